This is an optimization exercise on Yosys and OpenROAD, whose aim is small area, a short achievable clock period and few clock cycles, not a production implementation.
At most, simulation tests tie the RTL to the original design; equivalence was not proved.
The runs stand in the order in which they began. Some may have run side by side, so a run need not build on the results above it, and the first need not be the original design.
Some runs may be left out. An edit can pass the tests and still lose a function that they never use.
The RTL of runs 3 to 6, 12 and 18 was laid out without a check of its function.
No activity file was given, so power comes from the tool's default toggle rates.

<file path="flow/design.v">
`timescale 1ns/10ps
`default_nettype none
module udp_rx_csr (
    input  wire                            clk,
    input  wire                            rst_i,
    input  wire [8-1:0]      awaddr_i,
    input  wire                            awvalid_i,
    input  wire [32-1:0]      wdata_i,
    input  wire [32/8-1:0]    wstrb_i,
    input  wire                            wvalid_i,
    input  wire                            bready_i,
    input  wire [8-1:0]      araddr_i,
    input  wire                            arvalid_i,
    input  wire                            rready_i,
    output wire                            awready_o,
    output wire                            wready_o,
    output wire [1:0]                      bresp_o,
    output wire                            bvalid_o,
    output wire                            arready_o,
    output wire [32-1:0]      rdata_o,
    output wire [1:0]                      rresp_o,
    output wire                            rvalid_o,
    output wire                            cfg_enable_o,
    output wire [31:0]                     cfg_local_ip_o,
    output wire [15:0]                     cfg_port_o,
    input  wire                            drop_i,
    input  wire [112-1:0]        head_hdr_i,
    input  wire [64-1:0]       head_word_i,
    input  wire [3-1:0]      count_i,
    output wire                            pop_o,
    output wire [3-1:0]   rd_word_o
);
    localparam [7:0] CTRL        = 8'h00;
    localparam [7:0] LOCAL_IP    = 8'h04;
    localparam [7:0] STATUS      = 8'h08;
    localparam [7:0] DROPS       = 8'h0C;
    localparam [7:0] HEAD_SRC_IP = 8'h10;
    localparam [7:0] HEAD_PORTS  = 8'h14;
    localparam [7:0] HEAD_LEN    = 8'h18;
    localparam [7:0] POP         = 8'h1C;
    localparam [7:0] DATA        = 8'h40;
    wire                       aw_hs;
    wire                       ar_hs;
    reg                        bvalid_q;
    reg                        rvalid_q;
    reg  [32-1:0] rdata_d;
    reg  [32-1:0] rdata_q;
    reg                        enable_q;
    reg  [15:0]                port_q;
    reg  [31:0]                local_ip_q;
    reg  [31:0]                drops_q;
    wire [31:0]                ctrl_old;
    wire [31:0]                ctrl_merged;
    wire [31:0]                ip_merged;
    wire                       in_window;
    wire [8-1:0] win_off;
    genvar b;
    assign ctrl_old = {port_q, 15'd0, enable_q};
    generate
        for (b = 0; b < 4; b = b + 1) begin : g_merge
            assign ctrl_merged[8*b +: 8] = wstrb_i[b] ? wdata_i[8*b +: 8] : ctrl_old[8*b +: 8];
            assign ip_merged[8*b +: 8]   = wstrb_i[b] ? wdata_i[8*b +: 8] : local_ip_q[8*b +: 8];
        end
    endgenerate
    assign aw_hs = awvalid_i && wvalid_i && !bvalid_q;
    assign ar_hs = arvalid_i && !rvalid_q;
    assign pop_o = aw_hs && (awaddr_i == POP);
    assign in_window = (araddr_i >= DATA) && (araddr_i < DATA + (8 * 8));
    assign win_off   = araddr_i - DATA;
    assign rd_word_o = win_off[3 +: 3];
    always @(*) begin
        rdata_d = {32{1'b0}};
        if (in_window) begin
            rdata_d = win_off[2] ? head_word_i[63:32] : head_word_i[31:0];
        end else begin
            case (araddr_i)
                CTRL:        rdata_d = {port_q, 15'd0, enable_q};
                LOCAL_IP:    rdata_d = local_ip_q;
                STATUS:      rdata_d = {{(32-3){1'b0}}, count_i};
                DROPS:       rdata_d = drops_q;
                HEAD_SRC_IP: rdata_d = head_hdr_i[111:80];
                HEAD_PORTS:  rdata_d = {head_hdr_i[79:64], head_hdr_i[31:16]};
                HEAD_LEN:    rdata_d = {16'd0, head_hdr_i[15:0]};
                default:     rdata_d = {32{1'b0}};
            endcase
        end
    end
    always @(posedge clk) begin
        if (rst_i) begin
            bvalid_q   <= 1'b0;
            rvalid_q   <= 1'b0;
            enable_q   <= 1'b0;
            port_q     <= 16'd0;
            local_ip_q <= 32'd0;
            drops_q    <= 32'd0;
        end else begin
            if (aw_hs) begin
                bvalid_q <= 1'b1;
            end else if (bready_i) begin
                bvalid_q <= 1'b0;
            end
            if (ar_hs) begin
                rvalid_q <= 1'b1;
            end else if (rready_i) begin
                rvalid_q <= 1'b0;
            end
            if (drop_i) begin
                drops_q <= drops_q + 32'd1;
            end
            if (aw_hs) begin
                case (awaddr_i)
                    CTRL: begin
                        enable_q <= ctrl_merged[0];
                        port_q   <= ctrl_merged[31:16];
                    end
                    LOCAL_IP: local_ip_q <= ip_merged;
                    default: ;
                endcase
            end
        end
    end
    always @(posedge clk) begin
        if (ar_hs) begin
            rdata_q <= rdata_d;
        end
    end
    assign awready_o = aw_hs;
    assign wready_o  = aw_hs;
    assign bresp_o   = 2'b00;
    assign bvalid_o  = bvalid_q;
    assign arready_o = ar_hs;
    assign rdata_o   = rdata_q;
    assign rresp_o   = 2'b00;
    assign rvalid_o  = rvalid_q;
    assign cfg_enable_o   = enable_q;
    assign cfg_local_ip_o = local_ip_q;
    assign cfg_port_o     = port_q;
endmodule
`default_nettype wire
`timescale 1ns/10ps
`default_nettype none
module udp_rx_ctrl (
    input  wire                            clk,
    input  wire                            rst_i,
    input  wire                            cfg_enable_i,
    input  wire [31:0]                     cfg_local_ip_i,
    input  wire [15:0]                     cfg_port_i,
    input  wire                            full_i,
    input  wire [112-1:0]        hdr_i,
    input  wire                            hdr_valid_i,
    output wire                            hdr_ready_o,
    input  wire [64-1:0]       beat_data_i,
    input  wire                            beat_last_i,
    input  wire                            beat_valid_i,
    output wire                            beat_ready_o,
    output wire                            wr_we_o,
    output wire [3-1:0]   wr_idx_o,
    output wire [64-1:0]       wr_data_o,
    output wire                            wr_commit_o,
    output wire [112-1:0]        wr_hdr_o,
    output wire                            drop_o,
    output wire                            rx_irq_o
);
    localparam [1:0] S_IDLE    = 2'd0;
    localparam [1:0] S_CHECK   = 2'd1;
    localparam [1:0] S_STORE   = 2'd2;
    localparam [1:0] S_DISCARD = 2'd3;
    reg  [1:0]                     state_q;
    reg  [1:0]                     state_d;
    reg  [112-1:0]       hdr_q;
    reg                            hdr_ready_q;
    reg  [3-1:0]  word_q;
    reg                            commit_q;
    reg                            drop_q;
    wire                           hdr_hs;
    wire                           beat_hs;
    wire [15:0]                    pay_len;
    wire                           accept;
    wire [15:0] hdr_length = hdr_q[15:0];
    assign hdr_hs  = hdr_valid_i && hdr_ready_q;
    assign beat_hs = beat_valid_i && beat_ready_o;
    assign pay_len = hdr_length - 16'd8;
    assign accept  = cfg_enable_i
                  && (hdr_q[63:32] == cfg_local_ip_i)
                  && (hdr_q[31:16] == cfg_port_i)
                  && (pay_len <= (8 * 8))
                  && !full_i;
    always @(*) begin
        state_d = state_q;
        case (state_q)
            S_IDLE:    if (hdr_hs) state_d = S_CHECK;
            S_CHECK:   state_d = accept ? S_STORE : S_DISCARD;
            S_STORE,
            S_DISCARD: if (beat_hs && beat_last_i) state_d = S_IDLE;
            default:   state_d = S_IDLE;
        endcase
    end
    always @(posedge clk) begin
        if (rst_i) begin
            state_q     <= S_IDLE;
            hdr_ready_q <= 1'b0;
            word_q      <= {3{1'b0}};
            commit_q    <= 1'b0;
            drop_q      <= 1'b0;
        end else begin
            state_q     <= state_d;
            hdr_ready_q <= (state_d == S_IDLE);
            commit_q    <= (state_q == S_STORE) && beat_hs && beat_last_i;
            drop_q      <= (state_q == S_DISCARD) && beat_hs && beat_last_i;
            if (hdr_hs) begin
                word_q <= {3{1'b0}};
            end else if (beat_hs) begin
                word_q <= word_q + 1'b1;
            end
        end
    end
    always @(posedge clk) begin
        if (hdr_hs) begin
            hdr_q <= hdr_i;
        end
    end
    assign hdr_ready_o  = hdr_ready_q;
    assign beat_ready_o = (state_q == S_STORE) || (state_q == S_DISCARD);
    assign wr_we_o     = beat_hs && (state_q == S_STORE);
    assign wr_idx_o    = word_q;
    assign wr_data_o   = beat_data_i;
    assign wr_commit_o = commit_q;
    assign wr_hdr_o    = hdr_q;
    assign rx_irq_o = commit_q;
    assign drop_o   = drop_q;
endmodule
`default_nettype wire
`timescale 1ns/10ps
`default_nettype none
module udp_rx_buffer (
    input  wire                            clk,
    input  wire                            rst_i,
    input  wire                            wr_we_i,
    input  wire [3-1:0]   wr_idx_i,
    input  wire [64-1:0]       wr_data_i,
    input  wire                            wr_commit_i,
    input  wire [112-1:0]        wr_hdr_i,
    input  wire                            pop_i,
    input  wire [3-1:0]   rd_word_i,
    output wire [112-1:0]        head_hdr_o,
    output wire [64-1:0]       head_word_o,
    output wire [3-1:0]      count_o,
    output wire                            full_o
);
    localparam integer DEPTH = 4 * 8;
    reg  [64-1:0]     word_mem [0:DEPTH-1];
    reg  [112-1:0]      hdr_mem  [0:4-1];
    reg  [2-1:0] wr_ptr_q;
    reg  [2-1:0] rd_ptr_q;
    reg  [3-1:0]    count_q;
    wire                          do_pop;
    assign do_pop = pop_i && (count_q != {3{1'b0}});
    always @(posedge clk) begin
        if (wr_we_i) begin
            word_mem[{wr_ptr_q, wr_idx_i}] <= wr_data_i;
        end
        if (wr_commit_i) begin
            hdr_mem[wr_ptr_q] <= wr_hdr_i;
        end
    end
    always @(posedge clk) begin
        if (rst_i) begin
            wr_ptr_q <= {2{1'b0}};
            rd_ptr_q <= {2{1'b0}};
            count_q  <= {3{1'b0}};
        end else begin
            if (wr_commit_i) begin
                wr_ptr_q <= wr_ptr_q + 1'b1;
            end
            if (do_pop) begin
                rd_ptr_q <= rd_ptr_q + 1'b1;
            end
            case ({wr_commit_i, do_pop})
                2'b10:   count_q <= count_q + 1'b1;
                2'b01:   count_q <= count_q - 1'b1;
                default: count_q <= count_q;
            endcase
        end
    end
    assign head_hdr_o  = hdr_mem[rd_ptr_q];
    assign head_word_o = word_mem[{rd_ptr_q, rd_word_i}];
    assign count_o     = count_q;
    assign full_o      = (count_q == 4);
endmodule
`default_nettype wire
`timescale 1ns/10ps
`default_nettype none
module udp_rx_top (
    input  wire                            clk,
    input  wire                            rst_i,
    input  wire [31:0]                     hdr_src_ip_i,
    input  wire [15:0]                     hdr_src_port_i,
    input  wire [31:0]                     hdr_dst_ip_i,
    input  wire [15:0]                     hdr_dst_port_i,
    input  wire [15:0]                     hdr_length_i,
    input  wire                            hdr_valid_i,
    output wire                            hdr_ready_o,
    input  wire [64-1:0]       beat_data_i,
    input  wire                            beat_last_i,
    input  wire                            beat_valid_i,
    output wire                            beat_ready_o,
    input  wire [8-1:0]      axil_awaddr_i,
    input  wire                            axil_awvalid_i,
    input  wire [32-1:0]      axil_wdata_i,
    input  wire [32/8-1:0]    axil_wstrb_i,
    input  wire                            axil_wvalid_i,
    input  wire                            axil_bready_i,
    input  wire [8-1:0]      axil_araddr_i,
    input  wire                            axil_arvalid_i,
    input  wire                            axil_rready_i,
    output wire                            axil_awready_o,
    output wire                            axil_wready_o,
    output wire [1:0]                      axil_bresp_o,
    output wire                            axil_bvalid_o,
    output wire                            axil_arready_o,
    output wire [32-1:0]      axil_rdata_o,
    output wire [1:0]                      axil_rresp_o,
    output wire                            axil_rvalid_o,
    output wire                            rx_irq_o
);
    wire                          cfg_enable;
    wire [31:0]                   cfg_local_ip;
    wire [15:0]                   cfg_port;
    wire                          drop;
    wire                          wr_we;
    wire [3-1:0] wr_idx;
    wire [64-1:0]     wr_data;
    wire                          wr_commit;
    wire [112-1:0]      wr_hdr;
    wire                          full;
    wire                          pop;
    wire [3-1:0] rd_word;
    wire [112-1:0]      head_hdr;
    wire [64-1:0]     head_word;
    wire [3-1:0]    count;
    udp_rx_csr u_csr (
        .clk            (clk),
        .rst_i          (rst_i),
        .awaddr_i       (axil_awaddr_i),
        .awvalid_i      (axil_awvalid_i),
        .wdata_i        (axil_wdata_i),
        .wstrb_i        (axil_wstrb_i),
        .wvalid_i       (axil_wvalid_i),
        .bready_i       (axil_bready_i),
        .araddr_i       (axil_araddr_i),
        .arvalid_i      (axil_arvalid_i),
        .rready_i       (axil_rready_i),
        .awready_o      (axil_awready_o),
        .wready_o       (axil_wready_o),
        .bresp_o        (axil_bresp_o),
        .bvalid_o       (axil_bvalid_o),
        .arready_o      (axil_arready_o),
        .rdata_o        (axil_rdata_o),
        .rresp_o        (axil_rresp_o),
        .rvalid_o       (axil_rvalid_o),
        .cfg_enable_o   (cfg_enable),
        .cfg_local_ip_o (cfg_local_ip),
        .cfg_port_o     (cfg_port),
        .drop_i         (drop),
        .head_hdr_i     (head_hdr),
        .head_word_i    (head_word),
        .count_i        (count),
        .pop_o          (pop),
        .rd_word_o      (rd_word)
    );
    udp_rx_ctrl u_ctrl (
        .clk            (clk),
        .rst_i          (rst_i),
        .cfg_enable_i   (cfg_enable),
        .cfg_local_ip_i (cfg_local_ip),
        .cfg_port_i     (cfg_port),
        .full_i         (full),
        .hdr_i          ({hdr_src_ip_i, hdr_src_port_i, hdr_dst_ip_i, hdr_dst_port_i,
                          hdr_length_i}),
        .hdr_valid_i    (hdr_valid_i),
        .hdr_ready_o    (hdr_ready_o),
        .beat_data_i    (beat_data_i),
        .beat_last_i    (beat_last_i),
        .beat_valid_i   (beat_valid_i),
        .beat_ready_o   (beat_ready_o),
        .wr_we_o        (wr_we),
        .wr_idx_o       (wr_idx),
        .wr_data_o      (wr_data),
        .wr_commit_o    (wr_commit),
        .wr_hdr_o       (wr_hdr),
        .drop_o         (drop),
        .rx_irq_o       (rx_irq_o)
    );
    udp_rx_buffer u_buffer (
        .clk            (clk),
        .rst_i          (rst_i),
        .wr_we_i        (wr_we),
        .wr_idx_i       (wr_idx),
        .wr_data_i      (wr_data),
        .wr_commit_i    (wr_commit),
        .wr_hdr_i       (wr_hdr),
        .pop_i          (pop),
        .rd_word_i      (rd_word),
        .head_hdr_o     (head_hdr),
        .head_word_o    (head_word),
        .count_o        (count),
        .full_o         (full)
    );
endmodule
`default_nettype wire
</file>
<file path="flow/run.sh">
#!/bin/bash
# synth_recipe.tcl (not shown) runs the flow's synth.tcl, then flattens the netlist and writes it again
# the make line also repeats each setting of config.mk as NAME=value (left out here)
make -C /OpenROAD-flow-scripts/flow DESIGN_CONFIG=/design/flow/config.mk WORK_HOME=/design/flow/orfs CLKGATE_MAP_FILE= SYNTH_SCRIPT=/design/flow/synth_recipe.tcl finish
</file>
<file path="flow/config.mk">
export PLATFORM = sky130hd
export DESIGN_NAME = udp_rx_top
export DESIGN_NICKNAME = udp_rx_top
export VERILOG_FILES = /design/flow/design.v
export SDC_FILE = /design/flow/constraint.sdc
export NUM_CORES = 4
export LEC_CHECK = 0
export CAP_MARGIN = 20
export CORE_MARGIN = 2
export CORE_UTILIZATION = 40
export SLEW_MARGIN = 20
</file>
<file path="flow/constraint.sdc">
create_clock -name core_clock -period 5.0 [get_ports {clk}]
set_input_delay 1.0000 -clock core_clock [delete_from_list [all_inputs] [get_ports {clk}]]
set_output_delay 1.0000 -clock core_clock [all_outputs]
set_load 0.01 [all_outputs]
</file>
==> results of run 1 <==
worst max path at each step:
stage	slack (ps)	from	cells after the start	endpoint
after floorplan	220	hdr_valid_i	4	u_ctrl.hdr_ready_q
after global placement	350	axil_araddr_i[3]	8	u_csr.rdata_q[2]
after detailed placement	460	axil_araddr_i[3]	7	u_csr.rdata_q[2]
after CTS	1280	axil_arvalid_i	3	axil_arready_o
after global routing	1190	axil_arvalid_i	3	axil_arready_o
final	1320	axil_arvalid_i	3	axil_arready_o
cell type report:
type,instances,share of cell area (%)
antenna,13,0.0276
clock buffer,352,6.39
clock inverter,117,0.941
inverter,23,0.0785
multi-input combinational,2053,18.5
sequential,2612,65.7
tap,3348,3.55
timing repair buffer,529,4.85
cells in the mapped netlist, types with 46 or more instances:
cell	instances	area [sq um]
sky130_fd_sc_hd__a21oi_1	134	671
sky130_fd_sc_hd__buf_2	46	230
sky130_fd_sc_hd__buf_4	66	495
sky130_fd_sc_hd__clkbuf_1	111	417
sky130_fd_sc_hd__dfxtp_1	100	2000
sky130_fd_sc_hd__edfxtp_1	2512	75400
sky130_fd_sc_hd__mux2i_1	475	4750
sky130_fd_sc_hd__mux4_2	417	9390
sky130_fd_sc_hd__nand2_1	55	206
sky130_fd_sc_hd__nor2_1	180	676
sky130_fd_sc_hd__nor3_1	107	536
sky130_fd_sc_hd__o21ai_0	65	325
sky130_fd_sc_hd__o221ai_1	192	1680
sky130_fd_sc_hd__o22ai_1	103	644
sky130_fd_sc_hd__xor2_1	60	526
power breakdown:
part,internal (mW),total (mW),switching [mW]
Sequential,24.1,24.2,0.128
Combinational,0.736,1.85,1.11
Clock,11.7,20.0,8.30
cells in the final DEF (no fill, tap or decap), types with 55 or more instances in the layout:
master and count:
sky130_fd_sc_hd__edfxtp_1 2512, sky130_fd_sc_hd__o221ai_1 192, sky130_fd_sc_hd__a21oi_1 134, sky130_fd_sc_hd__nor3_1 105, sky130_fd_sc_hd__buf_12 94, sky130_fd_sc_hd__mux2i_1 475, sky130_fd_sc_hd__dfxtp_1 96, sky130_fd_sc_hd__o22ai_1 103
sky130_fd_sc_hd__mux4_2 417, sky130_fd_sc_hd__xor2_1 60, sky130_fd_sc_hd__clkbuf_1 58, sky130_fd_sc_hd__o21ai_0 65, sky130_fd_sc_hd__clkbuf_16 290, sky130_fd_sc_hd__nand2_1 55, sky130_fd_sc_hd__buf_4 159, sky130_fd_sc_hd__nor2_1 147
sky130_fd_sc_hd__clkdlybuf4s50_1 247
registers in the layout, summed over array words and instances (netlist names), named ones only:
signal / cells
u_csr.rvalid_q: 1
u_buffer.word_mem: 2048
u_csr.rdata_q: 32
u_csr.enable_q: 1
u_buffer.wr_ptr_q: 2
u_csr.bvalid_q: 1
u_ctrl.hdr_q: 112
u_csr.port_q: 16
u_ctrl.state_q: 2
u_buffer.count_q: 3
u_buffer.rd_ptr_q: 2
u_ctrl.commit_q: 1
u_csr.drops_q: 32
u_ctrl.word_q: 3
u_buffer.hdr_mem: 320
u_ctrl.drop_q: 1
u_ctrl.hdr_ready_q: 1
u_csr.local_ip_q: 32
per-layer routing:
layer  share of wire [%]  vias up  GRT usage [%]
met4                 2.6       14           6.13
li1                    -    21800              -
met5               0.027        -              0
met2                  48     2468           36.4
met3                 7.8      450           4.36
met1                  41    28700           31.3
metrics by stage:
| step | utilization, % | worst slack (ps) | hold slack [ps] | total power [mW] | instance area (sq um) |
|---|---|---|---|---|---|
| CTS | 47.1 | 1280 | 480 | 46.4 | 118000 |
| global route | 47.0 | 1190 | 511 | 47.3 | 118000 |
| detailed placement | 43.6 | 463 | 479 | 26.6 | 109000 |
| finish | 47.0 | 1320 | 479 | 46.1 | 118000 |
| floorplan | - | 216 | 459 | 25.6 | 101000 |
| global placement | 43.6 | 347 | 466 | 26.5 | 109000 |
worst reg2reg max path: stages, from the launching register on:
cell and delay, ps:
sky130_fd_sc_hd__edfxtp_1 430, sky130_fd_sc_hd__xor2_1 190, sky130_fd_sc_hd__nor4_1 830, sky130_fd_sc_hd__nand4_1 410, sky130_fd_sc_hd__or4_1 610, sky130_fd_sc_hd__nor4_1 710
sky130_fd_sc_hd__o22ai_1 150
cell families (layout without fill, tap and decap cells):
family	count (synthesis)	count (layout)	synth area share [%]
flip-flops	2612	2612	77.0
AND/OR/NAND/NOR	454	454	2.15
AO/OA/AOI/OAI	589	589	4.07
buffers and inverters	298	1021	1.57
multiplexers	910	910	14.3
adder cells (fa/ha/maj)	12	12	0.157
XOR/XNOR	84	84	0.732
other	1	17	0.00373
==> notes.md, run 1 <==
result of the run finished clean; startpoint of the worst-slack reg-to-reg timing path u_ctrl.hdr_q[63]; TritonCTS clock tree built; first-iteration detailed-routing DRC count 6781; largest net degree at the start of global routing 82; Worst Hold Depth 0; share of the yosys chip area belonging to registers 77.0%; number of cell instances on the worst register-to-register path 6; global placement routability congestion 0.864; predominant post-synthesis flop cell sky130_fd_sc_hd__edfxtp_1; number of top-level pins 282; ratio of total power to cell area 391 mW/mm^2; minimum clock period 3680 ps; DIE WIDTH 505 um; vias per cell 5.90; hold-critical path endpoint u_buffer.hdr_mem[3][82]; fillcell total 20.6k; period utilization 73.7%; cell family with the largest share of critical-path delay buffers and inverters; DRC violation count after routing 0; share of flip-flops with an asynchronous set or reset after synthesis 0%; clock network latency to the later pin of the worst-skew pair 920 ps; via count 53.4k; number of flops mapped to enable cells by yosys 2512; I/O Buffers 277; vertical extent of the die 505 um; Final nets 5752; Max Clock Freq 271 MHz; start-to-end type of the worst setup path in -> out; max capacitance violation total 0; Die Outline Area 0.255 sq mm; number of global-route vias before repair 52.5k; count of final max-slew check failures 0; number of nets with antenna violations after detailed routing 0; highest net fanout along the worst path 2; H-tree depth 5; slack of the worst reg-to-reg path 1510 ps; standard cell with the maximum stage delay on the critical path sky130_fd_sc_hd__clkdlybuf4s50_1; instance count of the mapped netlist 4960; Critical Path Max Stage Delay 660 ps; combined buffer and inverter count along the critical path 2; placeable core area 0.251 sq mm; syn_area_per_cell 20.3 sq um; critical path's most frequent cell sky130_fd_sc_hd__clkdlybuf4s50_1; total area of multi-input combinational cells 0.0218 sq mm; capturing element type of the critical path output pin; endpoints failing hold 0; root buffer cell sky130_fd_sc_hd__clkbuf_16; number of placed cells counting well taps 8565; Synth Cell Area 0.101 sq mm; worst min-delay path class reg -> reg; setup total negative slack 0 ps; TritonCTS Buffers 283; Area growth syn-to-layout 17.3%; RR Endpoint u_ctrl.state_q[0]; hold path startpoint u_ctrl.hdr_q[82]; number of buffers inserted for hold repair after clock tree synthesis 0; effective utilization at floorplan 40.1%; total routing resource utilization after global routing 22.5%; FF/Latch Area 0.0774 sq mm; skew final 64.0 ps; RSZ-0062 raised after global routing no; Worst Max-Slew Pin Slew 1160 ps; yosys warns 3; CTS clk-pin slew, worst paths 60 ps; headroom to the max-slew limit 22.1%; Gates resized, CTS repair 0; number of cell rows 184; filler-free cell count of the finished design 9047; global-route wire length before repair 409000 um; maximum number of buffers from clock root to sink 4; number of iterations in the first detailed-routing pass 9; flip-flop and latch count after synthesis 2612; fraction of layout cells with a size suffix above 1 20.1%; # Post-CTS Setup Buffers 0; Final setup violation count 0; leakage dissipation 37.4 nW; final wirelength 293000 um; clock tree sinks 2612; remaining global-route overflow 0; library cells used by synthesis 65; number of antenna violations at the first check in global routing 30; cell breakdown of the critical path clkdlybuf4s50_1 -> nor2b_4 -> clkdlybuf4s50_1; Critical Path RT 4000 ps; placed wire-length estimate 173000 um; data arrival time of the worst path 2680 ps; kind of start point of the critical path input port; average wire per standard cell 32.4 um; worst vdd ir 0.388 mV
Testbench counts, summed over its fixed seeds: cycles 32,339.
==> run 2, diff against run 1 <==
==> flow/design.v (replaced) <==
`timescale 1ns/10ps
`default_nettype none
module udp_rx_csr #(
    parameter integer RD_PIPE = 0    
) (
    input  wire                            clk,
    input  wire                            rst_i,
    input  wire [8-1:0]      awaddr_i,
    input  wire                            awvalid_i,
    input  wire [32-1:0]      wdata_i,
    input  wire [32/8-1:0]    wstrb_i,
    input  wire                            wvalid_i,
    input  wire                            bready_i,
    input  wire [8-1:0]      araddr_i,
    input  wire                            arvalid_i,
    input  wire                            rready_i,
    output wire                            awready_o,
    output wire                            wready_o,
    output wire [1:0]                      bresp_o,
    output wire                            bvalid_o,
    output wire                            arready_o,
    output wire [32-1:0]      rdata_o,
    output wire [1:0]                      rresp_o,
    output wire                            rvalid_o,
    output wire                            cfg_enable_o,
    output wire [31:0]                     cfg_local_ip_o,
    output wire [15:0]                     cfg_port_o,
    input  wire                            drop_i,
    input  wire [70:0]                     head_hdr_i,
    input  wire [8*64-1:0] head_words_i,
    input  wire [3-1:0]   head_base_i,
    input  wire [3-1:0]      count_i,
    output wire                            pop_o
);
    localparam [5:0] W_CTRL     = 6'h00;
    localparam [5:0] W_LOCAL_IP = 6'h01;
    localparam [5:0] W_POP      = 6'h07;
    reg                        awready_q;
    reg                        bvalid_q;
    reg  [1:0]                 bcnt_q;
    reg                        arready_q;
    reg                        rvalid_q;
    reg  [32-1:0] rdata_q;
    reg                        enable_q;
    reg  [15:0]                port_q;
    reg  [31:0]                local_ip_q;
    reg  [31:0]                drops_q;
    reg  [1:0]                 bcnt_d;
    wire                       aw_hs;
    wire                       ar_hs;
    wire                       b_hs;
    wire                       r_free;
    wire                       load_r;
    wire [5:0]                 sel;
    reg  [32-1:0] rdata_d;
    wire [3-1:0] stage;
    wire [5:0]                 wa;
    assign wa    = awaddr_i[7:2];
    assign aw_hs = awvalid_i && wvalid_i && awready_q;
    assign b_hs  = bvalid_q && bready_i;
    assign pop_o = aw_hs && (wa == W_POP) && (awaddr_i[1:0] == 2'b00);
    always @(*) begin
        bcnt_d = bcnt_q + {1'b0, aw_hs} - {1'b0, b_hs};
    end
    always @(posedge clk) begin
        if (rst_i) begin
            awready_q  <= 1'b0;
            bvalid_q   <= 1'b0;
            bcnt_q     <= 2'd0;
            enable_q   <= 1'b0;
            port_q     <= 16'd0;
            local_ip_q <= 32'd0;
            drops_q    <= 32'd0;
        end else begin
            bcnt_q    <= bcnt_d;
            bvalid_q  <= (bcnt_d != 2'd0);
            awready_q <= (bcnt_d != 2'd2);
            if (drop_i) begin
                drops_q <= drops_q + 32'd1;
            end
            if (aw_hs && awaddr_i[1:0] == 2'b00 && wa == W_CTRL) begin
                if (wstrb_i[0]) enable_q     <= wdata_i[0];
                if (wstrb_i[2]) port_q[7:0]  <= wdata_i[23:16];
                if (wstrb_i[3]) port_q[15:8] <= wdata_i[31:24];
            end
            if (aw_hs && awaddr_i[1:0] == 2'b00 && wa == W_LOCAL_IP) begin
                if (wstrb_i[0]) local_ip_q[7:0]   <= wdata_i[7:0];
                if (wstrb_i[1]) local_ip_q[15:8]  <= wdata_i[15:8];
                if (wstrb_i[2]) local_ip_q[23:16] <= wdata_i[23:16];
                if (wstrb_i[3]) local_ip_q[31:24] <= wdata_i[31:24];
            end
        end
    end
    wire [3:0]  widx;
    wire [31:0] win_m [0:3];
    wire [31:0] win_d;
    wire [31:0] reg_lo;
    wire [31:0] reg_hi;
    wire [31:0] reg_d;
    assign stage = head_base_i - sel[3:1];
    assign widx  = {stage, sel[0]};
    genvar g;
    generate
        for (g = 0; g < 4; g = g + 1) begin : g_win
            assign win_m[g] = widx[1] ? (widx[0] ? head_words_i[32*(4*g+3) +: 32]
                                                  : head_words_i[32*(4*g+2) +: 32])
                                      : (widx[0] ? head_words_i[32*(4*g+1) +: 32]
                                                  : head_words_i[32*(4*g+0) +: 32]);
        end
    endgenerate
    assign win_d = widx[3] ? (widx[2] ? win_m[3] : win_m[2]) : (widx[2] ? win_m[1] : win_m[0]);
    assign reg_lo = sel[1] ? (sel[0] ? drops_q : {{(32-3){1'b0}}, count_i})
                           : (sel[0] ? local_ip_q : {port_q, 15'd0, enable_q});
    assign reg_hi = sel[1] ? (sel[0] ? 32'd0 : {25'd0, head_hdr_i[6:0]})
                           : (sel[0] ? head_hdr_i[38:7] : head_hdr_i[70:39]);
    assign reg_d  = sel[2] ? reg_hi : reg_lo;
    always @(*) begin
        if (sel[5:4] == 2'b01) begin
            rdata_d = win_d;
        end else if (sel[5:3] == 3'b000) begin
            rdata_d = reg_d;
        end else begin
            rdata_d = 32'd0;
        end
    end
    assign ar_hs  = arvalid_i && arready_q;
    assign r_free = !rvalid_q || rready_i;
    generate
        if (RD_PIPE == 0) begin : g_p0
            reg       q0v_q;
            reg [5:0] q0a_q;
            wire      q0v_d;
            wire      rv_d;
            assign sel    = q0v_q ? q0a_q : araddr_i[7:2];
            assign load_r = r_free && (q0v_q || ar_hs);
            assign q0v_d  = q0v_q ? (!load_r || ar_hs) : (ar_hs && !load_r);
            assign rv_d   = load_r || (rvalid_q && !rready_i);
            always @(posedge clk) begin
                if (rst_i) begin
                    q0v_q     <= 1'b0;
                    rvalid_q  <= 1'b0;
                    arready_q <= 1'b0;
                end else begin
                    q0v_q     <= q0v_d;
                    rvalid_q  <= rv_d;
                    arready_q <= !(q0v_d && rv_d);
                end
            end
            always @(posedge clk) begin
                if (ar_hs && (!q0v_q || load_r) && !(load_r && !q0v_q)) begin
                    q0a_q <= araddr_i[7:2];
                end
            end
        end else begin : g_p1
            reg       q0v_q, q1v_q;
            reg [5:0] q0a_q, q1a_q;
            wire      rv_d;
            reg       q0v_d, q1v_d;
            assign sel    = q0a_q;
            assign load_r = r_free && q0v_q;
            assign rv_d   = load_r || (rvalid_q && !rready_i);
            always @(*) begin
                q0v_d = q0v_q;
                q1v_d = q1v_q;
                if (load_r) begin
                    q0v_d = q1v_q || ar_hs;
                    q1v_d = q1v_q && ar_hs;
                end else if (ar_hs) begin
                    q0v_d = 1'b1;
                    q1v_d = q0v_q;
                end
            end
            always @(posedge clk) begin
                if (rst_i) begin
                    q0v_q     <= 1'b0;
                    q1v_q     <= 1'b0;
                    rvalid_q  <= 1'b0;
                    arready_q <= 1'b0;
                end else begin
                    q0v_q     <= q0v_d;
                    q1v_q     <= q1v_d;
                    rvalid_q  <= rv_d;
                    arready_q <= !(q1v_d && rv_d);
                end
            end
            always @(posedge clk) begin
                if (load_r || !q0v_q) begin
                    q0a_q <= q1v_q ? q1a_q : araddr_i[7:2];
                end
                if (ar_hs) begin
                    q1a_q <= araddr_i[7:2];
                end
            end
        end
    endgenerate
    always @(posedge clk) begin
        if (load_r) begin
            rdata_q <= rdata_d;
        end
    end
    assign awready_o = awready_q;
    assign wready_o  = awready_q;
    assign bresp_o   = 2'b00;
    assign bvalid_o  = bvalid_q;
    assign arready_o = arready_q;
    assign rdata_o   = rdata_q;
    assign rresp_o   = 2'b00;
    assign rvalid_o  = rvalid_q;
    assign cfg_enable_o   = enable_q;
    assign cfg_local_ip_o = local_ip_q;
    assign cfg_port_o     = port_q;
endmodule
`default_nettype wire
`timescale 1ns/10ps
`default_nettype none
module udp_rx_ctrl (
    input  wire                            clk,
    input  wire                            rst_i,
    input  wire                            cfg_enable_i,
    input  wire [31:0]                     cfg_local_ip_i,
    input  wire [15:0]                     cfg_port_i,
    input  wire                            full_i,
    input  wire [31:0]                     hdr_src_ip_i,
    input  wire [15:0]                     hdr_src_port_i,
    input  wire [31:0]                     hdr_dst_ip_i,
    input  wire [15:0]                     hdr_dst_port_i,
    input  wire [15:0]                     hdr_length_i,
    input  wire                            hdr_valid_i,
    output wire                            hdr_ready_o,
    input  wire [64-1:0]       beat_data_i,
    input  wire                            beat_last_i,
    input  wire                            beat_valid_i,
    output wire                            beat_ready_o,
    output wire                            hdr_we_o,
    output wire [70:0]                     hdr_o,
    output wire                            wr_we_o,
    output wire [3-1:0]   wr_idx_o,
    output wire [64-1:0]       wr_data_o,
    output wire                            wr_commit_o,
    output wire                            drop_o,
    output wire                            rx_irq_o
);
    reg                           busy_q;      
    reg                           acc_q;       
    reg  [3-1:0] cnt_q;       
    reg                           irq_q;
    reg                           brdy_q;      
    reg                           first_q;     
    reg  [2:0]                    gap_q;       
    wire                          hdr_hs;
    wire                          beat_hs;
    wire                          accept;
    wire [15:0]                   pay_len;
    assign hdr_hs  = hdr_valid_i && !busy_q;
    assign beat_hs = beat_valid_i && brdy_q;
    assign pay_len = hdr_length_i - 16'd8;
    assign accept  = cfg_enable_i
                  && (hdr_dst_ip_i == cfg_local_ip_i)
                  && (hdr_dst_port_i == cfg_port_i)
                  && (pay_len <= (8 * 8))
                  && !full_i;
    always @(posedge clk) begin
        if (rst_i) begin
            busy_q  <= 1'b0;
            acc_q   <= 1'b0;
            irq_q   <= 1'b0;
            cnt_q   <= {3{1'b0}};
            brdy_q  <= 1'b0;
            first_q <= 1'b0;
            gap_q   <= 3'd0;
        end else begin
            irq_q <= beat_hs && beat_last_i && acc_q;
            if (hdr_hs) begin
                busy_q <= 1'b1;
            end else if (beat_hs && beat_last_i) begin
                busy_q <= 1'b0;
            end
            if (hdr_hs) begin
                acc_q <= accept;
            end
            if (hdr_hs) begin
                cnt_q <= {3{1'b0}};
            end else if (beat_hs) begin
                cnt_q <= cnt_q + 1'b1;
            end
            gap_q   <= beat_hs ? 3'd1 : gap_q + 3'd1;
            first_q <= hdr_hs || (first_q && !beat_hs);
            brdy_q  <= hdr_hs || (busy_q && !(beat_hs && beat_last_i) &&
                                  ((first_q && !beat_hs) || (beat_hs ? 1'b1 : (gap_q == 3'd0))));
        end
    end
    assign hdr_ready_o  = !busy_q;
    assign beat_ready_o = brdy_q;
    assign hdr_we_o    = hdr_hs && !full_i;
    assign hdr_o       = {hdr_src_ip_i, hdr_src_port_i, hdr_dst_port_i, hdr_length_i[6:0]};
    assign wr_we_o     = beat_hs && acc_q;
    assign wr_idx_o    = cnt_q;
    assign wr_data_o   = beat_data_i;
    assign wr_commit_o = beat_hs && beat_last_i && acc_q;
    assign drop_o      = beat_hs && beat_last_i && !acc_q;
    assign rx_irq_o    = irq_q;
endmodule
`default_nettype wire
`timescale 1ns/10ps
`default_nettype none
module udp_rx_buffer (
    input  wire                            clk,
    input  wire                            rst_i,
    input  wire                            hdr_we_i,
    input  wire [70:0]                     hdr_i,
    input  wire                            wr_we_i,
    input  wire [3-1:0]   wr_idx_i,
    input  wire [64-1:0]       wr_data_i,
    input  wire                            wr_commit_i,
    input  wire                            pop_i,
    output wire [70:0]                     head_hdr_o,
    output wire [8*64-1:0] head_words_o,
    output wire [3-1:0]   head_base_o,
    output wire [3-1:0]      count_o,
    output wire                            full_o
);
    localparam integer SW = 8 * 64;
    reg  [SW-1:0]                 slot_q [0:4-1];
    reg  [70:0]                   hdr_q  [0:4-1];
    reg  [2-1:0] wr_ptr_q;
    reg  [2-1:0] rd_ptr_q;
    reg  [3-1:0]    count_q;
    reg  [3-1:0] pos_q  [0:4-1];    
    reg  [3-1:0] pos_d  [0:4-1];
    reg  [3-1:0] hpos_q;                         
    wire [2-1:0] rd_ptr_d;
    wire                          do_pop;
    assign do_pop = pop_i && (count_q != {3{1'b0}});
    genvar s, w;
    generate
        for (s = 0; s < 4; s = s + 1) begin : g_slot
            always @(posedge clk) begin
                slot_q[s][64 +: SW-64] <= slot_q[s][0 +: SW-64];
                if (wr_we_i && wr_ptr_q == s) begin
                    slot_q[s][0 +: 64] <= wr_data_i;
                end else begin
                    slot_q[s][0 +: 64] <= slot_q[s][SW-64 +: 64];
                end
                pos_q[s] <= pos_d[s];
            end
            always @(*) begin
                if (wr_we_i && wr_ptr_q == s && wr_idx_i == {3{1'b0}}) begin
                    pos_d[s] = {3{1'b0}};
                end else begin
                    pos_d[s] = pos_q[s] + 1'b1;
                end
            end
            always @(posedge clk) begin
                if (hdr_we_i && wr_ptr_q == s) begin
                    hdr_q[s] <= hdr_i;
                end
            end
        end
    endgenerate
    assign rd_ptr_d = rd_ptr_q + {{(2-1){1'b0}}, do_pop};
    always @(posedge clk) begin
        hpos_q <= pos_d[rd_ptr_d];
    end
    always @(posedge clk) begin
        if (rst_i) begin
            wr_ptr_q <= {2{1'b0}};
            rd_ptr_q <= {2{1'b0}};
            count_q  <= {3{1'b0}};
        end else begin
            if (wr_commit_i) begin
                wr_ptr_q <= wr_ptr_q + 1'b1;
            end
            if (do_pop) begin
                rd_ptr_q <= rd_ptr_q + 1'b1;
            end
            case ({wr_commit_i, do_pop})
                2'b10:   count_q <= count_q + 1'b1;
                2'b01:   count_q <= count_q - 1'b1;
                default: count_q <= count_q;
            endcase
        end
    end
    assign head_hdr_o   = rd_ptr_q[1] ? (rd_ptr_q[0] ? hdr_q[3] : hdr_q[2])
                                      : (rd_ptr_q[0] ? hdr_q[1] : hdr_q[0]);
    assign head_words_o = rd_ptr_q[1] ? (rd_ptr_q[0] ? slot_q[3] : slot_q[2])
                                      : (rd_ptr_q[0] ? slot_q[1] : slot_q[0]);
    assign head_base_o  = hpos_q;
    assign count_o      = count_q;
    assign full_o       = count_q[2];
endmodule
`default_nettype wire
`timescale 1ns/10ps
`default_nettype none
module udp_rx_top (
    input  wire                            clk,
    input  wire                            rst_i,
    input  wire [31:0]                     hdr_src_ip_i,
    input  wire [15:0]                     hdr_src_port_i,
    input  wire [31:0]                     hdr_dst_ip_i,
    input  wire [15:0]                     hdr_dst_port_i,
    input  wire [15:0]                     hdr_length_i,
    input  wire                            hdr_valid_i,
    output wire                            hdr_ready_o,
    input  wire [64-1:0]       beat_data_i,
    input  wire                            beat_last_i,
    input  wire                            beat_valid_i,
    output wire                            beat_ready_o,
    input  wire [8-1:0]      axil_awaddr_i,
    input  wire                            axil_awvalid_i,
    input  wire [32-1:0]      axil_wdata_i,
    input  wire [32/8-1:0]    axil_wstrb_i,
    input  wire                            axil_wvalid_i,
    input  wire                            axil_bready_i,
    input  wire [8-1:0]      axil_araddr_i,
    input  wire                            axil_arvalid_i,
    input  wire                            axil_rready_i,
    output wire                            axil_awready_o,
    output wire                            axil_wready_o,
    output wire [1:0]                      axil_bresp_o,
    output wire                            axil_bvalid_o,
    output wire                            axil_arready_o,
    output wire [32-1:0]      axil_rdata_o,
    output wire [1:0]                      axil_rresp_o,
    output wire                            axil_rvalid_o,
    output wire                            rx_irq_o
);
    wire                                     cfg_enable;
    wire [31:0]                              cfg_local_ip;
    wire [15:0]                              cfg_port;
    wire                                     drop;
    wire                                     hdr_we;
    wire [70:0]                              hdr;
    wire                                     wr_we;
    wire [3-1:0]            wr_idx;
    wire [64-1:0]                wr_data;
    wire                                     wr_commit;
    wire                                     full;
    wire                                     pop;
    wire [70:0]                              head_hdr;
    wire [8*64-1:0] head_words;
    wire [3-1:0]            head_base;
    wire [3-1:0]               count;
    udp_rx_csr #(.RD_PIPE(0)) u_csr (
        .clk            (clk),
        .rst_i          (rst_i),
        .awaddr_i       (axil_awaddr_i),
        .awvalid_i      (axil_awvalid_i),
        .wdata_i        (axil_wdata_i),
        .wstrb_i        (axil_wstrb_i),
        .wvalid_i       (axil_wvalid_i),
        .bready_i       (axil_bready_i),
        .araddr_i       (axil_araddr_i),
        .arvalid_i      (axil_arvalid_i),
        .rready_i       (axil_rready_i),
        .awready_o      (axil_awready_o),
        .wready_o       (axil_wready_o),
        .bresp_o        (axil_bresp_o),
        .bvalid_o       (axil_bvalid_o),
        .arready_o      (axil_arready_o),
        .rdata_o        (axil_rdata_o),
        .rresp_o        (axil_rresp_o),
        .rvalid_o       (axil_rvalid_o),
        .cfg_enable_o   (cfg_enable),
        .cfg_local_ip_o (cfg_local_ip),
        .cfg_port_o     (cfg_port),
        .drop_i         (drop),
        .head_hdr_i     (head_hdr),
        .head_words_i   (head_words),
        .head_base_i    (head_base),
        .count_i        (count),
        .pop_o          (pop)
    );
    udp_rx_ctrl u_ctrl (
        .clk            (clk),
        .rst_i          (rst_i),
        .cfg_enable_i   (cfg_enable),
        .cfg_local_ip_i (cfg_local_ip),
        .cfg_port_i     (cfg_port),
        .full_i         (full),
        .hdr_src_ip_i   (hdr_src_ip_i),
        .hdr_src_port_i (hdr_src_port_i),
        .hdr_dst_ip_i   (hdr_dst_ip_i),
        .hdr_dst_port_i (hdr_dst_port_i),
        .hdr_length_i   (hdr_length_i),
        .hdr_valid_i    (hdr_valid_i),
        .hdr_ready_o    (hdr_ready_o),
        .beat_data_i    (beat_data_i),
        .beat_last_i    (beat_last_i),
        .beat_valid_i   (beat_valid_i),
        .beat_ready_o   (beat_ready_o),
        .hdr_we_o       (hdr_we),
        .hdr_o          (hdr),
        .wr_we_o        (wr_we),
        .wr_idx_o       (wr_idx),
        .wr_data_o      (wr_data),
        .wr_commit_o    (wr_commit),
        .drop_o         (drop),
        .rx_irq_o       (rx_irq_o)
    );
    udp_rx_buffer u_buffer (
        .clk            (clk),
        .rst_i          (rst_i),
        .hdr_we_i       (hdr_we),
        .hdr_i          (hdr),
        .wr_we_i        (wr_we),
        .wr_idx_i       (wr_idx),
        .wr_data_i      (wr_data),
        .wr_commit_i    (wr_commit),
        .pop_i          (pop),
        .head_hdr_o     (head_hdr),
        .head_words_o   (head_words),
        .head_base_o    (head_base),
        .count_o        (count),
        .full_o         (full)
    );
endmodule
`default_nettype wire
--- a/flow/config.mk
+++ b/flow/config.mk
@@ -8,4 +8,5 @@
 export CAP_MARGIN = 20
 export CORE_MARGIN = 2
 export CORE_UTILIZATION = 40
+export SETUP_SLACK_MARGIN = 2.5
 export SLEW_MARGIN = 20
==> run 2 against run 1 <==
Net effect: highest routed layer unchanged; first-iteration DRC count decreased by 49%; still clean on timing, DRC and antenna; largest power group unchanged; design area decreased by 20%; worst hold slack got worse by 190 ps.
==> notes.md, run 2 <==
leading cell types by count after synthesis sky130_fd_sc_hd__dfxtp_1, sky130_fd_sc_hd__nand2_1, sky130_fd_sc_hd__mux4_2; Post-Layout Inst Area 0.0943 sq mm; ratio of total power to cell area 432 mW/mm^2; worst-case setup slack after placement 653 ps; via count 43.5k; number of nets with antenna violations after detailed routing 0; Worst Hold Depth 0; effective utilization at floorplan 40.4%; placed wire-length estimate 122000 um; final wirelength 200000 um; Area growth syn-to-layout 19.6%; post-route total power 40.8 mW; CTS clk-pin slew, worst paths 60 ps; worst vdd ir 0.438 mV; TritonCTS Buffers 234; most frequent cells in the layout sky130_fd_sc_hd__dfxtp_1, sky130_fd_sc_hd__mux4_2, sky130_fd_sc_hd__nand2_1, sky130_fd_sc_hd__edfxtp_1, sky130_fd_sc_hd__mux2_2; number of cell instances on the worst register-to-register path 14; number of flops mapped to enable cells by yosys 322; minimum clock period 2980 ps; skew final 65.3 ps; syn_area_per_cell 15.3 sq um; Final nets 5796; ranking of synthesized cells by area sky130_fd_sc_hd__dfxtp_1, sky130_fd_sc_hd__mux4_2, sky130_fd_sc_hd__edfxtp_1; headroom to the max-slew limit 23.5%; fraction of synthesized cell area taken by the top area cell type 55.1%; number of iterations in the first detailed-routing pass 5; slack of the worst reg-to-reg path 2050 ps; dpl cell area 0.0848 sq mm; global placement routability congestion 0.862; largest net degree at the start of global routing 128; flip-flop and latch count after synthesis 2491; setup total negative slack 0 ps; vertical extent of the die 448 um; average wire per standard cell 23.9 um; number of antenna violations at the first check in global routing 35; instance count of the mapped netlist 5153; root buffer cell sky130_fd_sc_hd__clkbuf_16; clock network latency to the later pin of the worst-skew pair 870 ps; final worst hold slack 285 ps; fillcell total 16.7k; flip-flop count of the largest register after layout 2048; clock tree sinks 2491; global-route wire length before repair 292000 um; library cells used by synthesis 57; Worst Max-Slew Pin Slew 1150 ps; Critical Path RT 5580 ps; endpoints failing hold 0; remaining global-route overflow 0; maximum number of buffers from clock root to sink 3; number of global-route vias before repair 45.0k; total routing resource utilization after global routing 19.5%; TritonCTS clock tree built; placeable core area 0.195 sq mm; Die Outline Area 0.201 sq mm; number of top-level pins 282; RR Endpoint u_csr.rdata_q[24]; number of cell rows 162; most frequent cell after synthesis sky130_fd_sc_hd__dfxtp_1; result of the run finished clean; share of the yosys chip area belonging to registers 67.3%; DRC violation count after routing 0; vias per cell 5.20; fraction of layout cells with a size suffix above 1 26.8%; H-tree depth 4; capturing element type of the critical path flip-flop; period utilization 59.5%; share of flip-flops with an asynchronous set or reset after synthesis 0%; first-iteration detailed-routing DRC count 3460; DIE WIDTH 448 um; leakage dissipation 33.8 nW; worst setup margin 2020 ps; number of buffers inserted for hold repair after clock tree synthesis 0; start-to-end type of the worst setup path in -> reg; yosys warns 7; top cell type by total area after synthesis sky130_fd_sc_hd__dfxtp_1; count of final max-slew check failures 0; hold-critical path endpoint u_buffer.slot_q[1][245]; I/O Buffers 275; predominant post-synthesis flop cell sky130_fd_sc_hd__dfxtp_1; startpoint of the worst-slack reg-to-reg timing path u_csr.g_p0.q0v_q; hold path startpoint u_buffer.slot_q[1][181]; max capacitance violation total 0; Max Clock Freq 336 MHz; Synth Cell Area 0.0789 sq mm; most common library cell in the layout ignoring fill and taps sky130_fd_sc_hd__dfxtp_1; RSZ-0062 raised after global routing yes; Regs by FF count u_buffer.slot_q (2048), u_buffer.hdr_q (284); data arrival time of the worst path 3550 ps; Final setup violation count 0; Top reg by flops u_buffer.slot_q; highest net fanout along the worst path 7; kind of start point of the critical path input port; worst min-delay path class reg -> reg
[run 2: cell types whose count changed after synthesis, sizes merged, moves of 110 or more]
cell,previous run,this run
nand3,27,209
mux2i,475,50
nand2,55,593
mux2,18,259
mux4,417,596
o221ai,192,7
edfxtp,2512,322
nor2,180,70
dfxtp,100,2169
[run 2: repair_timing]
| item | 4_1_cts | 5_1_grt |
|---|---|---|
| cloned | 15 | 8 |
| setup buffers | 43 | 8 |
| pin swaps | 13 | 41 |
| resized for setup | 224 | 63 |
| endpoints found under the setup margin | 458 | 84 |
[run 2: power breakdown]
part / switching, mW / internal (mW) / total, mW
Combinational: 1.29 / 0.949 / 2.24
Clock: 7.67 / 10.4 / 18.1
Sequential: 0.0534 / 20.4 / 20.4
Total: 9.01 / 31.8 / 40.8
[run 2: layer usage]
layer / vias to the layer above / part of all wire [%] / track usage, %
met3: 366 / 4.7 / 3.32
li1: 19700 / - / -
met5: - / 0.053 / 0
met4: 18 / 3.2 / 7.08
met2: 1049 / 48 / 31.6
met1: 22300 / 44 / 26.3
[run 2: cell type report]
type | count | area, sq um | share of cell area (%)
Inverter | 27 | 101 | 0.107
Antenna cell | 6 | 15.0 | 0.0159
Multi-Input combinational cell | 2347 | 24800 | 26.3
Clock buffer | 339 | 6930 | 7.34
Tap cell | 2624 | 3280 | 3.48
Timing Repair Buffer | 436 | 4960 | 5.26
Clock inverter | 91 | 1140 | 1.20
Sequential cell | 2491 | 53100 | 56.3
[run 2: worst max-delay path by stage]
stage	end	startpoint	slack [ps]
global placement	u_csr.rdata_q[26]	axil_araddr_i[3]	740
detailed placement	u_csr.rdata_q[16]	axil_araddr_i[3]	650
floorplan	u_csr.rdata_q[24]	axil_araddr_i[3]	1720
CTS	u_csr.rdata_q[26]	u_csr.g_p0.q0v_q	2090
global route	u_csr.rdata_q[13]	u_csr.g_p0.q0v_q	1980
finish	u_csr.rdata_q[17]	axil_araddr_i[4]	2020
[run 2: worst max-delay path, cell delays in order]
cell	delay, ps
sky130_fd_sc_hd__clkdlybuf4s50_1	470
sky130_fd_sc_hd__mux2_2	180
sky130_fd_sc_hd__inv_2	50
sky130_fd_sc_hd__fa_2	610
sky130_fd_sc_hd__buf_6	110
sky130_fd_sc_hd__buf_8	120
sky130_fd_sc_hd__nor2b_4	210
sky130_fd_sc_hd__buf_12	200
sky130_fd_sc_hd__buf_12	140
sky130_fd_sc_hd__buf_16	150
sky130_fd_sc_hd__nand3_2	70
sky130_fd_sc_hd__nand4_1	120
sky130_fd_sc_hd__o211ai_1	100
[run 2: cell families after synthesis]
family | count (synthesis) | share of synthesized area, %
flops | 2491 | 67.3
simple gates | 1011 | 5.58
mux | 905 | 21.4
buf+inv | 324 | 1.96
compound gates | 313 | 2.41
xor+xnor | 87 | 0.966
fa+ha+maj | 21 | 0.352
other cells | 1 | 0.00476
[run 2: metrics by stage]
stage / std cells / util (%)
finish: 8361 / 48.3
global route: 8359 / 48.3
global placement: 7851 / 43.4
floorplan: 5156 / -
detailed placement: 7851 / 43.4
CTS: 8339 / 48.0
Testbench counts for the RTL of run 2, summed over its fixed seeds: cycles 21,360.
==> run 3, diff against run 2 <==
--- a/flow/design.v
+++ b/flow/design.v
@@ -28,7 +28,7 @@
     input  wire                            drop_i,
     input  wire [70:0]                     head_hdr_i,
     input  wire [8*64-1:0] head_words_i,
-    input  wire [3-1:0]   head_base_i,
+    input  wire [8*3-1:0] head_wid_i,
     input  wire [3-1:0]      count_i,
     output wire                            pop_o
 );
@@ -53,7 +53,6 @@
     wire                       load_r;
     wire [5:0]                 sel;
     reg  [32-1:0] rdata_d;
-    wire [3-1:0] stage;
     wire [5:0]                 wa;
     assign wa    = awaddr_i[7:2];
     assign aw_hs = awvalid_i && wvalid_i && awready_q;
@@ -91,24 +90,19 @@
             end
         end
     end
-    wire [3:0]  widx;
-    wire [31:0] win_m [0:3];
-    wire [31:0] win_d;
+    reg  [31:0] win_d;
     wire [31:0] reg_lo;
     wire [31:0] reg_hi;
     wire [31:0] reg_d;
-    assign stage = head_base_i - sel[3:1];
-    assign widx  = {stage, sel[0]};
-    genvar g;
-    generate
-        for (g = 0; g < 4; g = g + 1) begin : g_win
-            assign win_m[g] = widx[1] ? (widx[0] ? head_words_i[32*(4*g+3) +: 32]
-                                                  : head_words_i[32*(4*g+2) +: 32])
-                                      : (widx[0] ? head_words_i[32*(4*g+1) +: 32]
-                                                  : head_words_i[32*(4*g+0) +: 32]);
+    integer     j;
+    always @(*) begin
+        win_d = 32'd0;
+        for (j = 0; j < 8; j = j + 1) begin
+            if (head_wid_i[j*3 +: 3] == sel[3:1]) begin
+                win_d = win_d | (sel[0] ? head_words_i[64*j+32 +: 32] : head_words_i[64*j +: 32]);
+            end
         end
-    endgenerate
-    assign win_d = widx[3] ? (widx[2] ? win_m[3] : win_m[2]) : (widx[2] ? win_m[1] : win_m[0]);
+    end
     assign reg_lo = sel[1] ? (sel[0] ? drops_q : {{(32-3){1'b0}}, count_i})
                            : (sel[0] ? local_ip_q : {port_q, 15'd0, enable_q});
     assign reg_hi = sel[1] ? (sel[0] ? 32'd0 : {25'd0, head_hdr_i[6:0]})
@@ -315,7 +309,7 @@
     input  wire                            pop_i,
     output wire [70:0]                     head_hdr_o,
     output wire [8*64-1:0] head_words_o,
-    output wire [3-1:0]   head_base_o,
+    output wire [8*3-1:0] head_wid_o,
     output wire [3-1:0]      count_o,
     output wire                            full_o
 );
@@ -327,7 +321,8 @@
     reg  [3-1:0]    count_q;
     reg  [3-1:0] pos_q  [0:4-1];    
     reg  [3-1:0] pos_d  [0:4-1];
-    reg  [3-1:0] hpos_q;                         
+    reg  [8*3-1:0] wid_q;        
+    wire [3-1:0] hpos_d;
     wire [2-1:0] rd_ptr_d;
     wire                          do_pop;
     assign do_pop = pop_i && (count_q != {3{1'b0}});
@@ -358,9 +353,15 @@
         end
     endgenerate
     assign rd_ptr_d = rd_ptr_q + {{(2-1){1'b0}}, do_pop};
-    always @(posedge clk) begin
-        hpos_q <= pos_d[rd_ptr_d];
-    end
+    assign hpos_d = pos_d[rd_ptr_d];
+    genvar j;
+    generate
+        for (j = 0; j < 8; j = j + 1) begin : g_wid
+            always @(posedge clk) begin
+                wid_q[j*3 +: 3] <= hpos_d - j;
+            end
+        end
+    endgenerate
     always @(posedge clk) begin
         if (rst_i) begin
             wr_ptr_q <= {2{1'b0}};
@@ -384,7 +385,7 @@
                                       : (rd_ptr_q[0] ? hdr_q[1] : hdr_q[0]);
     assign head_words_o = rd_ptr_q[1] ? (rd_ptr_q[0] ? slot_q[3] : slot_q[2])
                                       : (rd_ptr_q[0] ? slot_q[1] : slot_q[0]);
-    assign head_base_o  = hpos_q;
+    assign head_wid_o   = wid_q;
     assign count_o      = count_q;
     assign full_o       = count_q[2];
 endmodule
@@ -438,7 +439,7 @@
     wire                                     pop;
     wire [70:0]                              head_hdr;
     wire [8*64-1:0] head_words;
-    wire [3-1:0]            head_base;
+    wire [8*3-1:0] head_wid;
     wire [3-1:0]               count;
     udp_rx_csr #(.RD_PIPE(0)) u_csr (
         .clk            (clk),
@@ -466,7 +467,7 @@
         .drop_i         (drop),
         .head_hdr_i     (head_hdr),
         .head_words_i   (head_words),
-        .head_base_i    (head_base),
+        .head_wid_i     (head_wid),
         .count_i        (count),
         .pop_o          (pop)
     );
@@ -509,7 +510,7 @@
         .pop_i          (pop),
         .head_hdr_o     (head_hdr),
         .head_words_o   (head_words),
-        .head_base_o    (head_base),
+        .head_wid_o     (head_wid),
         .count_o        (count),
         .full_o         (full)
     );
==> run 3 against run 2 <==
Net effect: non-clock buffer count increased by 190; clock power about the same; critical path depth decreased by 2; still clean; worst hold slack improved by 17 ps; maximum frequency increased by 3.8%; synthesized cell count increased by 2.7%; register-to-register slack improved by 80 ps; largest power group unchanged.
==> notes.md, run 3 <==
result of the run finished clean; cell family with the largest share of critical-path delay buffers and inverters; cell breakdown of the critical path mux2i_4 -> buf_12 -> buf_4 -> buf_12 -> xnor2_4 -> buf_4 -> buf_4 -> a2111oi_2 -> a2111oi_4 -> nand3_4 -> a22o_1; number of iterations in the first detailed-routing pass 6; TritonCTS Buffers 228; count of final max-slew check failures 0; share of flip-flops with an asynchronous set or reset after synthesis 0%; global-route wire length before repair 312000 um; CTS clk-pin slew, worst paths 60 ps; placeable core area 0.199 sq mm; Post-Route Utilization 49.8%; TritonCTS clock tree built; vias per cell 5.27; cell internal power dissipation 31.9 mW; worst vdd ir 0.412 mV; switch share 23.3%; clock tree sinks 2502; flip-flop and latch count after synthesis 2502; Final setup violation count 0; H-tree depth 4; kind of start point of the critical path flip-flop; skew final 52.6 ps; relative contribution of sequential cells to total power 49.4%; endpoints failing hold 0; Critical Path RT 5600 ps; Final nets 6094; DRC violation count after routing 0; Regs by FF count u_buffer.slot_q (2048), u_buffer.hdr_q (284); most frequent cells in the layout sky130_fd_sc_hd__dfxtp_1, sky130_fd_sc_hd__nand2_1, sky130_fd_sc_hd__mux4_2, sky130_fd_sc_hd__edfxtp_1, sky130_fd_sc_hd__mux2_2; post-route total power 41.7 mW; data arrival time of the worst path 3470 ps; highest net fanout along the worst path 8; ranking of synthesized cells by area sky130_fd_sc_hd__dfxtp_1, sky130_fd_sc_hd__mux4_2, sky130_fd_sc_hd__edfxtp_1; number of global-route vias before repair 47.2k; yosys warns 7; capturing element type of the critical path flip-flop; global placement routability congestion 0.849; worst min-delay path class reg -> reg; number of buffers inserted for hold repair after clock tree synthesis 0; effective utilization at floorplan 40.2%; DIE WIDTH 452 um; share of the yosys chip area belonging to registers 66.5%; number of antenna violations at the first check in global routing 35; final wirelength 215000 um; number of cell rows 164; fraction of synthesized cell area taken by the top area cell type 54.4%; Top reg by flops u_buffer.slot_q; minimum clock period 2870 ps; I/O Buffers 275; number of nets with antenna violations after detailed routing 0; syn_area_per_cell 15.2 sq um; ratio of total power to cell area 420 mW/mm^2; RSZ-0062 raised after global routing yes; flip-flop count of the largest register after layout 2048; Worst Max-Slew Pin Slew 857 ps; combinational share of power 7.3%; first-iteration detailed-routing DRC count 3518; clock network latency to the later pin of the worst-skew pair 860 ps; largest net degree at the start of global routing 70; total routing resource utilization after global routing 20.4%; start-to-end type of the worst setup path reg -> reg; fraction of layout cells with a size suffix above 1 31.0%; fillcell total 16.7k; vertical extent of the die 452 um; maximum number of buffers from clock root to sink 3; leakage dissipation 35.9 nW; combined buffer and inverter count along the critical path 5; number of flops mapped to enable cells by yosys 322; final worst hold slack 302 ps; most frequent cell after synthesis sky130_fd_sc_hd__dfxtp_1; library cells used by synthesis 56; placed wire-length estimate 127000 um; Area growth syn-to-layout 23.8%; average wire per standard cell 24.7 um; via count 45.9k; setup total negative slack 0 ps; critical path's most frequent cell sky130_fd_sc_hd__buf_4; switching power 9.72 mW; Critical Path Max Stage Delay 450 ps; Clk pwr share 43.3%; Die Outline Area 0.204 sq mm; Max Clock Freq 349 MHz; period utilization 57.3%; Synth Cell Area 0.0802 sq mm; predominant post-synthesis flop cell sky130_fd_sc_hd__dfxtp_1; top cell type by total area after synthesis sky130_fd_sc_hd__dfxtp_1; max capacitance violation total 0; remaining global-route overflow 0; most common library cell in the layout ignoring fill and taps sky130_fd_sc_hd__dfxtp_1; number of top-level pins 282; root buffer cell sky130_fd_sc_hd__clkbuf_16; Post-Layout Inst Area 0.0993 sq mm; headroom to the max-slew limit 41.4%; dpl cell area 0.0869 sq mm; standard cell with the maximum stage delay on the critical path sky130_fd_sc_hd__dfxtp_4; instance count of the mapped netlist 5293; leading cell types by count after synthesis sky130_fd_sc_hd__dfxtp_1, sky130_fd_sc_hd__nand2_1, sky130_fd_sc_hd__mux4_2
## run 3: power by group through the flow
stage / sequential [mW] / combinational, mW / clock [mW]
finish: 20.6 / 3.04 / 18.1
global route: 20.6 / 3.07 / 19.2
CTS: 20.6 / 2.71 / 18.3
detailed placement: 21.0 / 2.26 / 0
global placement: 21.0 / 2.24 / 0
floorplan: 21.0 / 0.888 / 0
## run 3: cell families after synthesis
family	after synthesis	share of synthesized area (%)
other	1	0.00468
adders and majority gates	21	0.337
and+or+nand+nor	963	4.93
xor gates and xnor gates	116	1.35
DFF	2502	66.5
buffers and inverters	344	2.11
muxes	903	20.9
AOI/OAI and AO/OA	443	3.91
## run 3: cell type report
| class | instances | area, sq um | share of cell area (%) |
|---|---|---|---|
| well taps | 2656 | 3320 | 3.35 |
| inverters | 22 | 82.6 | 0.0832 |
| diodes | 14 | 35.0 | 0.0353 |
| multi-input cells | 2455 | 26900 | 27.1 |
| repair buffers | 626 | 7690 | 7.74 |
| flip-flops and latches | 2502 | 53300 | 53.7 |
| clock inverters | 115 | 1320 | 1.33 |
| clock buffers | 316 | 6610 | 6.66 |
## run 3: path summary, 6_finish.rpt
kind,start,to,slack [ps],depth (start not counted)
hold reg to reg,u_buffer.slot_q[2][49],u_buffer.slot_q[2][113],300,0
hold / removal,u_buffer.slot_q[2][49],u_buffer.slot_q[2][113],300,0
setup reg to reg,u_csr.g_p0.q0v_q,u_csr.rdata_q[17],2130,11
setup / recovery,u_csr.g_p0.q0v_q,u_csr.rdata_q[17],2130,11
## run 3: metal layers
| metal | part of all wire [%] | global-route usage, % | up-vias |
|---|---|---|---|
| met5 | 0.015 | 0 | - |
| met4 | 3.4 | 7.20 | 4 |
| met3 | 4.9 | 3.23 | 384 |
| met2 | 49 | 34.1 | 1302 |
| met1 | 42 | 26.9 | 23600 |
| li1 | - | - | 20600 |
## run 3: what timing repair did
action | CTS | global route
endpoints found under the setup margin | 239 | 68
pin swaps | 61 | 88
gates resized for setup | 381 | 231
setup buffers | 97 | 81
gates cloned | 25 | 19
## run 3: stage by stage
stage | setup WS, ps | std cells
global placement | 281 | 8037
finish | 2130 | 8706
detailed placement | 357 | 8039
global route | 2100 | 8705
floorplan | 1840 | 5296
CTS | 2140 | 8592
==> run 4, diff against run 3 <==
--- a/flow/design.v
+++ b/flow/design.v
@@ -187,17 +187,19 @@
             end
         end
     endgenerate
+    reg  [32-1:0] out_q;
     always @(posedge clk) begin
         if (load_r) begin
             rdata_q <= rdata_d;
         end
+        out_q <= load_r ? rdata_d : rdata_q;
     end
     assign awready_o = awready_q;
     assign wready_o  = awready_q;
     assign bresp_o   = 2'b00;
     assign bvalid_o  = bvalid_q;
     assign arready_o = arready_q;
-    assign rdata_o   = rdata_q;
+    assign rdata_o   = out_q;
     assign rresp_o   = 2'b00;
     assign rvalid_o  = rvalid_q;
     assign cfg_enable_o   = enable_q;
@@ -235,6 +237,7 @@
     output wire                            rx_irq_o
 );
     reg                           busy_q;      
+    reg                           hrdy_q;      
     reg                           acc_q;       
     reg  [3-1:0] cnt_q;       
     reg                           irq_q;
@@ -256,6 +259,7 @@
     always @(posedge clk) begin
         if (rst_i) begin
             busy_q  <= 1'b0;
+            hrdy_q  <= 1'b0;
             acc_q   <= 1'b0;
             irq_q   <= 1'b0;
             cnt_q   <= {3{1'b0}};
@@ -266,8 +270,12 @@
             irq_q <= beat_hs && beat_last_i && acc_q;
             if (hdr_hs) begin
                 busy_q <= 1'b1;
+                hrdy_q <= 1'b0;
             end else if (beat_hs && beat_last_i) begin
                 busy_q <= 1'b0;
+                hrdy_q <= 1'b1;
+            end else begin
+                hrdy_q <= !busy_q;
             end
             if (hdr_hs) begin
                 acc_q <= accept;
@@ -283,7 +291,7 @@
                                   ((first_q && !beat_hs) || (beat_hs ? 1'b1 : (gap_q == 3'd0))));
         end
     end
-    assign hdr_ready_o  = !busy_q;
+    assign hdr_ready_o  = hrdy_q;
     assign beat_ready_o = brdy_q;
     assign hdr_we_o    = hdr_hs && !full_i;
     assign hdr_o       = {hdr_src_ip_i, hdr_src_port_i, hdr_dst_port_i, hdr_length_i[6:0]};
==> run 4 against run 3 <==
Net effect: still clean; design area grew 2.1%; global-route usage grew 0.93 points; sequential share of layout area shrank 1.1 points; count of clock-buffer cells in the layout grew 21; power shrank 5.6%; clock skew shrank 21 ps; non-clock buffer count grew 126; area after synthesis is essentially flat.
==> notes.md, run 4 <==
Die Outline Area 0.204 sq mm; skew final 31.3 ps; number of nets with antenna violations after detailed routing 0; leading cell types by count after synthesis sky130_fd_sc_hd__dfxtp_1, sky130_fd_sc_hd__nand2_1, sky130_fd_sc_hd__mux4_2; Final nets 6265; kind of start point of the critical path flip-flop; TritonCTS clock tree built; predominant post-synthesis flop cell sky130_fd_sc_hd__dfxtp_1; final wirelength 228000 um; number of antenna violations at the first check in global routing 33; placed wire-length estimate 128000 um; ratio of total power to cell area 388 mW/mm^2; root buffer cell sky130_fd_sc_hd__clkbuf_16; leakage dissipation 37.0 nW; max capacitance violation total 0; fillcell total 16.4k; H-tree depth 4; placeable core area 0.200 sq mm; Critical Path RT 5710 ps; post-route total power 39.3 mW; number of global-route vias before repair 48.7k; worst setup margin 2080 ps; vertical extent of the die 452 um; most frequent cell after synthesis sky130_fd_sc_hd__dfxtp_1; number of buffers inserted for hold repair after clock tree synthesis 0; number of top-level pins 282; global-route wire length before repair 324000 um; number of iterations in the first detailed-routing pass 8; worst min-delay path class reg -> reg; total area of multi-input combinational cells 0.0271 sq mm; headroom to the max-slew limit 27.4%; RSZ-0062 raised after global routing yes; yosys warns 7; fraction of synthesized cell area taken by the top area cell type 54.4%; number of cell rows 164; clock tree sinks 2503; syn_area_per_cell 15.0 sq um; count of final max-slew check failures 0; average wire per standard cell 25.7 um; effective utilization at floorplan 40.2%; global placement routability congestion 0.841; maximum number of buffers from clock root to sink 3; TritonCTS Buffers 226; worst-case setup slack after placement 433 ps; flip-flop count of the largest register after layout 2048; Regs by FF count u_buffer.slot_q (2048), u_buffer.hdr_q (284); minimum clock period 2920 ps; Worst Max-Slew Pin Slew 1090 ps; total routing resource utilization after global routing 21.3%; endpoints failing hold 0; flip-flop and latch count after synthesis 2503; clock network latency to the later pin of the worst-skew pair 850 ps; I/O Buffers 275; via count 47.2k; Final setup violation count 0; DIE WIDTH 452 um; most common library cell in the layout ignoring fill and taps sky130_fd_sc_hd__dfxtp_1; slack of the worst reg-to-reg path 2080 ps; first-iteration detailed-routing DRC count 4046; largest net degree at the start of global routing 93; instance count of the mapped netlist 5341; worst vdd ir 0.399 mV; fraction of layout cells with a size suffix above 1 32.3%; vias per cell 5.33; setup total negative slack 0 ps; highest net fanout along the worst path 14; DRC violation count after routing 0; number of placed cells counting well taps 8066; Area growth syn-to-layout 26.2%; Max Clock Freq 342 MHz; number of flops mapped to enable cells by yosys 322; capturing element type of the critical path flip-flop; period utilization 58.4%; Synth Cell Area 0.0803 sq mm; most frequent cells in the layout sky130_fd_sc_hd__dfxtp_1, sky130_fd_sc_hd__nand2_1, sky130_fd_sc_hd__mux4_2, sky130_fd_sc_hd__edfxtp_1, sky130_fd_sc_hd__mux2_2; FF/Latch Area 0.0533 sq mm; filler-free cell count of the finished design 8861; remaining global-route overflow 0; CTS clk-pin slew, worst paths 70 ps; Top reg by flops u_buffer.slot_q; share of flip-flops with an asynchronous set or reset after synthesis 0%; start-to-end type of the worst setup path reg -> reg; top cell type by total area after synthesis sky130_fd_sc_hd__dfxtp_1; data arrival time of the worst path 3630 ps; result of the run finished clean; share of the yosys chip area belonging to registers 66.4%; library cells used by synthesis 55; ranking of synthesized cells by area sky130_fd_sc_hd__dfxtp_1, sky130_fd_sc_hd__mux4_2, sky130_fd_sc_hd__edfxtp_1
[run 4: changes by cell type in the layout (fill, tap and decap cells not counted), sizes merged, moves of 7 or more]
cell	previous run	this run
xnor2	85	48
buf	371	490
a21oi	154	191
nand4	22	14
clkinv	68	55
clkbuf	332	353
bufinv	21	13
clkinvlp	14	7
nand2	713	746
nand3	63	97
xor2	32	61
nor2	103	75
mux2i	57	24
[run 4: logic make-up (layout without fill, tap and decap cells)]
family / Yosys count / count (layout) / synth area share [%]
buf+inv: 350 / 1197 / 2.14
mux: 870 / 874 / 20.5
xor+xnor: 109 / 109 / 1.30
simple gates: 999 / 1001 / 5.10
other cells: 1 / 12 / 0.00467
compound gates: 488 / 488 / 4.22
flops: 2503 / 2503 / 66.4
fa+ha+maj: 21 / 21 / 0.337
[run 4: final cells by class]
class	instances	area share (%)
Clock inverter	82	0.940
Inverter	26	0.0963
Tap cell	2656	3.28
Multi-Input combinational cell	2497	26.8
Sequential cell	2503	52.7
Antenna cell	8	0.0198
Clock buffer	337	6.62
Timing Repair Buffer	752	9.60
[run 4: final timing paths]
check,start,end,cells past startpoint
worst max-delay path,u_csr.g_p0.q0v_q,u_csr.rdata_q[19],11
worst min-delay path,u_buffer.slot_q[0][373],u_buffer.slot_q[0][437],0
worst max register to register,u_csr.g_p0.q0v_q,u_csr.rdata_q[19],11
worst min register to register,u_buffer.slot_q[0][373],u_buffer.slot_q[0][437],0
[run 4: critical path, stage by stage (launching register included)]
cell	delay, ps
sky130_fd_sc_hd__dfxtp_4	380
sky130_fd_sc_hd__buf_12	130
sky130_fd_sc_hd__buf_4	120
sky130_fd_sc_hd__mux2i_4	250
sky130_fd_sc_hd__buf_12	210
sky130_fd_sc_hd__buf_16	210
sky130_fd_sc_hd__buf_12	140
sky130_fd_sc_hd__nand2_1	50
sky130_fd_sc_hd__a2111oi_0	850
sky130_fd_sc_hd__a2111oi_4	40
sky130_fd_sc_hd__nand3_2	210
sky130_fd_sc_hd__a22o_1	150
[run 4: routing by layer]
metal	part of all wire [%]	vias to the layer above	routed length (um)	track usage, %
met3	6.2	426	14100	4.27
met1	43	24200	97500	28.5
met4	3.2	10	7370	7.51
met5	0.032	-	72	0
met2	48	1564	108000	34.6
li1	-	21000	-	-
[run 4: power by group]
group	internal (mW)	switching [mW]	total (mW)
clock	9.99	7.62	17.6
sequential	20.4	0.0340	20.5
combinational	0.527	0.738	1.27
[run 4: metrics by stage]
step	util (%)	area (sq um)	hold WS [ps]
floorplan	-	80700	326
detailed placement	43.3	86500	331
CTS	49.6	98900	326
global placement	43.3	86500	328
global route	50.7	101000	344
finish	50.7	101000	333
[run 4: repair_timing]
action                     CTS  global route
pin swaps                  103           108
gates cloned                57            16
setup buffers              177           117
hold endpoints to repair     0             0
gates resized for setup    541           219
setup endpoints to repair  127           152
==> run 5, diff against run 4 <==
--- a/flow/design.v
+++ b/flow/design.v
@@ -1,8 +1,6 @@
 `timescale 1ns/10ps
 `default_nettype none
-module udp_rx_csr #(
-    parameter integer RD_PIPE = 0    
-) (
+module udp_rx_csr (
     input  wire                            clk,
     input  wire                            rst_i,
     input  wire [8-1:0]      awaddr_i,
@@ -117,82 +115,38 @@
             rdata_d = 32'd0;
         end
     end
+    reg                        sv_q;
+    reg  [32-1:0] skid_q;
+    reg  [32-1:0] out_q;        
+    wire [32-1:0] r_d;
+    wire                       sv_d;
+    wire                       rv_d;
+    assign sel    = araddr_i[7:2];
     assign ar_hs  = arvalid_i && arready_q;
     assign r_free = !rvalid_q || rready_i;
-    generate
-        if (RD_PIPE == 0) begin : g_p0
-            reg       q0v_q;
-            reg [5:0] q0a_q;
-            wire      q0v_d;
-            wire      rv_d;
-            assign sel    = q0v_q ? q0a_q : araddr_i[7:2];
-            assign load_r = r_free && (q0v_q || ar_hs);
-            assign q0v_d  = q0v_q ? (!load_r || ar_hs) : (ar_hs && !load_r);
-            assign rv_d   = load_r || (rvalid_q && !rready_i);
-            always @(posedge clk) begin
-                if (rst_i) begin
-                    q0v_q     <= 1'b0;
-                    rvalid_q  <= 1'b0;
-                    arready_q <= 1'b0;
-                end else begin
-                    q0v_q     <= q0v_d;
-                    rvalid_q  <= rv_d;
-                    arready_q <= !(q0v_d && rv_d);
-                end
-            end
-            always @(posedge clk) begin
-                if (ar_hs && (!q0v_q || load_r) && !(load_r && !q0v_q)) begin
-                    q0a_q <= araddr_i[7:2];
-                end
-            end
-        end else begin : g_p1
-            reg       q0v_q, q1v_q;
-            reg [5:0] q0a_q, q1a_q;
-            wire      rv_d;
-            reg       q0v_d, q1v_d;
-            assign sel    = q0a_q;
-            assign load_r = r_free && q0v_q;
-            assign rv_d   = load_r || (rvalid_q && !rready_i);
-            always @(*) begin
-                q0v_d = q0v_q;
-                q1v_d = q1v_q;
-                if (load_r) begin
-                    q0v_d = q1v_q || ar_hs;
-                    q1v_d = q1v_q && ar_hs;
-                end else if (ar_hs) begin
-                    q0v_d = 1'b1;
-                    q1v_d = q0v_q;
-                end
-            end
-            always @(posedge clk) begin
-                if (rst_i) begin
-                    q0v_q     <= 1'b0;
-                    q1v_q     <= 1'b0;
-                    rvalid_q  <= 1'b0;
-                    arready_q <= 1'b0;
-                end else begin
-                    q0v_q     <= q0v_d;
-                    q1v_q     <= q1v_d;
-                    rvalid_q  <= rv_d;
-                    arready_q <= !(q1v_d && rv_d);
-                end
-            end
-            always @(posedge clk) begin
-                if (load_r || !q0v_q) begin
-                    q0a_q <= q1v_q ? q1a_q : araddr_i[7:2];
-                end
-                if (ar_hs) begin
-                    q1a_q <= araddr_i[7:2];
-                end
-            end
+    assign load_r = r_free && (sv_q || ar_hs);
+    assign r_d    = sv_q ? skid_q : rdata_d;
+    assign rv_d   = load_r || !r_free;
+    assign sv_d   = r_free ? (sv_q && ar_hs) : (sv_q || ar_hs);
+    always @(posedge clk) begin
+        if (rst_i) begin
+            sv_q      <= 1'b0;
+            rvalid_q  <= 1'b0;
+            arready_q <= 1'b0;
+        end else begin
+            sv_q      <= sv_d;
+            rvalid_q  <= rv_d;
+            arready_q <= !sv_d;
         end
-    endgenerate
-    reg  [32-1:0] out_q;
+    end
     always @(posedge clk) begin
         if (load_r) begin
-            rdata_q <= rdata_d;
+            rdata_q <= r_d;
+        end
+        out_q <= load_r ? r_d : rdata_q;
+        if (ar_hs && !(r_free && !sv_q)) begin
+            skid_q <= rdata_d;
         end
-        out_q <= load_r ? rdata_d : rdata_q;
     end
     assign awready_o = awready_q;
     assign wready_o  = awready_q;
@@ -332,7 +286,9 @@
     reg  [8*3-1:0] wid_q;        
     wire [3-1:0] hpos_d;
     wire [2-1:0] rd_ptr_d;
+    reg  [2-1:0] rd_cp_q [0:3];
     wire                          do_pop;
+    integer                       i;
     assign do_pop = pop_i && (count_q != {3{1'b0}});
     genvar s, w;
     generate
@@ -374,6 +330,9 @@
         if (rst_i) begin
             wr_ptr_q <= {2{1'b0}};
             rd_ptr_q <= {2{1'b0}};
+            for (i = 0; i < 4; i = i + 1) begin
+                rd_cp_q[i] <= {2{1'b0}};
+            end
             count_q  <= {3{1'b0}};
         end else begin
             if (wr_commit_i) begin
@@ -382,6 +341,11 @@
             if (do_pop) begin
                 rd_ptr_q <= rd_ptr_q + 1'b1;
             end
+            for (i = 0; i < 4; i = i + 1) begin
+                if (do_pop) begin
+                    rd_cp_q[i] <= rd_cp_q[i] + 1'b1;
+                end
+            end
             case ({wr_commit_i, do_pop})
                 2'b10:   count_q <= count_q + 1'b1;
                 2'b01:   count_q <= count_q - 1'b1;
@@ -389,10 +353,15 @@
             endcase
         end
     end
-    assign head_hdr_o   = rd_ptr_q[1] ? (rd_ptr_q[0] ? hdr_q[3] : hdr_q[2])
-                                      : (rd_ptr_q[0] ? hdr_q[1] : hdr_q[0]);
-    assign head_words_o = rd_ptr_q[1] ? (rd_ptr_q[0] ? slot_q[3] : slot_q[2])
-                                      : (rd_ptr_q[0] ? slot_q[1] : slot_q[0]);
+    assign head_hdr_o   = rd_cp_q[0][1] ? (rd_cp_q[0][0] ? hdr_q[3] : hdr_q[2])
+                                        : (rd_cp_q[0][0] ? hdr_q[1] : hdr_q[0]);
+    generate
+        for (s = 0; s < 4; s = s + 1) begin : g_head
+            assign head_words_o[128*s +: 128] =
+                rd_cp_q[s][1] ? (rd_cp_q[s][0] ? slot_q[3][128*s +: 128] : slot_q[2][128*s +: 128])
+                              : (rd_cp_q[s][0] ? slot_q[1][128*s +: 128] : slot_q[0][128*s +: 128]);
+        end
+    endgenerate
     assign head_wid_o   = wid_q;
     assign count_o      = count_q;
     assign full_o       = count_q[2];
@@ -449,7 +418,7 @@
     wire [8*64-1:0] head_words;
     wire [8*3-1:0] head_wid;
     wire [3-1:0]               count;
-    udp_rx_csr #(.RD_PIPE(0)) u_csr (
+    udp_rx_csr u_csr (
         .clk            (clk),
         .rst_i          (rst_i),
         .awaddr_i       (axil_awaddr_i),
--- a/flow/config.mk
+++ b/flow/config.mk
@@ -8,5 +8,5 @@
 export CAP_MARGIN = 20
 export CORE_MARGIN = 2
 export CORE_UTILIZATION = 40
-export SETUP_SLACK_MARGIN = 2.5
+export SETUP_SLACK_MARGIN = 2.3
 export SLEW_MARGIN = 20
==> run 5 against run 4 <==
Net effect: still clean on timing, DRC and antenna; clock power rose by 7%; worst setup slack improved by 180 ps; utilization fell by 1.8 points; flip-flop and latch count rose by 34; combinational power rose by 39%; sequential share of layout area rose by 2.1 points; sequential power rose by 2%; maximum frequency rose by 6.6%; design area fell by 2.1%.
==> notes.md, run 5 <==
library cells used by synthesis 53; relative contribution of sequential cells to total power 50.3%; Critical Path RT 5580 ps; worst min-delay path class reg -> reg; Critical Path Max Stage Delay 490 ps; vertical extent of the die 456 um; startpoint of the worst-slack reg-to-reg timing path u_buffer.rd_cp_q[1][0]; headroom to the max-slew limit 15.9%; via count 47.3k; Clk pwr share 45.4%; hold path startpoint u_buffer.slot_q[1][318]; TritonCTS clock tree built; simple-gate share of the synthesized area 4.08%; number of global-route vias before repair 48.7k; leading cell types by count after synthesis sky130_fd_sc_hd__dfxtp_1, sky130_fd_sc_hd__mux2i_1, sky130_fd_sc_hd__mux2_2; Top reg by flops u_buffer.slot_q; average wire per standard cell 26.2 um; global placement routability congestion 0.849; most common library cell in the layout ignoring fill and taps sky130_fd_sc_hd__dfxtp_1; first-iteration detailed-routing DRC count 3597; Regs by FF count u_buffer.slot_q (2048), u_buffer.hdr_q (284); total routing resource utilization after global routing 21.8%; combinational share of power 4.3%; Post-Layout Inst Area 0.0992 sq mm; capturing element type of the critical path flip-flop; XOR/XNOR share of the synthesized area 1.27%; clock network latency to the later pin of the worst-skew pair 870 ps; number of nets with antenna violations after detailed routing 0; number of top-level pins 282; share of the yosys chip area belonging to registers 66.5%; fraction of synthesized area in multiplexers 21.0%; number of antenna violations at the first check in global routing 37; most frequent cells in the layout sky130_fd_sc_hd__dfxtp_1, sky130_fd_sc_hd__mux2i_1, sky130_fd_sc_hd__mux2_2, sky130_fd_sc_hd__edfxtp_1, sky130_fd_sc_hd__a22oi_1; switching power 9.09 mW; Final setup violation count 0; Critical Path Source u_buffer.rd_cp_q[1][0]; post-synthesis adder-cell area fraction 0.331%; Worst Max-Slew Pin Slew 1260 ps; DRC violation count after routing 0; TritonCTS Buffers 233; result of the run finished clean; top cell type by total area after synthesis sky130_fd_sc_hd__dfxtp_1; period utilization 54.8%; global-route wire length before repair 334000 um; combined buffer and inverter count along the critical path 4; clock tree sinks 2537; flip-flop and latch count after synthesis 2537; placed wire-length estimate 144000 um; share of flip-flops with an asynchronous set or reset after synthesis 0%; instance count of the mapped netlist 5570; vias per cell 5.28; effective utilization at floorplan 40.3%; Post-Route Utilization 49.0%; max capacitance violation total 0; endpoints failing hold 0; DIE WIDTH 456 um; flip-flop count of the largest register after layout 2048; fraction of synthesized cell area taken by the top area cell type 53.7%; setup total negative slack 0 ps; cell internal power dissipation 32.3 mW; dpl cell area 0.0879 sq mm; leakage dissipation 36.3 nW; skew final 72.5 ps; count of final max-slew check failures 0; most frequent cell after synthesis sky130_fd_sc_hd__dfxtp_1; ratio of total power to cell area 418 mW/mm^2; number of cell rows 165; CTS clk-pin slew, worst paths 60 ps; fraction of the mapped netlist area in compound gates 4.69%; highest net fanout along the worst path 7; ranking of synthesized cells by area sky130_fd_sc_hd__dfxtp_1, sky130_fd_sc_hd__edfxtp_1, sky130_fd_sc_hd__mux4_2; placeable core area 0.203 sq mm; Max Clock Freq 365 MHz; fraction of layout cells with a size suffix above 1 24.2%; maximum number of buffers from clock root to sink 3; remaining global-route overflow 0; root buffer cell sky130_fd_sc_hd__clkbuf_16; syn_area_per_cell 14.6 sq um; worst vdd ir 0.389 mV; start-to-end type of the worst setup path reg -> reg; predominant post-synthesis flop cell sky130_fd_sc_hd__dfxtp_1; Area growth syn-to-layout 21.6%; standard cell with the maximum stage delay on the critical path sky130_fd_sc_hd__mux4_2; dominant combinational cell family by area after synthesis multiplexers; largest net degree at the start of global routing 72; cell breakdown of the critical path buf_16 -> buf_12 -> clkbuf_16 -> buf_12 -> mux4_2 -> mux2_4 -> a22oi_2 -> nand2_2 -> o21ai_4 -> a31oi_1; switch share 21.9%; number of iterations in the first detailed-routing pass 6; critical path's most frequent cell sky130_fd_sc_hd__buf_12; yosys warns 8; kind of start point of the critical path flip-flop; data arrival time of the worst path 3320 ps; I/O Buffers 275; Die Outline Area 0.208 sq mm; cell family with the largest share of critical-path delay multiplexers; Final nets 6320; number of flops mapped to enable cells by yosys 348; Synth Cell Area 0.0816 sq mm; RSZ-0062 raised after global routing yes; minimum clock period 2740 ps; H-tree depth 4; final wirelength 234000 um
==> run 5: layout make-up <==
type | count | area [sq um]
Multi-Input combinational cell | 2689 | 26400
Inverter | 26 | 97.6
Tap cell | 2672 | 3340
Clock inverter | 95 | 1270
Antenna cell | 8 | 20.0
Timing Repair Buffer | 574 | 6750
Fill cell | 17200 | 103000
Sequential cell | 2537 | 54300
Clock buffer | 347 | 7020
==> run 5: repair_timing <==
item / CTS / global route
cloned: 15 / 7
hold buffers: 0 / 0
pin swaps: 9 / 48
setup buffers: 75 / 68
endpoints found under the setup margin: 189 / 72
resized for setup: 161 / 95
==> run 5: cells by family after synthesis <==
group | after synthesis
AND/OR/NAND/NOR | 704
flip-flops | 2537
adder cells (fa/ha/maj) | 21
buffers and inverters | 347
other | 1
AO/OA/AOI/OAI | 562
XOR/XNOR | 118
multiplexers | 1280
==> run 5: power by group through the flow <==
stage	registers [mW]	logic, mW	clock network, mW
after detailed placement	21.3	1.68	0
after floorplan	21.3	0.737	0
after global placement	21.3	1.67	0
after global routing	20.9	1.83	19.8
after CTS	20.9	1.72	19.0
final	20.9	1.77	18.8
==> run 5: final timing paths <==
kind,end,slack [ps],cells after the start
worst max register to register,u_csr.rdata_q[16],2260,10
worst min-delay path,u_buffer.slot_q[1][382],290,0
worst max-delay path,u_csr.rdata_q[16],2260,10
worst min register to register,u_buffer.slot_q[1][382],290,0
==> run 5: routing by layer <==
layer,share of wire [%],wire length (um),vias up,global-route usage [%]
li1,-,-,21500,-
met1,43,100000,23900,28.5
met2,48,113000,1520,36.5
met3,6.3,14700,402,4.46
met4,2.8,6600,26,6.53
met5,0.068,159,-,0
==> run 5: stage by stage <==
stage / power (mW) / setup slack [ps] / hold WS (ps) / cells
floorplan: 22.0 / 1930 / 326 / 5573
global placement: 23.0 / 941 / 328 / 8333
detailed placement: 23.0 / 929 / 331 / 8333
CTS: 41.6 / 2160 / 281 / 8865
global route: 42.5 / 2220 / 301 / 8944
finish: 41.4 / 2260 / 285 / 8948
==> run 6, diff against run 5 <==
==> flow/flow/run.sh (new file) <==
#!/bin/bash
# The standard layout, except that the port buffers are plain buffers (buf_2) rather than the
# delay cell buffer_ports picks by default. Every port still gets its buffer.
set -euo pipefail
export BUFFER_PORTS_ARGS="-buffer_cell sky130_fd_sc_hd__buf_2"
bash standard.sh > standard_flow.log 2>&1
==> flow/standard.sh (new file) <==
#!/bin/bash
# synth_recipe.tcl (not shown) runs the flow's synth.tcl, then flattens the netlist and writes it again
# the make line also repeats each setting of config.mk as NAME=value (left out here)
make -C /OpenROAD-flow-scripts/flow DESIGN_CONFIG=/design/flow/config.mk WORK_HOME=/design/flow/orfs CLKGATE_MAP_FILE= SYNTH_SCRIPT=/design/flow/synth_recipe.tcl "${@:-finish}"
--- a/flow/config.mk
+++ b/flow/config.mk
@@ -7,6 +7,6 @@
 export LEC_CHECK = 0
 export CAP_MARGIN = 20
 export CORE_MARGIN = 2
-export CORE_UTILIZATION = 40
+export CORE_UTILIZATION = 60
 export SETUP_SLACK_MARGIN = 2.3
 export SLEW_MARGIN = 20
removed: flow/run.sh
==> run 6 against run 5 <==
Net effect: worst hold slack improved by 52 ps; power decreased by 1.8%; first-iteration DRC count increased by 20%; still clean on timing, DRC and antenna; sequential share of layout area increased by 2.3 points; non-clock buffer count decreased by 76; largest cell class unchanged; wire length decreased by 4.5%; critical path type unchanged.
==> notes.md, run 6 <==
number of global-route vias before repair 47.8k; syn_area_per_cell 14.6 sq um; worst vdd ir 0.319 mV; highest net fanout along the worst path 7; most frequent cells in the layout sky130_fd_sc_hd__dfxtp_1, sky130_fd_sc_hd__mux2i_1, sky130_fd_sc_hd__mux2_2, sky130_fd_sc_hd__edfxtp_1, sky130_fd_sc_hd__a22oi_1; Max Clock Freq 362 MHz; clock tree sinks 2537; number of placed cells counting well taps 7442; post-synthesis adder-cell area fraction 0.331%; global placement routability congestion 0.833; standard cell with the maximum stage delay on the critical path sky130_fd_sc_hd__dfxtp_4; number of antenna violations at the first check in global routing 24; CTS clk-pin slew, worst paths 60 ps; simple-gate share of the synthesized area 4.08%; worst min-delay path class reg -> reg; data arrival time of the worst path 3300 ps; Worst Max-Slew Pin Slew 1090 ps; number of buffers inserted for hold repair after clock tree synthesis 0; average wire per standard cell 28.1 um; maximum number of buffers from clock root to sink 3; endpoints failing hold 0; startpoint of the worst-slack reg-to-reg timing path u_buffer.rd_cp_q[0][1]; clock network latency to the later pin of the worst-skew pair 840 ps; vertical extent of the die 373 um; cell breakdown of the critical path buf_4 -> buf_4 -> and2_1 -> a22oi_1 -> nand3_1 -> nand4_1 -> nor3_2 -> o221ai_1; post-route total power 40.7 mW; combinational share of power 4.1%; ratio of total power to cell area 427 mW/mm^2; hold path startpoint u_buffer.slot_q[1][186]; flip-flop and latch count after synthesis 2537; vias per cell 5.92; leading cell types by count after synthesis sky130_fd_sc_hd__dfxtp_1, sky130_fd_sc_hd__mux2i_1, sky130_fd_sc_hd__mux2_2; filler-free cell count of the finished design 7966; number of top-level pins 282; DRC violation count after routing 0; placed wire-length estimate 137000 um; switch share 21.7%; remaining global-route overflow 0; number of cell instances on the worst register-to-register path 8; Area growth syn-to-layout 16.7%; H-tree depth 4; number of cell rows 135; period utilization 55.3%; max capacitance violation total 0; yosys warns 8; instance count of the mapped netlist 5570; library cells used by synthesis 53; effective utilization at floorplan 60.4%; ranking of synthesized cells by area sky130_fd_sc_hd__dfxtp_1, sky130_fd_sc_hd__edfxtp_1, sky130_fd_sc_hd__mux4_2; number of flops mapped to enable cells by yosys 348; share of flip-flops with an asynchronous set or reset after synthesis 0%; total area of multi-input combinational cells 0.0262 sq mm; minimum clock period 2760 ps; slack of the worst reg-to-reg path 2240 ps; Synth Cell Area 0.0816 sq mm; XOR/XNOR share of the synthesized area 1.27%; predominant post-synthesis flop cell sky130_fd_sc_hd__dfxtp_1; hold-critical path endpoint u_buffer.slot_q[1][250]; total routing resource utilization after global routing 31.5%; result of the run finished clean; Regs by FF count u_buffer.slot_q (2048), u_buffer.hdr_q (284); critical path's most frequent cell sky130_fd_sc_hd__buf_4; Final nets 6243; fraction of synthesized cell area taken by the top area cell type 53.7%; fraction of layout cells with a size suffix above 1 26.9%; headroom to the max-slew limit 27.5%; global-route wire length before repair 318000 um; DIE WIDTH 373 um; final wirelength 224000 um; share of the yosys chip area belonging to registers 66.5%; Top reg by flops u_buffer.slot_q; kind of start point of the critical path flip-flop; top cell type by total area after synthesis sky130_fd_sc_hd__dfxtp_1; FF/Latch Area 0.0543 sq mm; largest net degree at the start of global routing 73; setup total negative slack 0 ps; capturing element type of the critical path flip-flop; dominant combinational cell family by area after synthesis multiplexers; root buffer cell sky130_fd_sc_hd__clkbuf_16; Die Outline Area 0.139 sq mm; Clk pwr share 44.6%; I/O Buffers 275; fraction of synthesized area in multiplexers 21.0%; Critical Path RT 5540 ps; count of final max-slew check failures 0; most common library cell in the layout ignoring fill and taps sky130_fd_sc_hd__dfxtp_1; Final setup violation count 0; fillcell total 9297; start-to-end type of the worst setup path reg -> reg; placeable core area 0.135 sq mm; leakage dissipation 35.4 nW; TritonCTS Buffers 232; RSZ-0062 raised after global routing yes; Worst Hold Depth 0; RR Endpoint u_csr.rdata_q[3]; skew final 20.3 ps; switching power 8.82 mW; most frequent cell after synthesis sky130_fd_sc_hd__dfxtp_1; first-iteration detailed-routing DRC count 4306; via count 47.1k; fraction of the mapped netlist area in compound gates 4.69%; cell internal power dissipation 31.8 mW; Critical Path Max Stage Delay 530 ps; TritonCTS clock tree built; flip-flop count of the largest register after layout 2048; relative contribution of sequential cells to total power 51.3%; number of nets with antenna violations after detailed routing 0; number of iterations in the first detailed-routing pass 5
-- run 6: cell count changes in the layout (fill, tap and decap cells not counted), sizes merged, moves of 5 or more --
| cell | change |
|---|---|
| dlygate4sd2 | -30 |
| clkdlybuf4s15 | -6 |
| clkinvlp | -5 |
| clkbuf | -18 |
| dlymetal6s2s | -6 |
| clkdlybuf4s50 | -224 |
| clkinv | +12 |
| buf | +188 |
-- run 6: logic make-up (layout without fill, tap and decap cells) --
| family | Yosys count | in the layout |
|---|---|---|
| adders and majority gates | 21 | 21 |
| AOI/OAI and AO/OA | 562 | 562 |
| and+or+nand+nor | 704 | 704 |
| muxes | 1280 | 1280 |
| DFF | 2537 | 2537 |
| buffers and inverters | 347 | 955 |
| other | 1 | 8 |
| xor gates and xnor gates | 118 | 118 |
-- run 6: worst max-delay path: cells and delay by family, from the launching register on --
kind	cells	cell delay [ps]
buffers and inverters	2	450
AOI/OAI and AO/OA	2	390
and+or+nand+nor	4	1100
DFF	1	530
-- run 6: how the worst max path moves through the flow --
stage / cells after the start / startpoint / endpoint
3_3_place_gp: 9 / axil_araddr_i[2] / u_csr.rdata_q[18]
3_5_place_dp: 9 / axil_araddr_i[2] / u_csr.rdata_q[18]
6_report: 8 / u_buffer.rd_cp_q[0][1] / u_csr.rdata_q[3]
5_1_grt: 9 / u_buffer.rd_cp_q[0][0] / u_csr.rdata_q[11]
2_1_floorplan: 9 / axil_awaddr_i[5] / u_buffer.wid_q[23]
4_1_cts: 9 / u_buffer.rd_cp_q[2][0] / u_csr.rdata_q[15]
-- run 6: layout make-up --
cell class                      count  area share [%]
Sequential cell                  2537            57.0
Multi-Input combinational cell   2689            27.5
Antenna cell                        4          0.0105
Timing Repair Buffer              498            4.69
Tap cell                         1781            2.34
Clock inverter                    102            1.31
Clock buffer                      329            7.03
Inverter                           26           0.103
-- run 6: what timing repair did --
item | 4_1_cts | 5_1_grt
cloned | 12 | 7
pin swaps | 2 | 6
setup buffers | 39 | 30
endpoints found under the setup margin | 99 | 119
resized for setup | 80 | 49
-- run 6: metal layers --
metal	up-vias	share of wire, %	GRT usage [%]
li1	21300	-	-
met3	395	7.2	6.65
met5	-	0.057	0
met2	1629	48	51.7
met4	22	2.9	9.38
met1	23800	42	42.2
-- run 6: power by group through the flow --
| stage | Combinational (mW) | Clock, mW | Sequential, mW |
|---|---|---|---|
| 3_3_place_gp | 1.55 | 0 | 21.3 |
| 3_5_place_dp | 1.56 | 0 | 21.3 |
| 2_1_floorplan | 0.737 | 0 | 21.3 |
| 6_report | 1.66 | 18.1 | 20.9 |
| 4_1_cts | 1.62 | 18.3 | 20.9 |
| 5_1_grt | 1.72 | 19.2 | 20.9 |
-- run 6: per-stage QoR --
step	hold WS (ps)	utilization, %	setup slack, ps	area, sq um
floorplan	326	-	1930	81900
global placement	328	63.2	938	85400
detailed placement	331	63.2	931	85400
CTS	318	70.0	2180	94500
global route	334	70.5	2230	95200
finish	337	70.5	2240	95200
==> run 7, diff against run 6 <==
==> flow/design.v: back to that of run 2 <==
==> flow/run.sh (new file) <==
#!/bin/bash
# synth_recipe.tcl (not shown) runs the flow's synth.tcl, then flattens the netlist and writes it again
# the make line also repeats each setting of config.mk as NAME=value (left out here)
make -C /OpenROAD-flow-scripts/flow DESIGN_CONFIG=/design/flow/config.mk WORK_HOME=/design/flow/orfs CLKGATE_MAP_FILE= SYNTH_SCRIPT=/design/flow/synth_recipe.tcl finish
--- a/flow/config.mk
+++ b/flow/config.mk
@@ -8,5 +8,5 @@
 export CAP_MARGIN = 20
 export CORE_MARGIN = 2
 export CORE_UTILIZATION = 60
-export SETUP_SLACK_MARGIN = 2.3
+export SETUP_SLACK_MARGIN = 2.5
 export SLEW_MARGIN = 20
removed: flow/flow/run.sh
removed: flow/standard.sh
==> run 7 against run 6 <==
Net effect: first-iteration DRC count is 9.5% lower; die area fell by 3.3%; flip-flop and latch count shrank 46; wire length decreased by 11%; design area fell by 1.2%; synthesized cell count down 7.5%; worst hold slack got worse by 8.8 ps; utilization rose by 1.4 points; worst setup slack lost 26 ps; critical path type unchanged.
==> notes.md, run 7 <==
count of final max-slew check failures 0; vertical extent of the die 367 um; Regs by FF count u_buffer.slot_q (2048), u_buffer.hdr_q (284); post-route total power 41.0 mW; first-iteration detailed-routing DRC count 3899; RSZ-0062 raised after global routing yes; worst vdd ir 0.363 mV; DIE WIDTH 367 um; fillcell total 8688; Area growth syn-to-layout 19.3%; maximum number of buffers from clock root to sink 3; slack of the worst reg-to-reg path 2210 ps; headroom to the max-slew limit 27.9%; Die Outline Area 0.134 sq mm; Final nets 5827; clock tree sinks 2491; Top reg by flops u_buffer.slot_q; final worst hold slack 329 ps; flip-flop and latch count after synthesis 2491; top cell type by total area after synthesis sky130_fd_sc_hd__dfxtp_1; number of antenna violations at the first check in global routing 19; largest net degree at the start of global routing 131; hold path startpoint u_buffer.slot_q[3][161]; TritonCTS clock tree built; root buffer cell sky130_fd_sc_hd__clkbuf_16; share of the yosys chip area belonging to registers 67.3%; number of cell rows 133; RR Endpoint u_csr.rdata_q[28]; number of nets with antenna violations after detailed routing 0; TritonCTS Buffers 228; total area of multi-input combinational cells 0.0250 sq mm; Worst Max-Slew Pin Slew 1080 ps; syn_area_per_cell 15.3 sq um; result of the run finished clean; via count 44.1k; cell internal power dissipation 32.0 mW; filler-free cell count of the finished design 7534; number of flops mapped to enable cells by yosys 322; kind of start point of the critical path flip-flop; clock network latency to the later pin of the worst-skew pair 850 ps; switching power 9.03 mW; effective utilization at floorplan 60.2%; fraction of synthesized cell area taken by the top area cell type 55.1%; ratio of total power to cell area 436 mW/mm^2; number of placed cells counting well taps 6990; Synth Cell Area 0.0789 sq mm; Clk pwr share 44.0%; Critical Path RT 5570 ps; CTS clk-pin slew, worst paths 70 ps; I/O Buffers 275; skew final 39.4 ps; relative contribution of sequential cells to total power 49.8%; library cells used by synthesis 57; leading cell types by count after synthesis sky130_fd_sc_hd__dfxtp_1, sky130_fd_sc_hd__nand2_1, sky130_fd_sc_hd__mux4_2; ranking of synthesized cells by area sky130_fd_sc_hd__dfxtp_1, sky130_fd_sc_hd__mux4_2, sky130_fd_sc_hd__edfxtp_1; FF/Latch Area 0.0531 sq mm; setup total negative slack 0 ps; most frequent cells in the layout sky130_fd_sc_hd__dfxtp_1, sky130_fd_sc_hd__mux4_2, sky130_fd_sc_hd__nand2_1, sky130_fd_sc_hd__edfxtp_1, sky130_fd_sc_hd__mux2_2; number of global-route vias before repair 45.1k; worst-case setup slack after placement 489 ps; hold-critical path endpoint u_buffer.slot_q[3][225]; placed wire-length estimate 115000 um; highest net fanout along the worst path 8; final wirelength 199000 um; startpoint of the worst-slack reg-to-reg timing path u_csr.g_p0.q0v_q; most common library cell in the layout ignoring fill and taps sky130_fd_sc_hd__dfxtp_1; Max Clock Freq 359 MHz; flip-flop count of the largest register after layout 2048; max capacitance violation total 0; remaining global-route overflow 0; predominant post-synthesis flop cell sky130_fd_sc_hd__dfxtp_1; worst min-delay path class reg -> reg; start-to-end type of the worst setup path reg -> reg; minimum clock period 2790 ps; average wire per standard cell 26.4 um; DRC violation count after routing 0; instance count of the mapped netlist 5153; number of cell instances on the worst register-to-register path 13; switch share 22.0%; period utilization 55.8%; total routing resource utilization after global routing 28.9%; Worst Hold Depth 0; data arrival time of the worst path 3360 ps; worst setup margin 2210 ps; capturing element type of the critical path flip-flop; endpoints failing hold 0; fraction of layout cells with a size suffix above 1 27.4%; share of flip-flops with an asynchronous set or reset after synthesis 0%; leakage dissipation 34.1 nW; number of iterations in the first detailed-routing pass 5; global placement routability congestion 0.853; yosys warns 7; Final setup violation count 0; most frequent cell after synthesis sky130_fd_sc_hd__dfxtp_1; placeable core area 0.131 sq mm; vias per cell 5.85; global-route wire length before repair 288000 um; number of top-level pins 282; combinational share of power 6.2%; H-tree depth 4
run 7: critical path: stages (launching register included):
cell	delay, ps
sky130_fd_sc_hd__dfxtp_4	370
sky130_fd_sc_hd__buf_4	140
sky130_fd_sc_hd__mux2_4	210
sky130_fd_sc_hd__inv_4	40
sky130_fd_sc_hd__fa_2	390
sky130_fd_sc_hd__xor2_2	170
sky130_fd_sc_hd__xnor2_2	270
sky130_fd_sc_hd__buf_4	160
sky130_fd_sc_hd__nand2b_4	220
sky130_fd_sc_hd__buf_12	150
sky130_fd_sc_hd__buf_12	150
sky130_fd_sc_hd__a31oi_1	50
sky130_fd_sc_hd__nand4_1	110
sky130_fd_sc_hd__o211ai_1	90
run 7: how the worst max path moves through the flow:
stage,start,endpoint,slack [ps]
2_1_floorplan,axil_araddr_i[3],u_csr.rdata_q[24],1720
6_report,u_csr.g_p0.q0v_q,u_csr.rdata_q[28],2210
4_1_cts,u_csr.g_p0.q0v_q,u_csr.rdata_q[15],2240
3_3_place_gp,axil_araddr_i[3],u_csr.rdata_q[15],540
3_5_place_dp,axil_araddr_i[3],u_csr.rdata_q[15],490
5_1_grt,u_csr.g_p0.q0v_q,u_csr.rdata_q[15],2150
run 7: cells by family (layout without fill, tap and decap cells):
group,count (synthesis),after routing,share of synthesized area [%]
simple gates,1011,1016,5.58
compound gates,313,313,2.41
flops,2491,2491,67.3
mux,905,907,21.4
xor+xnor,87,87,0.966
fa+ha+maj,21,21,0.352
other cells,1,14,0.00476
buf+inv,324,930,1.96
run 7: power by group through the flow:
stage | logic, mW | registers, mW | clock network [mW]
4_1_cts | 2.20 | 20.4 | 18.2
2_1_floorplan | 0.847 | 20.9 | 0
5_1_grt | 2.65 | 20.4 | 19.0
3_5_place_dp | 1.73 | 20.9 | 0
6_report | 2.56 | 20.4 | 18.0
3_3_place_gp | 1.71 | 20.9 | 0
run 7: through the flow:
| stage | instance area (sq um) | utilization [%] |
|---|---|---|
| after CTS | 93100 | 71.1 |
| after floorplan | 79100 | - |
| after global routing | 94100 | 71.8 |
| after detailed placement | 83700 | 63.9 |
| final | 94100 | 71.8 |
| after global placement | 83700 | 63.9 |
run 7: per-layer routing:
| metal | wire length, um | global-route usage [%] | share of wire, % | vias up |
|---|---|---|---|---|
| met5 | 59 | 0 | 0.030 | - |
| met4 | 6710 | 10.5 | 3.4 | 12 |
| li1 | - | - | - | 19800 |
| met2 | 92900 | 45.0 | 47 | 1360 |
| met3 | 14200 | 6.17 | 7.1 | 309 |
| met1 | 85300 | 40.5 | 43 | 22600 |
run 7: area by class of cell:
type	count	share of cell area, %
repair buffers	472	6.09
well taps	1755	2.33
multi-input cells	2348	26.5
clock buffers	342	7.25
inverters	27	0.110
diodes	10	0.0266
clock inverters	89	1.21
flip-flops and latches	2491	56.4
run 7: timing repair:
item,4_1_cts,5_1_grt
endpoints found under the setup margin,247,112
hold buffers,0,0
pin swaps,17,49
setup buffers,43,18
gates resized for setup,265,74
cloned,27,15
Testbench counts for the RTL of run 7, summed over its fixed seeds: cycles 21,360.
==> run 8, diff against run 7 <==
--- a/flow/design.v
+++ b/flow/design.v
@@ -28,7 +28,7 @@
     input  wire                            drop_i,
     input  wire [70:0]                     head_hdr_i,
     input  wire [8*64-1:0] head_words_i,
-    input  wire [3-1:0]   head_base_i,
+    input  wire [8*3-1:0] head_stage_i,
     input  wire [3-1:0]      count_i,
     output wire                            pop_o
 );
@@ -97,7 +97,7 @@
     wire [31:0] reg_lo;
     wire [31:0] reg_hi;
     wire [31:0] reg_d;
-    assign stage = head_base_i - sel[3:1];
+    assign stage = head_stage_i[sel[3:1]*3 +: 3];
     assign widx  = {stage, sel[0]};
     genvar g;
     generate
@@ -315,7 +315,7 @@
     input  wire                            pop_i,
     output wire [70:0]                     head_hdr_o,
     output wire [8*64-1:0] head_words_o,
-    output wire [3-1:0]   head_base_o,
+    output wire [8*3-1:0] head_stage_o,
     output wire [3-1:0]      count_o,
     output wire                            full_o
 );
@@ -327,7 +327,8 @@
     reg  [3-1:0]    count_q;
     reg  [3-1:0] pos_q  [0:4-1];    
     reg  [3-1:0] pos_d  [0:4-1];
-    reg  [3-1:0] hpos_q;                         
+    reg  [8*3-1:0] stg_q;        
+    wire [3-1:0] hpos_d;
     wire [2-1:0] rd_ptr_d;
     wire                          do_pop;
     assign do_pop = pop_i && (count_q != {3{1'b0}});
@@ -358,9 +359,15 @@
         end
     endgenerate
     assign rd_ptr_d = rd_ptr_q + {{(2-1){1'b0}}, do_pop};
-    always @(posedge clk) begin
-        hpos_q <= pos_d[rd_ptr_d];
-    end
+    assign hpos_d = pos_d[rd_ptr_d];
+    genvar j;
+    generate
+        for (j = 0; j < 8; j = j + 1) begin : g_stg
+            always @(posedge clk) begin
+                stg_q[j*3 +: 3] <= hpos_d - j;
+            end
+        end
+    endgenerate
     always @(posedge clk) begin
         if (rst_i) begin
             wr_ptr_q <= {2{1'b0}};
@@ -384,7 +391,7 @@
                                       : (rd_ptr_q[0] ? hdr_q[1] : hdr_q[0]);
     assign head_words_o = rd_ptr_q[1] ? (rd_ptr_q[0] ? slot_q[3] : slot_q[2])
                                       : (rd_ptr_q[0] ? slot_q[1] : slot_q[0]);
-    assign head_base_o  = hpos_q;
+    assign head_stage_o = stg_q;
     assign count_o      = count_q;
     assign full_o       = count_q[2];
 endmodule
@@ -438,7 +445,7 @@
     wire                                     pop;
     wire [70:0]                              head_hdr;
     wire [8*64-1:0] head_words;
-    wire [3-1:0]            head_base;
+    wire [8*3-1:0] head_stage;
     wire [3-1:0]               count;
     udp_rx_csr #(.RD_PIPE(0)) u_csr (
         .clk            (clk),
@@ -466,7 +473,7 @@
         .drop_i         (drop),
         .head_hdr_i     (head_hdr),
         .head_words_i   (head_words),
-        .head_base_i    (head_base),
+        .head_stage_i   (head_stage),
         .count_i        (count),
         .pop_o          (pop)
     );
@@ -509,7 +516,7 @@
         .pop_i          (pop),
         .head_hdr_o     (head_hdr),
         .head_words_o   (head_words),
-        .head_base_o    (head_base),
+        .head_stage_o   (head_stage),
         .count_o        (count),
         .full_o         (full)
     );
==> run 8 against run 7 <==
Net effect: highest routed layer unchanged; register-to-register slack improved by 96 ps; die area increased by 1.2%; via count increased by 4.0%; utilization is 1.2 points higher; still clean; global-route usage rose by 1.2 points; design area grew 2.4%; largest cell class unchanged.
==> notes.md, run 8 <==
share of flip-flops with an asynchronous set or reset after synthesis 0%; leading cell types by count after synthesis sky130_fd_sc_hd__dfxtp_1, sky130_fd_sc_hd__nand2_1, sky130_fd_sc_hd__mux4_2; period utilization 53.8%; combinational share of power 5.8%; average wire per standard cell 27.2 um; total routing resource utilization after global routing 30.2%; cell family with the largest share of critical-path delay compound AO/OA/AOI/OAI gates; top cell type by total area after synthesis sky130_fd_sc_hd__dfxtp_1; most common library cell in the layout ignoring fill and taps sky130_fd_sc_hd__dfxtp_1; ranking of synthesized cells by area sky130_fd_sc_hd__dfxtp_1, sky130_fd_sc_hd__mux4_2, sky130_fd_sc_hd__edfxtp_1; effective utilization at floorplan 60.6%; post-route total power 40.7 mW; syn_area_per_cell 15.1 sq um; stages on the worst setup path 7; via count 45.8k; start-to-end type of the worst setup path reg -> reg; final wirelength 210000 um; worst setup margin 2310 ps; most frequent cell after synthesis sky130_fd_sc_hd__dfxtp_1; skew final 31.9 ps; TritonCTS clock tree built; fillcell total 8433; number of cell rows 133; combined buffer and inverter count along the critical path 1; switch share 22.0%; highest net fanout along the worst path 13; number of global-route vias before repair 47.2k; CTS clk-pin slew, worst paths 60 ps; fraction of layout cells with a size suffix above 1 28.5%; remaining global-route overflow 0; vias per cell 5.94; most frequent cells in the layout sky130_fd_sc_hd__dfxtp_1, sky130_fd_sc_hd__nand2_1, sky130_fd_sc_hd__mux4_2, sky130_fd_sc_hd__edfxtp_1, sky130_fd_sc_hd__mux2_2; capturing element type of the critical path flip-flop; Post-Route Utilization 73.1%; cell internal power dissipation 31.7 mW; data arrival time of the worst path 3250 ps; worst-case setup slack after placement 880 ps; standard cell with the maximum stage delay on the critical path sky130_fd_sc_hd__edfxtp_1; share of the yosys chip area belonging to registers 66.8%; relative contribution of sequential cells to total power 50.5%; DRC violation count after routing 0; max capacitance violation total 0; number of cell instances on the worst register-to-register path 7; Final nets 6019; number of buffers inserted for hold repair after clock tree synthesis 0; flip-flop and latch count after synthesis 2502; Final setup violation count 0; number of antenna violations at the first check in global routing 21; Max Clock Freq 371 MHz; FF/Latch Area 0.0533 sq mm; TritonCTS Buffers 227; number of iterations in the first detailed-routing pass 5; Area growth syn-to-layout 20.6%; worst min-delay path class reg -> reg; global-route wire length before repair 303000 um; number of top-level pins 282; end of the critical path u_csr.rdata_q[14]; Critical Path RT 5560 ps; Die Outline Area 0.136 sq mm; setup total negative slack 0 ps; kind of start point of the critical path flip-flop; endpoints failing hold 0; final worst hold slack 326 ps; I/O Buffers 275; vertical extent of the die 369 um; Top reg by flops u_buffer.slot_q; DIE WIDTH 369 um; fraction of synthesized cell area taken by the top area cell type 54.7%; root buffer cell sky130_fd_sc_hd__clkbuf_16; ratio of total power to cell area 422 mW/mm^2; RSZ-0062 raised after global routing yes; number of nets with antenna violations after detailed routing 0; number of flops mapped to enable cells by yosys 322; RR Endpoint u_csr.rdata_q[14]; minimum clock period 2690 ps; maximum number of buffers from clock root to sink 3; Synth Cell Area 0.0798 sq mm; Regs by FF count u_buffer.slot_q (2048), u_buffer.hdr_q (284); flip-flop count of the largest register after layout 2048; clock network latency to the later pin of the worst-skew pair 840 ps; switching power 8.94 mW; cell breakdown of the critical path mux2_4 -> nor2_2 -> a22oi_1 -> a21oi_1 -> o21ai_0 -> buf_4 -> o2111ai_1; Critical Path Max Stage Delay 580 ps; instance count of the mapped netlist 5296; startpoint of the worst-slack reg-to-reg timing path u_csr.g_p0.q0a_q[2]; global placement routability congestion 0.878; Critical Path Source u_csr.g_p0.q0a_q[2]; result of the run finished clean; Worst Max-Slew Pin Slew 1130 ps; headroom to the max-slew limit 24.5%; H-tree depth 4; clock tree sinks 2502; first-iteration detailed-routing DRC count 3983; yosys warns 7; placeable core area 0.132 sq mm; worst vdd ir 0.353 mV; placed wire-length estimate 116000 um; library cells used by synthesis 58; count of final max-slew check failures 0; largest net degree at the start of global routing 114; total area of multi-input combinational cells 0.0261 sq mm; leakage dissipation 35.3 nW; predominant post-synthesis flop cell sky130_fd_sc_hd__dfxtp_1; slack of the worst reg-to-reg path 2310 ps; Clk pwr share 43.7%
run 8: changes by cell type after synthesis, sizes merged, moves of 17 or more:
| cell | previous run | this run |
|---|---|---|
| a21oi | 145 | 86 |
| a22oi | 7 | 25 |
| a311oi | 7 | 44 |
| a31oi | 48 | 26 |
| and3 | 12 | 57 |
| clkbuf | 125 | 149 |
| mux2 | 259 | 277 |
| nand2 | 593 | 651 |
| nand3 | 209 | 237 |
| o2111ai | 5 | 34 |
| o21ai | 39 | 22 |
run 8: per-stage QoR:
step | instances | instance area, sq um
after detailed placement | 7106 | 84800
after global placement | 7106 | 84800
after CTS | 7675 | 95400
final | 7722 | 96300
after floorplan | 5299 | 80100
after global routing | 7717 | 96300
run 8: kinds of logic (layout without fill, tap and decap cells):
logic type / count (synthesis) / count (layout) / synth area share [%]
adders and majority gates: 21 / 21 / 0.339
AOI/OAI and AO/OA: 281 / 281 / 2.40
muxes: 907 / 918 / 21.0
other: 1 / 13 / 0.00470
xor gates and xnor gates: 96 / 96 / 1.05
and+or+nand+nor: 1142 / 1148 / 6.39
DFF: 2502 / 2502 / 66.8
buffers and inverters: 346 / 988 / 1.99
run 8: worst min path at each step:
stage | startpoint | end | slack [ps] | depth (start not counted)
floorplan | u_buffer.slot_q[2][36] | u_buffer.slot_q[2][100] | 330 | 0
global placement | u_buffer.slot_q[2][281] | u_buffer.slot_q[2][345] | 330 | 0
detailed placement | u_buffer.slot_q[2][72] | u_buffer.slot_q[2][136] | 330 | 0
CTS | u_buffer.slot_q[0][230] | u_buffer.slot_q[0][294] | 320 | 0
global route | u_buffer.slot_q[3][410] | u_buffer.slot_q[3][474] | 330 | 0
finish | u_buffer.slot_q[0][230] | u_buffer.slot_q[0][294] | 330 | 0
run 8: what timing repair did:
| action | CTS | global route |
|---|---|---|
| setup endpoints to repair | 228 | 142 |
| setup buffers | 94 | 25 |
| gates cloned | 48 | 13 |
| gates resized for setup | 345 | 77 |
| pin swaps | 29 | 27 |
run 8: final cells by class:
cell class                      instances  area share (%)
Antenna cell                            9          0.0234
Timing Repair Buffer                  528            6.95
Multi-Input combinational cell       2468            27.1
Sequential cell                      2502            55.4
Clock buffer                          346            7.16
Clock inverter                         81           0.964
Inverter                               33           0.129
Tap cell                             1755            2.28
run 8: layer usage:
layer | global-route usage, % | routed length, um
met4 | 10.2 | 6610
met5 | 0.962 | 294
met1 | 41.4 | 88600
met2 | 48.4 | 99200
met3 | 5.99 | 14900
run 8: power by group through the flow:
| stage | Clock (mW) | Combinational [mW] | Sequential, mW |
|---|---|---|---|
| finish | 17.8 | 2.35 | 20.6 |
| global route | 18.8 | 2.42 | 20.6 |
| global placement | 0 | 1.50 | 21.0 |
| floorplan | 0 | 0.749 | 21.0 |
| detailed placement | 0 | 1.52 | 21.0 |
| CTS | 17.9 | 2.09 | 20.6 |
Testbench counts for the RTL of run 8, summed over its fixed seeds: cycles 21,360.
==> run 9, diff against run 8 <==
==> flow/design.v: back to that of run 2 <==
--- a/flow/config.mk
+++ b/flow/config.mk
@@ -8,5 +8,7 @@
 export CAP_MARGIN = 20
 export CORE_MARGIN = 2
 export CORE_UTILIZATION = 60
+export CTS_CLUSTER_DIAMETER = 100
+export CTS_CLUSTER_SIZE = 24
 export SETUP_SLACK_MARGIN = 2.5
 export SLEW_MARGIN = 20
==> run 9 against run 8 <==
Net effect: die area decreased by 1.2%; register-to-register slack got worse by 220 ps; maximum frequency decreased by 7.7%; global-route usage decreased by 2.5 points; wire length decreased by 10%; final cell count decreased by 6.1%; utilization decreased by 5.2 points; combinational power increased by 5%; clock power decreased by 42%; critical path depth increased by 8; worst setup slack got worse by 220 ps; via count decreased by 6.6%.
==> notes.md, run 9 <==
result of the run finished clean; vias per cell 5.90; CTS clk-pin slew, worst paths 90 ps; endpoints failing hold 0; Synth Cell Area 0.0789 sq mm; top cell type by total area after synthesis sky130_fd_sc_hd__dfxtp_1; number of iterations in the first detailed-routing pass 5; period utilization 58.3%; DRC violation count after routing 0; Area growth syn-to-layout 12.7%; filler-free cell count of the finished design 7253; effective utilization at floorplan 60.2%; most frequent cell after synthesis sky130_fd_sc_hd__dfxtp_1; flip-flop count of the largest register after layout 2048; vertical extent of the die 367 um; Regs by FF count u_buffer.slot_q (2048), u_buffer.hdr_q (284); post-synthesis adder-cell area fraction 0.352%; setup total negative slack 0 ps; total routing resource utilization after global routing 27.7%; number of nets with antenna violations after detailed routing 0; Final setup violation count 0; Final nets 5704; syn_area_per_cell 15.3 sq um; global-route wire length before repair 278000 um; placed wire-length estimate 115000 um; yosys warns 7; placeable core area 0.131 sq mm; headroom to the max-slew limit 29.0%; library cells used by synthesis 57; dominant combinational cell family by area after synthesis multiplexers; most frequent cells in the layout sky130_fd_sc_hd__dfxtp_1, sky130_fd_sc_hd__mux4_2, sky130_fd_sc_hd__nand2_1, sky130_fd_sc_hd__edfxtp_1, sky130_fd_sc_hd__mux2_2; average wire per standard cell 26.0 um; TritonCTS Buffers 113; post-route total power 33.1 mW; worst vdd ir 0.304 mV; flip-flop and latch count after synthesis 2491; Die Outline Area 0.134 sq mm; DIE WIDTH 367 um; number of top-level pins 282; fraction of the mapped netlist area in compound gates 2.41%; standard cell with the maximum stage delay on the critical path sky130_fd_sc_hd__fa_2; root buffer cell sky130_fd_sc_hd__clkbuf_16; critical path's most frequent cell sky130_fd_sc_hd__buf_6; data arrival time of the worst path 3400 ps; Worst Max-Slew Pin Slew 1060 ps; I/O Buffers 275; number of buffers inserted for hold repair after clock tree synthesis 0; count of final max-slew check failures 0; number of placed cells counting well taps 6990; Critical Path RT 5480 ps; Top reg by flops u_buffer.slot_q; highest net fanout along the worst path 7; final wirelength 188000 um; H-tree depth 3; simple-gate share of the synthesized area 5.58%; kind of start point of the critical path input port; largest net degree at the start of global routing 131; ratio of total power to cell area 373 mW/mm^2; clock tree sinks 2491; clock network latency to the later pin of the worst-skew pair 750 ps; number of cell rows 133; worst min-delay path class reg -> reg; max capacitance violation total 0; capturing element type of the critical path flip-flop; cell breakdown of the critical path clkdlybuf4s15_1 -> mux2i_4 -> inv_2 -> ha_4 -> inv_2 -> fa_2 -> buf_6 -> buf_6 -> and2_4 -> buf_8 -> buf_6 -> buf_12 -> a31oi_4 -> nand4_1 -> o211ai_1; via count 42.8k; leading cell types by count after synthesis sky130_fd_sc_hd__dfxtp_1, sky130_fd_sc_hd__nand2_1, sky130_fd_sc_hd__mux4_2; number of flops mapped to enable cells by yosys 322; fraction of synthesized area in multiplexers 21.4%; instance count of the mapped netlist 5153; maximum number of buffers from clock root to sink 3; minimum clock period 2920 ps; predominant post-synthesis flop cell sky130_fd_sc_hd__dfxtp_1; first-iteration detailed-routing DRC count 4048; number of global-route vias before repair 43.4k; global placement routability congestion 0.853; fraction of layout cells with a size suffix above 1 23.5%; share of the yosys chip area belonging to registers 67.3%; XOR/XNOR share of the synthesized area 0.966%; final worst hold slack 331 ps; remaining global-route overflow 0; Critical Path Max Stage Delay 630 ps; Max Clock Freq 343 MHz; leakage dissipation 31.6 nW; share of flip-flops with an asynchronous set or reset after synthesis 0%; Post-Layout Inst Area 0.0889 sq mm; ranking of synthesized cells by area sky130_fd_sc_hd__dfxtp_1, sky130_fd_sc_hd__mux4_2, sky130_fd_sc_hd__edfxtp_1; start-to-end type of the worst setup path in -> reg; RSZ-0062 raised after global routing yes; most common library cell in the layout ignoring fill and taps sky130_fd_sc_hd__dfxtp_1; TritonCTS clock tree built; skew final 36.5 ps; dpl cell area 0.0837 sq mm; fraction of synthesized cell area taken by the top area cell type 55.1%; number of antenna violations at the first check in global routing 16
-- run 9: per-layer routing --
layer  track usage (%)  up-vias  routed length, um
met3              3.83      225              11100
met2              43.9     1197              88600
met1              40.9    22000              84300
li1                  -    19400                  -
met5                 0        -                 66
met4              6.49       12               4280
-- run 9: kinds of logic after synthesis --
logic type,after synthesis
and+or+nand+nor,1011
AOI/OAI and AO/OA,313
DFF,2491
buffers and inverters,324
other,1
adders and majority gates,21
xor gates and xnor gates,87
muxes,905
-- run 9: timing repair --
item,4_1_cts,5_1_grt
gates resized for setup,228,43
endpoints found under the setup margin,268,153
cloned,22,6
pin swaps,46,45
setup buffers,54,13
-- run 9: worst paths after layout --
path / startpoint / endpoint / depth (start not counted) / slack [ps]
max: axil_araddr_i[3] / u_csr.rdata_q[16] / 15 / 2080
min: u_buffer.slot_q[1][347] / u_buffer.slot_q[1][411] / 0 / 330
max reg2reg: u_csr.g_p0.q0v_q / u_csr.rdata_q[16] / 14 / 2080
min reg2reg: u_buffer.slot_q[1][347] / u_buffer.slot_q[1][411] / 0 / 330
-- run 9: critical path, delay by kind of cell --
family,cells,cell delay [ps]
simple gates,2,360
buf+inv,8,980
mux,1,80
fa+ha+maj,2,760
compound gates,2,190
-- run 9: power by group --
group	total [mW]	switching, mW	internal [mW]
sequential	20.4	0.0498	20.4
clock	10.3	5.98	4.28
combinational	2.47	1.38	1.09
total	33.1	7.41	25.7
-- run 9: cell type report --
class / instances / area (sq um)
Inverter: 27 / 104
Antenna cell: 1 / 2.50
Timing Repair Buffer: 464 / 5430
Clock inverter: 5 / 72.6
Tap cell: 1755 / 2200
Fill cell: 9293 / 42100
Sequential cell: 2491 / 53100
Multi-Input combinational cell: 2348 / 24900
Clock buffer: 162 / 3060
-- run 9: metrics by stage --
stage	setup slack (ps)	utilization, %
detailed placement	489	63.9
CTS	2130	67.5
global route	1990	67.9
floorplan	1720	-
finish	2080	67.9
global placement	545	63.9
Testbench counts for the RTL of run 9, summed over its fixed seeds: cycles 21,360.
==> run 10, diff against run 9 <==
--- a/flow/config.mk
+++ b/flow/config.mk
@@ -8,7 +8,7 @@
 export CAP_MARGIN = 20
 export CORE_MARGIN = 2
 export CORE_UTILIZATION = 60
-export CTS_CLUSTER_DIAMETER = 100
-export CTS_CLUSTER_SIZE = 24
+export CTS_CLUSTER_DIAMETER = 120
+export CTS_CLUSTER_SIZE = 30
 export SETUP_SLACK_MARGIN = 2.5
 export SLEW_MARGIN = 20
==> run 10 against run 9 <==
Net effect: combinational power fell by 5%; register-to-register slack improved by 60 ps; area after synthesis did not move; synthesized cell count did not move; critical path depth did not move; count of clock-buffer cells in the layout fell by 31; clock skew fell by 14 ps; final cell count fell by 0.43%; first-iteration DRC count fell by 6.6%; clock power fell by 8%; utilization fell by 0.51 points; die area did not move; largest cell class unchanged; largest power group unchanged.
==> notes.md, run 10 <==
result of the run finished clean; average wire per standard cell 26.2 um; Final nets 5678; Worst Max-Slew Pin Slew 1060 ps; vertical extent of the die 367 um; period utilization 57.5%; fraction of layout cells with a size suffix above 1 23.2%; number of global-route vias before repair 43.4k; leakage dissipation 31.2 nW; final wirelength 189000 um; number of iterations in the first detailed-routing pass 5; placed wire-length estimate 115000 um; DIE WIDTH 367 um; cell family with the largest share of critical-path delay buffers and inverters; Worst Hold Depth 0; clock network latency to the later pin of the worst-skew pair 750 ps; ranking of synthesized cells by area sky130_fd_sc_hd__dfxtp_1, sky130_fd_sc_hd__mux4_2, sky130_fd_sc_hd__edfxtp_1; most common library cell in the layout ignoring fill and taps sky130_fd_sc_hd__dfxtp_1; start-to-end type of the worst setup path in -> reg; placeable core area 0.131 sq mm; startpoint of the worst-slack reg-to-reg timing path u_csr.g_p0.q0v_q; global-route wire length before repair 278000 um; share of the yosys chip area belonging to registers 67.3%; flip-flop and latch count after synthesis 2491; cell internal power dissipation 24.9 mW; GRT met3 Usage 4.07%; number of top-level pins 282; met2 GRT Util 44.1%; Die Outline Area 0.134 sq mm; effective utilization at floorplan 60.2%; most frequent cells in the layout sky130_fd_sc_hd__dfxtp_1, sky130_fd_sc_hd__mux4_2, sky130_fd_sc_hd__nand2_1, sky130_fd_sc_hd__edfxtp_1, sky130_fd_sc_hd__mux2_2; vias per cell 5.88; total routing resource utilization after global routing 27.7%; RR Endpoint u_csr.rdata_q[20]; number of placed cells counting well taps 6990; via count 42.5k; RSZ-0062 raised after global routing yes; slack of the worst reg-to-reg path 2140 ps; number of antenna violations at the first check in global routing 16; predominant post-synthesis flop cell sky130_fd_sc_hd__dfxtp_1; switch share 22.5%; Area growth syn-to-layout 11.8%; end of the critical path u_csr.rdata_q[20]; capturing element type of the critical path flip-flop; combined buffer and inverter count along the critical path 8; Synth Cell Area 0.0789 sq mm; number of cell instances on the worst register-to-register path 14; combinational share of power 7.3%; number of buffers inserted for hold repair after clock tree synthesis 0; share of flip-flops with an asynchronous set or reset after synthesis 0%; standard cell with the maximum stage delay on the critical path sky130_fd_sc_hd__fa_2; worst vdd ir 0.300 mV; global placement routability congestion 0.853; cell breakdown of the critical path dlygate4sd2_1 -> mux2i_4 -> inv_2 -> ha_4 -> inv_2 -> fa_2 -> buf_6 -> buf_6 -> nor2b_4 -> buf_12 -> buf_12 -> buf_16 -> a31oi_1 -> nand4_1 -> o211ai_1; relative contribution of sequential cells to total power 63.4%; worst min-delay path class reg -> reg; fraction of synthesized cell area taken by the top area cell type 55.1%; largest net degree at the start of global routing 131; clock tree sinks 2491; maximum number of buffers from clock root to sink 3; count of final max-slew check failures 0; number of nets with antenna violations after detailed routing 0; number of flops mapped to enable cells by yosys 322; most frequent cell after synthesis sky130_fd_sc_hd__dfxtp_1; number of cell rows 133; Regs by FF count u_buffer.slot_q (2048), u_buffer.hdr_q (284); library cells used by synthesis 57; syn_area_per_cell 15.3 sq um; highest net fanout along the worst path 6; remaining global-route overflow 0; setup total negative slack 0 ps; Top reg by flops u_buffer.slot_q; skew final 22.9 ps; switching power 7.26 mW; stages on the worst setup path 15; DRC violation count after routing 0; yosys warns 7; flip-flop count of the largest register after layout 2048; max capacitance violation total 0; TritonCTS Buffers 93; headroom to the max-slew limit 29.1%; ratio of total power to cell area 365 mW/mm^2; first-iteration detailed-routing DRC count 3782; fraction of met1 tracks used by global routing 40.5%; I/O Buffers 275; filler-free cell count of the finished design 7222; H-tree depth 3; CTS clk-pin slew, worst paths 110 ps; Max Clock Freq 348 MHz; Critical Path Source axil_araddr_i[3]; kind of start point of the critical path input port; top cell type by total area after synthesis sky130_fd_sc_hd__dfxtp_1; Clk pwr share 29.3%; Most Used Layer, Global Route met2; leading cell types by count after synthesis sky130_fd_sc_hd__dfxtp_1, sky130_fd_sc_hd__nand2_1, sky130_fd_sc_hd__mux4_2; instance count of the mapped netlist 5153; TritonCTS clock tree built; endpoints failing hold 0; Final setup violation count 0; minimum clock period 2870 ps; data arrival time of the worst path 3350 ps; root buffer cell sky130_fd_sc_hd__clkbuf_16; Critical Path RT 5480 ps; Critical Path Max Stage Delay 590 ps
run 10: cell counts after synthesis:
No cell type changed its count.
run 10: layer usage:
layer | vias to the layer above | routed length (um)
li1 | 19300 | -
met1 | 21800 | 83900
met5 | - | 66
met2 | 1139 | 88900
met4 | 12 | 5070
met3 | 224 | 11200
run 10: repair_timing:
item,CTS,global route
resized for setup,201,59
setup endpoints to repair,267,111
pin swaps,28,35
setup buffers,46,17
cloned,20,6
run 10: kinds of logic after synthesis:
family,after synthesis,synth area share (%)
DFF,2491,67.3
adders and majority gates,21,0.352
and+or+nand+nor,1011,5.58
muxes,905,21.4
AOI/OAI and AO/OA,313,2.41
buffers and inverters,324,1.96
xor gates and xnor gates,87,0.966
other,1,0.00476
run 10: worst min path at each step:
| stage | start | end | slack, ps |
|---|---|---|---|
| finish | u_buffer.slot_q[3][117] | u_buffer.slot_q[3][181] | 330 |
| global route | u_buffer.slot_q[0][182] | u_buffer.slot_q[0][246] | 330 |
| CTS | u_buffer.slot_q[2][255] | u_buffer.slot_q[2][319] | 320 |
| detailed placement | u_buffer.slot_q[2][178] | u_buffer.slot_q[2][242] | 330 |
| global placement | u_buffer.slot_q[2][67] | u_buffer.slot_q[2][131] | 330 |
| floorplan | u_buffer.slot_q[1][109] | u_buffer.slot_q[1][173] | 320 |
run 10: through the flow:
stage          util [%]  setup slack, ps  total power, mW  hold slack [ps]  area, sq um
3_3_place_gp       63.9              545             22.6              327        83700
4_1_cts            66.8             2160             32.2              325        87500
5_1_grt            67.3             2030             33.1              329        88200
3_5_place_dp       63.9              489             22.6              331        83700
2_1_floorplan         -             1720             21.7              323        79100
6_report           67.3             2130             32.2              330        88200
run 10: area by class of cell:
cell class,count,area (sq um)
Timing Repair Buffer,458,5250
Sequential cell,2491,53100
Antenna cell,3,7.51
Clock buffer,131,2490
Fill cell,9361,42800
Clock inverter,9,146
Tap cell,1755,2200
Inverter,27,104
Multi-Input combinational cell,2348,24900
run 10: power groups by stage:
stage	registers, mW	clock network (mW)	logic, mW
detailed placement	20.9	0	1.73
finish	20.4	9.45	2.35
global route	20.4	10.3	2.46
CTS	20.4	9.62	2.14
global placement	20.9	0	1.71
floorplan	20.9	0	0.847
==> run 11, diff against run 10 <==
==> flow/design.v: back to that of run 8 <==
--- a/flow/config.mk
+++ b/flow/config.mk
@@ -8,7 +8,7 @@
 export CAP_MARGIN = 20
 export CORE_MARGIN = 2
 export CORE_UTILIZATION = 60
-export CTS_CLUSTER_DIAMETER = 120
-export CTS_CLUSTER_SIZE = 30
+export CTS_CLUSTER_DIAMETER = 100
+export CTS_CLUSTER_SIZE = 24
 export SETUP_SLACK_MARGIN = 2.5
 export SLEW_MARGIN = 20
==> run 11 against run 10 <==
Net effect: clock skew grew 9.2 ps; final cell count grew 3.8%; maximum frequency grew 7.1%; wire length grew 11%; critical endpoint is now u_csr.rdata_q[1]; flip-flop and latch count grew 11; utilization grew 2.9 points; count of clock-buffer cells in the layout grew 30; via count grew 6.5%; design area grew 5.0%; sequential share of layout area shrank 2.6 points; clock power grew about 10%.
==> notes.md, run 11 <==
remaining global-route overflow 0; yosys warns 7; Final nets 5938; max capacitance violation total 0; number of global-route vias before repair 45.9k; predominant post-synthesis flop cell sky130_fd_sc_hd__dfxtp_1; total routing resource utilization after global routing 30.6%; DRC violation count after routing 0; flip-flop and latch count after synthesis 2502; start-to-end type of the worst setup path reg -> reg; ratio of total power to cell area 363 mW/mm^2; final worst hold slack 339 ps; RSZ-0062 raised after global routing yes; maximum number of buffers from clock root to sink 3; number of iterations in the first detailed-routing pass 9; number of nets with antenna violations after detailed routing 0; number of top-level pins 282; library cells used by synthesis 58; global-route wire length before repair 304000 um; number of cell rows 133; relative contribution of sequential cells to total power 61.2%; H-tree depth 3; syn_area_per_cell 15.1 sq um; Area growth syn-to-layout 16.0%; Final setup violation count 0; clock network latency to the later pin of the worst-skew pair 760 ps; skew final 32.1 ps; first-iteration detailed-routing DRC count 4106; endpoints failing hold 0; headroom to the max-slew limit 25.0%; switching power 7.64 mW; share of flip-flops with an asynchronous set or reset after synthesis 0%; final wirelength 210000 um; placeable core area 0.132 sq mm; data arrival time of the worst path 3140 ps; capturing element type of the critical path flip-flop; average wire per standard cell 28.0 um; standard cell with the maximum stage delay on the critical path sky130_fd_sc_hd__o211ai_1; worst vdd ir 0.409 mV; clock tree sinks 2502; Regs by FF count u_buffer.slot_q (2048), u_buffer.hdr_q (284); fraction of layout cells with a size suffix above 1 26.0%; cell family with the largest share of critical-path delay compound AO/OA/AOI/OAI gates; Critical Path Max Stage Delay 480 ps; critical path's most frequent cell sky130_fd_sc_hd__buf_12; ranking of synthesized cells by area sky130_fd_sc_hd__dfxtp_1, sky130_fd_sc_hd__mux4_2, sky130_fd_sc_hd__edfxtp_1; TritonCTS Buffers 114; instance count of the mapped netlist 5296; cell breakdown of the critical path buf_12 -> mux2_8 -> buf_12 -> buf_4 -> a31oi_1 -> o21ai_0 -> o211ai_1 -> o2111ai_1; number of flops mapped to enable cells by yosys 322; placed wire-length estimate 116000 um; highest net fanout along the worst path 9; fraction of synthesized cell area taken by the top area cell type 54.7%; leading cell types by count after synthesis sky130_fd_sc_hd__dfxtp_1, sky130_fd_sc_hd__nand2_1, sky130_fd_sc_hd__mux4_2; share of the yosys chip area belonging to registers 66.8%; Worst Max-Slew Pin Slew 1120 ps; Top reg by flops u_buffer.slot_q; result of the run finished clean; most frequent cells in the layout sky130_fd_sc_hd__dfxtp_1, sky130_fd_sc_hd__nand2_1, sky130_fd_sc_hd__mux4_2, sky130_fd_sc_hd__edfxtp_1, sky130_fd_sc_hd__mux2_2; kind of start point of the critical path flip-flop; DIE WIDTH 369 um; Synth Cell Area 0.0798 sq mm; Post-Layout Inst Area 0.0926 sq mm; vias per cell 6.04; root buffer cell sky130_fd_sc_hd__clkbuf_16; most common library cell in the layout ignoring fill and taps sky130_fd_sc_hd__dfxtp_1; most frequent cell after synthesis sky130_fd_sc_hd__dfxtp_1; global placement routability congestion 0.878; top cell type by total area after synthesis sky130_fd_sc_hd__dfxtp_1; TritonCTS clock tree built; dpl cell area 0.0848 sq mm; Clk pwr share 30.9%; worst min-delay path class reg -> reg; combinational share of power 7.9%; Critical Path RT 5450 ps; vertical extent of the die 369 um; switch share 22.7%; Die Outline Area 0.136 sq mm; CTS clk-pin slew, worst paths 100 ps; largest net degree at the start of global routing 114; Max Clock Freq 373 MHz; cell internal power dissipation 25.9 mW; I/O Buffers 275; number of antenna violations at the first check in global routing 29; effective utilization at floorplan 60.6%; leakage dissipation 33.4 nW; minimum clock period 2680 ps; setup total negative slack 0 ps; count of final max-slew check failures 0; combined buffer and inverter count along the critical path 3; period utilization 53.7%; via count 45.3k; flip-flop count of the largest register after layout 2048
[run 11: cell count changes after synthesis, sizes merged, moves of 18 or more]
cell     delta
o2111ai    +29
clkbuf     +24
a31oi      -22
a21oi      -59
and3       +45
mux2       +18
a22oi      +18
nand3      +28
nand2      +58
a311oi     +37
[run 11: power groups by stage]
stage	Clock (mW)	Sequential [mW]	Combinational, mW
final	10.4	20.5	2.66
after global routing	11.3	20.6	2.72
after CTS	10.5	20.5	2.40
after detailed placement	0	21.0	1.52
after global placement	0	21.0	1.50
after floorplan	0	21.0	0.749
[run 11: area by class of cell]
class,count,area (sq um)
fillers,8864,39200
flip-flops and latches,2502,53300
clock inverters,6,93.8
well taps,1755,2200
multi-input cells,2465,26300
diodes,13,32.5
inverters,33,124
clock buffers,161,3070
repair buffers,563,7460
[run 11: per-stage QoR]
stage	total power, mW	cells	util (%)	worst slack, ps
5_1_grt	34.6	7490	70.2	2290
4_1_cts	33.4	7451	69.6	2340
2_1_floorplan	21.7	5299	-	1990
6_report	33.6	7498	70.3	2320
3_5_place_dp	22.5	7106	64.3	880
3_3_place_gp	22.5	7106	64.3	899
[run 11: repair_timing]
| action | 4_1_cts | 5_1_grt |
|---|---|---|
| endpoints found under the setup margin | 365 | 179 |
| gates resized for setup | 351 | 85 |
| pin swaps | 44 | 52 |
| hold buffers | 0 | 0 |
| gates cloned | 65 | 8 |
| setup buffers | 113 | 26 |
| hold endpoints to repair | 0 | 0 |
[run 11: cell families (layout without fill, tap and decap cells)]
kind of cell	count (synthesis)	count (layout)	share of synthesized area, %
flops	2502	2502	66.8
simple gates	1142	1146	6.39
mux	907	917	21.0
buf+inv	346	763	1.99
compound gates	281	281	2.40
xor+xnor	96	96	1.05
fa+ha+maj	21	21	0.339
other cells	1	17	0.00470
[run 11: layer usage]
metal / GRT usage (%) / up-vias / share of wire (%)
li1: - / 20100 / -
met1: 42.9 / 23300 / 43
met2: 48.9 / 1523 / 47
met3: 5.91 / 309 / 7.1
met4: 8.75 / 28 / 2.9
met5: 0 / - / 0.090
[run 11: path summary, 6_finish.rpt]
check / endpoint / depth (start not counted) / slack (ps) / startpoint
setup / recovery: u_csr.rdata_q[1] / 8 / 2320 / u_csr.g_p0.q0v_q
hold reg to reg: u_buffer.slot_q[1][367] / 0 / 340 / u_buffer.slot_q[1][303]
setup reg to reg: u_csr.rdata_q[1] / 8 / 2320 / u_csr.g_p0.q0v_q
hold / removal: u_buffer.slot_q[1][367] / 0 / 340 / u_buffer.slot_q[1][303]
Testbench counts for the RTL of run 11, summed over its fixed seeds: cycles 21,360.
==> run 12, diff against run 11 <==
--- a/flow/design.v
+++ b/flow/design.v
@@ -1,8 +1,6 @@
 `timescale 1ns/10ps
 `default_nettype none
-module udp_rx_csr #(
-    parameter integer RD_PIPE = 0    
-) (
+module udp_rx_csr (
     input  wire                            clk,
     input  wire                            rst_i,
     input  wire [8-1:0]      awaddr_i,
@@ -123,79 +121,35 @@
             rdata_d = 32'd0;
         end
     end
+    reg                        sv_q;
+    reg  [32-1:0] skid_q;
+    wire [32-1:0] r_d;
+    wire                       sv_d;
+    wire                       rv_d;
+    assign sel    = araddr_i[7:2];
     assign ar_hs  = arvalid_i && arready_q;
     assign r_free = !rvalid_q || rready_i;
-    generate
-        if (RD_PIPE == 0) begin : g_p0
-            reg       q0v_q;
-            reg [5:0] q0a_q;
-            wire      q0v_d;
-            wire      rv_d;
-            assign sel    = q0v_q ? q0a_q : araddr_i[7:2];
-            assign load_r = r_free && (q0v_q || ar_hs);
-            assign q0v_d  = q0v_q ? (!load_r || ar_hs) : (ar_hs && !load_r);
-            assign rv_d   = load_r || (rvalid_q && !rready_i);
-            always @(posedge clk) begin
-                if (rst_i) begin
-                    q0v_q     <= 1'b0;
-                    rvalid_q  <= 1'b0;
-                    arready_q <= 1'b0;
-                end else begin
-                    q0v_q     <= q0v_d;
-                    rvalid_q  <= rv_d;
-                    arready_q <= !(q0v_d && rv_d);
-                end
-            end
-            always @(posedge clk) begin
-                if (ar_hs && (!q0v_q || load_r) && !(load_r && !q0v_q)) begin
-                    q0a_q <= araddr_i[7:2];
-                end
-            end
-        end else begin : g_p1
-            reg       q0v_q, q1v_q;
-            reg [5:0] q0a_q, q1a_q;
-            wire      rv_d;
-            reg       q0v_d, q1v_d;
-            assign sel    = q0a_q;
-            assign load_r = r_free && q0v_q;
-            assign rv_d   = load_r || (rvalid_q && !rready_i);
-            always @(*) begin
-                q0v_d = q0v_q;
-                q1v_d = q1v_q;
-                if (load_r) begin
-                    q0v_d = q1v_q || ar_hs;
-                    q1v_d = q1v_q && ar_hs;
-                end else if (ar_hs) begin
-                    q0v_d = 1'b1;
-                    q1v_d = q0v_q;
-                end
-            end
-            always @(posedge clk) begin
-                if (rst_i) begin
-                    q0v_q     <= 1'b0;
-                    q1v_q     <= 1'b0;
-                    rvalid_q  <= 1'b0;
-                    arready_q <= 1'b0;
-                end else begin
-                    q0v_q     <= q0v_d;
-                    q1v_q     <= q1v_d;
-                    rvalid_q  <= rv_d;
-                    arready_q <= !(q1v_d && rv_d);
-                end
-            end
-            always @(posedge clk) begin
-                if (load_r || !q0v_q) begin
-                    q0a_q <= q1v_q ? q1a_q : araddr_i[7:2];
-                end
-                if (ar_hs) begin
-                    q1a_q <= araddr_i[7:2];
-                end
-            end
+    assign load_r = r_free && (sv_q || ar_hs);
+    assign r_d    = sv_q ? skid_q : rdata_d;
+    assign rv_d   = load_r || !r_free;
+    assign sv_d   = r_free ? (sv_q && ar_hs) : (sv_q || ar_hs);
+    always @(posedge clk) begin
+        if (rst_i) begin
+            sv_q      <= 1'b0;
+            rvalid_q  <= 1'b0;
+            arready_q <= 1'b0;
+        end else begin
+            sv_q      <= sv_d;
+            rvalid_q  <= rv_d;
+            arready_q <= !sv_d;
         end
-    endgenerate
+    end
     always @(posedge clk) begin
         if (load_r) begin
-            rdata_q <= rdata_d;
+            rdata_q <= r_d;
+        end
+        if (ar_hs && !(r_free && !sv_q)) begin
+            skid_q <= rdata_d;
         end
     end
     assign awready_o = awready_q;
@@ -447,7 +401,7 @@
     wire [8*64-1:0] head_words;
     wire [8*3-1:0] head_stage;
     wire [3-1:0]               count;
-    udp_rx_csr #(.RD_PIPE(0)) u_csr (
+    udp_rx_csr u_csr (
         .clk            (clk),
         .rst_i          (rst_i),
         .awaddr_i       (axil_awaddr_i),
--- a/flow/config.mk
+++ b/flow/config.mk
@@ -8,7 +8,7 @@
 export CAP_MARGIN = 20
 export CORE_MARGIN = 2
 export CORE_UTILIZATION = 60
-export CTS_CLUSTER_DIAMETER = 100
-export CTS_CLUSTER_SIZE = 24
+export CTS_CLUSTER_DIAMETER = 120
+export CTS_CLUSTER_SIZE = 30
 export SETUP_SLACK_MARGIN = 2.5
 export SLEW_MARGIN = 20
==> run 12 against run 11 <==
Net effect: still clean on timing, DRC and antenna; wire length increased by 0.62%; synthesized cell count decreased by 1.2%; clock skew increased by 3.9 ps; final cell count increased by 0.57%; die area increased by 1.6%; first-iteration DRC count increased by 0.85%; flip-flop and latch count increased by 26; critical path depth unchanged; combinational power decreased by 12%; sequential power about the same; register-to-register slack got worse by 220 ps.
==> notes.md, run 12 <==
H-tree depth 3; top metal layer carrying routed signals met5; filler-free cell count of the finished design 7541; number of flops mapped to enable cells by yosys 348; number of antenna violations at the first check in global routing 25; number of placed cells counting well taps 7104; capturing element type of the critical path flip-flop; flip-flop and latch count after synthesis 2528; period utilization 58.0%; length of routed met2 wiring 99700 um; count of final max-slew check failures 0; clock tree sinks 2528; DIE WIDTH 372 um; ranking of synthesized cells by area sky130_fd_sc_hd__dfxtp_1, sky130_fd_sc_hd__mux4_2, sky130_fd_sc_hd__edfxtp_1; placed wire-length estimate 128000 um; library cells used by synthesis 73; endpoints failing hold 0; Area growth syn-to-layout 15.0%; number of cell instances on the worst register-to-register path 8; worst min-delay path class reg -> reg; number of nets with antenna violations after detailed routing 0; TritonCTS Buffers 94; root buffer cell sky130_fd_sc_hd__clkbuf_16; top cell type by total area after synthesis sky130_fd_sc_hd__dfxtp_1; RSZ-0062 raised after global routing yes; Regs by FF count u_buffer.slot_q (2048), u_buffer.hdr_q (284); routed length on met1 92500 um; setup total negative slack 0 ps; most frequent cell after synthesis sky130_fd_sc_hd__dfxtp_1; slack of the worst reg-to-reg path 2100 ps; remaining global-route overflow 0; final wirelength 211000 um; Final nets 5968; most common library cell in the layout ignoring fill and taps sky130_fd_sc_hd__dfxtp_1; global placement routability congestion 0.843; CTS clk-pin slew, worst paths 110 ps; leakage dissipation 34.5 nW; Worst Max-Slew Pin Slew 960 ps; Top reg by flops u_buffer.slot_q; skew final 36.0 ps; startpoint of the worst-slack reg-to-reg timing path u_buffer.rd_ptr_q[0]; effective utilization at floorplan 60.6%; syn_area_per_cell 15.5 sq um; first-iteration detailed-routing DRC count 4141; fillcell total 9152; global-route wire length before repair 300000 um; highest net fanout along the worst path 8; start-to-end type of the worst setup path reg -> reg; flip-flop count of the largest register after layout 2048; DRC violation count after routing 0; leading cell types by count after synthesis sky130_fd_sc_hd__dfxtp_1, sky130_fd_sc_hd__mux4_2, sky130_fd_sc_hd__edfxtp_1; kind of start point of the critical path flip-flop; average wire per standard cell 28.0 um; worst vdd ir 0.317 mV; predominant post-synthesis flop cell sky130_fd_sc_hd__dfxtp_1; number of buffers inserted for hold repair after clock tree synthesis 0; Max Clock Freq 345 MHz; instance count of the mapped netlist 5233; vertical extent of the die 372 um; Die Outline Area 0.138 sq mm; maximum number of buffers from clock root to sink 3; vias per cell 6.02; share of flip-flops with an asynchronous set or reset after synthesis 0%; largest net degree at the start of global routing 85; number of global-route vias before repair 45.2k; Critical Path Source u_buffer.rd_ptr_q[0]; number of iterations in the first detailed-routing pass 5; most frequent cells in the layout sky130_fd_sc_hd__dfxtp_1, sky130_fd_sc_hd__mux4_2, sky130_fd_sc_hd__edfxtp_1, sky130_fd_sc_hd__nand2_1, sky130_fd_sc_hd__mux2_2; total routing resource utilization after global routing 29.7%; end of the critical path u_csr.rdata_q[11]; clock network latency to the later pin of the worst-skew pair 740 ps; number of top-level pins 282; Synth Cell Area 0.0811 sq mm; max capacitance violation total 0; result of the run finished clean; placeable core area 0.134 sq mm; fraction of synthesized cell area taken by the top area cell type 53.8%; data arrival time of the worst path 3400 ps; RR Endpoint u_csr.rdata_q[11]; share of the yosys chip area belonging to registers 66.7%; met3 wirelength from detailed routing 13300 um; number of cell rows 134; minimum clock period 2900 ps; via count 45.4k; fraction of layout cells with a size suffix above 1 26.4%; I/O Buffers 275; Critical Path RT 5490 ps; Final setup violation count 0; TritonCTS clock tree built; Worst Hold Depth 0; ratio of total power to cell area 352 mW/mm^2; yosys warns 7; headroom to the max-slew limit 36.0%
[run 12: stage by stage]
| step | instance area (sq um) | hold slack (ps) | total power [mW] | util (%) | setup slack, ps |
|---|---|---|---|---|---|
| after floorplan | 81900 | 323 | 22.3 | - | 1990 |
| after global placement | 85900 | 328 | 23.2 | 64.2 | 858 |
| after detailed placement | 85900 | 331 | 23.2 | 64.2 | 834 |
| after CTS | 91000 | 338 | 32.8 | 68.0 | 2120 |
| after global routing | 93200 | 342 | 33.7 | 69.7 | 2070 |
| final | 93300 | 337 | 32.8 | 69.7 | 2100 |
[run 12: how the worst min path moves through the flow]
| stage | end | slack, ps | start |
|---|---|---|---|
| final | u_buffer.slot_q[0][215] | 340 | u_buffer.slot_q[0][151] |
| after global routing | u_buffer.slot_q[0][247] | 340 | u_buffer.slot_q[0][183] |
| after CTS | u_buffer.slot_q[0][247] | 340 | u_buffer.slot_q[0][183] |
| after detailed placement | u_buffer.slot_q[0][234] | 330 | u_buffer.slot_q[0][170] |
| after global placement | u_buffer.slot_q[0][232] | 330 | u_buffer.slot_q[0][168] |
| after floorplan | u_buffer.slot_q[1][158] | 320 | u_buffer.slot_q[1][94] |
[run 12: critical path, cell delays in order, from the launching register on]
cell                      delay (ps)
sky130_fd_sc_hd__dfxtp_4         460
sky130_fd_sc_hd__buf_12          190
sky130_fd_sc_hd__buf_16          150
sky130_fd_sc_hd__mux4_2          500
sky130_fd_sc_hd__mux4_2          470
sky130_fd_sc_hd__nor2_1           90
sky130_fd_sc_hd__and4b_1         230
sky130_fd_sc_hd__a211o_1         260
sky130_fd_sc_hd__mux2_2          270
[run 12: final cells by class]
cell class	instances	area [sq um]	area share (%)
sequential	2528	54100	58.0
multi-input combinational	2383	26300	28.2
timing repair buffer	670	7810	8.38
clock buffer	147	2620	2.80
tap	1768	2210	2.37
inverter	32	125	0.134
clock inverter	4	71.3	0.0765
antenna	9	22.5	0.0242
[run 12: logic make-up after synthesis]
family	after synthesis	share of synthesized area [%]
AND/OR/NAND/NOR	796	4.55
AO/OA/AOI/OAI	394	3.37
buffers and inverters	335	2.36
multiplexers	1065	21.7
other	1	0.00463
adder cells (fa/ha/maj)	21	0.333
flip-flops	2528	66.7
XOR/XNOR	93	1.00
[run 12: power by group]
group          total [mW]  internal, mW  switching [mW]  leakage (nW)
Sequential           20.8          20.7          0.0657          20.8
Combinational        2.35         0.959            1.39          12.4
Clock                9.63          3.68            5.95          1.28
[run 12: what timing repair did]
item                                    CTS  global route
endpoints found under the setup margin  459           323
pin swaps                                30            80
setup buffers                            98           128
endpoints found under the hold margin     0             0
resized for setup                       274           196
cloned                                   31            20
[run 12: routing by layer]
metal,track usage (%),vias up
li1,-,20200
met1,43.0,23400
met2,47.5,1425
met3,4.84,289
met4,7.15,28
met5,0,-
==> run 13, diff against run 12 <==
==> flow/design.v: back to that of run 8 <==
==> flow/flow/run.sh (new file) <==
#!/bin/bash
# The standard layout, except that the port buffers are plain buffers (buf_2) rather than the
# delay cell buffer_ports picks by default. Every port still gets its buffer.
set -euo pipefail
export BUFFER_PORTS_ARGS="-buffer_cell sky130_fd_sc_hd__buf_2"
bash standard.sh > standard_flow.log 2>&1
==> flow/standard.sh (new file) <==
#!/bin/bash
# synth_recipe.tcl (not shown) runs the flow's synth.tcl, then flattens the netlist and writes it again
# the make line also repeats each setting of config.mk as NAME=value (left out here)
make -C /OpenROAD-flow-scripts/flow DESIGN_CONFIG=/design/flow/config.mk WORK_HOME=/design/flow/orfs CLKGATE_MAP_FILE= SYNTH_SCRIPT=/design/flow/synth_recipe.tcl "${@:-finish}"
--- a/flow/config.mk
+++ b/flow/config.mk
@@ -8,7 +8,7 @@
 export CAP_MARGIN = 20
 export CORE_MARGIN = 2
 export CORE_UTILIZATION = 60
-export CTS_CLUSTER_DIAMETER = 120
-export CTS_CLUSTER_SIZE = 30
+export CTS_CLUSTER_DIAMETER = 100
+export CTS_CLUSTER_SIZE = 24
 export SETUP_SLACK_MARGIN = 2.5
 export SLEW_MARGIN = 20
removed: flow/run.sh
==> run 13 against run 12 <==
Net effect: clock skew grew 2.1 ps; synthesized cell count grew 1.2%; global-route usage grew 1.1 points; utilization about the same; wire length increased by 4.2%; count of clock-buffer cells in the layout grew 14; first-iteration DRC count grew 11%; critical path type unchanged.
==> notes.md, run 13 <==
Synth Cell Area 0.0798 sq mm; data arrival time of the worst path 3230 ps; TritonCTS Buffers 114; number of antenna violations at the first check in global routing 41; Critical Path RT 5470 ps; Top reg by flops u_buffer.slot_q; number of cell rows 133; Regs by FF count u_buffer.slot_q (2048), u_buffer.hdr_q (284); most common library cell in the layout ignoring fill and taps sky130_fd_sc_hd__dfxtp_1; kind of start point of the critical path flip-flop; clock network latency to the later pin of the worst-skew pair 780 ps; vertical extent of the die 369 um; root buffer cell sky130_fd_sc_hd__clkbuf_16; largest net degree at the start of global routing 133; CTS clk-pin slew, worst paths 100 ps; leakage dissipation 33.5 nW; maximum number of buffers from clock root to sink 3; clock tree sinks 2502; fraction of layout cells with a size suffix above 1 30.5%; capturing element type of the critical path flip-flop; Final nets 5977; ratio of total power to cell area 364 mW/mm^2; dpl cell area 0.0832 sq mm; average wire per standard cell 29.2 um; yosys warns 7; Post-Route Utilization 69.7%; ranking of synthesized cells by area sky130_fd_sc_hd__dfxtp_1, sky130_fd_sc_hd__mux4_2, sky130_fd_sc_hd__edfxtp_1; flip-flop count of the largest register after layout 2048; vias per cell 6.10; total routing resource utilization after global routing 30.9%; via count 46.0k; share of the yosys chip area belonging to registers 66.8%; period utilization 55.1%; placeable core area 0.132 sq mm; filler-free cell count of the finished design 7536; I/O Buffers 275; most frequent cell after synthesis sky130_fd_sc_hd__dfxtp_1; highest net fanout along the worst path 7; global-route wire length before repair 307000 um; skew final 38.1 ps; number of top-level pins 282; predominant post-synthesis flop cell sky130_fd_sc_hd__dfxtp_1; max capacitance violation total 0; headroom to the max-slew limit 27.1%; remaining global-route overflow 0; DRC violation count after routing 0; instance count of the mapped netlist 5296; RSZ-0062 raised after global routing yes; number of global-route vias before repair 45.8k; number of iterations in the first detailed-routing pass 5; Area growth syn-to-layout 15.1%; Die Outline Area 0.136 sq mm; top cell type by total area after synthesis sky130_fd_sc_hd__dfxtp_1; Post-Layout Inst Area 0.0919 sq mm; syn_area_per_cell 15.1 sq um; flip-flop and latch count after synthesis 2502; number of flops mapped to enable cells by yosys 322; count of final max-slew check failures 0; setup total negative slack 0 ps; global placement routability congestion 0.884; final wirelength 220000 um; Max Clock Freq 363 MHz; endpoints failing hold 0; start-to-end type of the worst setup path reg -> reg; placed wire-length estimate 116000 um; result of the run finished clean; share of flip-flops with an asynchronous set or reset after synthesis 0%; effective utilization at floorplan 60.6%; H-tree depth 3; fraction of synthesized cell area taken by the top area cell type 54.7%; library cells used by synthesis 58; leading cell types by count after synthesis sky130_fd_sc_hd__dfxtp_1, sky130_fd_sc_hd__nand2_1, sky130_fd_sc_hd__mux4_2; worst min-delay path class reg -> reg; number of placed cells counting well taps 7098; most frequent cells in the layout sky130_fd_sc_hd__dfxtp_1, sky130_fd_sc_hd__nand2_1, sky130_fd_sc_hd__mux4_2, sky130_fd_sc_hd__edfxtp_1; number of buffers inserted for hold repair after clock tree synthesis 0; TritonCTS clock tree built; Final setup violation count 0; minimum clock period 2750 ps; DIE WIDTH 369 um; Worst Max-Slew Pin Slew 1090 ps; number of nets with antenna violations after detailed routing 0; worst vdd ir 0.302 mV; first-iteration detailed-routing DRC count 4580
## run 13: power by group
| group | switching, mW | internal, mW |
|---|---|---|
| Sequential | 0.0699 | 20.5 |
| Clock | 6.14 | 4.36 |
| Combinational | 1.48 | 0.928 |
| Total | 7.69 | 25.7 |
## run 13: routing by layer
metal  share of wire, %  wire (um)  global-route usage [%]  vias to the layer above
met5              0.064        140                       0                        -
met2                 47     104000                    49.0                     1775
met3                7.5      16600                    5.32                      358
met4                3.3       7280                    9.32                       22
li1                   -          -                       -                    20200
met1                 42      92800                    43.9                    23600
## run 13: final cells by class
class	count	area [sq um]
Clock buffer	161	3070
Fill cell	9123	39900
Clock inverter	6	114
Sequential cell	2502	53300
Multi-Input combinational cell	2465	26200
Tap cell	1755	2200
Inverter	33	124
Antenna cell	12	30.0
Timing Repair Buffer	602	6880
## run 13: critical path, stage by stage (launching register included)
cell and delay, ps:
sky130_fd_sc_hd__dfxtp_4 480, sky130_fd_sc_hd__buf_12 150, sky130_fd_sc_hd__buf_4 110, sky130_fd_sc_hd__mux4_2 520, sky130_fd_sc_hd__a21oi_4 160, sky130_fd_sc_hd__a31oi_4 50
sky130_fd_sc_hd__o211ai_1 770, sky130_fd_sc_hd__o2111ai_1 210
## run 13: kinds of logic (layout without fill, tap and decap cells)
family	count (synthesis)	after routing	share of synthesized area, %
flip-flops	2502	2502	66.8
AO/OA/AOI/OAI	281	281	2.40
other	1	16	0.00470
multiplexers	907	919	21.0
adder cells (fa/ha/maj)	21	21	0.339
buffers and inverters	346	802	1.99
XOR/XNOR	96	96	1.05
AND/OR/NAND/NOR	1142	1144	6.39
## run 13: path summary, 6_finish.rpt
check                               start                       to  slack (ps)  cells past startpoint
hold / removal    u_buffer.slot_q[1][243]  u_buffer.slot_q[1][307]         330                      0
setup / recovery     u_buffer.rd_ptr_q[0]         u_csr.rdata_q[1]        2250                      7
setup reg to reg     u_buffer.rd_ptr_q[0]         u_csr.rdata_q[1]        2250                      7
hold reg to reg   u_buffer.slot_q[1][243]  u_buffer.slot_q[1][307]         330                      0
## run 13: stage by stage
stage | setup slack, ps | total power, mW | hold slack (ps)
2_1_floorplan | 1990 | 21.7 | 326
5_1_grt | 2300 | 34.3 | 339
3_5_place_dp | 1110 | 22.4 | 331
4_1_cts | 2350 | 33.1 | 338
6_report | 2250 | 33.4 | 328
3_3_place_gp | 1160 | 22.4 | 328
## run 13: what timing repair did
action,4_1_cts,5_1_grt
endpoints found under the setup margin,239,128
gates resized for setup,203,112
pin swaps,29,51
cloned,62,36
setup buffers,93,68
Testbench counts for the RTL of run 13, summed over its fixed seeds: cycles 21,360.
==> run 14, diff against run 13 <==
==> flow/run.sh (new file) <==
#!/bin/bash
# synth_recipe.tcl (not shown) runs the flow's synth.tcl, then flattens the netlist and writes it again
# the make line also repeats each setting of config.mk as NAME=value (left out here)
make -C /OpenROAD-flow-scripts/flow DESIGN_CONFIG=/design/flow/config.mk WORK_HOME=/design/flow/orfs CLKGATE_MAP_FILE= SYNTH_SCRIPT=/design/flow/synth_recipe.tcl finish
--- a/flow/config.mk
+++ b/flow/config.mk
@@ -7,7 +7,7 @@
 export LEC_CHECK = 0
 export CAP_MARGIN = 20
 export CORE_MARGIN = 2
-export CORE_UTILIZATION = 60
+export CORE_UTILIZATION = 66
 export CTS_CLUSTER_DIAMETER = 100
 export CTS_CLUSTER_SIZE = 24
 export SETUP_SLACK_MARGIN = 2.5
removed: flow/flow/run.sh
removed: flow/standard.sh
==> run 14 against run 13 <==
Net effect: still clean; combinational power down 16%; maximum frequency up 1.5%; final cell count down 2.1%; worst hold slack better by 4.6 ps; sequential power about the same; power down 1.5%; register-to-register slack better by 40 ps; sequential share of layout area about the same; clock power about the same; design area about the same; via count up 0.13%; wire length down 7.5%; critical path type unchanged; largest cell class unchanged.
==> notes.md, run 14 <==
result of the run finished clean; cell internal power dissipation 25.6 mW; most common library cell in the layout ignoring fill and taps sky130_fd_sc_hd__dfxtp_1; FF/Latch Area 0.0533 sq mm; Worst Max-Slew Pin Slew 1130 ps; flip-flop count of the largest register after layout 2048; worst min-delay path class reg -> reg; DIE WIDTH 352 um; highest net fanout along the worst path 10; most frequent cell after synthesis sky130_fd_sc_hd__dfxtp_1; kind of start point of the critical path flip-flop; Area growth syn-to-layout 15.2%; minimum clock period 2710 ps; root buffer cell sky130_fd_sc_hd__clkbuf_16; hold path startpoint u_buffer.slot_q[3][375]; Synth Cell Area 0.0798 sq mm; period utilization 54.3%; instance count of the mapped netlist 5296; global placement routability congestion 0.939; placed wire-length estimate 116000 um; Clk pwr share 31.5%; worst vdd ir 0.371 mV; Die Outline Area 0.124 sq mm; Critical Path RT 5570 ps; final worst hold slack 333 ps; simple-gate share of the synthesized area 6.39%; number of flops mapped to enable cells by yosys 322; RSZ-0062 raised after global routing yes; ranking of synthesized cells by area sky130_fd_sc_hd__dfxtp_1, sky130_fd_sc_hd__mux4_2, sky130_fd_sc_hd__edfxtp_1; DRC violation count after routing 0; max capacitance violation total 0; number of nets with antenna violations after detailed routing 0; vertical extent of the die 352 um; fraction of the mapped netlist area in compound gates 2.40%; fraction of synthesized cell area taken by the top area cell type 54.7%; relative contribution of sequential cells to total power 62.4%; clock network latency to the later pin of the worst-skew pair 750 ps; switch share 22.2%; library cells used by synthesis 58; clock tree sinks 2502; average wire per standard cell 27.6 um; first-iteration detailed-routing DRC count 4772; Critical Path Source u_csr.g_p0.q0a_q[1]; data arrival time of the worst path 3290 ps; number of antenna violations at the first check in global routing 22; via count 46.0k; top cell type by total area after synthesis sky130_fd_sc_hd__dfxtp_1; endpoints failing hold 0; flip-flop and latch count after synthesis 2502; number of iterations in the first detailed-routing pass 6; effective utilization at floorplan 66.5%; fraction of layout cells with a size suffix above 1 25.6%; total routing resource utilization after global routing 31.2%; setup total negative slack 0 ps; Top reg by flops u_buffer.slot_q; final wirelength 204000 um; startpoint of the worst-slack reg-to-reg timing path u_csr.g_p0.q0a_q[1]; number of top-level pins 282; fraction of synthesized area in multiplexers 21.0%; Post-Layout Inst Area 0.0919 sq mm; number of global-route vias before repair 45.3k; share of the yosys chip area belonging to registers 66.8%; XOR/XNOR share of the synthesized area 1.05%; number of cell rows 127; combinational share of power 6.2%; Regs by FF count u_buffer.slot_q (2048), u_buffer.hdr_q (284); Max Clock Freq 368 MHz; TritonCTS clock tree built; count of final max-slew check failures 0; TritonCTS Buffers 114; fillcell total 7169; vias per cell 6.24; predominant post-synthesis flop cell sky130_fd_sc_hd__dfxtp_1; maximum number of buffers from clock root to sink 3; H-tree depth 3; total area of multi-input combinational cells 0.0261 sq mm; leakage dissipation 33.1 nW; dpl cell area 0.0845 sq mm; skew final 28.6 ps; dominant combinational cell family by area after synthesis multiplexers; largest net degree at the start of global routing 105; headroom to the max-slew limit 24.5%; most frequent cells in the layout sky130_fd_sc_hd__dfxtp_1, sky130_fd_sc_hd__nand2_1, sky130_fd_sc_hd__mux4_2, sky130_fd_sc_hd__edfxtp_1, sky130_fd_sc_hd__mux2_2; CTS clk-pin slew, worst paths 100 ps; Final nets 5960; I/O Buffers 275; Final setup violation count 0; syn_area_per_cell 15.1 sq um; global-route wire length before repair 286000 um; share of flip-flops with an asynchronous set or reset after synthesis 0%; ratio of total power to cell area 358 mW/mm^2; yosys warns 7; capturing element type of the critical path flip-flop; remaining global-route overflow 0; placeable core area 0.120 sq mm; switching power 7.32 mW; post-synthesis adder-cell area fraction 0.339%; start-to-end type of the worst setup path reg -> reg; leading cell types by count after synthesis sky130_fd_sc_hd__dfxtp_1, sky130_fd_sc_hd__nand2_1, sky130_fd_sc_hd__mux4_2
==> run 14: cell counts after synthesis <==
No cell type changed its count.
==> run 14: cell families after synthesis <==
kind of cell    after synthesis
mux                         907
fa+ha+maj                    21
other cells                   1
buf+inv                     346
compound gates              281
simple gates               1142
xor+xnor                     96
flops                      2502
==> run 14: path summary, 6_finish.rpt <==
check / end / slack, ps / cells past startpoint
max: u_csr.rdata_q[1] / 2290 / 7
min: u_buffer.slot_q[3][439] / 330 / 0
max reg2reg: u_csr.rdata_q[1] / 2290 / 7
min reg2reg: u_buffer.slot_q[3][439] / 330 / 0
==> run 14: routing by layer <==
| metal | wire (um) | up-vias | global-route usage (%) |
|---|---|---|---|
| li1 | - | 20200 | - |
| met1 | 83700 | 23500 | 44.4 |
| met2 | 96500 | 1983 | 49.5 |
| met3 | 16500 | 365 | 5.30 |
| met4 | 7160 | 12 | 10.5 |
| met5 | 78 | - | 0 |
==> run 14: final cells by class <==
class / instances / area share (%)
Sequential cell: 2502 / 58.0
Multi-Input combinational cell: 2469 / 28.4
Timing Repair Buffer: 581 / 7.77
Clock buffer: 165 / 3.36
Tap cell: 1612 / 2.19
Inverter: 33 / 0.135
Clock inverter: 6 / 0.101
Antenna cell: 12 / 0.0327
==> run 14: stage by stage <==
| step | power (mW) | instances | worst slack [ps] | util (%) |
|---|---|---|---|---|
| 3_3_place_gp | 22.5 | 6976 | 882 | 70.5 |
| 4_1_cts | 32.8 | 7269 | 2330 | 74.9 |
| 3_5_place_dp | 22.5 | 6976 | 804 | 70.5 |
| 5_1_grt | 33.8 | 7375 | 2270 | 76.6 |
| 6_report | 32.9 | 7380 | 2290 | 76.6 |
| 2_1_floorplan | 21.7 | 5299 | 1990 | - |
==> run 14: power by group through the flow <==
stage | combinational, mW | clock [mW] | sequential, mW
CTS | 1.79 | 10.4 | 20.5
global route | 2.08 | 11.2 | 20.6
finish | 2.03 | 10.4 | 20.5
detailed placement | 1.48 | 0 | 21.0
floorplan | 0.749 | 0 | 21.0
global placement | 1.46 | 0 | 21.0
==> run 14: what timing repair did <==
item / 4_1_cts / 5_1_grt
setup buffers: 86 / 66
cloned: 36 / 33
pin swaps: 23 / 39
resized for setup: 256 / 149
setup endpoints to repair: 311 / 157
hold buffers: 0 / 0
==> run 14: critical path, stage by stage, from the launching register on <==
cell and delay (ps):
sky130_fd_sc_hd__edfxtp_1 510, sky130_fd_sc_hd__buf_4 190, sky130_fd_sc_hd__buf_4 120, sky130_fd_sc_hd__mux2_2 390, sky130_fd_sc_hd__mux2i_1 160, sky130_fd_sc_hd__o21ai_0 420, sky130_fd_sc_hd__o211ai_1 470, sky130_fd_sc_hd__o2111ai_1 270
==> run 15, diff against run 14 <==
--- a/flow/config.mk
+++ b/flow/config.mk
@@ -7,8 +7,8 @@
 export LEC_CHECK = 0
 export CAP_MARGIN = 20
 export CORE_MARGIN = 2
-export CORE_UTILIZATION = 66
+export CORE_UTILIZATION = 60
 export CTS_CLUSTER_DIAMETER = 100
 export CTS_CLUSTER_SIZE = 24
-export SETUP_SLACK_MARGIN = 2.5
+export SETUP_SLACK_MARGIN = 2.8
 export SLEW_MARGIN = 20
==> run 15 against run 14 <==
Net effect: design area rose by 2.7%; critical endpoint is now u_csr.rdata_q[2]; register-to-register slack improved by 110 ps; worst hold slack got worse by 23 ps; via count rose by 1.1%; clock skew rose by 21 ps.
==> notes.md, run 15 <==
fillcell total 8754; flip-flop count of the largest register after layout 2048; yosys warns 7; relative contribution of sequential cells to total power 60.8%; remaining global-route overflow 0; period utilization 52.0%; average wire per standard cell 29.5 um; highest net fanout along the worst path 6; minimum clock period 2600 ps; final wirelength 225000 um; number of cell rows 133; filler-free cell count of the finished design 7624; DIE WIDTH 369 um; switch share 23.0%; combinational share of power 8.1%; largest net degree at the start of global routing 80; Final nets 6056; I/O Buffers 275; most frequent cells in the layout sky130_fd_sc_hd__dfxtp_1, sky130_fd_sc_hd__nand2_1, sky130_fd_sc_hd__mux4_2, sky130_fd_sc_hd__edfxtp_1, sky130_fd_sc_hd__mux2_2; number of antenna violations at the first check in global routing 36; number of top-level pins 282; global placement routability congestion 0.862; Critical Path RT 5490 ps; cell internal power dissipation 26.0 mW; vertical extent of the die 369 um; switching power 7.79 mW; number of nets with antenna violations after detailed routing 0; setup total negative slack 0 ps; instance count of the mapped netlist 5296; headroom to the max-slew limit 38.7%; share of flip-flops with an asynchronous set or reset after synthesis 0%; maximum number of buffers from clock root to sink 3; start-to-end type of the worst setup path reg -> reg; number of placed cells counting well taps 7107; vias per cell 6.10; Top reg by flops u_buffer.slot_q; dpl cell area 0.0847 sq mm; kind of start point of the critical path flip-flop; most common library cell in the layout ignoring fill and taps sky130_fd_sc_hd__dfxtp_1; via count 46.5k; H-tree depth 3; Die Outline Area 0.136 sq mm; Regs by FF count u_buffer.slot_q (2048), u_buffer.hdr_q (284); skew final 50.0 ps; first-iteration detailed-routing DRC count 4353; Max Clock Freq 385 MHz; number of global-route vias before repair 46.5k; number of buffers inserted for hold repair after clock tree synthesis 0; clock tree sinks 2502; Clk pwr share 31.2%; RSZ-0062 raised after global routing yes; fraction of layout cells with a size suffix above 1 28.7%; flip-flop and latch count after synthesis 2502; Post-Layout Inst Area 0.0944 sq mm; number of iterations in the first detailed-routing pass 6; leakage dissipation 34.2 nW; max capacitance violation total 0; placeable core area 0.132 sq mm; total routing resource utilization after global routing 32.5%; clock network latency to the later pin of the worst-skew pair 780 ps; share of the yosys chip area belonging to registers 66.8%; ratio of total power to cell area 358 mW/mm^2; data arrival time of the worst path 3090 ps; Area growth syn-to-layout 18.3%; number of flops mapped to enable cells by yosys 322; count of final max-slew check failures 0; leading cell types by count after synthesis sky130_fd_sc_hd__dfxtp_1, sky130_fd_sc_hd__nand2_1, sky130_fd_sc_hd__mux4_2; capturing element type of the critical path flip-flop; root buffer cell sky130_fd_sc_hd__clkbuf_16; Final setup violation count 0; TritonCTS Buffers 114; top cell type by total area after synthesis sky130_fd_sc_hd__dfxtp_1; most frequent cell after synthesis sky130_fd_sc_hd__dfxtp_1; predominant post-synthesis flop cell sky130_fd_sc_hd__dfxtp_1; result of the run finished clean; DRC violation count after routing 0; fraction of synthesized cell area taken by the top area cell type 54.7%; TritonCTS clock tree built; Synth Cell Area 0.0798 sq mm; effective utilization at floorplan 60.6%; library cells used by synthesis 58; global-route wire length before repair 319000 um; syn_area_per_cell 15.1 sq um; placed wire-length estimate 116000 um; Worst Max-Slew Pin Slew 920 ps; worst min-delay path class reg -> reg; endpoints failing hold 0; worst vdd ir 0.333 mV; CTS clk-pin slew, worst paths 100 ps; ranking of synthesized cells by area sky130_fd_sc_hd__dfxtp_1, sky130_fd_sc_hd__mux4_2, sky130_fd_sc_hd__edfxtp_1
[run 15: cell counts after synthesis]
Identical to the previous run, type by type.
[run 15: final cells by class]
class	count	area, sq um	share of cell area [%]
Clock buffer	167	3090	3.28
Multi-Input combinational cell	2471	26600	28.1
Antenna cell	14	35.0	0.0371
Clock inverter	7	148	0.156
Timing Repair Buffer	675	8930	9.46
Inverter	33	124	0.131
Sequential cell	2502	53300	56.5
Tap cell	1755	2200	2.33
[run 15: cells by family (layout without fill, tap and decap cells)]
group,Yosys count,count (layout),share of synthesized area (%)
and+or+nand+nor,1142,1155,6.39
other,1,18,0.00470
adders and majority gates,21,21,0.339
xor gates and xnor gates,96,96,1.05
AOI/OAI and AO/OA,281,281,2.40
muxes,907,914,21.0
buffers and inverters,346,882,1.99
DFF,2502,2502,66.8
[run 15: timing repair]
item | CTS | global route
gates cloned | 89 | 12
setup buffers | 165 | 63
resized for setup | 569 | 100
pin swaps | 65 | 44
endpoints found under the setup margin | 573 | 283
[run 15: per-layer routing]
metal / vias up / track usage (%) / wire length [um]
met5: - / 0 / 134
met4: 20 / 10.5 / 8460
met3: 419 / 6.73 / 19000
met2: 1913 / 51.9 / 106000
met1: 23800 / 44.9 / 91700
li1: 20400 / - / -
[run 15: final timing paths]
| path | slack, ps | from | cells after the start | endpoint |
|---|---|---|---|---|
| max | 2400 | u_buffer.rd_ptr_q[0] | 7 | u_csr.rdata_q[2] |
| min | 310 | u_buffer.slot_q[1][48] | 0 | u_buffer.slot_q[1][112] |
| max reg2reg | 2400 | u_buffer.rd_ptr_q[0] | 7 | u_csr.rdata_q[2] |
| min reg2reg | 310 | u_buffer.slot_q[1][48] | 0 | u_buffer.slot_q[1][112] |
[run 15: power groups by stage]
stage	sequential, mW	combinational (mW)	clock, mW
2_1_floorplan	21.0	0.762	0
3_3_place_gp	21.0	1.51	0
3_5_place_dp	21.0	1.53	0
4_1_cts	20.5	2.55	10.6
5_1_grt	20.6	2.76	11.4
6_report	20.5	2.72	10.5
[run 15: stage by stage]
| stage | util, % | setup WS, ps | power [mW] | hold slack [ps] |
|---|---|---|---|---|
| final | 71.7 | 2400 | 33.8 | 310 |
| after floorplan | - | 1990 | 21.7 | 326 |
| after CTS | 70.7 | 2420 | 33.7 | 308 |
| after detailed placement | 64.3 | 756 | 22.5 | 331 |
| after global placement | 64.3 | 807 | 22.5 | 327 |
| after global routing | 71.6 | 2330 | 34.7 | 316 |
[run 15: worst max-delay path: stages, from the launching register on]
cell and delay [ps]:
sky130_fd_sc_hd__dfxtp_4 430, sky130_fd_sc_hd__buf_12 150, sky130_fd_sc_hd__buf_12 130, sky130_fd_sc_hd__mux4_2 510, sky130_fd_sc_hd__nand2_2 110, sky130_fd_sc_hd__a31oi_4 90, sky130_fd_sc_hd__o211ai_1 670, sky130_fd_sc_hd__o2111ai_1 200
==> run 16, diff against run 15 <==
--- a/flow/config.mk
+++ b/flow/config.mk
@@ -10,5 +10,5 @@
 export CORE_UTILIZATION = 60
 export CTS_CLUSTER_DIAMETER = 100
 export CTS_CLUSTER_SIZE = 24
-export SETUP_SLACK_MARGIN = 2.8
+export SETUP_SLACK_MARGIN = 3.2
 export SLEW_MARGIN = 20
==> run 16 against run 15 <==
Net effect: utilization decreased by 0.34 points; design area decreased by 0.47%; critical path type unchanged; still clean; power decreased by 1.2%; largest cell class unchanged; register-to-register slack got worse by 98 ps; synthesized cell count unchanged.
==> notes.md, run 16 <==
result of the run finished clean; Regs by FF count u_buffer.slot_q (2048), u_buffer.hdr_q (284); Area growth syn-to-layout 17.8%; number of nets with antenna violations after detailed routing 0; leading cell types by count after synthesis sky130_fd_sc_hd__dfxtp_1, sky130_fd_sc_hd__nand2_1, sky130_fd_sc_hd__mux4_2; Max Clock Freq 371 MHz; period utilization 54.0%; top cell type by total area after synthesis sky130_fd_sc_hd__dfxtp_1; average wire per standard cell 29.4 um; endpoints failing hold 0; worst vdd ir 0.358 mV; ranking of synthesized cells by area sky130_fd_sc_hd__dfxtp_1, sky130_fd_sc_hd__mux4_2, sky130_fd_sc_hd__edfxtp_1; Synth Cell Area 0.0798 sq mm; count of final max-slew check failures 0; number of top-level pins 282; total area of multi-input combinational cells 0.0268 sq mm; start-to-end type of the worst setup path reg -> reg; vertical extent of the die 369 um; max capacitance violation total 0; maximum number of buffers from clock root to sink 3; fraction of layout cells with a size suffix above 1 28.6%; headroom to the max-slew limit 45.3%; share of the yosys chip area belonging to registers 66.8%; global-route wire length before repair 309000 um; leakage dissipation 34.1 nW; TritonCTS clock tree built; largest net degree at the start of global routing 102; most common library cell in the layout ignoring fill and taps sky130_fd_sc_hd__dfxtp_1; final wirelength 223000 um; Critical Path Source u_buffer.rd_ptr_q[0]; most frequent cell after synthesis sky130_fd_sc_hd__dfxtp_1; root buffer cell sky130_fd_sc_hd__clkbuf_16; number of iterations in the first detailed-routing pass 6; Critical Path RT 5480 ps; flip-flop count of the largest register after layout 2048; startpoint of the worst-slack reg-to-reg timing path u_buffer.rd_ptr_q[0]; number of buffers inserted for hold repair after clock tree synthesis 0; predominant post-synthesis flop cell sky130_fd_sc_hd__dfxtp_1; placed wire-length estimate 116000 um; DIE WIDTH 369 um; vias per cell 6.11; placeable core area 0.132 sq mm; FF/Latch Area 0.0534 sq mm; TritonCTS Buffers 114; Worst Max-Slew Pin Slew 818 ps; number of flops mapped to enable cells by yosys 322; worst min-delay path class reg -> reg; clock tree sinks 2502; clock network latency to the later pin of the worst-skew pair 770 ps; Final nets 6029; Die Outline Area 0.136 sq mm; H-tree depth 3; number of global-route vias before repair 46.0k; first-iteration detailed-routing DRC count 4598; setup total negative slack 0 ps; fraction of synthesized cell area taken by the top area cell type 54.7%; number of placed cells counting well taps 7096; yosys warns 7; data arrival time of the worst path 3180 ps; total routing resource utilization after global routing 31.2%; fillcell total 8859; remaining global-route overflow 0; library cells used by synthesis 58; most frequent cells in the layout sky130_fd_sc_hd__dfxtp_1, sky130_fd_sc_hd__nand2_1, sky130_fd_sc_hd__mux4_2, sky130_fd_sc_hd__edfxtp_1, sky130_fd_sc_hd__mux2_2; DRC violation count after routing 0; global placement routability congestion 0.863; ratio of total power to cell area 355 mW/mm^2; hold path startpoint u_buffer.slot_q[1][304]; I/O Buffers 275; CTS clk-pin slew, worst paths 100 ps; Final setup violation count 0; filler-free cell count of the finished design 7584; instance count of the mapped netlist 5296; effective utilization at floorplan 60.6%; share of flip-flops with an asynchronous set or reset after synthesis 0%; highest net fanout along the worst path 5; Top reg by flops u_buffer.slot_q; flip-flop and latch count after synthesis 2502; kind of start point of the critical path flip-flop; skew final 40.2 ps; number of antenna violations at the first check in global routing 25; capturing element type of the critical path flip-flop; RSZ-0062 raised after global routing yes; minimum clock period 2700 ps; syn_area_per_cell 15.1 sq um; number of cell rows 133; via count 46.4k
run 16: metrics by stage:
stage | worst slack (ps) | util [%] | hold WS (ps) | cell area [sq um] | power [mW]
detailed placement | 775 | 64.3 | 331 | 84700 | 22.5
global route | 2350 | 71.3 | 325 | 94000 | 34.3
CTS | 2440 | 69.8 | 315 | 92000 | 33.0
floorplan | 1990 | - | 326 | 80500 | 21.8
global placement | 796 | 64.3 | 327 | 84700 | 22.5
finish | 2300 | 71.3 | 318 | 94000 | 33.4
run 16: cells by family after synthesis:
kind of cell | share of synthesized area, %
and+or+nand+nor | 6.39
buffers and inverters | 1.99
AOI/OAI and AO/OA | 2.40
adders and majority gates | 0.339
DFF | 66.8
muxes | 21.0
xor gates and xnor gates | 1.05
other | 0.00470
run 16: what timing repair did:
item,CTS,global route
pin swaps,65,69
gates cloned,66,30
setup buffers,151,65
setup endpoints to repair,750,480
resized for setup,543,193
run 16: final timing paths:
check	end	slack (ps)	depth (start not counted)
max reg2reg	u_csr.rdata_q[2]	2300	7
min reg2reg	u_buffer.slot_q[1][368]	320	0
min	u_buffer.slot_q[1][368]	320	0
max	u_csr.rdata_q[2]	2300	7
run 16: area by class of cell:
class	count	share of cell area [%]
clock buffer	159	3.26
sequential	2502	56.8
multi-input combinational	2482	28.5
inverter	33	0.134
clock inverter	6	0.0972
tap	1755	2.34
timing repair buffer	637	8.87
antenna	10	0.0266
run 16: per-layer routing:
metal	vias up	routed length (um)	track usage [%]
li1	20300	-	-
met1	23800	93300	44.5
met2	1807	104000	49.3
met3	354	18400	5.71
met4	20	7770	9.03
met5	-	126	0
run 16: power breakdown:
part / total [mW] / switching (mW) / internal [mW] / leakage, nW
Clock: 10.4 / 6.11 / 4.29 / 1.52
Combinational: 2.46 / 1.43 / 1.03 / 12.0
Sequential: 20.5 / 0.0706 / 20.5 / 20.5
run 16: worst max-delay path: stages, from the launching register on:
cell                        delay [ps]
sky130_fd_sc_hd__dfxtp_4           410
sky130_fd_sc_hd__buf_12            140
sky130_fd_sc_hd__buf_8             130
sky130_fd_sc_hd__mux4_2            570
sky130_fd_sc_hd__a21oi_4           200
sky130_fd_sc_hd__a31oi_4            60
sky130_fd_sc_hd__o211ai_1          680
sky130_fd_sc_hd__o2111ai_1         210
==> run 17, diff against run 16 <==
--- a/flow/config.mk
+++ b/flow/config.mk
@@ -10,5 +10,5 @@
 export CORE_UTILIZATION = 60
 export CTS_CLUSTER_DIAMETER = 100
 export CTS_CLUSTER_SIZE = 24
-export SETUP_SLACK_MARGIN = 3.2
+export SETUP_SLACK_MARGIN = 3.6
 export SLEW_MARGIN = 20
==> run 17 against run 16 <==
Net effect: still clean; area after synthesis is the same; critical path depth grew 2; register-to-register slack lost 60 ps; design area grew 3.4%; wire length grew 5.1%; count of clock-buffer cells in the layout grew 2; global-route usage grew 1.3 points; maximum frequency shrank 2.1%; final cell count grew 1.7%; critical path type unchanged; highest routed layer unchanged.
==> notes.md, run 17 <==
Final setup violation count 0; yosys warns 7; cell family with the largest share of critical-path delay compound AO/OA/AOI/OAI gates; vias per cell 6.18; DIE WIDTH 369 um; minimum clock period 2760 ps; maximum number of buffers from clock root to sink 3; Worst Max-Slew Pin Slew 1080 ps; CTS clk-pin slew, worst paths 100 ps; filler-free cell count of the finished design 7716; number of cell rows 133; headroom to the max-slew limit 28.1%; Top reg by flops u_buffer.slot_q; standard cell with the maximum stage delay on the critical path sky130_fd_sc_hd__o211ai_1; dpl cell area 0.0848 sq mm; cell breakdown of the critical path buf_12 -> mux2i_4 -> buf_12 -> buf_4 -> buf_6 -> a21oi_2 -> a31oi_2 -> o211ai_1 -> o2111ai_1; Die Outline Area 0.136 sq mm; endpoints failing hold 0; TritonCTS Buffers 114; worst vdd ir 0.323 mV; number of flops mapped to enable cells by yosys 322; share of the yosys chip area belonging to registers 66.8%; fraction of layout cells with a size suffix above 1 32.2%; largest net degree at the start of global routing 98; result of the run finished clean; vertical extent of the die 369 um; Synth Cell Area 0.0798 sq mm; predominant post-synthesis flop cell sky130_fd_sc_hd__dfxtp_1; via count 47.7k; data arrival time of the worst path 3230 ps; max capacitance violation total 0; first-iteration detailed-routing DRC count 5084; critical path's most frequent cell sky130_fd_sc_hd__buf_12; clock tree sinks 2502; leading cell types by count after synthesis sky130_fd_sc_hd__dfxtp_1, sky130_fd_sc_hd__nand2_1, sky130_fd_sc_hd__mux4_2; kind of start point of the critical path flip-flop; Area growth syn-to-layout 21.7%; worst min-delay path class reg -> reg; number of buffers inserted for hold repair after clock tree synthesis 0; highest net fanout along the worst path 13; worst setup margin 2240 ps; Post-Layout Inst Area 0.0972 sq mm; root buffer cell sky130_fd_sc_hd__clkbuf_16; number of placed cells counting well taps 7094; placeable core area 0.132 sq mm; flip-flop count of the largest register after layout 2048; skew final 38.3 ps; average wire per standard cell 30.4 um; most frequent cells in the layout sky130_fd_sc_hd__dfxtp_1, sky130_fd_sc_hd__nand2_1, sky130_fd_sc_hd__mux4_2, sky130_fd_sc_hd__edfxtp_1, sky130_fd_sc_hd__nand3_1; number of nets with antenna violations after detailed routing 0; global-route wire length before repair 322000 um; number of top-level pins 282; setup total negative slack 0 ps; TritonCTS clock tree built; capturing element type of the critical path flip-flop; flip-flop and latch count after synthesis 2502; clock network latency to the later pin of the worst-skew pair 790 ps; Regs by FF count u_buffer.slot_q (2048), u_buffer.hdr_q (284); syn_area_per_cell 15.1 sq um; Critical Path RT 5480 ps; most frequent cell after synthesis sky130_fd_sc_hd__dfxtp_1; instance count of the mapped netlist 5296; I/O Buffers 275; share of flip-flops with an asynchronous set or reset after synthesis 0%; global placement routability congestion 0.860; Max Clock Freq 363 MHz; number of antenna violations at the first check in global routing 27; Critical Path Max Stage Delay 770 ps; worst-case setup slack after placement 719 ps; count of final max-slew check failures 0; period utilization 55.1%; DRC violation count after routing 0; top cell type by total area after synthesis sky130_fd_sc_hd__dfxtp_1; number of iterations in the first detailed-routing pass 6; final worst hold slack 325 ps; number of global-route vias before repair 47.3k; final wirelength 235000 um; placed wire-length estimate 114000 um; Final nets 6153; ratio of total power to cell area 345 mW/mm^2; most common library cell in the layout ignoring fill and taps sky130_fd_sc_hd__dfxtp_1; total routing resource utilization after global routing 32.5%; effective utilization at floorplan 60.6%; library cells used by synthesis 58; combined buffer and inverter count along the critical path 4; fraction of synthesized cell area taken by the top area cell type 54.7%; start-to-end type of the worst setup path reg -> reg; ranking of synthesized cells by area sky130_fd_sc_hd__dfxtp_1, sky130_fd_sc_hd__mux4_2, sky130_fd_sc_hd__edfxtp_1; leakage dissipation 35.5 nW; H-tree depth 3; remaining global-route overflow 0; RSZ-0062 raised after global routing yes
[run 17: cell counts after synthesis]
Identical to the previous run, type by type.
[run 17: metrics by stage]
step                      utilization (%)  total power [mW]
final                                73.7              33.5
after global routing                 73.7              34.3
after CTS                            71.6              33.2
after detailed placement             64.4              22.5
after global placement               64.4              22.5
after floorplan                         -              21.8
[run 17: final cells by class]
type,count,area [sq um]
sequential,2502,53400
fill,8232,34600
multi-input combinational,2503,28100
timing repair buffer,740,10200
clock buffer,161,3060
tap,1755,2200
inverter,33,134
clock inverter,5,83.8
antenna,17,42.5
[run 17: repair_timing]
action	in CTS	in global routing
setup buffers	230	74
hold endpoints to repair	0	0
gates cloned	106	29
gates resized for setup	799	367
pin swaps	133	108
setup endpoints to repair	782	752
[run 17: worst paths after layout]
kind | start | end | slack (ps) | cells past startpoint
max | u_csr.g_p0.q0v_q | u_csr.rdata_q[1] | 2240 | 9
min | u_buffer.slot_q[3][253] | u_buffer.slot_q[3][317] | 320 | 0
max reg2reg | u_csr.g_p0.q0v_q | u_csr.rdata_q[1] | 2240 | 9
min reg2reg | u_buffer.slot_q[3][253] | u_buffer.slot_q[3][317] | 320 | 0
[run 17: cells by family after synthesis]
logic type	Yosys count	share of synthesized area, %
buffers and inverters	346	1.99
multiplexers	907	21.0
other	1	0.00470
flip-flops	2502	66.8
AND/OR/NAND/NOR	1142	6.39
AO/OA/AOI/OAI	281	2.40
XOR/XNOR	96	1.05
adder cells (fa/ha/maj)	21	0.339
[run 17: report_power, final]
group,internal [mW],leakage [nW],switching [mW]
Sequential,20.5,20.5,0.0723
Combinational,1.08,13.5,1.46
Clock,4.29,1.52,6.13
[run 17: worst register-to-register path, stage by stage, from the launching register on]
cell                        delay [ps]
sky130_fd_sc_hd__dfxtp_4           390
sky130_fd_sc_hd__buf_12            170
sky130_fd_sc_hd__mux2i_4           210
sky130_fd_sc_hd__buf_12            180
sky130_fd_sc_hd__buf_4             170
sky130_fd_sc_hd__buf_6             150
sky130_fd_sc_hd__a21oi_2           160
sky130_fd_sc_hd__a31oi_2            60
sky130_fd_sc_hd__o211ai_1          780
sky130_fd_sc_hd__o2111ai_1         220
[run 17: per-layer routing]
| layer | part of all wire [%] | wire [um] | vias to the layer above | track usage (%) |
|---|---|---|---|---|
| met4 | 3.9 | 9160 | 10 | 11.4 |
| met1 | 41 | 95100 | 24500 | 45.7 |
| met5 | 0.022 | 51 | - | 0 |
| met2 | 47 | 110000 | 2165 | 51.4 |
| met3 | 8.8 | 20700 | 456 | 5.72 |
| li1 | - | - | 20600 | - |
==> run 18, diff against run 17 <==
--- a/flow/design.v
+++ b/flow/design.v
@@ -328,8 +328,6 @@
     reg  [3-1:0] pos_q  [0:4-1];    
     reg  [3-1:0] pos_d  [0:4-1];
     reg  [8*3-1:0] stg_q;        
-    wire [3-1:0] hpos_d;
-    wire [2-1:0] rd_ptr_d;
     wire                          do_pop;
     assign do_pop = pop_i && (count_q != {3{1'b0}});
     genvar s, w;
@@ -358,13 +356,28 @@
             end
         end
     endgenerate
-    assign rd_ptr_d = rd_ptr_q + {{(2-1){1'b0}}, do_pop};
-    assign hpos_d = pos_d[rd_ptr_d];
+    wire                          w0;
+    wire                          hit_np;
+    wire                          hit_p;
+    wire [2-1:0] rd_ptr_n;
+    wire [3-1:0] pos_n;
+    assign w0       = wr_we_i && (wr_idx_i == {3{1'b0}});
+    assign rd_ptr_n = rd_ptr_q + 1'b1;
+    assign hit_np   = w0 && (wr_ptr_q == rd_ptr_q);
+    assign hit_p    = w0 && (wr_ptr_q == rd_ptr_n);
+    assign pos_n    = pos_q[rd_ptr_n] + 1'b1;
     genvar j;
     generate
         for (j = 0; j < 8; j = j + 1) begin : g_stg
             always @(posedge clk) begin
-                stg_q[j*3 +: 3] <= hpos_d - j;
+                if (do_pop ? hit_p : hit_np) begin
+                    stg_q[j*3 +: 3] <= {3{1'b0}} - j;
+                end else if (do_pop) begin
+                    stg_q[j*3 +: 3] <= pos_n - j;
+                end else begin
+                    stg_q[j*3 +: 3] <=
+                        stg_q[j*3 +: 3] + 1'b1;
+                end
             end
         end
     endgenerate
--- a/flow/config.mk
+++ b/flow/config.mk
@@ -10,5 +10,5 @@
 export CORE_UTILIZATION = 60
 export CTS_CLUSTER_DIAMETER = 100
 export CTS_CLUSTER_SIZE = 24
-export SETUP_SLACK_MARGIN = 3.6
+export SETUP_SLACK_MARGIN = 2.8
 export SLEW_MARGIN = 20
==> run 18 against run 17 <==
Net effect: register-to-register slack worse by 270 ps; utilization fell by 3.1 points; first-iteration DRC count shrank 18%; flip-flop and latch count increased by 10; die area up 1.4%; still clean on timing, DRC and antenna; synthesized cell count shrank 0.47%; wire length is 8.5% lower; highest routed layer unchanged; non-clock buffer count down 138; clock skew decreased by 14 ps; design area down 2.9%.
==> notes.md, run 18 <==
root buffer cell sky130_fd_sc_hd__clkbuf_16; result of the run finished clean; skew final 24.5 ps; final worst hold slack 331 ps; clock tree sinks 2512; average wire per standard cell 28.6 um; Top reg by flops u_buffer.slot_q; Final setup violation count 0; DIE WIDTH 371 um; number of antenna violations at the first check in global routing 23; max capacitance violation total 0; kind of start point of the critical path flip-flop; yosys warns 7; number of nets with antenna violations after detailed routing 0; Regs by FF count u_buffer.slot_q (2048), u_buffer.hdr_q (284); remaining global-route overflow 0; worst vdd ir 0.287 mV; leading cell types by count after synthesis sky130_fd_sc_hd__dfxtp_1, sky130_fd_sc_hd__mux4_2, sky130_fd_sc_hd__nand2_1; RSZ-0062 raised after global routing yes; hold path startpoint u_buffer.slot_q[3][178]; Synth Cell Area 0.0809 sq mm; data arrival time of the worst path 3520 ps; predominant post-synthesis flop cell sky130_fd_sc_hd__dfxtp_1; dpl cell area 0.0866 sq mm; DRC violation count after routing 0; number of global-route vias before repair 46.8k; clock network latency to the later pin of the worst-skew pair 770 ps; leakage dissipation 33.9 nW; maximum number of buffers from clock root to sink 3; worst-case setup slack after placement 452 ps; share of the yosys chip area belonging to registers 66.1%; placeable core area 0.134 sq mm; number of iterations in the first detailed-routing pass 6; CTS clk-pin slew, worst paths 100 ps; library cells used by synthesis 68; TritonCTS Buffers 114; via count 46.2k; final wirelength 215000 um; I/O Buffers 275; endpoints failing hold 0; startpoint of the worst-slack reg-to-reg timing path u_csr.g_p0.q0v_q; share of flip-flops with an asynchronous set or reset after synthesis 0%; global placement routability congestion 0.865; minimum clock period 3030 ps; effective utilization at floorplan 60.6%; period utilization 60.6%; Final nets 5954; Die Outline Area 0.138 sq mm; count of final max-slew check failures 0; Area growth syn-to-layout 16.6%; syn_area_per_cell 15.4 sq um; Worst Max-Slew Pin Slew 1050 ps; highest net fanout along the worst path 6; top cell type by total area after synthesis sky130_fd_sc_hd__dfxtp_1; placed wire-length estimate 123000 um; ranking of synthesized cells by area sky130_fd_sc_hd__dfxtp_1, sky130_fd_sc_hd__mux4_2, sky130_fd_sc_hd__edfxtp_1; global-route wire length before repair 306000 um; vias per cell 6.14; most common library cell in the layout ignoring fill and taps sky130_fd_sc_hd__dfxtp_1; post-route total power 33.5 mW; worst setup margin 1970 ps; Critical Path RT 5490 ps; fraction of synthesized cell area taken by the top area cell type 54.2%; number of flops mapped to enable cells by yosys 322; largest net degree at the start of global routing 102; filler-free cell count of the finished design 7516; capturing element type of the critical path flip-flop; number of top-level pins 282; start-to-end type of the worst setup path reg -> reg; worst min-delay path class reg -> reg; TritonCTS clock tree built; most frequent cell after synthesis sky130_fd_sc_hd__dfxtp_1; Max Clock Freq 330 MHz; Post-Route Utilization 70.6%; vertical extent of the die 371 um; total routing resource utilization after global routing 30.2%; ratio of total power to cell area 356 mW/mm^2; headroom to the max-slew limit 29.9%; Critical Path Source u_csr.g_p0.q0v_q; fillcell total 8859; flip-flop count of the largest register after layout 2048; setup total negative slack 0 ps; number of placed cells counting well taps 7124; fraction of layout cells with a size suffix above 1 31.1%; flip-flop and latch count after synthesis 2512; H-tree depth 3; first-iteration detailed-routing DRC count 4156; most frequent cells in the layout sky130_fd_sc_hd__dfxtp_1, sky130_fd_sc_hd__mux4_2, sky130_fd_sc_hd__edfxtp_1, sky130_fd_sc_hd__mux2_2, sky130_fd_sc_hd__nand2_1; Post-Layout Inst Area 0.0943 sq mm; number of cell rows 134; instance count of the mapped netlist 5271
## run 18: changes by cell type after synthesis, moves of 34 or more
cell                        previous run  this run
sky130_fd_sc_hd__mux2_2              274       321
sky130_fd_sc_hd__nand4_1              67        14
sky130_fd_sc_hd__and3_1               57         6
sky130_fd_sc_hd__nand2_1             651       326
sky130_fd_sc_hd__o2111ai_1            34         0
sky130_fd_sc_hd__a21oi_1              86       153
sky130_fd_sc_hd__o21ai_0              21       140
sky130_fd_sc_hd__a211oi_1              3        72
sky130_fd_sc_hd__o211ai_1              4        67
sky130_fd_sc_hd__nor2_1               61       102
sky130_fd_sc_hd__nand3_1             237        89
sky130_fd_sc_hd__clkbuf_1            149       200
sky130_fd_sc_hd__a311oi_1             44         2
## run 18: cells by family after synthesis
group | Yosys count | share of synthesized area, %
multiplexers | 984 | 21.7
adder cells (fa/ha/maj) | 32 | 0.504
XOR/XNOR | 92 | 1.01
other | 1 | 0.00463
flip-flops | 2512 | 66.1
AO/OA/AOI/OAI | 613 | 4.98
buffers and inverters | 362 | 1.87
AND/OR/NAND/NOR | 675 | 3.76
## run 18: per-layer routing
metal / track usage [%] / share of wire [%] / vias up
li1: - / - / 20300
met1: 42.4 / 42 / 23800
met3: 4.69 / 6.8 / 378
met5: 0 / 0.052 / -
met4: 9.40 / 3.5 / 16
met2: 48.9 / 48 / 1605
## run 18: critical path, stage by stage, from the launching register on
cell and delay (ps):
sky130_fd_sc_hd__dfxtp_4 370, sky130_fd_sc_hd__bufbuf_16 260, sky130_fd_sc_hd__nand2b_1 130, sky130_fd_sc_hd__o32ai_1 100, sky130_fd_sc_hd__buf_4 190, sky130_fd_sc_hd__a32o_4 320
sky130_fd_sc_hd__nor2_4 150, sky130_fd_sc_hd__buf_6 120, sky130_fd_sc_hd__buf_12 160, sky130_fd_sc_hd__buf_12 160, sky130_fd_sc_hd__buf_12 150, sky130_fd_sc_hd__mux2_4 310
sky130_fd_sc_hd__o211ai_1 170, sky130_fd_sc_hd__o211ai_1 120
## run 18: layout make-up
| cell class | instances | area (sq um) | area share, % |
|---|---|---|---|
| Clock buffer | 166 | 3130 | 3.32 |
| Clock inverter | 5 | 85.1 | 0.0902 |
| Sequential cell | 2512 | 53500 | 56.8 |
| Inverter | 42 | 160 | 0.170 |
| Tap cell | 1768 | 2210 | 2.35 |
| Multi-Input combinational cell | 2412 | 28100 | 29.8 |
| Timing Repair Buffer | 602 | 7110 | 7.54 |
| Antenna cell | 9 | 22.5 | 0.0239 |
## run 18: power by group
group	switching [mW]	leakage, nW	internal [mW]	total (mW)
clock	6.11	1.55	4.39	10.5
sequential	0.0964	20.6	20.6	20.6
combinational	1.40	11.8	0.984	2.39
total	7.61	33.9	25.9	33.5
## run 18: timing repair
action / in CTS / in global routing
hold buffers: 0 / 0
setup buffers: 128 / 41
gates cloned: 30 / 13
pin swaps: 103 / 120
setup endpoints to repair: 565 / 198
resized for setup: 502 / 246
## run 18: worst paths after layout
path | slack (ps) | to | depth (start not counted)
setup reg to reg | 1970 | u_csr.rdata_q[24] | 13
hold / removal | 330 | u_buffer.slot_q[3][242] | 0
hold reg to reg | 330 | u_buffer.slot_q[3][242] | 0
setup / recovery | 1970 | u_csr.rdata_q[24] | 13
==> run 19, diff against run 18 <==
--- a/flow/design.v
+++ b/flow/design.v
@@ -328,6 +328,8 @@
     reg  [3-1:0] pos_q  [0:4-1];    
     reg  [3-1:0] pos_d  [0:4-1];
     reg  [8*3-1:0] stg_q;        
+    wire [3-1:0] hpos_d;
+    wire [2-1:0] rd_ptr_d;
     wire                          do_pop;
     assign do_pop = pop_i && (count_q != {3{1'b0}});
     genvar s, w;
@@ -356,28 +358,13 @@
             end
         end
     endgenerate
-    wire                          w0;
-    wire                          hit_np;
-    wire                          hit_p;
-    wire [2-1:0] rd_ptr_n;
-    wire [3-1:0] pos_n;
-    assign w0       = wr_we_i && (wr_idx_i == {3{1'b0}});
-    assign rd_ptr_n = rd_ptr_q + 1'b1;
-    assign hit_np   = w0 && (wr_ptr_q == rd_ptr_q);
-    assign hit_p    = w0 && (wr_ptr_q == rd_ptr_n);
-    assign pos_n    = pos_q[rd_ptr_n] + 1'b1;
+    assign rd_ptr_d = rd_ptr_q + {{(2-1){1'b0}}, do_pop};
+    assign hpos_d = pos_d[rd_ptr_d];
     genvar j;
     generate
         for (j = 0; j < 8; j = j + 1) begin : g_stg
             always @(posedge clk) begin
-                if (do_pop ? hit_p : hit_np) begin
-                    stg_q[j*3 +: 3] <= {3{1'b0}} - j;
-                end else if (do_pop) begin
-                    stg_q[j*3 +: 3] <= pos_n - j;
-                end else begin
-                    stg_q[j*3 +: 3] <=
-                        stg_q[j*3 +: 3] + 1'b1;
-                end
+                stg_q[j*3 +: 3] <= hpos_d - j;
             end
         end
     endgenerate
--- a/flow/config.mk
+++ b/flow/config.mk
@@ -10,5 +10,5 @@
 export CORE_UTILIZATION = 60
 export CTS_CLUSTER_DIAMETER = 100
 export CTS_CLUSTER_SIZE = 24
-export SETUP_SLACK_MARGIN = 2.8
+export SETUP_SLACK_MARGIN = 3.0
 export SLEW_MARGIN = 20
==> run 19 against run 18 <==
Net effect: non-clock buffer count up 56; sequential power about the same; clock skew down 0.74 ps; flip-flop and latch count down 10; register-to-register slack better by 410 ps; design area about the same; highest routed layer unchanged; power down 0.17%; final cell count up 1.2%; synthesized cell count up 0.47%; count of clock-buffer cells in the layout down 3.
==> notes.md, run 19 <==
placed wire-length estimate 116000 um; TritonCTS Buffers 114; Worst Max-Slew Pin Slew 867 ps; number of cell rows 133; Critical Path RT 5470 ps; via count 46.5k; Die Outline Area 0.136 sq mm; period utilization 52.4%; first-iteration detailed-routing DRC count 4904; global placement routability congestion 0.879; Top reg by flops u_buffer.slot_q; number of buffers inserted for hold repair after clock tree synthesis 0; final wirelength 223000 um; Final nets 6047; skew final 23.7 ps; minimum clock period 2620 ps; data arrival time of the worst path 3090 ps; share of the yosys chip area belonging to registers 66.8%; worst min-delay path class reg -> reg; worst vdd ir 0.367 mV; startpoint of the worst-slack reg-to-reg timing path u_csr.g_p0.q0a_q[0]; RSZ-0062 raised after global routing yes; syn_area_per_cell 15.1 sq um; max capacitance violation total 0; count of final max-slew check failures 0; Regs by FF count u_buffer.slot_q (2048), u_buffer.hdr_q (284); Max Clock Freq 382 MHz; ratio of total power to cell area 355 mW/mm^2; Final setup violation count 0; filler-free cell count of the finished design 7605; number of iterations in the first detailed-routing pass 6; leakage dissipation 34.2 nW; top cell type by total area after synthesis sky130_fd_sc_hd__dfxtp_1; CTS clk-pin slew, worst paths 110 ps; worst-case setup slack after placement 685 ps; effective utilization at floorplan 60.6%; most frequent cells in the layout sky130_fd_sc_hd__dfxtp_1, sky130_fd_sc_hd__nand2_1, sky130_fd_sc_hd__mux4_2, sky130_fd_sc_hd__edfxtp_1, sky130_fd_sc_hd__mux2_2; vertical extent of the die 369 um; root buffer cell sky130_fd_sc_hd__clkbuf_16; TritonCTS clock tree built; number of top-level pins 282; DIE WIDTH 369 um; endpoints failing hold 0; yosys warns 7; average wire per standard cell 29.3 um; instance count of the mapped netlist 5296; most common library cell in the layout ignoring fill and taps sky130_fd_sc_hd__dfxtp_1; Synth Cell Area 0.0798 sq mm; total routing resource utilization after global routing 31.8%; Area growth syn-to-layout 18.1%; worst setup margin 2380 ps; H-tree depth 3; clock tree sinks 2502; headroom to the max-slew limit 42.0%; hold path startpoint u_buffer.slot_q[2][164]; global-route wire length before repair 313000 um; fraction of layout cells with a size suffix above 1 29.0%; placeable core area 0.132 sq mm; I/O Buffers 275; highest net fanout along the worst path 16; RR Endpoint u_csr.rdata_q[1]; vias per cell 6.12; flip-flop count of the largest register after layout 2048; number of antenna violations at the first check in global routing 23; post-route total power 33.5 mW; final worst hold slack 334 ps; kind of start point of the critical path flip-flop; hold-critical path endpoint u_buffer.slot_q[2][228]; DRC violation count after routing 0; most frequent cell after synthesis sky130_fd_sc_hd__dfxtp_1; share of flip-flops with an asynchronous set or reset after synthesis 0%; number of cell instances on the worst register-to-register path 6; number of placed cells counting well taps 7100; maximum number of buffers from clock root to sink 3; fraction of synthesized cell area taken by the top area cell type 54.7%; result of the run finished clean; leading cell types by count after synthesis sky130_fd_sc_hd__dfxtp_1, sky130_fd_sc_hd__nand2_1, sky130_fd_sc_hd__mux4_2; number of nets with antenna violations after detailed routing 0; slack of the worst reg-to-reg path 2380 ps; clock network latency to the later pin of the worst-skew pair 770 ps; start-to-end type of the worst setup path reg -> reg; number of global-route vias before repair 46.1k; setup total negative slack 0 ps; predominant post-synthesis flop cell sky130_fd_sc_hd__dfxtp_1; capturing element type of the critical path flip-flop; remaining global-route overflow 0; Worst Hold Depth 0; largest net degree at the start of global routing 103; library cells used by synthesis 58; flip-flop and latch count after synthesis 2502; number of flops mapped to enable cells by yosys 322; ranking of synthesized cells by area sky130_fd_sc_hd__dfxtp_1, sky130_fd_sc_hd__mux4_2, sky130_fd_sc_hd__edfxtp_1
run 19: cell type report:
class	instances	area (sq um)
timing repair buffer	658	8640
inverter	33	126
clock inverter	6	93.8
clock buffer	163	3060
antenna	9	22.5
multi-input combinational	2479	26800
tap	1755	2200
fill	8805	37600
sequential	2502	53400
run 19: kinds of logic (layout without fill, tap and decap cells):
kind of cell               Yosys count  count (layout)  share of synthesized area, %
adders and majority gates           21              21                         0.339
other                                1              13                       0.00470
AOI/OAI and AO/OA                  281             281                          2.40
muxes                              907             917                          21.0
buffers and inverters              346             860                          1.99
DFF                               2502            2502                          66.8
and+or+nand+nor                   1142            1160                          6.39
xor gates and xnor gates            96              96                          1.05
run 19: what timing repair did:
item / in CTS / in global routing
cloned: 77 / 23
pin swaps: 66 / 70
setup buffers: 146 / 81
resized for setup: 529 / 170
endpoints found under the setup margin: 682 / 363
run 19: per-stage QoR:
stage	cell area, sq um	utilization [%]
after global routing	94200	71.5
final	94200	71.5
after detailed placement	84800	64.3
after global placement	84800	64.3
after floorplan	80400	-
after CTS	92400	70.1
run 19: worst max-delay path: stages, from the launching register on:
cell	delay [ps]
sky130_fd_sc_hd__edfxtp_1	480
sky130_fd_sc_hd__buf_4	220
sky130_fd_sc_hd__mux2_4	420
sky130_fd_sc_hd__nand2_1	160
sky130_fd_sc_hd__a31oi_2	110
sky130_fd_sc_hd__o211ai_1	710
sky130_fd_sc_hd__o2111ai_1	210
run 19: layer usage:
layer / global-route usage (%) / wire [um] / up-vias
met5: 0 / 93 / -
met3: 7.01 / 19400 / 315
met4: 8.05 / 5740 / 14
met1: 44.1 / 91700 / 24000
li1: - / - / 20400
met2: 51.2 / 106000 / 1863
run 19: power by group:
part	total [mW]	switching (mW)	internal, mW
sequential	20.5	0.0753	20.5
combinational	2.55	1.44	1.12
clock	10.4	6.11	4.27
run 19: worst max-delay path by stage:
stage,start,endpoint,slack [ps],cells after the start
2_1_floorplan,axil_awaddr_i[5],u_buffer.stg_q[5],1990,10
3_3_place_gp,axil_araddr_i[3],u_csr.rdata_q[0],600,8
6_report,u_csr.g_p0.q0a_q[0],u_csr.rdata_q[1],2380,6
3_5_place_dp,axil_araddr_i[3],u_csr.rdata_q[24],690,9
5_1_grt,u_buffer.rd_ptr_q[0],u_csr.rdata_q[2],2320,8
4_1_cts,u_buffer.rd_ptr_q[0],u_csr.rdata_q[27],2400,8
Testbench counts for the RTL of run 19, summed over its fixed seeds: cycles 21,360.
==> run 20, diff against run 19 <==
--- a/flow/config.mk
+++ b/flow/config.mk
@@ -7,7 +7,7 @@
 export LEC_CHECK = 0
 export CAP_MARGIN = 20
 export CORE_MARGIN = 2
-export CORE_UTILIZATION = 60
+export CORE_UTILIZATION = 63
 export CTS_CLUSTER_DIAMETER = 100
 export CTS_CLUSTER_SIZE = 24
 export SETUP_SLACK_MARGIN = 3.0
==> run 20 against run 19 <==
Net effect: first-iteration DRC count shrank 5.1%; clock power about the same; combinational power decreased by 8.6%; maximum frequency fell by 1.8%; largest power group unchanged; highest routed layer unchanged; critical path depth up 1; critical endpoint unchanged; design area down 0.20%; count of clock-buffer cells in the layout is 1 lower; clock skew grew 14 ps; flip-flop and latch count stayed put.
==> notes.md, run 20 <==
leakage dissipation 34.2 nW; yosys warns 7; vias per cell 6.24; kind of start point of the critical path flip-flop; dominant combinational cell family by area after synthesis multiplexers; FF/Latch Area 0.0534 sq mm; DIE WIDTH 360 um; startpoint of the worst-slack reg-to-reg timing path u_csr.g_p0.q0a_q[0]; number of flops mapped to enable cells by yosys 322; remaining global-route overflow 0; total area of multi-input combinational cells 0.0268 sq mm; placeable core area 0.126 sq mm; final worst hold slack 331 ps; CTS clk-pin slew, worst paths 100 ps; library cells used by synthesis 58; TritonCTS clock tree built; RSZ-0062 raised after global routing yes; fraction of synthesized area in multiplexers 21.0%; RR Endpoint u_csr.rdata_q[1]; fraction of met1 tracks used by global routing 45.2%; end of the critical path u_csr.rdata_q[1]; Area growth syn-to-layout 17.8%; number of placed cells counting well taps 7004; H-tree depth 3; cell breakdown of the critical path mux2i_4 -> buf_4 -> bufbuf_16 -> a31oi_1 -> o21ai_0 -> o211ai_1 -> o2111ai_1; count of final max-slew check failures 0; max capacitance violation total 0; Critical Path RT 5490 ps; worst min-delay path class reg -> reg; number of iterations in the first detailed-routing pass 7; clock network latency to the later pin of the worst-skew pair 780 ps; average wire per standard cell 29.3 um; fraction of synthesized cell area taken by the top area cell type 54.7%; fraction of the mapped netlist area in compound gates 2.40%; filler-free cell count of the finished design 7490; number of top-level pins 282; vertical extent of the die 360 um; number of antenna violations at the first check in global routing 27; worst vdd ir 0.344 mV; capturing element type of the critical path flip-flop; share of the yosys chip area belonging to registers 66.8%; first-iteration detailed-routing DRC count 4653; fraction of layout cells with a size suffix above 1 29.1%; ratio of total power to cell area 354 mW/mm^2; most frequent cell after synthesis sky130_fd_sc_hd__dfxtp_1; slack of the worst reg-to-reg path 2330 ps; number of cell rows 130; predominant post-synthesis flop cell sky130_fd_sc_hd__dfxtp_1; worst setup margin 2330 ps; GRT met3 Usage 6.02%; final wirelength 219000 um; headroom to the max-slew limit 44.5%; skew final 37.4 ps; ranking of synthesized cells by area sky130_fd_sc_hd__dfxtp_1, sky130_fd_sc_hd__mux4_2, sky130_fd_sc_hd__edfxtp_1; Most Used Layer, Global Route met2; XOR/XNOR share of the synthesized area 1.05%; minimum clock period 2670 ps; most frequent cells in the layout sky130_fd_sc_hd__dfxtp_1, sky130_fd_sc_hd__nand2_1, sky130_fd_sc_hd__mux4_2, sky130_fd_sc_hd__edfxtp_1, sky130_fd_sc_hd__mux2_2; flip-flop and latch count after synthesis 2502; via count 46.7k; post-synthesis adder-cell area fraction 0.339%; Critical Path Max Stage Delay 600 ps; fillcell total 7796; highest net fanout along the worst path 10; largest net degree at the start of global routing 61; number of cell instances on the worst register-to-register path 7; data arrival time of the worst path 3160 ps; DRC violation count after routing 0; syn_area_per_cell 15.1 sq um; combined buffer and inverter count along the critical path 2; maximum number of buffers from clock root to sink 3; period utilization 53.3%; Final nets 6038; leading cell types by count after synthesis sky130_fd_sc_hd__dfxtp_1, sky130_fd_sc_hd__nand2_1, sky130_fd_sc_hd__mux4_2; cell family with the largest share of critical-path delay compound AO/OA/AOI/OAI gates; I/O Buffers 275; Final setup violation count 0; Die Outline Area 0.130 sq mm; Worst Max-Slew Pin Slew 833 ps; stages on the worst setup path 7; Regs by FF count u_buffer.slot_q (2048), u_buffer.hdr_q (284); root buffer cell sky130_fd_sc_hd__clkbuf_16; result of the run finished clean; Critical Path Source u_csr.g_p0.q0a_q[0]; Max Clock Freq 375 MHz; most common library cell in the layout ignoring fill and taps sky130_fd_sc_hd__dfxtp_1; Synth Cell Area 0.0798 sq mm; start-to-end type of the worst setup path reg -> reg; global-route wire length before repair 311000 um; instance count of the mapped netlist 5296; top cell type by total area after synthesis sky130_fd_sc_hd__dfxtp_1; Top reg by flops u_buffer.slot_q; simple-gate share of the synthesized area 6.39%; placed wire-length estimate 116000 um; global placement routability congestion 0.881; number of buffers inserted for hold repair after clock tree synthesis 0; number of global-route vias before repair 46.9k; setup total negative slack 0 ps; number of nets with antenna violations after detailed routing 0; standard cell with the maximum stage delay on the critical path sky130_fd_sc_hd__edfxtp_1; clock tree sinks 2502; Post-Route Utilization 74.8%; worst-case setup slack after placement 692 ps; total routing resource utilization after global routing 32.8%; endpoints failing hold 0; flip-flop count of the largest register after layout 2048; effective utilization at floorplan 63.5%; met2 GRT Util 52.9%; TritonCTS Buffers 114; share of flip-flops with an asynchronous set or reset after synthesis 0%
## run 20: per-stage QoR
stage / instance area [sq um] / total power, mW
after global routing: 94100 / 34.2
after CTS: 92100 / 33.2
after detailed placement: 84700 / 22.5
final: 94100 / 33.3
after floorplan: 80400 / 21.7
after global placement: 84700 / 22.5
## run 20: worst reg2reg max path, stage by stage, from the launching register on
cell and delay (ps):
sky130_fd_sc_hd__edfxtp_1 600, sky130_fd_sc_hd__mux2i_4 170, sky130_fd_sc_hd__buf_4 200, sky130_fd_sc_hd__bufbuf_16 330, sky130_fd_sc_hd__a31oi_1 290, sky130_fd_sc_hd__o21ai_0 230
sky130_fd_sc_hd__o211ai_1 390, sky130_fd_sc_hd__o2111ai_1 200
## run 20: logic make-up (layout without fill, tap and decap cells)
| group | after synthesis | in the layout |
|---|---|---|
| and+or+nand+nor | 1142 | 1152 |
| buffers and inverters | 346 | 855 |
| adders and majority gates | 21 | 21 |
| DFF | 2502 | 2502 |
| AOI/OAI and AO/OA | 281 | 282 |
| muxes | 907 | 918 |
| xor gates and xnor gates | 96 | 96 |
| other | 1 | 14 |
## run 20: power by group
group,internal (mW),switching [mW]
Combinational,0.981,1.35
Sequential,20.5,0.0766
Clock,4.33,6.09
Total,25.8,7.52
## run 20: worst min-delay path by stage
| stage | start | end | cells past startpoint |
|---|---|---|---|
| 2_1_floorplan | u_buffer.slot_q[2][36] | u_buffer.slot_q[2][100] | 0 |
| 3_3_place_gp | u_buffer.slot_q[3][107] | u_buffer.slot_q[3][171] | 0 |
| 3_5_place_dp | u_buffer.slot_q[2][256] | u_buffer.slot_q[2][320] | 0 |
| 4_1_cts | u_buffer.slot_q[3][401] | u_buffer.slot_q[3][465] | 0 |
| 5_1_grt | u_buffer.slot_q[1][447] | u_buffer.slot_q[1][511] | 0 |
| 6_report | u_buffer.slot_q[0][289] | u_buffer.slot_q[0][353] | 0 |
## run 20: area by class of cell
cell class,count,area share [%]
Sequential cell,2502,56.7
Multi-Input combinational cell,2473,28.5
Timing Repair Buffer,655,9.09
Clock buffer,162,3.29
Tap cell,1650,2.19
Inverter,33,0.134
Clock inverter,5,0.0865
Antenna cell,10,0.0266
## run 20: repair_timing
action	4_1_cts	5_1_grt
pin swaps	63	93
cloned	74	21
resized for setup	531	194
setup buffers	129	85
hold endpoints to repair	0	0
endpoints found under the setup margin	659	411
## run 20: layer usage
layer  share of wire, %  up-vias
li1                   -    20300
met5              0.055        -
met4                3.9       16
met3                8.0      435
met2                 47     2017
met1                 41    23900

==> afterwards: timing with drivers on the ports <==
The results above use ideal ports. As a check the final layouts listed here were re-extracted and re-timed, cells and wires unchanged. Step 1: set_driving_cell puts a clkbuf_16 on clk and a buf_2 on each other input, an assumption about the parent block. Step 2 times the ports against the registers' clock, not the clock port: input delays grow and output delays shrink by t, the midpoint of the rising clock arrivals with the driver on. a / b / c = ideal ports / drivers / drivers and shift; a / b = the first two.
| run | t, ns | slack for setup (ns) | worst setup path at the end | worst register clock-pin slew, ns |
|---|---|---|---|---|
| run 1 | 0.991 | 1.316 / 1.289 / 0.496 | input to register | 0.06 / 0.06 |
| run 2 | 0.928 | 2.024 / 1.995 / 1.067 | input to register | 0.07 / 0.07 |
| run 3 | 0.922 | 2.134 / 2.111 / 1.189 | input to register | 0.07 / 0.07 |
| run 4 | 0.930 | 2.079 / 2.079 / 1.221 | input to register | 0.07 / 0.07 |
| run 5 | 0.925 | 2.261 / 2.239 / 1.314 | input to register | 0.07 / 0.07 |
| run 6 | 0.912 | 2.237 / 2.080 / 1.168 | input to register | 0.07 / 0.07 |
| run 7 | 0.903 | 2.211 / 2.211 / 1.358 | input to register | 0.07 / 0.07 |
| run 8 | 0.909 | 2.308 / 2.308 / 1.513 | input to register | 0.07 / 0.07 |
| run 9 | 0.805 | 2.083 / 2.085 / 1.282 | input to register | 0.10 / 0.10 |
| run 10 | 0.818 | 2.127 / 2.138 / 1.326 | input to register | 0.12 / 0.12 |
| run 11 | 0.830 | 2.317 / 2.287 / 1.457 | input to register | 0.11 / 0.11 |
| run 12 | 0.805 | 2.098 / 2.079 / 1.274 | input to register | 0.12 / 0.12 |
| run 13 | 0.843 | 2.246 / 2.246 / 1.565 | input to register | 0.11 / 0.11 |
| run 14 | 0.824 | 2.285 / 2.285 / 1.529 | input to register | 0.10 / 0.10 |
| run 15 | 0.843 | 2.399 / 2.353 / 1.624 | input to register | 0.11 / 0.11 |
| run 16 | 0.832 | 2.302 / 2.302 / 1.553 | input to register | 0.11 / 0.11 |
| run 17 | 0.853 | 2.244 / 2.244 / 1.530 | input to register | 0.11 / 0.11 |
| run 18 | 0.839 | 1.970 / 1.970 / 1.197 | input to register | 0.11 / 0.11 |
| run 19 | 0.833 | 2.382 / 2.382 / 1.616 | input to register | 0.11 / 0.11 |
| run 20 | 0.848 | 2.334 / 2.323 / 1.475 | input to register | 0.11 / 0.11 |
After both steps setup and hold are still met in every run listed. For run 6, which loses most, drivers alone change the setup slack by -0.157 ns; drivers and shift together by -1.069 ns.
